Context: an optimization exercise on an open-source flow, tuned for small area. The choices shown serve that exercise and are no tape-out recipe. RTL that was checked went through simulation tests only; none was proved equivalent to the original. Order is by start time. A run may have started before the one above it ended, and the first run may already hold edits. The series may have gaps, and a smaller design here may also do less where the tests do not look. No functional check of the RTL was part of runs 1, 3, 7 and 11. No activity file was given, so power comes from the tool's default toggle rates.

==> flow/design.v <==
module sensor_stream_arbiter #(
  parameter int unsigned N_SENSORS = 8,
  parameter int unsigned DATA_W    = 110
) (
  input  logic                          clock,
  input  logic                          resetn,
  input  logic                          enable,
  input  logic [N_SENSORS-1:0]          sensor_ready,
  input  logic [N_SENSORS*DATA_W-1:0]   sensor_data,
  output logic [7:0]                    tx_data,
  output logic                          tx_valid,
  input  logic                          tx_ack,
  output logic                          busy,
  output logic [N_SENSORS-1:0]          overflow,
  input  logic                          clear_overflow
);
  localparam int unsigned NBYTES = (DATA_W + 7) / 8;    
  localparam int unsigned SH_W   = NBYTES * 8;
  logic                   valid;
  logic [2:0]             last;
  logic [N_SENSORS-1:0]   pending;
  logic [3:0]             cnt;         
  logic [DATA_W-1:0]      hold [N_SENSORS];
  logic [DATA_W-1:0]      pkt;         
  logic [N_SENSORS-1:0] sel;
  logic [2:0]           gidx;
  always_comb begin
    gidx = 3'd0;
    for (int i = 0; i < N_SENSORS; i++) if (sel[i]) gidx = gidx | 3'(i);
  end
  wire grant = enable & (|sel);
  logic [DATA_W-1:0] pkt_n;
  always_comb begin
    pkt_n = {DATA_W{valid}} & pkt;
    for (int i = 0; i < N_SENSORS; i++) pkt_n = pkt_n | ({DATA_W{sel[i]}} & hold[i]);
  end
  wire [SH_W-1:0] pkt_x = SH_W'(pkt);
  logic [7:0] pbyte;
  always_comb begin
    pbyte = 8'h00;
    for (int k = 0; k < NBYTES; k++) if (cnt == 4'(k)) pbyte = pkt_x[SH_W-1-8*k -: 8];
  end
  wire xfer = valid & tx_ack;
  wire done = xfer & (cnt == 4'(NBYTES));
  logic [N_SENSORS-1:0] cap;
  always_comb for (int i = 0; i < N_SENSORS; i++)
    cap[i] = sensor_ready[i] & (~pending[i] | (enable & sel[i]));
  logic                 valid_n;
  logic [2:0]           last_n;
  logic [N_SENSORS-1:0] pending_n, overflow_n;
  always_comb begin
    valid_n = grant | (valid & ~done);
    last_n  = grant ? gidx : last;
    for (int i = 0; i < N_SENSORS; i++) begin
      pending_n[i]  = cap[i] | (pending[i] & ~(enable & sel[i]));
      overflow_n[i] = (sensor_ready[i] & ~cap[i]) | (overflow[i] & ~clear_overflow);
    end
  end
  logic [7:0] rot, sel_n;
  logic [2:0] off;
  always_comb begin
    rot = {pending_n, pending_n} >> (last_n + 3'd1);
    off = 3'd0;
    for (int k = 7; k >= 0; k--) if (rot[k]) off = 3'(k);
    sel_n = '0;
    if (!valid_n && |pending_n) sel_n[last_n + 3'd1 + off] = 1'b1;
  end
  always_ff @(posedge clock or negedge resetn) begin
    if (!resetn) begin
      valid    <= 1'b0;
      last     <= 3'd7;
      pending  <= '0;
      overflow <= '0;
      sel      <= '0;
    end else begin
      valid    <= valid_n;
      last     <= last_n;
      pending  <= pending_n;
      overflow <= overflow_n;
      sel      <= sel_n;
    end
  end
  always_ff @(posedge clock) begin
    pkt <= pkt_n;
    if (!valid) begin
      cnt     <= 4'd0;
      tx_data <= {4'hA, 1'b0, gidx};
    end else if (tx_ack) begin
      cnt     <= cnt + 4'd1;
      tx_data <= pbyte;
    end
    for (int i = 0; i < N_SENSORS; i++)
      hold[i] <= ({DATA_W{cap[i]}} & sensor_data[i*DATA_W +: DATA_W])
               | ({DATA_W{~cap[i]}} & hold[i]);
  end
  assign tx_valid = valid;
  assign busy     = valid;
endmodule
==> flow/run.sh <==
#!/bin/bash
# synth_recipe.tcl (not shown) runs the flow's synth.tcl, then flattens the netlist and writes it again
# the make line also repeats each setting of config.mk as NAME=value (left out here)
make -C /OpenROAD-flow-scripts/flow DESIGN_CONFIG=/design/flow/config.mk WORK_HOME=/design/flow/orfs CLKGATE_MAP_FILE= SYNTH_SCRIPT=/design/flow/synth_recipe.tcl finish
==> flow/config.mk <==
export PLATFORM = sky130hd
export DESIGN_NAME = sensor_stream_arbiter
export DESIGN_NICKNAME = sensor_stream_arbiter
export VERILOG_FILES = /design/flow/design.v
export SDC_FILE = /design/flow/constraint.sdc
export NUM_CORES = 4
export LEC_CHECK = 0
export CAP_MARGIN = 20
export CORE_MARGIN = 2
export CORE_UTILIZATION = 40
export SLEW_MARGIN = 20
==> flow/constraint.sdc <==
create_clock -name core_clock -period 8.0 [get_ports {clock}]
set_input_delay 1.6000 -clock core_clock [delete_from_list [all_inputs] [get_ports {clock}]]
set_output_delay 1.6000 -clock core_clock [all_outputs]
set_load 0.01 [all_outputs]
==> notes.md, run 1 <==
* Ports at a little over 900
* Clock tree from TritonCTS: done
* Die width at 307 um
* Stage delay of the slowest cell on the critical path at roughly 680 ps
* Placeable core region at 91400 um^2
* Cell area power density at about 360 nW/um^2
* CP bufs+invs at 4
* Leading cell types in the layout, fill and taps excluded: 910 x sky130_fd_sc_hd__clkdlybuf4s50_1, 883 x sky130_fd_sc_hd__edfxtp_1, 125 x sky130_fd_sc_hd__nand3_1, 123 x sky130_fd_sc_hd__a221oi_1, 119 x sky130_fd_sc_hd__dfxtp_1
* Number of gates on the worst path with buffers counted at 20
* Post-synth EDFFs at 883
* Post-synth top flop: sky130_fd_sc_hd__edfxtp_1
* Yosys synthesis warning count at 2
* Final Hold Slack at 452 ps
* Synth Register Bits at 1030
* Global-route wire length before repair at 188 mm
* Peak supply drop at between 300 and 400 uV
* Hold Crit Depth at 2
* Gpl congestion at 0.908
* Fraction of layout cells with a size suffix above 1 at 7.59%
* Drc violations at 0
* Worst min path class: reg2reg
* GR Util met3 at 7.34%
* Combined global-route utilization of all metal layers at approximately 28%
* Die Height at ~310 um
* Unrepaired setup endpoints after global routing: false
* Slew at the pin closest to its max-slew limit at around 1100 ps
* Nets at 3893
* Register area share after synthesis at 80.5%
* Reg2Reg Launch Point: sel[7]
* Min Clock Period, post-route at 6520 ps
* Post_cts resized at 0
* Max-cap violations at 0
* Status: timing/DRC/antenna clean
* CP required at between 8000 and 9000 ps
* Post-synthesis to final-layout area growth at 38.7%
* Worst setup path endpoint: sel[7]
* Origin of the worst setup path: enable
* Via density at 5.75
* Pin count of the biggest net entering global routing at 111
* Via count at about 25000
* Number of cells on the worst reg-to-reg path at 19
* Number of clock buffers inserted by TritonCTS at 107
* Busiest layer in global routing: met2
* Sum of negative setup slack at 0 ps
* Met1 Usage GRT at 33.9%
* Gate count of the mapped netlist at 2080
* Count of antenna-violating nets left after detailed routing at 0
* Total gr overflow at 0
* H-tree levels at 3
* Number of distinct library cells after synthesis at 66
* Mean Syn Cell Area at 17.7 um^2
* Final number of max-transition violations at 0
* Setup fix buffers added after clock tree synthesis at 0
* Static power due to leakage at 0.0170 uW
* Critical path arrival at 7140 ps
* Floorplan die area at 94400 um^2
* CP max stage cell: sky130_fd_sc_hd__clkdlybuf4s50_1
* Critical path cell sequence: clkdlybuf4s50_1, o41ai_1, and3b_1, or2_1, inv_1, ha_1, xor2_2, a211oi_1, or2_2, nor2_1, a22oi_1, a21oi_1, nor2_1, ha_1, fa_1, inv_1, ha_1, inv_1, xnor3_1, nor2_1
* Clock transition at path regs at 60 ps
* Detailed-placement wirelength estimate at 96.2 mm
* Layout fillers at 7177
* Worst clock skew at 26.4 ps
* Kind of cell adding the most delay to the critical path: simple AND/OR/NAND/NOR gates
* Hold buffers post-CTS at 0
* Critical path capture point type: register
* Kind of start point of the critical path: input port
* Synth Cell Area at 36800 um^2
* Post-DR wirelength/cell at 31.6 um
* Final number of setup-violating endpoints at 0
* Number of clock sinks seen by CTS at 1030
* Drt first-iter violations at roughly 2800
* Period utilisation layout at between 80% and 90%
* Post-layout power at 18500 uW
* Worst-case headroom to the max-slew limit at 29.6%
* Most frequent standard cell in the layout excluding fill and tap cells: sky130_fd_sc_hd__clkdlybuf4s50_1
* Synth async-reset ratio at 2.72%
* Initial standard-cell utilization of the core at approximately two fifths
* Root Driver: sky130_fd_sc_hd__clkbuf_16
* Number of port buffers at 910
* Critical register-to-register path endpoint: sel[7]
* Max Fclk at approximately 150 MHz
* Max clock buf depth at 3
* Path type of the worst setup path: in2reg
* Via count of the first global-routing pass at 25500
* Crit-path max FO at 15
* Insertion delay of the later-clocked pin in the worst-skew pair at 690 ps
* Synth Net Count at 2983
* Drt total wl at 137 mm
* First-pass iteration count of the detailed router at 9
* # rows at roughly 110
* Setup slack on the worst flop-to-flop path at 1940 ps
* Final Hold Violating Endpoints at 0
* Initial antenna violation count at 54
* GR met2 Demand/Resource at 48.7%
-- where the power goes --
part | internal (uW) | total (uW) | switching, uW
registers | 6760 | 7470 | 711
logic | 2430 | 5790 | 3360
clock network | 3100 | 5200 | 2100
total | 12300 | 18500 | 6180
-- logic make-up (layout without fill, tap and decap cells) --
family	Yosys count	in the layout	synth area share [%]
DFF	1030	1030	80.5
AOI/OAI and AO/OA	577	577	13.0
and+or+nand+nor	283	283	3.81
buffers and inverters	160	1165	1.69
muxes	11	11	0.340
adders and majority gates	10	10	0.361
xor gates and xnor gates	9	9	0.310
other	0	46	0
-- cell type report --
cell class | instances | area, um^2 | share of cell area, %
diodes | 46 | 115 | 0.226
clock buffers | 136 | 2890 | 5.67
clock inverters | 68 | 791 | 1.55
inverters | 20 | 75.1 | 0.147
multi-input cells | 890 | 6600 | 13.0
flip-flops and latches | 1030 | 29600 | 58.1
well taps | 1186 | 1480 | 2.91
repair buffers | 941 | 9390 | 18.4
-- cell usage after synthesis (6+ instances only) --
master                     number  share of area, %
sky130_fd_sc_hd__edfxtp_1     883                72
sky130_fd_sc_hd__clkbuf_1     125               1.3
sky130_fd_sc_hd__nand3_1      125               1.7
sky130_fd_sc_hd__a221oi_1     123               2.9
sky130_fd_sc_hd__dfxtp_1      119               6.5
sky130_fd_sc_hd__a22oi_1      115               2.3
sky130_fd_sc_hd__a222oi_1     110               3.0
sky130_fd_sc_hd__a22o_1       110               2.6
sky130_fd_sc_hd__nand2_1       60              0.61
sky130_fd_sc_hd__a21oi_1       38              0.52
sky130_fd_sc_hd__nor2_1        35              0.36
sky130_fd_sc_hd__o21ai_0       32              0.44
sky130_fd_sc_hd__dfrtp_1       25               1.7
sky130_fd_sc_hd__inv_1         20              0.20
sky130_fd_sc_hd__nor2b_1       14              0.24
sky130_fd_sc_hd__nor3_1        10              0.14
sky130_fd_sc_hd__and2_1         9              0.15
sky130_fd_sc_hd__buf_1          9             0.092
sky130_fd_sc_hd__ha_1           9              0.31
sky130_fd_sc_hd__a211oi_1       8              0.16
sky130_fd_sc_hd__a21boi_0       8              0.16
sky130_fd_sc_hd__nand3b_1       6              0.12
-- worst min path at each step --
stage | from | to
6_report | register | pkt[22]
3_5_place_dp | register | pkt[79]
4_1_cts | register | pkt[66]
5_1_grt | register | pkt[24]
3_3_place_gp | register | pkt[99]
2_1_floorplan | register | pkt[100]
-- worst reg2reg max path, cell delays in order, from the launching register on --
cell and delay (ps):
sky130_fd_sc_hd__dfrtp_4 720, sky130_fd_sc_hd__o41ai_1 660, sky130_fd_sc_hd__and3b_1 380, sky130_fd_sc_hd__or2_1 530, sky130_fd_sc_hd__inv_1 150, sky130_fd_sc_hd__ha_1 280, sky130_fd_sc_hd__xor2_2 460, sky130_fd_sc_hd__a211oi_1 170
sky130_fd_sc_hd__or2_2 360, sky130_fd_sc_hd__nor2_1 140, sky130_fd_sc_hd__a22oi_1 80, sky130_fd_sc_hd__a21oi_1 150, sky130_fd_sc_hd__nor2_1 60, sky130_fd_sc_hd__ha_1 200, sky130_fd_sc_hd__fa_1 590, sky130_fd_sc_hd__inv_1 110
sky130_fd_sc_hd__ha_1 270, sky130_fd_sc_hd__inv_1 140, sky130_fd_sc_hd__xnor3_1 440, sky130_fd_sc_hd__nor2_1 110
-- metrics by stage --
| stage | worst slack (ps) | util, % | instance area, um^2 | instances |
|---|---|---|---|---|
| 2_1_floorplan | 545 | - | 36800 | 2080 |
| 3_3_place_gp | 866 | 51.6 | 47200 | 4067 |
| 3_5_place_dp | 819 | 51.6 | 47200 | 4067 |
| 4_1_cts | 1540 | 55.7 | 50900 | 4271 |
| 5_1_grt | 1100 | 55.8 | 51000 | 4309 |
| 6_report | 1480 | 55.8 | 51000 | 4317 |
-- layer usage --
metal,part of all wire [%],vias up
met5,0.13,-
met4,3.2,26
met3,8.5,235
met2,51,1310
met1,37,12600
li1,-,10600
==> run 2: changes to the inputs <==
--- a/flow/design.v
+++ b/flow/design.v
@@ -21,5 +21,5 @@
   logic [N_SENSORS-1:0]   pending;
   logic [3:0]             cnt;         
-  logic [DATA_W-1:0]      hold [N_SENSORS];
+  logic [N_SENSORS-1:0][DATA_W-1:0] hold;
   logic [DATA_W-1:0]      pkt;         
   logic [N_SENSORS-1:0] sel;
@@ -43,7 +43,9 @@
   wire xfer = valid & tx_ack;
   wire done = xfer & (cnt == 4'(NBYTES));
-  logic [N_SENSORS-1:0] cap;
-  always_comb for (int i = 0; i < N_SENSORS; i++)
-    cap[i] = sensor_ready[i] & (~pending[i] | (enable & sel[i]));
+  logic [N_SENSORS-1:0] cap, keep;
+  always_comb for (int i = 0; i < N_SENSORS; i++) begin
+    cap[i]  = sensor_ready[i] & (~pending[i] | (enable & sel[i]));
+    keep[i] = ~sensor_ready[i] | (pending[i] ^ (enable & sel[i]));
+  end
   logic                 valid_n;
   logic [2:0]           last_n;
@@ -92,5 +94,5 @@
     for (int i = 0; i < N_SENSORS; i++)
       hold[i] <= ({DATA_W{cap[i]}} & sensor_data[i*DATA_W +: DATA_W])
-               | ({DATA_W{~cap[i]}} & hold[i]);
+               | ({DATA_W{keep[i]}} & hold[i]);
   end
   assign tx_valid = valid;
==> flow/flow/run.sh (new file) <==
#!/bin/bash
set -euo pipefail
cd "$(dirname "${BASH_SOURCE[0]}")/.."
echo 'export BUFFER_PORTS_ARGS = -buffer_cell sky130_fd_sc_hd__buf_1' >> config.mk
bash standard.sh > standard_flow.log 2>&1
==> flow/standard.sh (new file) <==
#!/bin/bash
# synth_recipe.tcl (not shown) runs the flow's synth.tcl, then flattens the netlist and writes it again
# the make line also repeats each setting of config.mk as NAME=value (left out here)
make -C /OpenROAD-flow-scripts/flow DESIGN_CONFIG=/design/flow/config.mk WORK_HOME=/design/flow/orfs CLKGATE_MAP_FILE= SYNTH_SCRIPT=/design/flow/synth_recipe.tcl "${@:-finish}"
--- a/flow/config.mk
+++ b/flow/config.mk
@@ -10,2 +10,3 @@
 export CORE_UTILIZATION = 40
 export SLEW_MARGIN = 20
+export BUFFER_PORTS_ARGS = -buffer_cell sky130_fd_sc_hd__buf_1
removed: flow/run.sh
==> run 2 against run 1 <==
Compared with the run above: still clean; combinational power up 29%; fmax up 17%; power up 18%; first-iteration DRC count up 40%; sequential cell count unchanged; global-route usage up 4.0 points; register-to-register slack better by 630 ps; largest power group unchanged.
==> notes.md, run 2 <==
* Post-synth EDFFs at 3 (-99.7%)
* Cell area power density at 490 nW/um^2 (+35%)
* Layout fillers at 8570 (+19%)
* Number of distinct library cells after synthesis at 57 (-14%)
* Via count at 33200 (+34%)
* Slew at the pin closest to its max-slew limit at 1030 ps (-30.4 ps)
* Sum of negative setup slack at 0 ps (unchanged)
* Combinational group share of total power at 34.2% (+2.8 points)
* Cell with the most instances after synthesis: sky130_fd_sc_hd__dfxtp_1
* Static power due to leakage at 0.0170 uW (-0.24%)
* Gpl congestion at 0.861 (-5.2%)
* Register area share after synthesis at 56.6% (-24 points)
* Post-DR wirelength/cell at 30.5 um (-3.7%)
* Mean Syn Cell Area at 11.4 um^2 (-35%)
* Initial antenna violation count at 72 (+33%)
* Initial standard-cell utilization of the core at 40.2% (-0.042 points)
* Synth async-reset ratio at 2.72% (unchanged)
* Sequential share of power at 42.8% (+2.3 points)
* Largest register FFs at between 800 and 900
* Combined global-route utilization of all metal layers at 32.1% (+4.0 points)
* Final Hold Violating Endpoints at 0 (unchanged)
* Max-cap violations at 0 (unchanged)
* Crit-path max FO at 17 (+2)
* Setup fix buffers added after clock tree synthesis at 0 (unchanged)
* Clock transition at path regs at 60 ps (about the same)
* H-tree levels at 3 (unchanged)
* Via density at 6.29 (+9.4%)
* Final Hold Slack at 454 ps (+1.34 ps)
* Number of clock sinks seen by CTS at 1030 (unchanged)
* Share of total power consumed by net switching at 35.9% (+2.4 points)
* Switching power at 7840 uW (+27%)
* Gate count of the mapped netlist at 3213 (+54%)
* Insertion delay of the later-clocked pin in the worst-skew pair at 710 ps (+20 ps)
* Final number of setup-violating endpoints at 0 (unchanged)
* Max clock buf depth at 3 (unchanged)
* Synth top area share at 54.4% (-18 points)
* Cell taking the most area after synthesis: sky130_fd_sc_hd__dfxtp_1
* Status: timing/DRC/antenna clean
* Kind of start point of the critical path: input port
* Global-route wire length before repair at 224 mm (+19%)
* Hold buffers post-CTS at 0 (unchanged)
* Synth Net Count at 4124 (+38%)
* CP required at 8620 ps (about the same)
* Synth Cell Area at 36700 um^2 (-0.11%)
* Worst-case headroom to the max-slew limit at 31.6% (+2.0 points)
* Path type of the worst setup path: in2reg
* Most flops, register: hold
* Period utilisation layout at 69.7% (-12 points)
* Origin of the worst setup path: enable
* Detailed-placement wirelength estimate at 109 mm (+13%)
* Top cells by area, synth: sky130_fd_sc_hd__dfxtp_1 54%, sky130_fd_sc_hd__a22o_1 24%, sky130_fd_sc_hd__clkbuf_1 3.0%
* Placeable core region at 91400 um^2 (unchanged)
* Unrepaired setup endpoints after global routing: false
* Ports at 911 (unchanged)
* Critical path arrival at 6200 ps (-940 ps)
* Via count of the first global-routing pass at 31200 (+22%)
* Regs by FF count: hold (880), pkt (110)
* Critical path capture point type: register
* Total gr overflow at 0 (unchanged)
* Root Driver: sky130_fd_sc_hd__clkbuf_16
* Nets at 4857 (+25%)
* Worst hold path startpoint: tx_data[3]
* Most frequent standard cell in the layout excluding fill and tap cells: sky130_fd_sc_hd__dfxtp_1
* Clock tree from TritonCTS: done
* Reg2Reg Launch Point: sel[0]
* Number of clock buffers inserted by TritonCTS at 107 (unchanged)
* Number of port buffers at 910 (unchanged)
* Worst clock skew at 22.5 ps (-3.93 ps)
* Fraction of layout cells with a size suffix above 1 at 6.23% (-1.4 points)
* # rows at 111 (unchanged)
* Drt total wl at 161 mm (+18%)
* Final number of max-transition violations at 0 (unchanged)
* Floorplan die area at 94300 um^2 (-0.10%)
* Drc violations at 0 (unchanged)
* Clock network fraction of design power at 23.0% (-5.2 points)
* First-pass iteration count of the detailed router at 8 (-1)
* Post_cts resized at 0 (unchanged)
* Hold Crit Depth at 2 (unchanged)
* Synth Register Bits at 1030 (unchanged)
* Int Pwr at 14000 uW (+14%)
* Post-synth top flop: sky130_fd_sc_hd__dfxtp_1
* Post-synthesis to final-layout area growth at 21.4%
* Leading cell types in the layout, fill and taps excluded: 999 x sky130_fd_sc_hd__dfxtp_1, 992 x sky130_fd_sc_hd__a22o_1, 910 x sky130_fd_sc_hd__buf_1, 124 x sky130_fd_sc_hd__nand3_1, 121 x sky130_fd_sc_hd__a221oi_1
* Die Height at 307 um (about the same)
* Count of antenna-violating nets left after detailed routing at 0 (unchanged)
* Min Clock Period, post-route at 5580 ps (-944 ps)
* Pin count of the biggest net entering global routing at 111 (unchanged)
* Yosys synthesis warning count at 1 (-1)
* Drt first-iter violations at 3902 (+40%)
* Number of cells on the worst reg-to-reg path at 14 (-5)
* Die width at 307 um (about the same)
* Max Fclk at 179 MHz (+17%)
* Peak supply drop at 226 uV (-28%)
* Most numerous cell types in the synthesized netlist: 999 x sky130_fd_sc_hd__dfxtp_1, 992 x sky130_fd_sc_hd__a22o_1, 298 x sky130_fd_sc_hd__clkbuf_1
* Worst min path class: reg2reg
-- run 2: critical path, cell delays in order --
cell	delay, ps
sky130_fd_sc_hd__buf_1	530
sky130_fd_sc_hd__buf_4	330
sky130_fd_sc_hd__nand2_1	80
sky130_fd_sc_hd__ha_1	270
sky130_fd_sc_hd__nor2_1	270
sky130_fd_sc_hd__o221ai_1	180
sky130_fd_sc_hd__o211ai_1	490
sky130_fd_sc_hd__o21ai_0	130
sky130_fd_sc_hd__a21boi_0	210
sky130_fd_sc_hd__o211ai_1	100
sky130_fd_sc_hd__o311ai_0	140
sky130_fd_sc_hd__o21ai_0	170
sky130_fd_sc_hd__ha_1	230
sky130_fd_sc_hd__fa_1	430
sky130_fd_sc_hd__xnor2_1	260
sky130_fd_sc_hd__xor2_2	320
sky130_fd_sc_hd__mux2_1	350
sky130_fd_sc_hd__nor2_1	90
-- run 2: final cells by class --
type | count | area [um^2] | area share (%)
diodes | 65 | 163 | 0.365
repair buffers | 962 | 3830 | 8.59
clock buffers | 176 | 3320 | 7.44
flip-flops and latches | 1030 | 20800 | 46.7
multi-input cells | 1815 | 14700 | 32.9
clock inverters | 15 | 209 | 0.468
inverters | 30 | 113 | 0.252
well taps | 1186 | 1480 | 3.33
-- run 2: routing by layer --
metal | vias up | track usage, % | wire, um
li1 | 14500 | - | -
met1 | 16600 | 41.2 | 64500
met2 | 1797 | 52.0 | 75800
met3 | 344 | 7.31 | 14400
met4 | 38 | 13.6 | 5790
met5 | - | 0 | 278
-- run 2: power groups by stage --
stage / registers, uW / clock network [uW] / logic (uW)
after floorplan: 8640 / 0 / 5490
after global placement: 9360 / 0 / 7280
after detailed placement: 9370 / 0 / 7400
after CTS: 9300 / 5060 / 7430
after global routing: 9580 / 5270 / 8070
final: 9360 / 5030 / 7480
-- run 2: worst paths after layout --
check / slack [ps] / endpoint
max in group asynchronous: 6730 / valid
setup / recovery: 2420 / sel[6]
setup reg to reg: 2570 / sel[6]
min in group asynchronous: 920 / overflow[2]
hold reg to reg: 450 / tx_data[3]
hold / removal: 450 / tx_data[3]
-- run 2: kinds of logic (layout without fill, tap and decap cells) --
group | after synthesis | after routing | share of synthesized area [%]
AO/OA/AOI/OAI | 1475 | 1475 | 34.4
XOR/XNOR | 8 | 8 | 0.232
adder cells (fa/ha/maj) | 18 | 18 | 0.634
buffers and inverters | 368 | 1183 | 3.80
flip-flops | 1030 | 1030 | 56.6
multiplexers | 6 | 6 | 0.201
other | 0 | 65 | 0
AND/OR/NAND/NOR | 308 | 308 | 4.10
-- run 2: through the flow --
stage	cells	total power, uW	worst slack [ps]	cell area, um^2	utilization, %
2_1_floorplan	3213	14100	2330	36700	-
3_3_place_gp	5023	16600	1770	40900	44.8
3_5_place_dp	5023	16800	1770	40900	44.8
4_1_cts	5214	21800	2500	44400	48.6
5_1_grt	5263	22900	2090	44600	48.8
6_report	5279	21900	2420	44600	48.8
==> run 3: changes to the inputs <==
--- a/flow/design.v
+++ b/flow/design.v
@@ -21,5 +21,5 @@
   logic [N_SENSORS-1:0]   pending;
   logic [3:0]             cnt;         
-  logic [N_SENSORS-1:0][DATA_W-1:0] hold;
+  logic [DATA_W-1:0]      hold [N_SENSORS];
   logic [DATA_W-1:0]      pkt;         
   logic [N_SENSORS-1:0] sel;
@@ -43,9 +43,7 @@
   wire xfer = valid & tx_ack;
   wire done = xfer & (cnt == 4'(NBYTES));
-  logic [N_SENSORS-1:0] cap, keep;
-  always_comb for (int i = 0; i < N_SENSORS; i++) begin
-    cap[i]  = sensor_ready[i] & (~pending[i] | (enable & sel[i]));
-    keep[i] = ~sensor_ready[i] | (pending[i] ^ (enable & sel[i]));
-  end
+  logic [N_SENSORS-1:0] cap;
+  always_comb for (int i = 0; i < N_SENSORS; i++)
+    cap[i] = sensor_ready[i] & (~pending[i] | (enable & sel[i]));
   logic                 valid_n;
   logic [2:0]           last_n;
@@ -94,5 +92,5 @@
     for (int i = 0; i < N_SENSORS; i++)
       hold[i] <= ({DATA_W{cap[i]}} & sensor_data[i*DATA_W +: DATA_W])
-               | ({DATA_W{keep[i]}} & hold[i]);
+               | ({DATA_W{~cap[i]}} & hold[i]);
   end
   assign tx_valid = valid;
==> flow/run.sh (new file) <==
#!/bin/bash
# synth_recipe.tcl (not shown) runs the flow's synth.tcl, then flattens the netlist and writes it again
# the make line also repeats each setting of config.mk as NAME=value (left out here)
make -C /OpenROAD-flow-scripts/flow DESIGN_CONFIG=/design/flow/config.mk WORK_HOME=/design/flow/orfs CLKGATE_MAP_FILE= SYNTH_SCRIPT=/design/flow/synth_recipe.tcl finish
--- a/flow/config.mk
+++ b/flow/config.mk
@@ -9,4 +9,5 @@
 export CORE_MARGIN = 2
 export CORE_UTILIZATION = 40
+export CTS_BUF_LIST = sky130_fd_sc_hd__clkbuf_8
+export CTS_CLUSTER_SIZE = 30
 export SLEW_MARGIN = 20
-export BUFFER_PORTS_ARGS = -buffer_cell sky130_fd_sc_hd__buf_1
removed: flow/flow/run.sh
removed: flow/standard.sh
==> run 3 against run 2 <==
Compared with the run above: still clean; register-to-register slack got worse by 650 ps; die area increased by 0.10%; final cell count decreased by 16%; clock power decreased by 12%; sequential power decreased by about 20%; critical path depth increased by 2; sequential share of layout area increased by 12 points; area after synthesis increased by 0.11%; sequential cell count unchanged; first-iteration DRC count decreased by 29%; synthesized cell count decreased by 35%; critical path type unchanged; critical endpoint is now sel[7]; highest routed layer unchanged.
==> notes.md, run 3 <==
* Final number of setup-violating endpoints at 0 (unchanged)
* Most frequent standard cell in the layout excluding fill and tap cells: sky130_fd_sc_hd__clkdlybuf4s50_1
* Gpl congestion at 0.908 (+5.4%)
* Nets at 3956 (-19%)
* H-tree levels at 4 (+1)
* Max-cap violations at 0 (unchanged)
* Detailed-placement wirelength estimate at 96.2 mm (-12%)
* Final number of max-transition violations at 0 (unchanged)
* Via density at 5.72 (-9.1%)
* Placed Instances at 4067 (-19%)
* Hold buffers post-CTS at 0 (unchanged)
* Drt total wl at 138 mm (-14%)
* Synth Cell Area at 36800 um^2 (+0.11%)
* Synth Net Count at 2983 (-28%)
* Drc violations at 0 (unchanged)
* Via count of the first global-routing pass at 26100 (-16%)
* Path type of the worst setup path: in2reg
* Via count at 25300 (-24%)
* Number of clock sinks seen by CTS at 1030 (unchanged)
* Worst-case headroom to the max-slew limit at 28.7% (-2.9 points)
* Floorplan die area at 94400 um^2 (+0.10%)
* Post-synthesis to final-layout area growth at 37.5%
* Mean Syn Cell Area at 17.7 um^2 (+55%)
* Cell area power density at 351 nW/um^2 (-28%)
* Synth async-reset ratio at 2.72% (unchanged)
* Ports at 911 (unchanged)
* Stage delay of the slowest cell on the critical path at 680 ps (+150 ps)
* CP max stage cell: sky130_fd_sc_hd__clkdlybuf4s50_1
* Most numerous cell types in the synthesized netlist: 883 x sky130_fd_sc_hd__edfxtp_1, 125 x sky130_fd_sc_hd__clkbuf_1, 125 x sky130_fd_sc_hd__nand3_1
* Number of port buffers at 910 (unchanged)
* Post_cts resized at 0 (unchanged)
* Initial standard-cell utilization of the core at 40.2% (+0.042 points)
* Fraction of layout cells with a size suffix above 1 at 9.14% (+2.9 points)
* Max Fclk at 157 MHz (-13%)
* Clock transition at path regs at 60 ps (about the same)
* Number of distinct library cells after synthesis at 66 (+16%)
* Slew at the pin closest to its max-slew limit at 1070 ps (+43.6 ps)
* Count of placed standard cells in the final layout, fillers left out at 4423 (-16%)
* Placeable core region at 91400 um^2 (unchanged)
* Total gr overflow at 0 (unchanged)
* Register area share after synthesis at 80.5% (+24 points)
* Critical path capture point type: register
* Static power due to leakage at 0.0171 uW (+0.97%)
* Root Driver: sky130_fd_sc_hd__clkbuf_8
* Die Height at 307 um (about the same)
* Setup fix buffers added after clock tree synthesis at 0 (unchanged)
* Combined global-route utilization of all metal layers at 28.4% (-3.7 points)
* Cell with the most instances after synthesis: sky130_fd_sc_hd__edfxtp_1
* Drt first-iter violations at 2786 (-29%)
* Critical path arrival at 7140 ps (+940 ps)
* Post-synth EDFFs at 883 (+880)
* Worst min path class: reg2reg
* Status: timing/DRC/antenna clean
* Final Hold Slack at 450 ps (-3.21 ps)
* Top cells by area, synth: sky130_fd_sc_hd__edfxtp_1 72%, sky130_fd_sc_hd__dfxtp_1 6.5%, sky130_fd_sc_hd__a222oi_1 3.0%
* Unrepaired setup endpoints after global routing: false
* Pin count of the biggest net entering global routing at 111 (unchanged)
* Synth Register Bits at 1030 (unchanged)
* Period utilisation layout at 79.9% (+10 points)
* Gate count of the mapped netlist at 2080 (-35%)
* Global-route wire length before repair at 190 mm (-15%)
* Worst clock skew at 46.9 ps (+24.5 ps)
* Cell area after placement at 47200 um^2 (+15%)
* Yosys synthesis warning count at 2 (+1)
* End-of-flow core utilization at 55.3% (+6.5 points)
* Max clock buf depth at 3 (unchanged)
* Die width at 307 um (about the same)
* First-pass iteration count of the detailed router at 9 (+1)
* Final Hold Violating Endpoints at 0 (unchanged)
* Critical path cell sequence: clkdlybuf4s50_1, o41ai_1, and3b_1, or2_1, inv_1, ha_1, xor2_2, a211oi_1, or2_2, nor2_1, a22oi_1, a21oi_1, nor2_1, ha_1, fa_1, inv_1, ha_1, inv_1, xnor3_1, nor2_1
* Peak supply drop at 323 uV (+43%)
* Post-synth top flop: sky130_fd_sc_hd__edfxtp_1
* CP required at 8750 ps (+130 ps)
* Crit-path max FO at 15 (-2)
* Clock tree from TritonCTS: done
* Layout fillers at 7292 (-15%)
* Cell taking the most area after synthesis: sky130_fd_sc_hd__edfxtp_1
* Post-DR wirelength/cell at 31.1 um (+2.1%)
* Leading cell types in the layout, fill and taps excluded: 910 x sky130_fd_sc_hd__clkdlybuf4s50_1, 883 x sky130_fd_sc_hd__edfxtp_1, 195 x sky130_fd_sc_hd__clkbuf_8, 125 x sky130_fd_sc_hd__nand3_1, 123 x sky130_fd_sc_hd__a221oi_1
* Insertion delay of the later-clocked pin in the worst-skew pair at 850 ps (+140 ps)
* Min Clock Period, post-route at 6390 ps (+810 ps)
* Number of clock buffers inserted by TritonCTS at 170 (+59%)
* Initial antenna violation count at 44 (-39%)
* Final non-filler cell area at 50500 um^2 (+13%)
* Count of antenna-violating nets left after detailed routing at 0 (unchanged)
* Sum of negative setup slack at 0 ps (unchanged)
* # rows at 111 (unchanged)
* Kind of start point of the critical path: input port
* Synth top area share at 72.1% (+18 points)
-- run 3: final cells by class --
cell class                      instances  area (um^2)  share of cell area [%]
Sequential cell                      1030        29600                    58.6
Timing Repair Buffer                  941         9390                    18.6
Multi-Input combinational cell        890         6600                    13.1
Clock buffer                          195         2680                    5.31
Tap cell                             1186         1480                    2.94
Clock inverter                        120          564                    1.12
Antenna cell                           41          103                   0.203
Inverter                               20         75.1                   0.149
-- run 3: critical path, delay by kind of cell --
| family | cells | cell delay [ps] |
|---|---|---|
| compound gates | 4 | 640 |
| buf+inv | 4 | 1080 |
| fa+ha+maj | 4 | 1350 |
| simple gates | 6 | 1560 |
| xor+xnor | 2 | 910 |
-- run 3: through the flow --
stage	worst slack (ps)	power [uW]
3_3_place_gp	866	13300
5_1_grt	1250	18600
3_5_place_dp	819	13400
6_report	1610	17700
2_1_floorplan	545	11000
4_1_cts	1690	17800
-- run 3: path summary, 6_finish.rpt --
| path | slack, ps | from | cells past startpoint | end |
|---|---|---|---|---|
| max | 1610 | enable | 20 | sel[7] |
| min | 450 | register | 2 | pkt[11] |
| max reg2reg | 1920 | sel[7] | 19 | sel[7] |
| min reg2reg | 450 | register | 2 | pkt[11] |
| max in group asynchronous | 6470 | resetn | 2 | last[0] |
| min in group asynchronous | 1180 | resetn | 2 | overflow[3] |
-- run 3: logic make-up (layout without fill, tap and decap cells) --
| logic type | count (synthesis) | in the layout | share of synthesized area (%) |
|---|---|---|---|
| AO/OA/AOI/OAI | 577 | 577 | 13.0 |
| XOR/XNOR | 9 | 9 | 0.310 |
| multiplexers | 11 | 11 | 0.340 |
| flip-flops | 1030 | 1030 | 80.5 |
| AND/OR/NAND/NOR | 283 | 283 | 3.81 |
| adder cells (fa/ha/maj) | 10 | 10 | 0.361 |
| buffers and inverters | 160 | 1276 | 1.69 |
| other | 0 | 41 | 0 |
-- run 3: where the power goes --
group / total, uW / switching (uW) / leakage, uW / internal [uW]
Combinational: 5820 / 3390 / 0.00596 / 2440
Sequential: 7480 / 716 / 0.00923 / 6760
Clock: 4420 / 2150 / 0.00193 / 2270
-- run 3: layer usage --
| metal | global-route usage (%) | part of all wire [%] | vias up |
|---|---|---|---|
| met5 | 0 | 0.11 | - |
| met4 | 10.3 | 2.7 | 22 |
| met3 | 7.71 | 8.8 | 200 |
| met2 | 49.2 | 52 | 1385 |
| met1 | 33.9 | 37 | 12900 |
| li1 | - | - | 10800 |
==> run 4: changes to the inputs <==
--- a/flow/design.v
+++ b/flow/design.v
@@ -21,5 +21,5 @@
   logic [N_SENSORS-1:0]   pending;
   logic [3:0]             cnt;         
-  logic [DATA_W-1:0]      hold [N_SENSORS];
+  logic [N_SENSORS-1:0][DATA_W-1:0] hold;
   logic [DATA_W-1:0]      pkt;         
   logic [N_SENSORS-1:0] sel;
@@ -43,7 +43,9 @@
   wire xfer = valid & tx_ack;
   wire done = xfer & (cnt == 4'(NBYTES));
-  logic [N_SENSORS-1:0] cap;
-  always_comb for (int i = 0; i < N_SENSORS; i++)
-    cap[i] = sensor_ready[i] & (~pending[i] | (enable & sel[i]));
+  logic [N_SENSORS-1:0] cap, keep;
+  always_comb for (int i = 0; i < N_SENSORS; i++) begin
+    cap[i]  = sensor_ready[i] & (~pending[i] | (enable & sel[i]));
+    keep[i] = ~sensor_ready[i] | (pending[i] ^ (enable & sel[i]));
+  end
   logic                 valid_n;
   logic [2:0]           last_n;
@@ -92,5 +94,5 @@
     for (int i = 0; i < N_SENSORS; i++)
       hold[i] <= ({DATA_W{cap[i]}} & sensor_data[i*DATA_W +: DATA_W])
-               | ({DATA_W{~cap[i]}} & hold[i]);
+               | ({DATA_W{keep[i]}} & hold[i]);
   end
   assign tx_valid = valid;
==> flow/flow/run.sh (new file) <==
#!/bin/bash
set -euo pipefail
cd "$(dirname "${BASH_SOURCE[0]}")/.."
cat >> config.mk <<'EOC'
export BUFFER_PORTS_ARGS = -buffer_cell sky130_fd_sc_hd__buf_1
export CTS_ARGS = -sink_clustering_enable -repair_clock_nets -dont_use_dummy_load -buf_list sky130_fd_sc_hd__clkbuf_16 -sink_clustering_size 30 -sink_clustering_max_diameter 100
EOC
bash standard.sh > standard_flow.log 2>&1
==> flow/standard.sh (new file) <==
#!/bin/bash
# synth_recipe.tcl (not shown) runs the flow's synth.tcl, then flattens the netlist and writes it again
# the make line also repeats each setting of config.mk as NAME=value (left out here)
make -C /OpenROAD-flow-scripts/flow DESIGN_CONFIG=/design/flow/config.mk WORK_HOME=/design/flow/orfs CLKGATE_MAP_FILE= SYNTH_SCRIPT=/design/flow/synth_recipe.tcl "${@:-finish}"
--- a/flow/config.mk
+++ b/flow/config.mk
@@ -8,6 +8,6 @@
 export CAP_MARGIN = 20
 export CORE_MARGIN = 2
-export CORE_UTILIZATION = 40
-export CTS_BUF_LIST = sky130_fd_sc_hd__clkbuf_8
-export CTS_CLUSTER_SIZE = 30
+export CORE_UTILIZATION = 65
 export SLEW_MARGIN = 20
+export BUFFER_PORTS_ARGS = -buffer_cell sky130_fd_sc_hd__buf_1
+export CTS_ARGS = -sink_clustering_enable -repair_clock_nets -dont_use_dummy_load -buf_list sky130_fd_sc_hd__clkbuf_16 -sink_clustering_size 30 -sink_clustering_max_diameter 100
removed: flow/run.sh
==> run 4 against run 3 <==
Compared with the run above: area after synthesis decreased by 0.11%; the flow now stops in I/O pin placement; synthesized cell count grew 54%.
==> notes.md, run 4 <==
* Synth top area share at 54.4% (-18 points)
* Synth Register Bits at 1030 (unchanged)
* Most numerous cell types in the synthesized netlist: 999 x sky130_fd_sc_hd__dfxtp_1, 992 x sky130_fd_sc_hd__a22o_1, 298 x sky130_fd_sc_hd__clkbuf_1
* Mean Syn Cell Area at 11.4 um^2 (-35%)
* Cell with the most instances after synthesis: sky130_fd_sc_hd__dfxtp_1
* Yosys synthesis warning count at 1 (-1)
* Die width at 242 um (-21%)
* Synth Net Count at 4124 (+38%)
* Number of distinct library cells after synthesis at 57 (-14%)
* # rows at 87 (-22%)
* Register area share after synthesis at 56.6% (-24 points)
* Post-synth EDFFs at 3 (-99.7%)
* Synth async-reset ratio at 2.72% (unchanged)
* Cell taking the most area after synthesis: sky130_fd_sc_hd__dfxtp_1
* Synth Cell Area at 36700 um^2 (-0.11%)
* Initial standard-cell utilization of the core at 65.4% (+25 points)
* Tool error: [ERROR PPL-0024] Number of IO pins (911) exceeds maximum number of available positions (870). Increase the die perimeter from 966.86um to 1238.96um.
* Stage where the run ended: I/O pin placement
* Post-synth top flop: sky130_fd_sc_hd__dfxtp_1
* Status: aborted with a tool error
* Die Height at 242 um (-21%)
* Top cells by area, synth: sky130_fd_sc_hd__dfxtp_1 54%, sky130_fd_sc_hd__a22o_1 24%, sky130_fd_sc_hd__clkbuf_1 3.0%
* Gate count of the mapped netlist at 3213 (+54%)
[run 4: cell types whose count changed after synthesis, moves of 7 or more]
cell	before	now
sky130_fd_sc_hd__clkbuf_1	125	298
sky130_fd_sc_hd__nand4_1	3	14
sky130_fd_sc_hd__nand2_1	60	75
sky130_fd_sc_hd__o21ai_0	32	44
sky130_fd_sc_hd__nor2b_1	14	21
sky130_fd_sc_hd__ha_1	9	17
sky130_fd_sc_hd__edfxtp_1	883	3
sky130_fd_sc_hd__dfxtp_1	119	999
sky130_fd_sc_hd__buf_1	9	35
sky130_fd_sc_hd__a21oi_1	38	25
sky130_fd_sc_hd__inv_1	20	30
sky130_fd_sc_hd__a22o_1	110	992
[run 4: kinds of logic after synthesis]
| family | count (synthesis) | synth area share, % |
|---|---|---|
| flops | 1030 | 56.6 |
| simple gates | 308 | 4.10 |
| compound gates | 1475 | 34.4 |
| xor+xnor | 8 | 0.232 |
| fa+ha+maj | 18 | 0.634 |
| mux | 6 | 0.201 |
| buf+inv | 368 | 3.80 |
==> run 5: changes to the inputs <==
--- a/flow/config.mk
+++ b/flow/config.mk
@@ -8,5 +8,5 @@
 export CAP_MARGIN = 20
 export CORE_MARGIN = 2
-export CORE_UTILIZATION = 65
+export CORE_UTILIZATION = 40
 export SLEW_MARGIN = 20
 export BUFFER_PORTS_ARGS = -buffer_cell sky130_fd_sc_hd__buf_1
==> run 5 against run 4 <==
Compared with the run above: now clean on timing, DRC and antenna; area after synthesis unchanged; synthesized cell count did not move.
==> notes.md, run 5 <==
* Status: timing/DRC/antenna clean
* Global-route wire length before repair at about 220 mm
* H-tree levels at 2
* Number of clock sinks seen by CTS at 1030
* Synth async-reset ratio at 2.72% (unchanged)
* Top cells by area, synth: sky130_fd_sc_hd__dfxtp_1 54%, sky130_fd_sc_hd__a22o_1 24%, sky130_fd_sc_hd__clkbuf_1 3.0%
* Count of antenna-violating nets left after detailed routing at 0
* Cell area power density at 460 nW/um^2
* Setup fix buffers added after clock tree synthesis at 0
* Static power due to leakage at 0.0158 uW
* CP max stage cell: sky130_fd_sc_hd__buf_1
* First-pass iteration count of the detailed router at 9
* Kind of start point of the critical path: input port
* Most flops, register: hold
* Synth Cell Area at 36700 um^2 (unchanged)
* # rows at 111 (+28%)
* Post-synthesis to final-layout area growth at 14.8%
* Most numerous cell types in the synthesized netlist: 999 x sky130_fd_sc_hd__dfxtp_1, 992 x sky130_fd_sc_hd__a22o_1, 298 x sky130_fd_sc_hd__clkbuf_1
* Peak supply drop at approximately 260 uV
* Regs by FF count: hold (880), pkt (110)
* Critical path capture point type: register
* Uppermost metal layer occupied by signal nets: met5
* Post-DR wirelength/cell at 30.9 um
* Critical path arrival at ~6200 ps
* Sum of negative setup slack at 0 ps
* Yosys synthesis warning count at 1 (unchanged)
* Count of placed standard cells in the final layout, fillers left out at 5132
* Insertion delay of the later-clocked pin in the worst-skew pair at 630 ps
* Final number of setup-violating endpoints at 0
* Worst-case headroom to the max-slew limit at 31.2%
* Mean Syn Cell Area at 11.4 um^2 (unchanged)
* Initial antenna violation count at 76
* Ports at 911
* Drt first-iter violations at 3762
* Path type of the worst setup path: in2reg
* Routed wl met2 at 74.7 mm
* Via density at between 6 and 7
* Synth Register Bits at 1030 (unchanged)
* Root Driver: sky130_fd_sc_hd__clkbuf_16
* Drc violations at 0
* Fraction of layout cells with a size suffix above 1 at 3.48%
* Pin count of the biggest net entering global routing at 111
* Worst min path class: reg2reg
* Period utilisation layout at 70.8%
* Clock transition at path regs at 120 ps
* Post-synth EDFFs at 3 (unchanged)
* Stage delay of the slowest cell on the critical path at 510 ps
* Clock tree from TritonCTS: done
* Critical path cell sequence: buf_1, buf_4, nand2_1, ha_1, nor2_1, o221ai_1, o211ai_1, o21ai_0, a21boi_0, o211ai_1, o311ai_0, o21ai_0, ha_1, fa_1, xnor2_1, xor2_2, mux2_1, nor2_1
* Crit-path max FO at 17
* Number of port buffers at 910
* Worst clock skew at 78.6 ps
* Floorplan die area at 94300 um^2
* DRT met1 WL at 64.0 mm
* Via count at roughly 33000
* Synth top area share at 54.4% (unchanged)
* Final number of max-transition violations at 0
* Max clock buf depth at 3
* CP required at 8520 ps
* Gate count of the mapped netlist at 3213 (unchanged)
* Drt total wl at roughly 160 mm
* Placement-stage worst setup slack at 1770 ps
* Metal3 WL at approximately 14 mm
* Cell taking the most area after synthesis: sky130_fd_sc_hd__dfxtp_1
* Detailed-placement wirelength estimate at ~110 mm
* Cell with the most instances after synthesis: sky130_fd_sc_hd__dfxtp_1
* Max-cap violations at 0
* Die width at 307 um (+27%)
* Register area share after synthesis at 56.6% (unchanged)
* Initial standard-cell utilization of the core at 40.2% (-25 points)
* Synth Net Count at 4124 (unchanged)
* Final Hold Violating Endpoints at 0
* Placeable core region at 91400 um^2
* Cell area after placement at 40900 um^2
* Via count of the first global-routing pass at 30400
* Number of distinct library cells after synthesis at 57 (unchanged)
* Placed Instances at 5023
* Slew at the pin closest to its max-slew limit at ~1000 ps
* Total gr overflow at 0
* Combined global-route utilization of all metal layers at roughly a third
* Die Height at 307 um (+27%)
* Number of clock buffers inserted by TritonCTS at 43
* Setup slack of the critical path after layout at 2340 ps
* Min Clock Period, post-route at 5660 ps
* Post-synth top flop: sky130_fd_sc_hd__dfxtp_1
* Most frequent standard cell in the layout excluding fill and tap cells: sky130_fd_sc_hd__dfxtp_1
* Leading cell types in the layout, fill and taps excluded: 999 x sky130_fd_sc_hd__dfxtp_1, 992 x sky130_fd_sc_hd__a22o_1, 910 x sky130_fd_sc_hd__buf_1, 124 x sky130_fd_sc_hd__nand3_1, 121 x sky130_fd_sc_hd__a221oi_1
* Post_cts resized at 0
* Max Fclk at 177 MHz
* Unrepaired setup endpoints after global routing: false
* Final non-filler cell area at 42200 um^2
* Largest register FFs at 880
* Setup slack on the worst flop-to-flop path at about 2600 ps
* Nets at 4793
* Hold buffers post-CTS at 0
* Gpl congestion at between 0.8 and 0.9
[run 5: area by class of cell]
type	instances	area, um^2
inverter	30	113
sequential	1030	20800
fill	8825	49200
multi-input combinational	1815	14700
tap	1186	1480
clock buffer	43	1080
timing repair buffer	962	3830
antenna	66	165
[run 5: power breakdown]
part           leakage [uW]  total [uW]  internal (uW)  switching [uW]
sequential          0.00869        9330           7650            1680
combinational       0.00653        7460           3460            4000
clock              0.000530        2600            973            1620
[run 5: kinds of logic (layout without fill, tap and decap cells)]
kind of cell             count (synthesis)  after routing  synth area share (%)
adder cells (fa/ha/maj)                 18             18                 0.634
multiplexers                             6              6                 0.201
AND/OR/NAND/NOR                        308            308                  4.10
flip-flops                            1030           1030                  56.6
XOR/XNOR                                 8              8                 0.232
buffers and inverters                  368           1035                  3.80
AO/OA/AOI/OAI                         1475           1475                  34.4
other                                    0             66                     0
[run 5: worst max-delay path: cells and delay by family]
family / cells / cell delay, ps
and+or+nand+nor: 3 / 450
muxes: 1 / 350
buffers and inverters: 2 / 840
xor gates and xnor gates: 2 / 580
adders and majority gates: 3 / 930
AOI/OAI and AO/OA: 7 / 1430
[run 5: per-layer routing]
layer	GRT usage (%)	vias to the layer above
met3	6.42	303
met2	51.8	1720
met5	0	-
met4	11.9	30
li1	-	14300
met1	41.0	16300
[run 5: path summary, 6_finish.rpt]
| kind | startpoint | endpoint | cells past startpoint |
|---|---|---|---|
| min in group asynchronous | resetn | pending[7] | 2 |
| worst max-delay path | enable | sel[6] | 18 |
| worst min-delay path | hold[8] | pkt[8] | 2 |
| worst max register to register | sel[0] | sel[6] | 14 |
| max in group asynchronous | resetn | last[2] | 2 |
| worst min register to register | hold[8] | pkt[8] | 2 |
[run 5: per-stage QoR]
stage               util, %  total power [uW]  hold slack, ps
CTS                    46.0             19300             438
finish                 46.1             19400             431
global route           46.1             20400             472
floorplan                 -             14100             446
global placement       44.8             16600             439
detailed placement     44.8             16800             443
==> run 6: changes to the inputs <==
--- a/flow/design.v
+++ b/flow/design.v
@@ -30,8 +30,16 @@
   end
   wire grant = enable & (|sel);
-  logic [DATA_W-1:0] pkt_n;
-  always_comb begin
-    pkt_n = {DATA_W{valid}} & pkt;
-    for (int i = 0; i < N_SENSORS; i++) pkt_n = pkt_n | ({DATA_W{sel[i]}} & hold[i]);
+  logic [DATA_W-1:0] pkt_n, g0_n, g1_n, g2_n;
+  for (genvar b = 0; b < DATA_W; b++) begin : g_pkt
+    sensor_stream_arbiter_aoi222 u_g0 (
+      .a1(sel[0]), .a2(hold[0][b]), .b1(sel[1]), .b2(hold[1][b]),
+      .c1(sel[2]), .c2(hold[2][b]), .y(g0_n[b]));
+    sensor_stream_arbiter_aoi222 u_g1 (
+      .a1(sel[3]), .a2(hold[3][b]), .b1(sel[4]), .b2(hold[4][b]),
+      .c1(sel[5]), .c2(hold[5][b]), .y(g1_n[b]));
+    sensor_stream_arbiter_aoi222 u_g2 (
+      .a1(sel[6]), .a2(hold[6][b]), .b1(sel[7]), .b2(hold[7][b]),
+      .c1(valid),  .c2(pkt[b]),     .y(g2_n[b]));
+    assign pkt_n[b] = ~(g0_n[b] & g1_n[b] & g2_n[b]);
   end
   wire [SH_W-1:0] pkt_x = SH_W'(pkt);
@@ -59,12 +67,15 @@
     end
   end
-  logic [7:0] rot, sel_n;
-  logic [2:0] off;
+  logic [7:0] above, hi, sel_n;
   always_comb begin
-    rot = {pending_n, pending_n} >> (last_n + 3'd1);
-    off = 3'd0;
-    for (int k = 7; k >= 0; k--) if (rot[k]) off = 3'(k);
+    for (int k = 0; k < 8; k++) above[k] = (3'(k) > last_n);
+    hi    = pending_n & above;
     sel_n = '0;
-    if (!valid_n && |pending_n) sel_n[last_n + 3'd1 + off] = 1'b1;
+    for (int k = 7; k >= 0; k--) if (pending_n[k]) sel_n = 8'(1) << k;
+    if (|hi) begin
+      sel_n = '0;
+      for (int k = 7; k >= 0; k--) if (hi[k]) sel_n = 8'(1) << k;
+    end
+    if (valid_n) sel_n = '0;
   end
   always_ff @(posedge clock or negedge resetn) begin
@@ -99,2 +110,8 @@
   assign busy     = valid;
 endmodule
+module sensor_stream_arbiter_aoi222 (
+  input  logic a1, a2, b1, b2, c1, c2,
+  output logic y
+);
+  assign y = ~((a1 & a2) | (b1 & b2) | (c1 & c2));
+endmodule
--- a/flow/config.mk
+++ b/flow/config.mk
@@ -10,4 +10,6 @@
 export CORE_UTILIZATION = 40
 export SLEW_MARGIN = 20
+export SYNTH_HIERARCHICAL = 1
+export SYNTH_MINIMUM_KEEP_SIZE = 0
 export BUFFER_PORTS_ARGS = -buffer_cell sky130_fd_sc_hd__buf_1
 export CTS_ARGS = -sink_clustering_enable -repair_clock_nets -dont_use_dummy_load -buf_list sky130_fd_sc_hd__clkbuf_16 -sink_clustering_size 30 -sink_clustering_max_diameter 100
==> run 6 against run 5 <==
Compared with the run above: still clean on timing, DRC and antenna; largest cell class unchanged; power fell by 25%; utilization grew 0.58 points; clock skew is 15 ps lower; highest routed layer unchanged; critical endpoint is now hold[28]; via count fell by 2.5%; combinational power shrank 54%; area after synthesis decreased by 3.7%.
==> notes.md, run 6 <==
* Switching power at 4490 uW (-39%)
* Count of antenna-violating nets left after detailed routing at 0 (unchanged)
* Combined global-route utilization of all metal layers at 32.4% (+0.83 points)
* Post-synthesis mux area share at 0.0601% (-0.14 points)
* Largest register FFs at 880 (unchanged)
* Compound-gate portion of the synthesized area at 34.0% (-0.43 points)
* Max Fclk at 257 MHz (+45%)
* Insertion delay of the later-clocked pin in the worst-skew pair at 640 ps (about the same)
* Clock network fraction of design power at 17.7% (+4.3 points)
* Critical register-to-register path endpoint: hold[28]
* Sum of negative setup slack at 0 ps (unchanged)
* Post-synth top flop: sky130_fd_sc_hd__dfxtp_1
* Drt total wl at 157 mm (-1.3%)
* Post-synthesis to final-layout area growth at 16.2%
* Synth Register Bits at 1030 (unchanged)
* Number of clock sinks seen by CTS at 1030 (unchanged)
* Placeable core region at 88000 um^2 (-3.7%)
* Worst min path class: reg2reg
* Register area share after synthesis at 58.8% (+2.2 points)
* Number of port buffers at 910 (unchanged)
* Basic-gate share of the synthesized area counting and, or, nand and nor cells at 3.98% (-0.13 points)
* Busiest layer in global routing: met2
* Synth Cell Area at 35400 um^2 (-3.7%)
* Mean Syn Cell Area at 12.0 um^2 (+5.3%)
* Peak supply drop at 274 uV (+7.1%)
* Max-cap violations at 0 (unchanged)
* Most numerous cell types in the synthesized netlist: 999 x sky130_fd_sc_hd__dfxtp_1, 880 x sky130_fd_sc_hd__a22o_1, 330 x sky130_fd_sc_hd__a222oi_1
* Path type of the worst setup path: in2reg
* Root Driver: sky130_fd_sc_hd__clkbuf_16
* Share of synthesized cell area in full adder, half adder and majority cells at 0.425% (-0.21 points)
* H-tree levels at 2 (unchanged)
* Worst-case headroom to the max-slew limit at 22.0% (-9.3 points)
* Synth async-reset ratio at 2.72% (unchanged)
* Min Clock Period, post-route at 3890 ps (-1770 ps)
* Final non-filler cell area at 41100 um^2 (-2.5%)
* Fraction of layout cells with a size suffix above 1 at 3.53% (+0.049 points)
* Total gr overflow at 0 (unchanged)
* Global-route wire length before repair at 217 mm (-1.8%)
* Drt first-iter violations at 4824 (+28%)
* Setup fix buffers added after clock tree synthesis at 0 (unchanged)
* Post-DR wirelength/cell at 31.7 um (+2.6%)
* Nets at 4620 (-3.6%)
* Main combinational cell family by area after synthesis: compound AO/OA/AOI/OAI gates
* Via count of the first global-routing pass at 29700 (-2.3%)
* Met1 Usage GRT at 42.0% (+1.0 points)
* Cell with the most instances after synthesis: sky130_fd_sc_hd__dfxtp_1
* Cell taking the most area after synthesis: sky130_fd_sc_hd__dfxtp_1
* Gpl congestion at 0.919 (+6.8%)
* Kind of start point of the critical path: input port
* Cell area after placement at 39900 um^2 (-2.5%)
* First-pass iteration count of the detailed router at 8 (-1)
* Synth Net Count at 3843 (-6.8%)
* Max clock buf depth at 3 (unchanged)
* Origin of the worst setup path: enable
* Final number of max-transition violations at 0 (unchanged)
* Synth top area share at 56.5% (+2.1 points)
* Setup slack on the worst flop-to-flop path at 4440 ps (+1860 ps)
* Post_cts resized at 0 (unchanged)
* Leading cell types in the layout, fill and taps excluded: 999 x sky130_fd_sc_hd__dfxtp_1, 910 x sky130_fd_sc_hd__buf_1, 880 x sky130_fd_sc_hd__a22o_1, 330 x sky130_fd_sc_hd__a222oi_1, 118 x sky130_fd_sc_hd__nand3_1
* Static power due to leakage at 0.0152 uW (-3.2%)
* Initial standard-cell utilization of the core at 40.2% (about the same)
* Cell area power density at 352 nW/um^2 (-23%)
* Sequential share of power at 58.5% (+10 points)
* Worst clock skew at 63.6 ps (-15.0 ps)
* Number of cells on the worst reg-to-reg path at 5 (-9)
* Slew at the pin closest to its max-slew limit at 1170 ps (+139 ps)
* Unrepaired setup endpoints after global routing: false
* Hold buffers post-CTS at 0 (unchanged)
* Status: timing/DRC/antenna clean
* Most frequent standard cell in the layout excluding fill and tap cells: sky130_fd_sc_hd__dfxtp_1
* Critical path arrival at 4470 ps (-1720 ps)
* Crit-path max FO at 60 (+43)
* Clock transition at path regs at 120 ps (about the same)
* Combinational group share of total power at 23.8% (-15 points)
* Via density at 6.44 (+1.3%)
* Layout fillers at 8457 (-4.2%)
* Number of distinct library cells after synthesis at 66 (+16%)
* # rows at 109 (-1.8%)
* Via count at 31800 (-2.5%)
* Reg2Reg Launch Point: sel[0]
* Period utilisation layout at 48.7% (-22 points)
* Final number of setup-violating endpoints at 0 (unchanged)
* Most flops, register: hold
* CP required at 8570 ps (+50 ps)
* Number of clock buffers inserted by TritonCTS at 42 (-2.3%)
* Gate count of the mapped netlist at 2938 (-8.6%)
* Initial antenna violation count at 66 (-13%)
* Top cells by area, synth: sky130_fd_sc_hd__dfxtp_1 57%, sky130_fd_sc_hd__a22o_1 22%, sky130_fd_sc_hd__a222oi_1 9.3%
* Xor and xnor area share after synthesis at 0.0743% (-0.16 points)
* Clock tree from TritonCTS: done
* Share of total power consumed by net switching at 31.0% (-6.7 points)
* Critical path capture point type: register
* Yosys synthesis warning count at 7 (+6)
* GR Util met3 at 6.56% (+0.15 points)
* Regs by FF count: hold (880), pkt (110)
* Pin count of the biggest net entering global routing at 83 (-25%)
* Int Pwr at 9990 uW (-17%)
* Ports at 911 (unchanged)
* Die width at 301 um (-1.8%)
* Drc violations at 0 (unchanged)
* Post-synth EDFFs at 3 (unchanged)
* Detailed-placement wirelength estimate at 110 mm (+0.99%)
* Die Height at 301 um (-1.8%)
* GR met2 Demand/Resource at 53.1% (+1.4 points)
* Worst setup path endpoint: hold[28]
* Final Hold Violating Endpoints at 0 (unchanged)
* Floorplan die area at 90800 um^2 (-3.7%)
==> run 6: cell count changes after synthesis, sizes merged, moves of 8 or more <==
cell / change
buf: -9
nand4: -11
a22oi: -117
a221oi: -113
a22o: -112
o221ai: -8
clkbuf: -110
a222oi: +220
a21oi: +14
==> run 6: per-layer routing <==
metal	wire length, um	up-vias
met4	5700	30
met3	14500	275
met2	74100	1920
met1	62000	15800
li1	-	13800
met5	225	-
==> run 6: area by class of cell <==
cell class	instances	area (um^2)	area share [%]
Tap cell	1165	1460	3.55
Timing Repair Buffer	952	3740	9.11
Inverter	29	111	0.271
Clock buffer	42	1050	2.56
Sequential cell	1030	20800	50.7
Antenna cell	59	148	0.359
Multi-Input combinational cell	1660	13800	33.5
==> run 6: metrics by stage <==
step | total power [uW] | utilization, % | hold WS [ps] | instances | worst slack (ps)
6_report | 14500 | 46.7 | 477 | 4937 | 4110
5_1_grt | 15100 | 46.7 | 500 | 4922 | 4060
4_1_cts | 14400 | 46.5 | 483 | 4877 | 4240
3_5_place_dp | 11900 | 45.3 | 462 | 4835 | 3580
3_3_place_gp | 11800 | 45.3 | 460 | 4835 | 3630
2_1_floorplan | 10500 | - | 448 | 2938 | 4010
==> run 6: worst min path at each step <==
| stage | end | slack [ps] | from | cells after the start |
|---|---|---|---|---|
| floorplan | hold[0] | 450 | hold[0] | 1 |
| global placement | hold[387] | 460 | hold[387] | 1 |
| detailed placement | hold[54] | 460 | hold[54] | 1 |
| CTS | hold[258] | 480 | hold[258] | 1 |
| global route | hold[97] | 500 | hold[97] | 1 |
| finish | pkt[92] | 480 | hold[752] | 2 |
==> run 6: modules after synthesis, one instance, submodules excluded <==
module | flip-flops and latches | cells inside
sensor_stream_arbiter_aoi222 | 0 | 1
sensor_stream_arbiter | 1030 | 2608
==> run 6: logic make-up after synthesis <==
logic type               count (synthesis)
AND/OR/NAND/NOR                        287
XOR/XNOR                                 3
flip-flops                            1030
adder cells (fa/ha/maj)                 12
buffers and inverters                  248
multiplexers                             2
AO/OA/AOI/OAI                         1356
==> run 6: worst max-delay path: stages <==
cell                      delay, ps
sky130_fd_sc_hd__buf_1          500
sky130_fd_sc_hd__nand2_1        120
sky130_fd_sc_hd__ha_1           340
sky130_fd_sc_hd__nand2_4        630
sky130_fd_sc_hd__buf_4          730
sky130_fd_sc_hd__a22o_1         260
==> run 6: power groups by stage <==
stage | sequential (uW) | combinational, uW | clock [uW]
2_1_floorplan | 8000 | 2490 | 0
4_1_cts | 8440 | 3410 | 2590
3_3_place_gp | 8530 | 3310 | 0
3_5_place_dp | 8530 | 3390 | 0
5_1_grt | 8650 | 3740 | 2760
6_report | 8470 | 3450 | 2560
==> run 7: changes to the inputs <==
--- a/flow/design.v
+++ b/flow/design.v
@@ -22,5 +22,7 @@
   logic [3:0]             cnt;         
   logic [N_SENSORS-1:0][DATA_W-1:0] hold;
+  logic [N_SENSORS-1:0]   pol;
   logic [DATA_W-1:0]      pkt;         
+  logic                   pkt_pol;
   logic [N_SENSORS-1:0] sel;
   logic [2:0]           gidx;
@@ -44,8 +46,9 @@
   end
   wire [SH_W-1:0] pkt_x = SH_W'(pkt);
-  logic [7:0] pbyte;
+  logic [7:0] pbyte_raw, pbyte;
   always_comb begin
-    pbyte = 8'h00;
-    for (int k = 0; k < NBYTES; k++) if (cnt == 4'(k)) pbyte = pkt_x[SH_W-1-8*k -: 8];
+    pbyte_raw = 8'h00;
+    for (int k = 0; k < NBYTES; k++) if (cnt == 4'(k)) pbyte_raw = pkt_x[SH_W-1-8*k -: 8];
+    pbyte = pbyte_raw ^ ({8{pkt_pol}} & ((cnt == 4'd0) ? 8'h3F : 8'hFF));
   end
   wire xfer = valid & tx_ack;
@@ -96,4 +99,5 @@
   always_ff @(posedge clock) begin
     pkt <= pkt_n;
+    if (!valid) pkt_pol <= |(sel & pol);
     if (!valid) begin
       cnt     <= 4'd0;
@@ -103,7 +107,9 @@
       tx_data <= pbyte;
     end
-    for (int i = 0; i < N_SENSORS; i++)
-      hold[i] <= ({DATA_W{cap[i]}} & sensor_data[i*DATA_W +: DATA_W])
-               | ({DATA_W{keep[i]}} & hold[i]);
+    for (int i = 0; i < N_SENSORS; i++) begin
+      hold[i] <= ~(({DATA_W{cap[i]}} | hold[i])
+                 & ({DATA_W{keep[i]}} | sensor_data[i*DATA_W +: DATA_W]));
+      pol[i]  <= cap[i] | ~pol[i];
+    end
   end
   assign tx_valid = valid;
==> flow/flow/run.sh (replaced) <==
#!/bin/bash
set -euo pipefail
cd "$(dirname "${BASH_SOURCE[0]}")/.."
cat >> config.mk <<'EOC'
export BUFFER_PORTS_ARGS = -buffer_cell sky130_fd_sc_hd__buf_1
export CTS_ARGS = -sink_clustering_enable -repair_clock_nets -dont_use_dummy_load -buf_list sky130_fd_sc_hd__clkbuf_16 -sink_clustering_size 26 -sink_clustering_max_diameter 100
EOC
bash standard.sh > standard_flow.log 2>&1
--- a/flow/config.mk
+++ b/flow/config.mk
@@ -7,4 +7,5 @@
 export LEC_CHECK = 0
 export CAP_MARGIN = 20
+export CELL_PAD_IN_SITES_DETAIL_PLACEMENT = 1
 export CORE_MARGIN = 2
 export CORE_UTILIZATION = 40
@@ -13,3 +14,3 @@
 export SYNTH_MINIMUM_KEEP_SIZE = 0
 export BUFFER_PORTS_ARGS = -buffer_cell sky130_fd_sc_hd__buf_1
-export CTS_ARGS = -sink_clustering_enable -repair_clock_nets -dont_use_dummy_load -buf_list sky130_fd_sc_hd__clkbuf_16 -sink_clustering_size 30 -sink_clustering_max_diameter 100
+export CTS_ARGS = -sink_clustering_enable -repair_clock_nets -dont_use_dummy_load -buf_list sky130_fd_sc_hd__clkbuf_16 -sink_clustering_size 26 -sink_clustering_max_diameter 100
==> run 7 against run 6 <==
Compared with the run above: still clean on timing, DRC and antenna; clock skew shrank 8.9 ps; sequential share of layout area rose by 2.7 points; fmax decreased by 2.4%; critical path type unchanged; largest cell class unchanged.
==> notes.md, run 7 <==
* Status: timing/DRC/antenna clean
* Floorplan die area at 86200 um^2 (-5.1%)
* Leading cell types in the layout, fill and taps excluded: 1007 x sky130_fd_sc_hd__dfxtp_1, 910 x sky130_fd_sc_hd__buf_1, 894 x sky130_fd_sc_hd__o22ai_1, 330 x sky130_fd_sc_hd__a222oi_1, 119 x sky130_fd_sc_hd__nand3_1
* Seq. cell area at 21000 um^2 (+0.91%)
* Worst clock skew at 54.7 ps (-8.89 ps)
* Critical path capture point type: register
* Final number of max-transition violations at 0 (unchanged)
* Compound-gate portion of the synthesized area at 29.6% (-4.4 points)
* Synth top area share at 60.1% (+3.5 points)
* Global-route wire length before repair at 221 mm (+1.9%)
* Synth Cell Area at 33500 um^2 (-5.2%)
* Clock transition at path regs at 100 ps (-20 ps)
* Reg2Reg Launch Point: cnt[1]
* Clock tree from TritonCTS: done
* Clock network fraction of design power at 18.3% (+0.6 points)
* Gpl congestion at 0.903 (-1.7%)
* Nets at 4642 (+0.48%)
* Final Hold Violating Endpoints at 0 (unchanged)
* Main combinational cell family by area after synthesis: compound AO/OA/AOI/OAI gates
* Setup fix buffers added after clock tree synthesis at 0 (unchanged)
* Die width at 294 um (-2.6%)
* Path type of the worst setup path: in2reg
* Placement-stage worst setup slack at 3450 ps (-130 ps)
* Most numerous cell types in the synthesized netlist: 1007 x sky130_fd_sc_hd__dfxtp_1, 894 x sky130_fd_sc_hd__o22ai_1, 330 x sky130_fd_sc_hd__a222oi_1
* Count of antenna-violating nets left after detailed routing at 0 (unchanged)
* Drc violations at 0 (unchanged)
* Total gr overflow at 0 (unchanged)
* Cell area power density at 375 nW/um^2 (+6.3%)
* Post-synth EDFFs at 4 (+1)
* Root Driver: sky130_fd_sc_hd__clkbuf_16
* Layout fillers at 9383 (+11%)
* GR Util met3 at 7.21% (+0.64 points)
* Setup slack on the worst flop-to-flop path at 4420 ps (-20 ps)
* Insertion delay of the later-clocked pin in the worst-skew pair at 630 ps (about the same)
* Combined global-route utilization of all metal layers at 34.3% (+1.9 points)
* Yosys synthesis warning count at 7 (unchanged)
* Register area share after synthesis at 62.6% (+3.8 points)
* Synth Register Bits at 1039 (+0.87%)
* Post-DR wirelength/cell at 32.3 um (+1.8%)
* Via density at 6.73 (+4.5%)
* Ports at 911 (unchanged)
* Hold Crit Depth at 1 (-1)
* Crit-path max FO at 61 (+1.7%)
* # rows at 106 (-2.8%)
* Combinational group share of total power at 22.6% (-1.2 points)
* Worst min path class: reg2reg
* Multi-input gate area in the final layout at 11800 um^2 (-15%)
* Max Fclk at 251 MHz (-2.4%)
* Largest register FFs at 880 (unchanged)
* Synth async-reset ratio at 2.69% (-0.024 points)
* Detailed-placement wirelength estimate at 111 mm (+0.71%)
* Mean Syn Cell Area at 11.4 um^2 (-5.4%)
* Number of cells on the worst reg-to-reg path at 10 (+5)
* GR met2 Demand/Resource at 56.2% (+3.0 points)
* Number of clock sinks seen by CTS at 1039 (+0.87%)
* Post_cts resized at 0 (unchanged)
* Number of distinct library cells after synthesis at 69 (+4.5%)
* Met1 Usage GRT at 42.4% (+0.35 points)
* Max clock buf depth at 3 (unchanged)
* Cell area after placement at 38000 um^2 (-4.7%)
* Drt total wl at 158 mm (+0.91%)
* Post-synthesis mux area share at 0.265% (+0.20 points)
* Post-synth top flop: sky130_fd_sc_hd__dfxtp_1
* Synth Net Count at 3852 (+0.23%)
* Setup slack of the critical path after layout at 4010 ps (-94.3 ps)
* CP required at 8410 ps (-160 ps)
* Fraction of layout cells with a size suffix above 1 at 3.72% (+0.19 points)
* Number of port buffers at 910 (unchanged)
* Share of total power consumed by net switching at 33.9% (+3.0 points)
* End of the worst hold path: pol[7]
* Worst hold path startpoint: pol[7]
* Max-cap violations at 0 (unchanged)
* Min Clock Period, post-route at 3990 ps (+94.3 ps)
* Unrepaired setup endpoints after global routing: false
* Hold buffers post-CTS at 0 (unchanged)
* Critical register-to-register path endpoint: tx_data[0]
* Xor and xnor area share after synthesis at 0.104% (+0.030 points)
* Switching power at 5010 uW (+12%)
* Initial antenna violation count at 89 (+35%)
* Initial standard-cell utilization of the core at 40.3% (+0.070 points)
* Number of clock buffers inserted by TritonCTS at 47 (+12%)
* Basic-gate share of the synthesized area counting and, or, nand and nor cells at 4.26% (+0.29 points)
* Most frequent standard cell in the layout excluding fill and tap cells: sky130_fd_sc_hd__dfxtp_1
* Share of synthesized cell area in full adder, half adder and majority cells at 0.448% (+0.023 points)
* Placeable core region at 83300 um^2 (-5.3%)
* Cell with the most instances after synthesis: sky130_fd_sc_hd__dfxtp_1
* Cell taking the most area after synthesis: sky130_fd_sc_hd__dfxtp_1
* Post-synthesis to final-layout area growth at 17.4%
* Peak supply drop at 215 uV (-21%)
* Final number of setup-violating endpoints at 0 (unchanged)
* Worst-case headroom to the max-slew limit at 28.2% (+6.2 points)
* Slew at the pin closest to its max-slew limit at 1080 ps (-92.9 ps)
* Kind of start point of the critical path: input port
* Gate count of the mapped netlist at 2947 (+0.31%)
* Drt first-iter violations at 3657 (-24%)
* Static power due to leakage at 0.0137 uW (-9.8%)
* Critical path arrival at 4400 ps (-70 ps)
* Busiest layer in global routing: met2
* Final non-filler cell area at 39400 um^2 (-4.1%)
* Die Height at 294 um (-2.6%)
* Pin count of the biggest net entering global routing at 82 (-1.2%)
* Sequential share of power at 59.0% (+0.5 points)
* Period utilisation layout at 49.8% (+1.2 points)
* H-tree levels at 2 (unchanged)
* Top cells by area, synth: sky130_fd_sc_hd__dfxtp_1 60%, sky130_fd_sc_hd__o22ai_1 17%, sky130_fd_sc_hd__a222oi_1 9.8%
* Most flops, register: hold
* Regs by FF count: hold (880), pkt (110)
* First-pass iteration count of the detailed router at 10 (+2)
* Int Pwr at 9750 uW (-2.4%)
* Via count at 32900 (+3.6%)
* Via count of the first global-routing pass at 32100 (+7.9%)
* Sum of negative setup slack at 0 ps (unchanged)
## run 7: changes by cell type after synthesis, moves of 6 or more
cell	previous run	this run
sky130_fd_sc_hd__a22o_1	880	6
sky130_fd_sc_hd__a221oi_1	8	1
sky130_fd_sc_hd__o22ai_1	7	894
sky130_fd_sc_hd__dfxtp_1	999	1007
sky130_fd_sc_hd__buf_1	27	2
sky130_fd_sc_hd__clkbuf_1	188	207
sky130_fd_sc_hd__nand2b_1	5	11
sky130_fd_sc_hd__inv_1	28	22
sky130_fd_sc_hd__a21oi_1	38	19
sky130_fd_sc_hd__nand2_1	73	51
sky130_fd_sc_hd__o21ai_0	41	26
sky130_fd_sc_hd__o21ai_1	0	8
sky130_fd_sc_hd__a211o_1	0	7
sky130_fd_sc_hd__a22oi_1	3	26
## run 7: per-layer routing
layer	share of wire [%]	vias up
li1	-	14000
met1	38	16500
met2	47	1929
met3	9.0	444
met4	5.5	34
met5	0.14	-
## run 7: layout make-up
cell class	count	share of cell area, %
sequential	1039	53.4
inverter	24	0.229
clock buffer	47	2.99
multi-input combinational	1667	29.8
tap	1080	3.43
timing repair buffer	958	9.65
antenna	80	0.508
## run 7: worst max path at each step
stage | start | end | slack, ps | cells past startpoint
after global placement | enable | hold[493] | 3560 | 7
final | enable | hold[513] | 4010 | 7
after floorplan | valid | tx_valid | 4020 | 1
after CTS | valid | busy | 4010 | 2
after global routing | enable | hold[513] | 3900 | 7
after detailed placement | enable | hold[484] | 3450 | 7
## run 7: critical path: stages
cell                      delay [ps]
sky130_fd_sc_hd__buf_1           600
sky130_fd_sc_hd__nand2_1         140
sky130_fd_sc_hd__ha_1            280
sky130_fd_sc_hd__nor2b_4         110
sky130_fd_sc_hd__buf_4           610
sky130_fd_sc_hd__buf_4           770
sky130_fd_sc_hd__o22ai_1         190
## run 7: per-stage QoR
stage          util [%]  total power [uW]  hold slack, ps  instances
2_1_floorplan         -             10300             370       2947
3_3_place_gp       45.6             11800             378       4768
3_5_place_dp       45.6             12000             384       4768
4_1_cts            47.1             14700             408       4815
5_1_grt            47.3             15400             425       4883
6_report           47.3             14800             406       4895
## run 7: per-module statistics from Yosys (local to each module, per instance)
| module | flip-flops and latches | cells | times used | cell area, um^2 |
|---|---|---|---|---|
| sensor_stream_arbiter | 1039 | 2617 | 1 | 30200 |
| sensor_stream_arbiter_aoi222 | 0 | 1 | 330 | 10.0 |
## run 7: kinds of logic after synthesis
group           count (synthesis)
compound gates               1365
flops                        1039
simple gates                  278
buf+inv                       241
fa+ha+maj                      12
mux                             8
xor+xnor                        4
## run 7: power groups by stage
stage | registers [uW] | logic, uW | clock network (uW)
after CTS | 8650 | 3280 | 2730
after global placement | 8690 | 3110 | 0
after detailed placement | 8760 | 3270 | 0
after floorplan | 8230 | 2090 | 0
final | 8710 | 3340 | 2710
after global routing | 8880 | 3630 | 2900
==> run 8: changes to the inputs <==
--- a/flow/design.v
+++ b/flow/design.v
@@ -22,7 +22,5 @@
   logic [3:0]             cnt;         
   logic [N_SENSORS-1:0][DATA_W-1:0] hold;
-  logic [N_SENSORS-1:0]   pol;
   logic [DATA_W-1:0]      pkt;         
-  logic                   pkt_pol;
   logic [N_SENSORS-1:0] sel;
   logic [2:0]           gidx;
@@ -46,9 +44,8 @@
   end
   wire [SH_W-1:0] pkt_x = SH_W'(pkt);
-  logic [7:0] pbyte_raw, pbyte;
+  logic [7:0] pbyte;
   always_comb begin
-    pbyte_raw = 8'h00;
-    for (int k = 0; k < NBYTES; k++) if (cnt == 4'(k)) pbyte_raw = pkt_x[SH_W-1-8*k -: 8];
-    pbyte = pbyte_raw ^ ({8{pkt_pol}} & ((cnt == 4'd0) ? 8'h3F : 8'hFF));
+    pbyte = 8'h00;
+    for (int k = 0; k < NBYTES; k++) if (cnt == 4'(k)) pbyte = pkt_x[SH_W-1-8*k -: 8];
   end
   wire xfer = valid & tx_ack;
@@ -99,5 +96,4 @@
   always_ff @(posedge clock) begin
     pkt <= pkt_n;
-    if (!valid) pkt_pol <= |(sel & pol);
     if (!valid) begin
       cnt     <= 4'd0;
@@ -107,9 +103,7 @@
       tx_data <= pbyte;
     end
-    for (int i = 0; i < N_SENSORS; i++) begin
-      hold[i] <= ~(({DATA_W{cap[i]}} | hold[i])
-                 & ({DATA_W{keep[i]}} | sensor_data[i*DATA_W +: DATA_W]));
-      pol[i]  <= cap[i] | ~pol[i];
-    end
+    for (int i = 0; i < N_SENSORS; i++)
+      hold[i] <= ({DATA_W{cap[i]}} & sensor_data[i*DATA_W +: DATA_W])
+               | ({DATA_W{keep[i]}} & hold[i]);
   end
   assign tx_valid = valid;
==> run 8 against run 7 <==
Compared with the run above: utilization decreased by 0.43 points; count of clock-buffer cells in the layout unchanged; global-route usage decreased by 0.41 points; synthesized cell count decreased by 0.31%; die area increased by 5.4%; setup slack improved by 70 ps; clock power about the same; design area increased by 4.7%; largest power group unchanged; highest routed layer unchanged.
==> notes.md, run 8 <==
* Post-synthesis to final-layout area growth at 16.6%
* Pin count of the biggest net entering global routing at 83 (+1.2%)
* Reg2Reg Launch Point: sel[0]
* Max clock buf depth at 3 (unchanged)
* Yosys synthesis warning count at 7 (unchanged)
* Initial antenna violation count at 77 (-13%)
* Cell with the most instances after synthesis: sky130_fd_sc_hd__dfxtp_1
* Origin of the worst setup path: enable
* Critical path arrival at 4490 ps (+90 ps)
* Detailed-placement wirelength estimate at 115 mm (+4.0%)
* Via density at 6.59 (-2.1%)
* # rows at 109 (+2.8%)
* Via count of the first global-routing pass at 32100 (+0.019%)
* Static power due to leakage at 0.0153 uW (+11%)
* Drt total wl at 163 mm (+3.1%)
* Clock tree from TritonCTS: done
* Number of clock buffers inserted by TritonCTS at 47 (unchanged)
* Drc violations at 0 (unchanged)
* Setup fix buffers added after clock tree synthesis at 0 (unchanged)
* Final number of setup-violating endpoints at 0 (unchanged)
* Ports at 911 (unchanged)
* CP bufs+invs at 2 (-1)
* Floorplan die area at 90800 um^2 (+5.4%)
* CP max stage cell: sky130_fd_sc_hd__buf_4
* Post-synth top flop: sky130_fd_sc_hd__dfxtp_1
* Die Height at 301 um (+2.6%)
* Sum of negative setup slack at 0 ps (unchanged)
* Final number of max-transition violations at 0 (unchanged)
* Final Hold Violating Endpoints at 0 (unchanged)
* Kind of cell adding the most delay to the critical path: buffers and inverters
* Max Fclk at 255 MHz (+1.8%)
* Stage delay of the slowest cell on the critical path at 770 ps (about the same)
* Nets at 4625 (-0.37%)
* Placeable core region at 88000 um^2 (+5.6%)
* Synth Register Bits at 1030 (-0.87%)
* Path type of the worst setup path: in2reg
* Count of antenna-violating nets left after detailed routing at 0 (unchanged)
* H-tree levels at 2 (unchanged)
* Multi-input gate area in the final layout at 13800 um^2 (+17%)
* Crit-path max FO at 57 (-6.6%)
* Min Clock Period, post-route at 3920 ps (-70.4 ps)
* Initial standard-cell utilization of the core at 40.2% (-0.070 points)
* Fraction of layout cells with a size suffix above 1 at 3.66% (-0.064 points)
* Regs by FF count: hold (880), pkt (110)
* Critical path capture point type: register
* Post-synth EDFFs at 3 (-1)
* Most frequent standard cell in the layout excluding fill and tap cells: sky130_fd_sc_hd__dfxtp_1
* Worst-case headroom to the max-slew limit at 22.9% (-5.3 points)
* Clock transition at path regs at 110 ps (about the same)
* Number of clock sinks seen by CTS at 1030 (-0.87%)
* Number of port buffers at 910 (unchanged)
* Drt first-iter violations at 4679 (+28%)
* Critical path cell sequence: buf_1, nand2_1, ha_1, nand2_4, buf_4, a22o_1
* Cell taking the most area after synthesis: sky130_fd_sc_hd__dfxtp_1
* Post-DR wirelength/cell at 32.9 um (+2.0%)
* Period utilisation layout at 49.0% (-0.88 points)
* Max-cap violations at 0 (unchanged)
* Status: timing/DRC/antenna clean
* First-pass iteration count of the detailed router at 9 (-1)
* Peak supply drop at 227 uV (+5.5%)
* Final Hold Slack at 463 ps (+57.5 ps)
* Layout fillers at 9812 (+4.6%)
* Root Driver: sky130_fd_sc_hd__clkbuf_16
* Via count at 32600 (-1.1%)
* Worst hold path startpoint: hold[800]
* Largest register FFs at 880 (unchanged)
* Top cells by area, synth: sky130_fd_sc_hd__dfxtp_1 57%, sky130_fd_sc_hd__a22o_1 22%, sky130_fd_sc_hd__a222oi_1 9.3%
* Gate count of the mapped netlist at 2938 (-0.31%)
* Hold buffers post-CTS at 0 (unchanged)
* Seq. cell area at 20800 um^2 (-0.90%)
* Most flops, register: hold
* CP required at 8570 ps (+160 ps)
* Synth Net Count at 3843 (-0.23%)
* Synth async-reset ratio at 2.72% (+0.024 points)
* Most numerous cell types in the synthesized netlist: 999 x sky130_fd_sc_hd__dfxtp_1, 880 x sky130_fd_sc_hd__a22o_1, 330 x sky130_fd_sc_hd__a222oi_1
* Cell area power density at 358 nW/um^2 (-4.5%)
* Insertion delay of the later-clocked pin in the worst-skew pair at 660 ps (+30 ps)
* Leading cell types in the layout, fill and taps excluded: 999 x sky130_fd_sc_hd__dfxtp_1, 910 x sky130_fd_sc_hd__buf_1, 880 x sky130_fd_sc_hd__a22o_1, 330 x sky130_fd_sc_hd__a222oi_1, 118 x sky130_fd_sc_hd__nand3_1
* Kind of start point of the critical path: input port
* Slew at the pin closest to its max-slew limit at 1160 ps (+79.0 ps)
* Post_cts resized at 0 (unchanged)
* Unrepaired setup endpoints after global routing: false
* Total gr overflow at 0 (unchanged)
* Synth Cell Area at 35400 um^2 (+5.4%)
* Global-route wire length before repair at 228 mm (+3.3%)
* Die width at 301 um (+2.6%)
* Synth top area share at 56.5% (-3.5 points)
* Worst clock skew at 66.6 ps (+11.9 ps)
* Number of distinct library cells after synthesis at 66 (-4.3%)
* Combined global-route utilization of all metal layers at 33.9% (-0.41 points)
* Register area share after synthesis at 58.8% (-3.8 points)
* Worst min path class: reg2reg
* Gpl congestion at 0.919 (+1.7%)
* Mean Syn Cell Area at 12.0 um^2 (+5.8%)
run 8: tightest hold or removal path, cell delays in order, from the launching register on:
cell and delay (ps):
sky130_fd_sc_hd__dfxtp_1 330, sky130_fd_sc_hd__a222oi_1 70, sky130_fd_sc_hd__nand3_1 90
run 8: path summary, 6_finish.rpt:
| check | endpoint | slack, ps | cells past startpoint |
|---|---|---|---|
| max reg2reg | hold[28] | 4470 | 5 |
| max | hold[123] | 4080 | 6 |
| max in group asynchronous | sel[6] | 6630 | 2 |
| min reg2reg | pkt[30] | 460 | 2 |
| min | pkt[30] | 460 | 2 |
| min in group asynchronous | overflow[3] | 970 | 2 |
run 8: area by class of cell:
| class | instances | area share, % |
|---|---|---|
| Tap cell | 1165 | 3.54 |
| Clock buffer | 47 | 2.85 |
| Sequential cell | 1030 | 50.5 |
| Multi-Input combinational cell | 1660 | 33.4 |
| Inverter | 29 | 0.270 |
| Antenna cell | 64 | 0.388 |
| Timing Repair Buffer | 952 | 9.08 |
run 8: routing by layer:
metal,track usage (%),share of wire [%]
met2,56.1,47
met4,15.2,4.9
met1,42.7,39
met5,0,0.16
met3,6.63,9.0
run 8: stage by stage:
stage          setup WS (ps)  util, %  total power [uW]  std cells  area, um^2
4_1_cts                 4210     46.7             14700       4882       41100
2_1_floorplan           4010        -             10500       2938       35400
3_3_place_gp            3630     45.3             11800       4835       39900
5_1_grt                 4040     46.8             15400       4937       41200
3_5_place_dp            3520     45.3             12000       4835       39900
6_report                4080     46.9             14700       4947       41200
run 8: cells by family (layout without fill, tap and decap cells):
| group | count (synthesis) | after routing | synth area share, % |
|---|---|---|---|
| compound gates | 1356 | 1356 | 34.0 |
| flops | 1030 | 1030 | 58.8 |
| simple gates | 287 | 287 | 3.98 |
| buf+inv | 248 | 1028 | 2.68 |
| fa+ha+maj | 12 | 12 | 0.425 |
| xor+xnor | 3 | 3 | 0.0743 |
| mux | 2 | 2 | 0.0601 |
| other cells | 0 | 64 | 0 |
run 8: per-module statistics from Yosys, one instance, submodules excluded:
module	times used	cells	area, um^2	flip-flops and latches
sensor_stream_arbiter_aoi222	330	1	10.0	0
sensor_stream_arbiter	1	2608	32100	1030
run 8: power breakdown:
part	switching, uW	internal (uW)
Sequential	1430	7100
Combinational	1560	1940
Clock	1660	1060
==> run 9: changes to the inputs <==
--- a/flow/design.v
+++ b/flow/design.v
@@ -22,5 +22,7 @@
   logic [3:0]             cnt;         
   logic [N_SENSORS-1:0][DATA_W-1:0] hold;
+  logic [N_SENSORS-1:0]   pol;
   logic [DATA_W-1:0]      pkt;         
+  logic                   pkt_pol;
   logic [N_SENSORS-1:0] sel;
   logic [2:0]           gidx;
@@ -44,8 +46,9 @@
   end
   wire [SH_W-1:0] pkt_x = SH_W'(pkt);
-  logic [7:0] pbyte;
+  logic [7:0] pbyte_raw, pbyte;
   always_comb begin
-    pbyte = 8'h00;
-    for (int k = 0; k < NBYTES; k++) if (cnt == 4'(k)) pbyte = pkt_x[SH_W-1-8*k -: 8];
+    pbyte_raw = 8'h00;
+    for (int k = 0; k < NBYTES; k++) if (cnt == 4'(k)) pbyte_raw = pkt_x[SH_W-1-8*k -: 8];
+    pbyte = pbyte_raw ^ ({8{pkt_pol}} & ((cnt == 4'd0) ? 8'h3F : 8'hFF));
   end
   wire xfer = valid & tx_ack;
@@ -69,5 +72,14 @@
   logic [7:0] above, hi, sel_n;
   always_comb begin
-    for (int k = 0; k < 8; k++) above[k] = (3'(k) > last_n);
+    case (last_n)
+      3'd0:    above = 8'b1111_1110;
+      3'd1:    above = 8'b1111_1100;
+      3'd2:    above = 8'b1111_1000;
+      3'd3:    above = 8'b1111_0000;
+      3'd4:    above = 8'b1110_0000;
+      3'd5:    above = 8'b1100_0000;
+      3'd6:    above = 8'b1000_0000;
+      default: above = 8'b0000_0000;
+    endcase
     hi    = pending_n & above;
     sel_n = '0;
@@ -96,14 +108,17 @@
   always_ff @(posedge clock) begin
     pkt <= pkt_n;
+    if (!valid) pkt_pol <= |(sel & pol);
     if (!valid) begin
       cnt     <= 4'd0;
       tx_data <= {4'hA, 1'b0, gidx};
     end else if (tx_ack) begin
-      cnt     <= cnt + 4'd1;
+      cnt     <= {cnt[3] ^ (&cnt[2:0]), cnt[2] ^ (&cnt[1:0]), cnt[1] ^ cnt[0], ~cnt[0]};
       tx_data <= pbyte;
     end
-    for (int i = 0; i < N_SENSORS; i++)
-      hold[i] <= ({DATA_W{cap[i]}} & sensor_data[i*DATA_W +: DATA_W])
-               | ({DATA_W{keep[i]}} & hold[i]);
+    for (int i = 0; i < N_SENSORS; i++) begin
+      hold[i] <= ~(({DATA_W{cap[i]}} | hold[i])
+                 & ({DATA_W{keep[i]}} | sensor_data[i*DATA_W +: DATA_W]));
+      pol[i]  <= cap[i] | ~pol[i];
+    end
   end
   assign tx_valid = valid;
==> run 9 against run 8 <==
Compared with the run above: global-route usage grew 1.1 points; final cell count shrank 1.3%; highest routed layer unchanged; combinational power shrank 16%; first-iteration DRC count shrank 12%; largest cell class unchanged; sequential power grew 2%; clock power is essentially flat; fmax shrank 3.0%; critical path type is now reg2reg; utilization grew 0.35 points; synthesized cell count shrank 0.17%.
==> notes.md, run 9 <==
* Status: timing/DRC/antenna clean
* Most frequent standard cell in the layout excluding fill and tap cells: sky130_fd_sc_hd__dfxtp_1
* Hold Crit Depth at 1 (-1)
* Cell taking the most area after synthesis: sky130_fd_sc_hd__dfxtp_1
* Drt total wl at 160 mm (-1.8%)
* Mean Syn Cell Area at 11.4 um^2 (-5.3%)
* Peak supply drop at 227 uV (about the same)
* Clock tree from TritonCTS: done
* Period utilisation layout at 50.5% (+1.5 points)
* Number of cells on the worst reg-to-reg path at 6 (+1)
* Number of port buffers at 910 (unchanged)
* Synth Cell Area at 33400 um^2 (-5.5%)
* Initial standard-cell utilization of the core at 40.2% (about the same)
* Count of antenna-violating nets left after detailed routing at 0 (unchanged)
* Ports at 911 (unchanged)
* Placeable core region at 83200 um^2 (-5.5%)
* Most flops, register: hold
* Final number of setup-violating endpoints at 0 (unchanged)
* Synth Net Count at 3839 (-0.10%)
* Critical path arrival at 4490 ps (about the same)
* Die Height at 293 um (-2.7%)
* Gate count of the mapped netlist at 2933 (-0.17%)
* Root Driver: sky130_fd_sc_hd__clkbuf_16
* H-tree levels at 2 (unchanged)
* Global-route wire length before repair at 223 mm (-2.0%)
* Max clock buf depth at 3 (unchanged)
* Via count of the first global-routing pass at 32100 (+0.22%)
* Detailed-placement wirelength estimate at 110 mm (-4.8%)
* CP required at 8450 ps (-120 ps)
* Register area share after synthesis at 62.8% (+4.0 points)
* Path type of the worst setup path: reg2reg
* Post-synth top flop: sky130_fd_sc_hd__dfxtp_1
* Initial antenna violation count at 83 (+7.8%)
* Via density at 6.74 (+2.4%)
* Sum of negative setup slack at 0 ps (unchanged)
* Worst-case headroom to the max-slew limit at 17.4% (-5.5 points)
* Unrepaired setup endpoints after global routing: false
* Nets at 4624 (-0.022%)
* Synth async-reset ratio at 2.69% (-0.024 points)
* # rows at 106 (-2.8%)
* Insertion delay of the later-clocked pin in the worst-skew pair at 640 ps (-20 ps)
* Combined global-route utilization of all metal layers at 35.0% (+1.1 points)
* Reg2Reg Launch Point: sel[7]
* End of the worst hold path: pol[1]
* Number of clock sinks seen by CTS at 1039 (+0.87%)
* Post_cts resized at 0 (unchanged)
* Number of distinct library cells after synthesis at 66 (unchanged)
* Number of clock buffers inserted by TritonCTS at 47 (unchanged)
* Crit-path max FO at 71 (+25%)
* Static power due to leakage at 0.0137 uW (-10%)
* Most numerous cell types in the synthesized netlist: 1007 x sky130_fd_sc_hd__dfxtp_1, 895 x sky130_fd_sc_hd__o22ai_1, 330 x sky130_fd_sc_hd__a222oi_1
* Hold buffers post-CTS at 0 (unchanged)
* Post-DR wirelength/cell at 32.8 um (-0.45%)
* Largest register FFs at 880 (unchanged)
* Worst min path class: reg2reg
* Total gr overflow at 0 (unchanged)
* Slew at the pin closest to its max-slew limit at 1240 ps (+82.9 ps)
* First-pass iteration count of the detailed router at 10 (+1)
* Cell with the most instances after synthesis: sky130_fd_sc_hd__dfxtp_1
* Kind of start point of the critical path: register
* Post-synthesis to final-layout area growth at 17.5%
* Die width at 293 um (-2.7%)
* Worst clock skew at 40.5 ps (-26.2 ps)
* Drc violations at 0 (unchanged)
* Clock transition at path regs at 110 ps (about the same)
* Final number of max-transition violations at 0 (unchanged)
* Final Hold Violating Endpoints at 0 (unchanged)
* Top cells by area, synth: sky130_fd_sc_hd__dfxtp_1 60%, sky130_fd_sc_hd__o22ai_1 17%, sky130_fd_sc_hd__a222oi_1 9.9%
* Cell area power density at 366 nW/um^2 (+2.3%)
* Setup slack on the worst flop-to-flop path at 3960 ps (-510 ps)
* Floorplan die area at 85900 um^2 (-5.4%)
* Min Clock Period, post-route at 4040 ps (+123 ps)
* Critical register-to-register path endpoint: hold[809]
* Fraction of layout cells with a size suffix above 1 at 3.61% (-0.052 points)
* Synth top area share at 60.3% (+3.8 points)
* Gpl congestion at 0.887 (-3.5%)
* Setup fix buffers added after clock tree synthesis at 0 (unchanged)
* Final Hold Slack at 410 ps (-53.6 ps)
* Post-synth EDFFs at 4 (+1)
* Worst hold path startpoint: pol[1]
* Pin count of the biggest net entering global routing at 86 (+3.6%)
* Leading cell types in the layout, fill and taps excluded: 1007 x sky130_fd_sc_hd__dfxtp_1, 910 x sky130_fd_sc_hd__buf_1, 895 x sky130_fd_sc_hd__o22ai_1, 330 x sky130_fd_sc_hd__a222oi_1, 117 x sky130_fd_sc_hd__nand3_1
* Drt first-iter violations at 4128 (-12%)
* Regs by FF count: hold (880), pkt (110)
* Synth Register Bits at 1039 (+0.87%)
* Max Fclk at 247 MHz (-3.0%)
* Max-cap violations at 0 (unchanged)
* Yosys synthesis warning count at 7 (unchanged)
* Critical path capture point type: register
* Via count at 32900 (+0.99%)
==> run 9: cell count changes after synthesis, sizes merged, moves of 10 or more <==
cell / before / now
a22o: 880 / 3
o21ai: 42 / 26
nand2: 73 / 49
a221o: 1 / 11
o22ai: 8 / 896
a21oi: 39 / 29
clkbuf: 188 / 209
buf: 31 / 8
==> run 9: critical path: stages (launching register included) <==
cell	delay, ps
sky130_fd_sc_hd__dfrtp_4	860
sky130_fd_sc_hd__buf_4	870
sky130_fd_sc_hd__nand2_1	130
sky130_fd_sc_hd__ha_1	340
sky130_fd_sc_hd__nand2_4	540
sky130_fd_sc_hd__buf_4	780
sky130_fd_sc_hd__o22ai_1	180
==> run 9: how the worst max path moves through the flow <==
stage	start	endpoint	slack [ps]	depth (start not counted)
finish	sel[7]	hold[809]	3960	6
global route	sel[6]	hold[711]	3880	6
CTS	sel[7]	hold[810]	3960	6
detailed placement	enable	sel[7]	3490	10
global placement	enable	sel[7]	3550	10
floorplan	sel[1]	sel[7]	3900	9
==> run 9: final cells by class <==
type | count | area, um^2
fillers | 9361 | 43900
flip-flops and latches | 1039 | 21000
multi-input cells | 1649 | 11600
repair buffers | 953 | 3760
well taps | 1080 | 1350
clock buffers | 47 | 1180
diodes | 85 | 213
inverters | 28 | 105
==> run 9: report_power, final <==
part | switching (uW) | internal (uW) | total (uW)
clock network | 1660 | 1060 | 2720
logic | 1630 | 1320 | 2950
registers | 1460 | 7240 | 8690
==> run 9: kinds of logic after synthesis <==
group	after synthesis	synth area share, %
and+or+nand+nor	270	4.17
buffers and inverters	245	2.76
xor gates and xnor gates	7	0.183
AOI/OAI and AO/OA	1351	29.4
muxes	8	0.258
adders and majority gates	13	0.487
DFF	1039	62.8
==> run 9: Yosys stat by module (local to each module, per instance) <==
module,flops+latches,times used,cell area [um^2],cells
sensor_stream_arbiter_aoi222,0,330,10.0,1
sensor_stream_arbiter,1039,1,30100,2603
==> run 9: routing by layer <==
layer / routed length (um) / vias to the layer above / GRT usage, %
li1: - / 13900 / -
met1: 60100 / 16500 / 43.5
met2: 74600 / 2026 / 56.5
met3: 15700 / 447 / 7.79
met4: 9400 / 26 / 19.0
met5: 169 / - / 0
==> run 9: per-stage QoR <==
stage	area [um^2]	utilization [%]	std cells	worst slack (ps)	total power [uW]
2_1_floorplan	33400	-	2933	3900	10000
3_5_place_dp	37900	45.5	4749	3490	11600
5_1_grt	39200	47.2	4862	3880	15000
6_report	39300	47.2	4881	3960	14400
3_3_place_gp	37900	45.5	4749	3550	11400
4_1_cts	39100	47.0	4796	3960	14300
==> run 10: changes to the inputs <==
--- a/flow/config.mk
+++ b/flow/config.mk
@@ -6,9 +6,9 @@
 export NUM_CORES = 4
 export LEC_CHECK = 0
-export CAP_MARGIN = 20
+export CAP_MARGIN = 5
 export CELL_PAD_IN_SITES_DETAIL_PLACEMENT = 1
 export CORE_MARGIN = 2
 export CORE_UTILIZATION = 40
-export SLEW_MARGIN = 20
+export SLEW_MARGIN = 5
 export SYNTH_HIERARCHICAL = 1
 export SYNTH_MINIMUM_KEEP_SIZE = 0
==> run 10 against run 9 <==
Compared with the run above: design area unchanged; worst hold slack unchanged; clock skew unchanged; highest routed layer unchanged; still clean on timing, DRC and antenna; fmax unchanged; synthesized cell count unchanged.
==> notes.md, run 10 <==
* Post-synth EDFFs at 4 (unchanged)
* Clock transition at path regs at 110 ps (about the same)
* Worst clock skew at 40.5 ps (unchanged)
* Drc violations at 0 (unchanged)
* # rows at 106 (unchanged)
* Nets at 4624 (unchanged)
* Final Hold Violating Endpoints at 0 (unchanged)
* Most numerous cell types in the synthesized netlist: 1007 x sky130_fd_sc_hd__dfxtp_1, 895 x sky130_fd_sc_hd__o22ai_1, 330 x sky130_fd_sc_hd__a222oi_1
* Number of distinct library cells after synthesis at 66 (unchanged)
* Fraction of layout cells with a size suffix above 1 at 3.61% (unchanged)
* First-pass iteration count of the detailed router at 10 (unchanged)
* Kind of start point of the critical path: register
* Worst-case headroom to the max-slew limit at 17.4% (unchanged)
* Static power due to leakage at 0.0137 uW (unchanged)
* Final number of setup-violating endpoints at 0 (unchanged)
* Global-route wire length before repair at 223 mm (unchanged)
* Clock tree from TritonCTS: done
* Total gr overflow at 0 (unchanged)
* Register area share after synthesis at 62.8% (unchanged)
* Number of clock buffers inserted by TritonCTS at 47 (unchanged)
* Hold Crit Depth at 1 (unchanged)
* Cell area power density at 366 nW/um^2 (unchanged)
* Reg2Reg Launch Point: sel[7]
* Floorplan die area at 85900 um^2 (unchanged)
* Final non-filler cell area at 39300 um^2 (unchanged)
* Layout fillers at 9361 (unchanged)
* Die Height at 293 um (unchanged)
* Origin of the worst setup path: sel[7]
* Drt total wl at 160 mm (unchanged)
* Placeable core region at 83200 um^2 (unchanged)
* Mean Syn Cell Area at 11.4 um^2 (unchanged)
* Critical register-to-register path endpoint: hold[809]
* Worst hold path startpoint: pol[1]
* Largest register FFs at 880 (unchanged)
* Detailed-placement wirelength estimate at 110 mm (unchanged)
* Via count at 32900 (unchanged)
* Critical path capture point type: register
* Number of clock sinks seen by CTS at 1039 (unchanged)
* Synth Cell Area at 33400 um^2 (unchanged)
* Die width at 293 um (unchanged)
* Min Clock Period, post-route at 4040 ps (unchanged)
* Combined global-route utilization of all metal layers at 35.0% (unchanged)
* Max Fclk at 247 MHz (unchanged)
* Synth Register Bits at 1039 (unchanged)
* Post-synthesis to final-layout area growth at 17.5% (unchanged)
* Regs by FF count: hold (880), pkt (110)
* Ports at 911 (unchanged)
* Via count of the first global-routing pass at 32100 (unchanged)
* Peak supply drop at 227 uV (unchanged)
* Leading cell types in the layout, fill and taps excluded: 1007 x sky130_fd_sc_hd__dfxtp_1, 910 x sky130_fd_sc_hd__buf_1, 895 x sky130_fd_sc_hd__o22ai_1, 330 x sky130_fd_sc_hd__a222oi_1, 117 x sky130_fd_sc_hd__nand3_1
* Stage delay of the slowest cell on the critical path at 870 ps (about the same)
* Critical path cell sequence: buf_4, nand2_1, ha_1, nand2_4, buf_4, o22ai_1
* H-tree levels at 2 (unchanged)
* CP bufs+invs at 2 (unchanged)
* Root Driver: sky130_fd_sc_hd__clkbuf_16
* CP max stage cell: sky130_fd_sc_hd__buf_4
* Cell repeated most along the worst path: sky130_fd_sc_hd__buf_4
* Cell with the most instances after synthesis: sky130_fd_sc_hd__dfxtp_1
* Synth top area share at 60.3% (unchanged)
* Sum of negative setup slack at 0 ps (unchanged)
* Most frequent standard cell in the layout excluding fill and tap cells: sky130_fd_sc_hd__dfxtp_1
* Cell area after placement at 37900 um^2 (unchanged)
* Max clock buf depth at 3 (unchanged)
* Unrepaired setup endpoints after global routing: false
* Synth Net Count at 3839 (unchanged)
* Slew at the pin closest to its max-slew limit at 1240 ps (unchanged)
* Kind of cell adding the most delay to the critical path: buffers and inverters
* Max-cap violations at 0 (unchanged)
* End of the worst hold path: pol[1]
* Final number of max-transition violations at 0 (unchanged)
* Count of antenna-violating nets left after detailed routing at 0 (unchanged)
* Gpl congestion at 0.887 (unchanged)
* Period utilisation layout at 50.5% (unchanged)
* Post-DR wirelength/cell at 32.8 um (unchanged)
* Yosys synthesis warning count at 7 (unchanged)
* Initial standard-cell utilization of the core at 40.2% (unchanged)
* Top cells by area, synth: sky130_fd_sc_hd__dfxtp_1 60%, sky130_fd_sc_hd__o22ai_1 17%, sky130_fd_sc_hd__a222oi_1 9.9%
* Gate count of the mapped netlist at 2933 (unchanged)
* Path type of the worst setup path: reg2reg
* Status: timing/DRC/antenna clean
* Most flops, register: hold
* Hold buffers post-CTS at 0 (unchanged)
* CP required at 8450 ps (about the same)
* Number of port buffers at 910 (unchanged)
* Crit-path max FO at 71 (unchanged)
* Pin count of the biggest net entering global routing at 86 (unchanged)
* Synth async-reset ratio at 2.69% (unchanged)
* Insertion delay of the later-clocked pin in the worst-skew pair at 640 ps (about the same)
* Initial antenna violation count at 83 (unchanged)
* Setup slack on the worst flop-to-flop path at 3960 ps (about the same)
* Via density at 6.74 (unchanged)
* Drt first-iter violations at 4128 (unchanged)
* Setup fix buffers added after clock tree synthesis at 0 (unchanged)
* Post_cts resized at 0 (unchanged)
* Number of cells on the worst reg-to-reg path at 6 (unchanged)
* Worst min path class: reg2reg
* Cell taking the most area after synthesis: sky130_fd_sc_hd__dfxtp_1
* Final Hold Slack at 410 ps (unchanged)
* End-of-flow core utilization at 47.2% (unchanged)
* Post-synth top flop: sky130_fd_sc_hd__dfxtp_1
* Critical path arrival at 4490 ps (about the same)
[run 10: cell counts in the layout (fill, tap and decap cells not counted)]
Identical to the previous run, type by type.
[run 10: cell type report]
cell class                 count  area (um^2)  share of cell area [%]
timing repair buffer         953         3760                    9.59
multi-input combinational   1649        11600                    29.6
tap                         1080         1350                    3.44
clock buffer                  47         1180                    3.00
inverter                      28          105                   0.268
antenna                       85          213                   0.542
sequential                  1039        21000                    53.5
[run 10: worst register-to-register path, stage by stage, from the launching register on]
cell and delay [ps]:
sky130_fd_sc_hd__dfrtp_4 860, sky130_fd_sc_hd__buf_4 880, sky130_fd_sc_hd__nand2_1 140, sky130_fd_sc_hd__ha_1 340
sky130_fd_sc_hd__nand2_4 540, sky130_fd_sc_hd__buf_4 810, sky130_fd_sc_hd__o22ai_1 290
[run 10: cells by family after synthesis]
group | share of synthesized area (%)
xor gates and xnor gates | 0.183
and+or+nand+nor | 4.17
adders and majority gates | 0.487
muxes | 0.258
DFF | 62.8
AOI/OAI and AO/OA | 29.4
buffers and inverters | 2.76
[run 10: metal layers]
layer | vias to the layer above | part of all wire (%) | wire length (um) | track usage [%]
li1 | 13900 | - | - | -
met1 | 16500 | 38 | 60100 | 43.5
met2 | 2026 | 47 | 74600 | 56.5
met3 | 447 | 9.8 | 15700 | 7.79
met4 | 26 | 5.9 | 9400 | 19.0
met5 | - | 0.11 | 169 | 0
[run 10: modules after synthesis (local to each module, per instance)]
module / flip-flops and latches / times used / cell area (um^2)
sensor_stream_arbiter_aoi222: 0 / 330 / 10.0
sensor_stream_arbiter: 1039 / 1 / 30100
[run 10: where the power goes]
group / internal, uW / total [uW] / switching (uW)
sequential: 7240 / 8690 / 1460
clock: 1060 / 2720 / 1660
combinational: 1320 / 2950 / 1630
total: 9610 / 14400 / 4750
[run 10: through the flow]
step	setup slack, ps	power, uW	cells
floorplan	3900	10000	2933
global placement	3550	11400	4749
detailed placement	3490	11600	4749
CTS	3960	14300	4796
global route	3880	15000	4862
finish	3960	14400	4881
[run 10: how the worst max path moves through the flow]
stage	cells after the start	to
after detailed placement	10	sel[7]
final	6	hold[809]
after floorplan	9	sel[7]
after global placement	10	sel[7]
after CTS	6	hold[810]
after global routing	6	hold[711]
==> run 11: changes to the inputs <==
--- a/flow/design.v
+++ b/flow/design.v
@@ -26,4 +26,25 @@
   logic                   pkt_pol;
   logic [N_SENSORS-1:0] sel;
+  logic [7:0]           above, hi;
+  always_comb begin
+    case (last)
+      3'd0:    above = 8'b1111_1110;
+      3'd1:    above = 8'b1111_1100;
+      3'd2:    above = 8'b1111_1000;
+      3'd3:    above = 8'b1111_0000;
+      3'd4:    above = 8'b1110_0000;
+      3'd5:    above = 8'b1100_0000;
+      3'd6:    above = 8'b1000_0000;
+      default: above = 8'b0000_0000;
+    endcase
+    hi  = pending & above;
+    sel = '0;
+    for (int k = 7; k >= 0; k--) if (pending[k]) sel = 8'(1) << k;
+    if (|hi) begin
+      sel = '0;
+      for (int k = 7; k >= 0; k--) if (hi[k]) sel = 8'(1) << k;
+    end
+    if (valid) sel = '0;
+  end
   logic [2:0]           gidx;
   always_comb begin
@@ -70,25 +91,4 @@
     end
   end
-  logic [7:0] above, hi, sel_n;
-  always_comb begin
-    case (last_n)
-      3'd0:    above = 8'b1111_1110;
-      3'd1:    above = 8'b1111_1100;
-      3'd2:    above = 8'b1111_1000;
-      3'd3:    above = 8'b1111_0000;
-      3'd4:    above = 8'b1110_0000;
-      3'd5:    above = 8'b1100_0000;
-      3'd6:    above = 8'b1000_0000;
-      default: above = 8'b0000_0000;
-    endcase
-    hi    = pending_n & above;
-    sel_n = '0;
-    for (int k = 7; k >= 0; k--) if (pending_n[k]) sel_n = 8'(1) << k;
-    if (|hi) begin
-      sel_n = '0;
-      for (int k = 7; k >= 0; k--) if (hi[k]) sel_n = 8'(1) << k;
-    end
-    if (valid_n) sel_n = '0;
-  end
   always_ff @(posedge clock or negedge resetn) begin
     if (!resetn) begin
@@ -97,5 +97,4 @@
       pending  <= '0;
       overflow <= '0;
-      sel      <= '0;
     end else begin
       valid    <= valid_n;
@@ -103,5 +102,4 @@
       pending  <= pending_n;
       overflow <= overflow_n;
-      sel      <= sel_n;
     end
   end
--- a/flow/config.mk
+++ b/flow/config.mk
@@ -6,9 +6,9 @@
 export NUM_CORES = 4
 export LEC_CHECK = 0
-export CAP_MARGIN = 5
+export CAP_MARGIN = 20
 export CELL_PAD_IN_SITES_DETAIL_PLACEMENT = 1
 export CORE_MARGIN = 2
 export CORE_UTILIZATION = 40
-export SLEW_MARGIN = 5
+export SLEW_MARGIN = 20
 export SYNTH_HIERARCHICAL = 1
 export SYNTH_MINIMUM_KEEP_SIZE = 0
==> run 11 against run 10 <==
Compared with the run above: largest cell class unchanged; highest routed layer unchanged; still clean; sequential cell count down 8; final cell count down 0.29%; worst hold slack worse by 10 ps; sequential power up 4.8%; synthesized cell count up 0.55%; via count down 0.57%; global-route usage down 0.38 points; fmax down 18%; non-clock buffer count down 2; first-iteration DRC count down 3.4%; critical path type unchanged; wire length down 2.0%.
==> notes.md, run 11 <==
* Mean Syn Cell Area at 11.3 um^2 (-0.77%)
* Nets at 4630 (+0.13%)
* Max-cap violations at 0 (unchanged)
* Peak supply drop at 201 uV (-12%)
* Number of cells on the worst reg-to-reg path at 10 (+4)
* CP max stage cell: sky130_fd_sc_hd__buf_4
* Synth async-reset ratio at 1.94% (-0.76 points)
* Via count at 32700 (-0.57%)
* Origin of the worst setup path: pending[1]
* Critical path arrival at 5410 ps (+920 ps)
* Reg2Reg Launch Point: pending[1]
* Static power due to leakage at 0.0137 uW (-0.50%)
* Min Clock Period, post-route at 4950 ps (+909 ps)
* Synth top area share at 60.4% (+0.14 points)
* Regs by FF count: hold (880), pkt (110)
* Slew at the pin closest to its max-slew limit at 1090 ps (-154 ps)
* Critical path capture point type: register
* Kind of start point of the critical path: register
* Final number of max-transition violations at 0 (unchanged)
* Post-synth top flop: sky130_fd_sc_hd__dfxtp_1
* Status: timing/DRC/antenna clean
* Top cells by area, synth: sky130_fd_sc_hd__dfxtp_1 60%, sky130_fd_sc_hd__o22ai_1 17%, sky130_fd_sc_hd__a222oi_1 10%
* Setup fix buffers added after clock tree synthesis at 0 (unchanged)
* Max clock buf depth at 3 (unchanged)
* Initial standard-cell utilization of the core at 40.5% (+0.29 points)
* Register area share after synthesis at 62.3% (-0.46 points)
* First-pass iteration count of the detailed router at 10 (unchanged)
* Combined global-route utilization of all metal layers at 34.6% (-0.38 points)
* Crit-path max FO at 62 (-13%)
* Gpl congestion at 0.887 (about the same)
* Final number of setup-violating endpoints at 0 (unchanged)
* Floorplan die area at 85700 um^2 (-0.22%)
* Most flops, register: hold
* Worst clock skew at 55.8 ps (+15.3 ps)
* Pin count of the biggest net entering global routing at 101 (+17%)
* Drc violations at 0 (unchanged)
* Post_cts resized at 0 (unchanged)
* Root Driver: sky130_fd_sc_hd__clkbuf_16
* Period utilisation layout at 61.9% (+11 points)
* Insertion delay of the later-clocked pin in the worst-skew pair at 620 ps (-20 ps)
* Post-synthesis to final-layout area growth at 17.4% (about the same)
* Critical register-to-register path endpoint: hold[566]
* Cell taking the most area after synthesis: sky130_fd_sc_hd__dfxtp_1
* Count of antenna-violating nets left after detailed routing at 0 (unchanged)
* Most frequent standard cell in the layout excluding fill and tap cells: sky130_fd_sc_hd__dfxtp_1
* Worst min path class: reg2reg
* Die Height at 293 um (-0.11%)
* Yosys synthesis warning count at 7 (unchanged)
* Worst setup path endpoint: hold[566]
* Path type of the worst setup path: reg2reg
* Cell with the most instances after synthesis: sky130_fd_sc_hd__dfxtp_1
* Via count of the first global-routing pass at 32200 (+0.090%)
* Leading cell types in the layout, fill and taps excluded: 1007 x sky130_fd_sc_hd__dfxtp_1, 910 x sky130_fd_sc_hd__buf_1, 885 x sky130_fd_sc_hd__o22ai_1, 335 x sky130_fd_sc_hd__a222oi_1, 118 x sky130_fd_sc_hd__nand3_1
* Post-DR wirelength/cell at 32.2 um (-1.7%)
* Clock tree from TritonCTS: done
* Gate count of the mapped netlist at 2949 (+0.55%)
* Sum of negative setup slack at 0 ps (unchanged)
* H-tree levels at 2 (unchanged)
* Synth Cell Area at 33300 um^2 (-0.22%)
* Number of port buffers at 910 (unchanged)
* Number of clock buffers inserted by TritonCTS at 47 (unchanged)
* Max Fclk at 202 MHz (-18%)
* Number of clock sinks seen by CTS at 1031 (-0.77%)
* Fraction of layout cells with a size suffix above 1 at 3.79% (+0.18 points)
* Hold buffers post-CTS at 0 (unchanged)
* Post-synth EDFFs at 4 (unchanged)
* Clock transition at path regs at 100 ps (about the same)
* Kind of cell adding the most delay to the critical path: buffers and inverters
* Placeable core region at 82400 um^2 (-0.94%)
* CP required at 8460 ps (about the same)
* Largest register FFs at 880 (unchanged)
* Synth Register Bits at 1031 (-0.77%)
* Stage delay of the slowest cell on the critical path at 710 ps (-160 ps)
* Cell repeated most along the worst path: sky130_fd_sc_hd__buf_4
* Global-route wire length before repair at 222 mm (-0.61%)
* Synth Net Count at 3855 (+0.42%)
* Unrepaired setup endpoints after global routing: false
* Detailed-placement wirelength estimate at 110 mm (+0.82%)
* Drt total wl at 157 mm (-2.0%)
* Number of distinct library cells after synthesis at 72 (+9.1%)
* Critical path cell sequence: or4_1, or4b_1, a21boi_4, buf_4, nand2_1, ha_1, nor2b_4, buf_4, buf_4, o22ai_1
* Setup slack on the worst flop-to-flop path at 3050 ps (-910 ps)
* Via density at 6.72 (-0.29%)
* Initial antenna violation count at 81 (-2.4%)
* Cell area power density at 381 nW/um^2 (+4.0%)
* Total gr overflow at 0 (unchanged)
* Final Hold Violating Endpoints at 0 (unchanged)
* CP bufs+invs at 3 (+1)
* Ports at 911 (unchanged)
* Drt first-iter violations at 3986 (-3.4%)
* Most numerous cell types in the synthesized netlist: 1007 x sky130_fd_sc_hd__dfxtp_1, 885 x sky130_fd_sc_hd__o22ai_1, 335 x sky130_fd_sc_hd__a222oi_1
* # rows at 105 (-0.94%)
* Number of gates on the worst path with buffers counted at 10 (+4)
* End-of-flow core utilization at 47.5% (+0.31 points)
* Die width at 293 um (-0.11%)
* Worst-case headroom to the max-slew limit at 27.6% (+10 points)
## run 11: changes by cell type after synthesis, sizes merged, moves of 6 or more
cell / previous run / this run
a22oi: 10 / 4
o22ai: 896 / 885
a221o: 11 / 4
dfrtp: 25 / 17
nor2b: 11 / 22
inv: 28 / 22
nor2: 30 / 23
nand2b: 11 / 18
or2: 0 / 9
o21ai: 26 / 36
o211ai: 2 / 8
clkbuf: 209 / 215
## run 11: routing by layer
| layer | routed length (um) | global-route usage, % |
|---|---|---|
| met5 | 157 | 0 |
| met4 | 7220 | 15.1 |
| met3 | 12900 | 6.16 |
| met2 | 74300 | 56.9 |
| met1 | 62200 | 44.6 |
## run 11: logic make-up (layout without fill, tap and decap cells)
kind of cell | after synthesis | in the layout | share of synthesized area (%)
mux | 4 | 4 | 0.135
compound gates | 1361 | 1361 | 29.6
xor+xnor | 8 | 8 | 0.210
simple gates | 284 | 284 | 4.44
other cells | 0 | 75 | 0
fa+ha+maj | 13 | 13 | 0.488
buf+inv | 248 | 1021 | 2.83
flops | 1031 | 1031 | 62.3
## run 11: final cells by class
class                           instances  area, um^2
Sequential cell                      1031       20800
Clock buffer                           47        1180
Inverter                               23        88.8
Tap cell                             1070        1340
Multi-Input combinational cell       1670       11800
Fill cell                            9372       43200
Antenna cell                           75         188
Timing Repair Buffer                  951        3760
## run 11: worst min-delay path by stage
stage               startpoint     end  slack, ps  cells after the start
CTS                     pol[0]  pol[0]        400                      1
global route            pol[5]  pol[5]        410                      1
finish                  pol[0]  pol[0]        400                      1
detailed placement      pol[0]  pol[0]        380                      1
global placement        pol[5]  pol[5]        380                      1
floorplan               pol[1]  pol[1]        370                      1
## run 11: power breakdown
group          leakage [uW]  switching (uW)  internal (uW)
combinational       0.00432            1690           1400
clock              0.000580            1630           1060
sequential          0.00876            1630           7480
## run 11: metrics by stage
step	instances	hold WS [ps]	cell area, um^2	setup slack (ps)	total power [uW]
4_1_cts	4791	400	38900	3090	14800
2_1_floorplan	2949	370	33300	760	10500
3_5_place_dp	4744	381	37800	3100	12200
6_report	4867	399	39100	3050	14900
5_1_grt	4859	411	39100	2940	15600
3_3_place_gp	4744	379	37800	3180	12000
## run 11: per-module statistics from Yosys, one instance, submodules excluded
module,area (um^2),copies in the design,flip-flops and latches,cells inside
sensor_stream_arbiter_aoi222,10.0,330,0,1
sensor_stream_arbiter,30000,1,1031,2619
==> run 12: changes to the inputs <==
--- a/flow/design.v
+++ b/flow/design.v
@@ -67,10 +67,33 @@
   end
   wire [SH_W-1:0] pkt_x = SH_W'(pkt);
+  logic [NBYTES-1:0] bsel;
+  always_comb for (int k = 0; k < NBYTES; k++) bsel[k] = (cnt == 4'(k));
   logic [7:0] pbyte_raw, pbyte;
-  always_comb begin
-    pbyte_raw = 8'h00;
-    for (int k = 0; k < NBYTES; k++) if (cnt == 4'(k)) pbyte_raw = pkt_x[SH_W-1-8*k -: 8];
-    pbyte = pbyte_raw ^ ({8{pkt_pol}} & ((cnt == 4'd0) ? 8'h3F : 8'hFF));
+  for (genvar j = 0; j < 8; j++) begin : g_byte
+    localparam int K0 = (j >= 6) ? 1 : 0;
+    logic [14:0] s, d;
+    logic [4:0]  g_n;
+    always_comb begin
+      s = '0;
+      d = '0;
+      for (int k = K0; k < NBYTES; k++) begin
+        s[k - K0] = bsel[k];
+        d[k - K0] = pkt_x[SH_W-1-8*k-(7-j)];
+      end
+    end
+    for (genvar m = 0; m < 4; m++) begin : g_grp
+      sensor_stream_arbiter_aoi222 u_g (
+        .a1(s[3*m]), .a2(d[3*m]), .b1(s[3*m+1]), .b2(d[3*m+1]),
+        .c1(s[3*m+2]), .c2(d[3*m+2]), .y(g_n[m]));
+    end
+    if (K0 == 0) begin : g_two
+      sensor_stream_arbiter_aoi22 u_g (
+        .a1(s[12]), .a2(d[12]), .b1(s[13]), .b2(d[13]), .y(g_n[4]));
+    end else begin : g_one
+      assign g_n[4] = ~(s[12] & d[12]);
+    end
+    assign pbyte_raw[j] = ~&g_n;
   end
+  assign pbyte = pbyte_raw ^ ({8{pkt_pol}} & ((cnt == 4'd0) ? 8'h3F : 8'hFF));
   wire xfer = valid & tx_ack;
   wire done = xfer & (cnt == 4'(NBYTES));
@@ -129,2 +152,8 @@
   assign y = ~((a1 & a2) | (b1 & b2) | (c1 & c2));
 endmodule
+module sensor_stream_arbiter_aoi22 (
+  input  logic a1, a2, b1, b2,
+  output logic y
+);
+  assign y = ~((a1 & a2) | (b1 & b2));
+endmodule
==> run 12 against run 11 <==
Compared with the run above: global-route usage about the same; non-clock buffer count up 4; fmax up 9.3%; final cell count down 2.1%; count of clock-buffer cells in the layout unchanged; clock power about the same; critical path depth down 1; clock skew down 4.6 ps; critical endpoint is now hold[315].
==> notes.md, run 12 <==
* Status: timing/DRC/antenna clean
* Via count of the first global-routing pass at 31600 (-1.7%)
* Placeable core region at 80700 um^2 (-2.1%)
* CP max stage cell: sky130_fd_sc_hd__a32o_4
* Hold buffers post-CTS at 0 (unchanged)
* H-tree levels at 2 (unchanged)
* Max Fclk at 221 MHz (+9.3%)
* Worst-case headroom to the max-slew limit at 28.8% (+1.2 points)
* Unrepaired setup endpoints after global routing: false
* Fraction of layout cells with a size suffix above 1 at 3.94% (+0.15 points)
* Period utilisation layout at 56.6% (-5.2 points)
* Yosys synthesis warning count at 7 (unchanged)
* Count of antenna-violating nets left after detailed routing at 0 (unchanged)
* Kind of cell adding the most delay to the critical path: compound AO/OA/AOI/OAI gates
* Stage delay of the slowest cell on the critical path at 750 ps (+40 ps)
* Largest register FFs at 880 (unchanged)
* Synth Register Bits at 1031 (unchanged)
* Crit-path max FO at 60 (-3.2%)
* Synth Cell Area at 32700 um^2 (-1.9%)
* Max clock buf depth at 3 (unchanged)
* Origin of the worst setup path: last[2]
* Critical path cell sequence: nand2_1, o22a_1, a21oi_1, a32o_4, nand2_1, ha_1, nand2_4, buf_4, o22ai_1
* Number of clock buffers inserted by TritonCTS at 47 (unchanged)
* Synth top area share at 61.6% (+1.2 points)
* Final Hold Violating Endpoints at 0 (unchanged)
* Cell taking the most area after synthesis: sky130_fd_sc_hd__dfxtp_1
* Clock tree from TritonCTS: done
* CP required at 8470 ps (about the same)
* Post-synth EDFFs at 4 (unchanged)
* Final non-filler cell area at 38600 um^2 (-1.4%)
* Setup fix buffers added after clock tree synthesis at 0 (unchanged)
* Critical path arrival at 5000 ps (-410 ps)
* # rows at 104 (-0.95%)
* Via count at 32200 (-1.7%)
* Final number of max-transition violations at 0 (unchanged)
* Most frequent standard cell in the layout excluding fill and tap cells: sky130_fd_sc_hd__dfxtp_1
* Gate count of the mapped netlist at 2808 (-4.8%)
* Die width at 290 um (-0.96%)
* Most numerous cell types in the synthesized netlist: 1007 x sky130_fd_sc_hd__dfxtp_1, 881 x sky130_fd_sc_hd__o22ai_1, 363 x sky130_fd_sc_hd__a222oi_1
* Number of clock sinks seen by CTS at 1031 (unchanged)
* Worst min path class: reg2reg
* Reg2Reg Launch Point: last[2]
* Post-synth top flop: sky130_fd_sc_hd__dfxtp_1
* End-of-flow core utilization at 47.8% (+0.32 points)
* Initial antenna violation count at 105 (+30%)
* Top cells by area, synth: sky130_fd_sc_hd__dfxtp_1 62%, sky130_fd_sc_hd__o22ai_1 17%, sky130_fd_sc_hd__a222oi_1 11%
* Synth Net Count at 3714 (-3.7%)
* Global-route wire length before repair at 219 mm (-1.2%)
* CP bufs+invs at 1 (-2)
* Min Clock Period, post-route at 4530 ps (-420 ps)
* Peak supply drop at 226 uV (+12%)
* Cell area after placement at 37200 um^2 (-1.5%)
* Cell area power density at 420 nW/um^2 (+10%)
* Drc violations at 0 (unchanged)
* Max-cap violations at 0 (unchanged)
* Nets at 4516 (-2.5%)
* Regs by FF count: hold (880), pkt (110)
* Insertion delay of the later-clocked pin in the worst-skew pair at 630 ps (about the same)
* Post_cts resized at 0 (unchanged)
* Cell repeated most along the worst path: sky130_fd_sc_hd__nand2_1
* Cell with the most instances after synthesis: sky130_fd_sc_hd__dfxtp_1
* Drt total wl at 154 mm (-1.5%)
* Static power due to leakage at 0.0135 uW (-1.5%)
* Root Driver: sky130_fd_sc_hd__clkbuf_16
* Final number of setup-violating endpoints at 0 (unchanged)
* Register area share after synthesis at 63.6% (+1.2 points)
* Ports at 911 (unchanged)
* Worst clock skew at 51.1 ps (-4.63 ps)
* Leading cell types in the layout, fill and taps excluded: 1007 x sky130_fd_sc_hd__dfxtp_1, 910 x sky130_fd_sc_hd__buf_1, 881 x sky130_fd_sc_hd__o22ai_1, 363 x sky130_fd_sc_hd__a222oi_1, 121 x sky130_fd_sc_hd__nand3_1
* Number of port buffers at 910 (unchanged)
* Most flops, register: hold
* Slew at the pin closest to its max-slew limit at 1070 ps (-18.3 ps)
* Number of distinct library cells after synthesis at 53 (-26%)
* Sum of negative setup slack at 0 ps (unchanged)
* Die Height at 290 um (-0.96%)
* Synth async-reset ratio at 1.94% (unchanged)
* Pin count of the biggest net entering global routing at 68 (-33%)
* First-pass iteration count of the detailed router at 10 (unchanged)
* Drt first-iter violations at 4183 (+4.9%)
* Initial standard-cell utilization of the core at 40.5% (+0.049 points)
* Kind of start point of the critical path: register
* Combined global-route utilization of all metal layers at 34.6% (about the same)
* Clock transition at path regs at 100 ps (about the same)
* Via density at 6.75 (+0.43%)
* Post-DR wirelength/cell at 32.4 um (+0.64%)
* Path type of the worst setup path: reg2reg
* Gpl congestion at 0.867 (-2.3%)
* Floorplan die area at 84100 um^2 (-1.9%)
* Total gr overflow at 0 (unchanged)
* Critical path capture point type: register
* Detailed-placement wirelength estimate at 107 mm (-2.9%)
* Worst hold path startpoint: pol[4]
* Post-synthesis to final-layout area growth at 18.0%
* Mean Syn Cell Area at 11.6 um^2 (+3.0%)
## run 12: layout make-up
type	instances	area, um^2
Timing Repair Buffer	955	3750
Antenna cell	95	238
Inverter	14	52.6
Tap cell	1060	1330
Multi-Input combinational cell	1561	11300
Fill cell	9174	42100
Sequential cell	1031	20800
Clock buffer	47	1180
## run 12: final timing paths
check                           slack (ps)           to  depth (start not counted)
max in group asynchronous             6730      last[0]                          2
worst min-delay path                   400       pol[4]                          1
worst min register to register         400       pol[4]                          1
worst max register to register        3470    hold[315]                          9
worst max-delay path                  3470    hold[315]                          9
min in group asynchronous              970  overflow[0]                          2
## run 12: power breakdown
group / internal (uW) / leakage, uW / switching [uW] / total (uW)
logic: 1700 / 0.00412 / 2060 / 3760
clock network: 1060 / 0.000580 / 1640 / 2700
registers: 7950 / 0.00876 / 1800 / 9750
## run 12: cell families after synthesis
logic type | Yosys count | synth area share [%]
compound gates | 1289 | 29.1
buf+inv | 216 | 2.57
simple gates | 243 | 3.86
flops | 1031 | 63.6
mux | 6 | 0.187
xor+xnor | 10 | 0.268
fa+ha+maj | 13 | 0.497
## run 12: metal layers
layer	GRT usage, %	up-vias	part of all wire [%]
met4	18.5	24	5.8
met5	0	-	0.11
met1	44.1	16100	39
met3	6.71	431	9.0
met2	55.5	2005	46
li1	-	13600	-
## run 12: metrics by stage
stage	cells	setup slack (ps)	total power [uW]	hold WS [ps]
global placement	4619	3610	13100	378
detailed placement	4621	3540	13400	380
global route	4755	3350	17000	411
CTS	4668	3610	16100	399
finish	4763	3470	16200	399
floorplan	2808	2550	11600	370
## run 12: Yosys stat by module (local to each module, per instance)
| module | area, um^2 | times used | cells inside |
|---|---|---|---|
| sensor_stream_arbiter_aoi22 | 12.5 | 6 | 1 |
| sensor_stream_arbiter_aoi222 | 10.0 | 362 | 1 |
| sensor_stream_arbiter | 29000 | 1 | 2440 |
==> run 13: changes to the inputs <==
==> flow/flow/run.sh (replaced) <==
#!/bin/bash
set -euo pipefail
cd "$(dirname "${BASH_SOURCE[0]}")/.."
cat >> config.mk <<'EOC'
export BUFFER_PORTS_ARGS = -buffer_cell sky130_fd_sc_hd__buf_1
export CTS_ARGS = -sink_clustering_enable -repair_clock_nets -dont_use_dummy_load -buf_list sky130_fd_sc_hd__clkbuf_16 -sink_clustering_size 28 -sink_clustering_max_diameter 100
EOC
bash standard.sh > standard_flow.log 2>&1
--- a/flow/config.mk
+++ b/flow/config.mk
@@ -14,3 +14,3 @@
 export SYNTH_MINIMUM_KEEP_SIZE = 0
 export BUFFER_PORTS_ARGS = -buffer_cell sky130_fd_sc_hd__buf_1
-export CTS_ARGS = -sink_clustering_enable -repair_clock_nets -dont_use_dummy_load -buf_list sky130_fd_sc_hd__clkbuf_16 -sink_clustering_size 26 -sink_clustering_max_diameter 100
+export CTS_ARGS = -sink_clustering_enable -repair_clock_nets -dont_use_dummy_load -buf_list sky130_fd_sc_hd__clkbuf_16 -sink_clustering_size 28 -sink_clustering_max_diameter 100
==> run 13 against run 12 <==
Compared with the run above: fmax increased by 0.98%; design area fell by 0.18%; final cell count about the same; area after synthesis unchanged; sequential cell count stayed put; clock skew rose by 11 ps; via count shrank 0.38%; die area unchanged.
==> notes.md, run 13 <==
* Status: timing/DRC/antenna clean
* Kind of start point of the critical path: register
* Layout fillers at 9191 (+0.19%)
* Total gr overflow at 0 (unchanged)
* Period utilisation layout at 56.1% (-0.55 points)
* Clock tree from TritonCTS: done
* # rows at 104 (unchanged)
* Basic-gate share of the synthesized area counting and, or, nand and nor cells at 3.86% (unchanged)
* Drt first-iter violations at 4103 (-1.9%)
* Initial antenna violation count at 104 (-0.95%)
* Die width at 290 um (unchanged)
* Leading cell types in the layout, fill and taps excluded: 1007 x sky130_fd_sc_hd__dfxtp_1, 910 x sky130_fd_sc_hd__buf_1, 881 x sky130_fd_sc_hd__o22ai_1, 363 x sky130_fd_sc_hd__a222oi_1, 121 x sky130_fd_sc_hd__nand3_1
* Kind of cell adding the most delay to the critical path: compound AO/OA/AOI/OAI gates
* Share of synthesized cell area in full adder, half adder and majority cells at 0.497% (unchanged)
* Sum of negative setup slack at 0 ps (unchanged)
* Cell area power density at 418 nW/um^2 (-0.42%)
* Max clock buf depth at 3 (unchanged)
* Drt total wl at 154 mm (-0.40%)
* Post-DR wirelength/cell at 32.3 um (-0.37%)
* Final number of setup-violating endpoints at 0 (unchanged)
* Crit-path max FO at 60 (unchanged)
* Combined global-route utilization of all metal layers at 34.5% (-0.081 points)
* Die Height at 290 um (unchanged)
* Hold buffers post-CTS at 0 (unchanged)
* Xor and xnor area share after synthesis at 0.268% (unchanged)
* Post-synthesis mux area share at 0.187% (unchanged)
* Post-synth top flop: sky130_fd_sc_hd__dfxtp_1
* Fraction of layout cells with a size suffix above 1 at 3.86% (-0.080 points)
* Clock transition at path regs at 100 ps (about the same)
* Nets at 4513 (-0.066%)
* Number of distinct library cells after synthesis at 53 (unchanged)
* Main combinational cell family by area after synthesis: compound AO/OA/AOI/OAI gates
* Final non-filler cell area at 38500 um^2 (-0.18%)
* Worst min path class: reg2reg
* Number of clock buffers inserted by TritonCTS at 44 (-6.4%)
* Worst clock skew at 61.8 ps (+10.6 ps)
* Yosys synthesis warning count at 7 (unchanged)
* Via density at 6.73 (-0.36%)
* Static power due to leakage at 0.0134 uW (-0.27%)
* Insertion delay of the later-clocked pin in the worst-skew pair at 640 ps (about the same)
* Slew at the pin closest to its max-slew limit at 1150 ps (+83.0 ps)
* Critical path cell sequence: nand2_1, o22a_1, a21oi_1, a32o_4, nand2_1, ha_1, nand2_4, buf_4, o22ai_1
* Largest register FFs at 880 (unchanged)
* Via count at 32000 (-0.38%)
* Most flops, register: hold
* Cell area after placement at 37200 um^2 (unchanged)
* Min Clock Period, post-route at 4490 ps (-43.9 ps)
* Synth Register Bits at 1031 (unchanged)
* Final Hold Violating Endpoints at 0 (unchanged)
* Gate count of the mapped netlist at 2808 (unchanged)
* Most frequent standard cell in the layout excluding fill and tap cells: sky130_fd_sc_hd__dfxtp_1
* Number of port buffers at 910 (unchanged)
* CP max stage cell: sky130_fd_sc_hd__a32o_4
* CP required at 8460 ps (about the same)
* H-tree levels at 2 (unchanged)
* Placeable core region at 80700 um^2 (unchanged)
* Count of antenna-violating nets left after detailed routing at 0 (unchanged)
* Floorplan die area at 84100 um^2 (unchanged)
* Most numerous cell types in the synthesized netlist: 1007 x sky130_fd_sc_hd__dfxtp_1, 881 x sky130_fd_sc_hd__o22ai_1, 363 x sky130_fd_sc_hd__a222oi_1
* Setup slack on the worst flop-to-flop path at 3510 ps (+40 ps)
* Regs by FF count: hold (880), pkt (110)
* Drc violations at 0 (unchanged)
* Max-cap violations at 0 (unchanged)
* Cell with the most instances after synthesis: sky130_fd_sc_hd__dfxtp_1
* Synth Net Count at 3714 (unchanged)
* Max Fclk at 223 MHz (+0.98%)
* Synth top area share at 61.6% (unchanged)
* Path type of the worst setup path: reg2reg
* CP bufs+invs at 1 (unchanged)
* Setup fix buffers added after clock tree synthesis at 0 (unchanged)
* Post-synth EDFFs at 4 (unchanged)
* Compound-gate portion of the synthesized area at 29.1% (unchanged)
* Critical path arrival at 4940 ps (-60 ps)
* Stage delay of the slowest cell on the critical path at 750 ps (about the same)
* Ports at 911 (unchanged)
* Post-synthesis to final-layout area growth at 17.8%
* Mean Syn Cell Area at 11.6 um^2 (unchanged)
* Cell taking the most area after synthesis: sky130_fd_sc_hd__dfxtp_1
* Synth Cell Area at 32700 um^2 (unchanged)
* Cell repeated most along the worst path: sky130_fd_sc_hd__nand2_1
* Post_cts resized at 0 (unchanged)
* Root Driver: sky130_fd_sc_hd__clkbuf_16
* Pin count of the biggest net entering global routing at 68 (unchanged)
* Via count of the first global-routing pass at 31400 (-0.72%)
* Number of clock sinks seen by CTS at 1031 (unchanged)
* First-pass iteration count of the detailed router at 9 (-1)
* Initial standard-cell utilization of the core at 40.5% (unchanged)
* Detailed-placement wirelength estimate at 107 mm (unchanged)
* Final number of max-transition violations at 0 (unchanged)
* Critical path capture point type: register
* Register area share after synthesis at 63.6% (unchanged)
* Top cells by area, synth: sky130_fd_sc_hd__dfxtp_1 62%, sky130_fd_sc_hd__o22ai_1 17%, sky130_fd_sc_hd__a222oi_1 11%
* Peak supply drop at 241 uV (+6.7%)
* Global-route wire length before repair at 219 mm (-0.25%)
* Gpl congestion at 0.867 (unchanged)
* Unrepaired setup endpoints after global routing: false
* Synth async-reset ratio at 1.94% (unchanged)
* Worst-case headroom to the max-slew limit at 23.3% (-5.5 points)
## run 13: cell types whose count changed in the layout (fill, tap and decap cells not counted)
cell	previous run	this run
sky130_fd_sc_hd__clkbuf_16	47	44
sky130_fd_sc_hd__diode_2	95	97
## run 13: per-stage QoR
| stage | total power [uW] | hold WS, ps | std cells | utilization (%) | setup slack, ps |
|---|---|---|---|---|---|
| final | 16100 | 396 | 4762 | 47.8 | 3510 |
| after global routing | 16900 | 411 | 4749 | 47.7 | 3370 |
| after CTS | 16000 | 399 | 4665 | 47.5 | 3620 |
| after detailed placement | 13400 | 380 | 4621 | 46.1 | 3540 |
| after global placement | 13100 | 378 | 4619 | 46.1 | 3610 |
| after floorplan | 11600 | 370 | 2808 | - | 2550 |
## run 13: area by class of cell
class                      count  area, um^2  area share [%]
antenna                       97         243           0.630
clock buffer                  44        1100            2.86
inverter                      14        52.6           0.136
timing repair buffer         955        3750            9.73
sequential                  1031       20800            54.0
tap                         1060        1330            3.44
multi-input combinational   1561       11300            29.2
## run 13: layer usage
metal | up-vias | global-route usage (%) | wire length [um]
met3 | 385 | 6.83 | 13300
met5 | - | 0 | 189
met2 | 1925 | 55.9 | 72000
li1 | 13600 | - | -
met1 | 16100 | 43.9 | 60500
met4 | 26 | 17.1 | 7820
## run 13: path summary, 6_finish.rpt
check / depth (start not counted) / end / from
hold reg to reg: 1 / pol[7] / pol[7]
hold / removal: 1 / pol[7] / pol[7]
setup reg to reg: 9 / hold[305] / last[2]
setup / recovery: 9 / hold[305] / last[2]
max in group asynchronous: 2 / last[0] / resetn
min in group asynchronous: 2 / overflow[4] / resetn
## run 13: cells by family (layout without fill, tap and decap cells)
group / count (synthesis) / count (layout)
XOR/XNOR: 10 / 10
other: 0 / 97
AND/OR/NAND/NOR: 243 / 243
buffers and inverters: 216 / 1013
multiplexers: 6 / 6
AO/OA/AOI/OAI: 1289 / 1289
adder cells (fa/ha/maj): 13 / 13
flip-flops: 1031 / 1031
## run 13: per-module statistics from Yosys, one instance, submodules excluded
module	area, um^2	cells	flip-flops and latches	times used
sensor_stream_arbiter	29000	2440	1031	1
sensor_stream_arbiter_aoi22	12.5	1	0	6
sensor_stream_arbiter_aoi222	10.0	1	0	362
## run 13: where the power goes
part           leakage (uW)  switching, uW  internal (uW)  total (uW)
combinational       0.00412           2060           1700        3760
clock              0.000543           1610            994        2610
sequential          0.00876           1790           7950        9740
total                0.0134           5460          10600       16100
==> run 14: changes to the inputs <==
--- a/flow/config.mk
+++ b/flow/config.mk
@@ -9,5 +9,5 @@
 export CELL_PAD_IN_SITES_DETAIL_PLACEMENT = 1
 export CORE_MARGIN = 2
-export CORE_UTILIZATION = 40
+export CORE_UTILIZATION = 45
 export SLEW_MARGIN = 20
 export SYNTH_HIERARCHICAL = 1
==> run 14 against run 13 <==
Compared with the run above: wire length increased by 4.8%; combinational power increased by 1%; highest routed layer unchanged; final cell count decreased by 1.8%.
==> notes.md, run 14 <==
* Status: timing/DRC/antenna clean
* Final number of max-transition violations at 0 (unchanged)
* Post_cts resized at 0 (unchanged)
* Register area share after synthesis at 63.6% (unchanged)
* Synth Cell Area at 32700 um^2 (unchanged)
* Gpl congestion at 0.932 (+7.6%)
* Yosys synthesis warning count at 7 (unchanged)
* Hold buffers post-CTS at 0 (unchanged)
* Critical path cell sequence: inv_1, and2_4, and2_1, a32o_4, nand2_1, ha_1, nor2b_4, buf_4, buf_4, o22ai_1
* Combined global-route utilization of all metal layers at 40.2% (+5.7 points)
* Switching power at 5580 uW (+2.2%)
* Peak supply drop at 223 uV (-7.3%)
* Worst min path class: reg2reg
* Placeable core region at 71700 um^2 (-11%)
* Most frequent standard cell in the layout excluding fill and tap cells: sky130_fd_sc_hd__dfxtp_1
* Insertion delay of the later-clocked pin in the worst-skew pair at 630 ps (about the same)
* Final Hold Violating Endpoints at 0 (unchanged)
* Number of distinct library cells after synthesis at 53 (unchanged)
* H-tree levels at 2 (unchanged)
* Cell taking the most area after synthesis: sky130_fd_sc_hd__dfxtp_1
* Static power due to leakage at 0.0134 uW (-0.44%)
* Mean Syn Cell Area at 11.6 um^2 (unchanged)
* Leading cell types in the layout, fill and taps excluded: 1007 x sky130_fd_sc_hd__dfxtp_1, 910 x sky130_fd_sc_hd__buf_1, 881 x sky130_fd_sc_hd__o22ai_1, 363 x sky130_fd_sc_hd__a222oi_1, 121 x sky130_fd_sc_hd__nand3_1
* Sequential share of power at 60.7% (+0.2 points)
* End of the worst hold path: pol[5]
* Crit-path max FO at 78 (+30%)
* Cell repeated most along the worst path: sky130_fd_sc_hd__buf_4
* Initial standard-cell utilization of the core at 45.6% (+5.1 points)
* Worst clock skew at 41.6 ps (-20.2 ps)
* Compound-gate portion of the synthesized area at 29.1% (unchanged)
* CP required at 8450 ps (about the same)
* Number of port buffers at 910 (unchanged)
* Xor and xnor area share after synthesis at 0.268% (unchanged)
* Max-cap violations at 0 (unchanged)
* Max Fclk at 198 MHz (-11%)
* # rows at 98 (-5.8%)
* Max clock buf depth at 3 (unchanged)
* Regs by FF count: hold (880), pkt (110)
* Post-DR wirelength/cell at 34.5 um (+6.8%)
* Number of clock buffers inserted by TritonCTS at 43 (-2.3%)
* Unrepaired setup endpoints after global routing: false
* Post-synthesis mux area share at 0.187% (unchanged)
* Final non-filler cell area at 38400 um^2 (-0.36%)
* Cell area after placement at 37000 um^2 (-0.55%)
* Min Clock Period, post-route at 5050 ps (+566 ps)
* Synth Register Bits at 1031 (unchanged)
* Post-synth EDFFs at 4 (unchanged)
* Fraction of layout cells with a size suffix above 1 at 3.53% (-0.32 points)
* Critical path arrival at 5500 ps (+560 ps)
* Die width at 274 um (-5.6%)
* Critical register-to-register path endpoint: hold[156]
* Via density at 7.08 (+5.2%)
* Initial antenna violation count at 140 (+35%)
* Die Height at 274 um (-5.6%)
* Worst hold path startpoint: pol[5]
* Cell area power density at 422 nW/um^2 (+0.95%)
* Top cells by area, synth: sky130_fd_sc_hd__dfxtp_1 62%, sky130_fd_sc_hd__o22ai_1 17%, sky130_fd_sc_hd__a222oi_1 11%
* Number of clock sinks seen by CTS at 1031 (unchanged)
* Critical path capture point type: register
* Share of total power consumed by net switching at 34.4% (+0.56 points)
* Via count of the first global-routing pass at 32500 (+3.4%)
* Worst-case headroom to the max-slew limit at 17.9% (-5.4 points)
* Share of synthesized cell area in full adder, half adder and majority cells at 0.497% (unchanged)
* Gate count of the mapped netlist at 2808 (unchanged)
* Post-synthesis to final-layout area growth at 17.4%
* Final number of setup-violating endpoints at 0 (unchanged)
* Global-route wire length before repair at 224 mm (+2.2%)
* Synth top area share at 61.6% (unchanged)
* Clock network fraction of design power at 15.8% (-0.4 points)
* First-pass iteration count of the detailed router at 9 (unchanged)
* Sum of negative setup slack at 0 ps (unchanged)
* Total gr overflow at 0 (unchanged)
* Root Driver: sky130_fd_sc_hd__clkbuf_16
* Most flops, register: hold
* Floorplan die area at 74800 um^2 (-11%)
* Clock tree from TritonCTS: done
* CP max stage cell: sky130_fd_sc_hd__dfrtp_4
* Clock transition at path regs at 110 ps (about the same)
* Drc violations at 0 (unchanged)
* Setup slack on the worst flop-to-flop path at 2950 ps (-570 ps)
* Synth async-reset ratio at 1.94% (unchanged)
* Count of antenna-violating nets left after detailed routing at 0 (unchanged)
* Most numerous cell types in the synthesized netlist: 1007 x sky130_fd_sc_hd__dfxtp_1, 881 x sky130_fd_sc_hd__o22ai_1, 363 x sky130_fd_sc_hd__a222oi_1
* Largest register FFs at 880 (unchanged)
* Post-synth top flop: sky130_fd_sc_hd__dfxtp_1
* Cell with the most instances after synthesis: sky130_fd_sc_hd__dfxtp_1
* Slew at the pin closest to its max-slew limit at 1230 ps (+80.9 ps)
* Via count at 33100 (+3.3%)
* Pin count of the biggest net entering global routing at 79 (+16%)
* Drt total wl at 161 mm (+4.8%)
* Path type of the worst setup path: reg2reg
* Basic-gate share of the synthesized area counting and, or, nand and nor cells at 3.86% (unchanged)
* Reg2Reg Launch Point: valid
* Combinational group share of total power at 23.4% (about the same)
* Stage delay of the slowest cell on the critical path at 850 ps (+100 ps)
* Nets at 4501 (-0.27%)
* Drt first-iter violations at 4863 (+19%)
* Ports at 911 (unchanged)
* Main combinational cell family by area after synthesis: compound AO/OA/AOI/OAI gates
* Setup fix buffers added after clock tree synthesis at 0 (unchanged)
* Number of cells on the worst reg-to-reg path at 10 (+1)
* Int Pwr at 10600 uW (-0.26%)
* Hold Crit Depth at 1 (unchanged)
* Kind of start point of the critical path: register
* Detailed-placement wirelength estimate at 111 mm (+3.9%)
* Period utilisation layout at 63.1% (+7.1 points)
* Synth Net Count at 3714 (unchanged)
run 14: cell counts after synthesis:
No cell type changed its count.
run 14: cell type report:
type                    instances  area [um^2]
clock buffers                  43         1080
inverters                      14         52.6
multi-input cells            1561        11300
fillers                      8003        33300
flip-flops and latches       1031        20800
repair buffers                944         3680
diodes                        133          333
well taps                     950         1190
run 14: cells by family (layout without fill, tap and decap cells):
logic type / after synthesis / after routing
XOR/XNOR: 10 / 10
flip-flops: 1031 / 1031
AND/OR/NAND/NOR: 243 / 243
other: 0 / 133
adder cells (fa/ha/maj): 13 / 13
buffers and inverters: 216 / 1001
AO/OA/AOI/OAI: 1289 / 1289
multiplexers: 6 / 6
run 14: per-module statistics from Yosys, one instance, submodules excluded:
module                        area, um^2  cells inside  copies in the design
sensor_stream_arbiter              29000          2440                     1
sensor_stream_arbiter_aoi22         12.5             1                     6
sensor_stream_arbiter_aoi222        10.0             1                   362
run 14: per-stage QoR:
stage          total power (uW)  hold slack (ps)  util [%]  worst slack, ps  cells
6_report                  16200              415      53.5             2950   4676
5_1_grt                   16900              424      53.4             2920   4655
4_1_cts                   16000              413      53.1             3120   4543
3_5_place_dp              13500              387      51.6             3150   4500
3_3_place_gp              13100              377      51.6             3270   4500
2_1_floorplan             11600              370         -             2550   2808
run 14: layer usage:
layer	GRT usage [%]	up-vias	part of all wire (%)
met5	0	-	0.16
met4	24.7	40	6.7
met3	9.90	582	11
met2	64.0	2390	46
met1	49.0	16500	36
li1	-	13500	-
run 14: worst max-delay path by stage:
stage,from,to,slack [ps],cells past startpoint
finish,valid,hold[156],2950,10
global route,valid,hold[157],2920,10
CTS,valid,hold[465],3120,8
detailed placement,valid,hold[465],3150,8
global placement,valid,hold[150],3270,10
floorplan,valid,hold[129],2550,11
run 14: power by group through the flow:
stage,Sequential (uW),Clock (uW),Combinational [uW]
floorplan,9110,0,2510
global placement,9630,0,3430
detailed placement,9810,0,3690
CTS,9720,2570,3710
global route,10100,2750,4120
finish,9840,2570,3800
run 14: worst max-delay path, delay by kind of cell (launching register included):
family                     cells  cell delay, ps
AOI/OAI and AO/OA              2             920
adders and majority gates      1             280
buffers and inverters          3            1890
DFF                            1             850
and+or+nand+nor                4             720

## port drivers added, routing unchanged
Ports are ideal in the flow. The routed layouts listed here were re-timed in OpenROAD. Step 1: set_driving_cell puts a clkbuf_16 on clock and a buf_2 on each other input, an assumption about the parent block. Step 2 times the ports against the registers' clock, not the clock port: input delays grow and output delays shrink by t, the midpoint of the rising clock arrivals with the driver on. Slacks: ideal / step 1 / step 2; pairs: ideal / step 1.
run	t (ns)	setup WS [ns]	slew at the worst register clock pin (ns)
run 1	0.749	1.477 / 1.504 / 0.755	0.07 / 0.07
run 2	0.764	2.421 / 2.441 / 1.677	0.06 / 0.06
run 3	0.885	1.612 / 1.634 / 0.748	0.07 / 0.07
run 5	0.660	2.338 / 2.350 / 1.690	0.12 / 0.12
run 6	0.678	4.107 / 4.090 / 3.412	0.12 / 0.12
run 7	0.677	4.012 / 3.979 / 3.330	0.11 / 0.11
run 8	0.685	4.083 / 4.060 / 3.375	0.11 / 0.11
run 9	0.690	3.959 / 3.959 / 3.384	0.11 / 0.11
run 10	0.690	3.959 / 3.959 / 3.384	0.11 / 0.11
run 11	0.670	3.050 / 3.050 / 3.050	0.11 / 0.11
run 12	0.678	3.470 / 3.470 / 3.470	0.11 / 0.11
run 13	0.678	3.514 / 3.514 / 3.472	0.12 / 0.12
run 14	0.681	2.948 / 2.948 / 2.948	0.11 / 0.11
After both steps setup and hold are still met in every run listed. The setup slack of run 3, which loses most, moves by +0.022 ns with the drivers and by -0.864 ns with both steps.
